Background: an optimization exercise with open tools, aiming at small area, a short achievable clock period and few clock cycles per item. Do not read the settings as production practice.
At most, simulation tests tie the RTL to the original design; equivalence was not proved.
Runs are listed by start time; runs that overlapped did not see each other's results, and the first one shown may already differ from the original design.
Some runs may be left out. An edit can pass the tests and still lose a function that they never use.
For runs 2, 7 and 10, only the layout was checked, not whether the RTL still works.

==> design.v <==
package mspw_pkg;
  localparam int unsigned LEVEL_W     = 12;
  localparam int unsigned WINDOW_W    = 16;
  localparam int unsigned INC_W       = 8;
  localparam int unsigned OUT_IDX_W   = 4;
  localparam int unsigned OUT_WIDTH_W = 24;
  localparam int unsigned OUT_CNT_W   = 4;
  localparam int unsigned CFG_IDX_W   = 1;
  localparam int unsigned CFG_DATA_W  = 16;
  localparam int unsigned IN_TDATA_W  = 16;
  localparam int unsigned OUT_TDATA_W = 64;
  localparam logic [CFG_IDX_W-1:0] CFG_WINDOW_SAMPLES  = 1'd0;
  localparam logic [CFG_IDX_W-1:0] CFG_WIDTH_INCREMENT = 1'd1;
  localparam logic [WINDOW_W-1:0] WINDOW_RESET = 16'd1000;
  localparam logic [INC_W-1:0]    INC_RESET    = 8'd1;
  typedef struct packed {
    logic accum;
    logic scan_step;
    logic out_step;
  } cmd_t;
  typedef struct packed {
    logic close;
    logic ptr_last;
  } status_t;
endpackage
module mspw_ctrl (
  input  logic              clk_i,
  input  logic              rst_ni,
  input  logic              in_valid_i,
  output logic              in_ready_o,
  output logic              out_valid_o,
  input  logic              out_ready_i,
  input  mspw_pkg::status_t status_i,
  output mspw_pkg::cmd_t    cmd_o
);
  localparam logic [1:0] ST_ACCUM = 2'd0;
  localparam logic [1:0] ST_SCAN  = 2'd1;
  localparam logic [1:0] ST_READ  = 2'd2;
  logic [1:0] state_q, state_d;
  always_ff @(posedge clk_i or negedge rst_ni) begin
    if (!rst_ni) begin
      state_q <= ST_ACCUM;
    end else begin
      state_q <= state_d;
    end
  end
  always_comb begin
    state_d         = state_q;
    in_ready_o      = 1'b0;
    out_valid_o     = 1'b0;
    cmd_o           = '0;
    unique case (state_q)
      ST_ACCUM: begin
        in_ready_o  = 1'b1;
        cmd_o.accum = in_valid_i;
        if (in_valid_i && status_i.close) begin
          state_d = ST_SCAN;
        end
      end
      ST_SCAN: begin
        cmd_o.scan_step = 1'b1;
        if (status_i.ptr_last) begin
          state_d = ST_READ;
        end
      end
      ST_READ: begin
        out_valid_o    = 1'b1;
        cmd_o.out_step = out_ready_i;
        if (out_ready_i && status_i.ptr_last) begin
          state_d = ST_ACCUM;
        end
      end
      default: begin
        state_d = ST_ACCUM;
      end
    endcase
  end
endmodule
module mspw_datapath #(
  parameter int unsigned SENSOR_COUNT = 12,
  parameter int unsigned WIDTH_BITS   = 24
) (
  input  logic                                   clk_i,
  input  logic                                   rst_ni,
  input  logic                                   cfg_we_i,
  input  logic [mspw_pkg::CFG_IDX_W-1:0]         cfg_index_i,
  input  logic [mspw_pkg::CFG_DATA_W-1:0]        cfg_data_i,
  input  logic [mspw_pkg::LEVEL_W-1:0]           sensor_levels_i,
  input  mspw_pkg::cmd_t                         cmd_i,
  output mspw_pkg::status_t                      status_o,
  output logic [mspw_pkg::OUT_IDX_W-1:0]         sensor_index_o,
  output logic [mspw_pkg::OUT_WIDTH_W-1:0]       pulse_width_o,
  output logic [mspw_pkg::OUT_CNT_W-1:0]         active_count_o,
  output logic [mspw_pkg::OUT_WIDTH_W-1:0]       strongest_width_o,
  output logic [mspw_pkg::OUT_IDX_W-1:0]         strongest_index_o,
  output logic                                   last_result_o
);
  localparam int unsigned IDX_W = (SENSOR_COUNT > 1) ? $clog2(SENSOR_COUNT) : 1;
  localparam int unsigned ACT_W = $clog2(SENSOR_COUNT + 1);
  localparam logic [IDX_W-1:0] PTR_LAST = IDX_W'(SENSOR_COUNT - 1);
  logic [mspw_pkg::WINDOW_W-1:0] window_q;
  logic [mspw_pkg::INC_W-1:0]    inc_q;
  logic [mspw_pkg::WINDOW_W-1:0] count_q, count_inc, limit;
  logic [WIDTH_BITS-1:0]         acc_q [SENSOR_COUNT];
  logic [WIDTH_BITS-1:0]         acc_d [SENSOR_COUNT];
  logic [IDX_W-1:0]              ptr_q;
  logic [ACT_W-1:0]              active_q;
  logic [WIDTH_BITS-1:0]         best_q;
  logic [IDX_W-1:0]              best_idx_q;
  logic [WIDTH_BITS-1:0]         cur;
  logic                          ptr_last;
  logic [mspw_pkg::OUT_IDX_W+IDX_W-1:0]             ptr_ext, best_idx_ext;
  logic [mspw_pkg::OUT_WIDTH_W+WIDTH_BITS-1:0]      cur_ext, best_ext;
  logic [mspw_pkg::OUT_CNT_W+ACT_W-1:0]             active_ext;
  always_ff @(posedge clk_i or negedge rst_ni) begin
    if (!rst_ni) begin
      window_q <= mspw_pkg::WINDOW_RESET;
      inc_q    <= mspw_pkg::INC_RESET;
    end else if (cfg_we_i) begin
      unique case (cfg_index_i)
        mspw_pkg::CFG_WINDOW_SAMPLES:  window_q <= cfg_data_i;
        mspw_pkg::CFG_WIDTH_INCREMENT: inc_q    <= cfg_data_i[mspw_pkg::INC_W-1:0];
        default: ;
      endcase
    end
  end
  assign count_inc = count_q + mspw_pkg::WINDOW_W'(1);
  assign limit     = (window_q == '0) ? mspw_pkg::WINDOW_W'(1) : window_q;
  assign ptr_last  = (ptr_q == PTR_LAST);
  assign status_o.close    = (count_inc >= limit) || (count_inc == '0);
  assign status_o.ptr_last = ptr_last;
  always_ff @(posedge clk_i or negedge rst_ni) begin
    if (!rst_ni) begin
      count_q <= '0;
    end else if (cmd_i.accum) begin
      count_q <= status_o.close ? '0 : count_inc;
    end
  end
  for (genvar g = 0; g < SENSOR_COUNT; g++) begin : g_lane
    logic [WIDTH_BITS:0] sum;
    logic                low;
    assign sum = {1'b0, acc_q[g]} + (WIDTH_BITS + 1)'(inc_q);
    if (g < mspw_pkg::LEVEL_W) begin : g_pin
      assign low = ~sensor_levels_i[g];
    end else begin : g_nopin
      assign low = 1'b0;
    end
    always_comb begin
      acc_d[g] = acc_q[g];
      if (cmd_i.out_step && ptr_last) begin
        acc_d[g] = '0;
      end else if (cmd_i.accum && low) begin
        acc_d[g] = sum[WIDTH_BITS] ? '1 : sum[WIDTH_BITS-1:0];
      end
    end
    always_ff @(posedge clk_i or negedge rst_ni) begin
      if (!rst_ni) begin
        acc_q[g] <= '0;
      end else begin
        acc_q[g] <= acc_d[g];
      end
    end
  end
  assign cur = acc_q[ptr_q];
  always_ff @(posedge clk_i or negedge rst_ni) begin
    if (!rst_ni) begin
      ptr_q <= '0;
    end else if (cmd_i.scan_step || cmd_i.out_step) begin
      ptr_q <= ptr_last ? '0 : ptr_q + IDX_W'(1);
    end
  end
  always_ff @(posedge clk_i) begin
    if (cmd_i.accum) begin
      active_q   <= '0;
      best_q     <= '0;
      best_idx_q <= '0;
    end else if (cmd_i.scan_step) begin
      if (cur != '0) begin
        active_q <= active_q + ACT_W'(1);
      end
      if (cur > best_q) begin
        best_q     <= cur;
        best_idx_q <= ptr_q;
      end
    end
  end
  assign ptr_ext      = {{mspw_pkg::OUT_IDX_W{1'b0}}, ptr_q};
  assign best_idx_ext = {{mspw_pkg::OUT_IDX_W{1'b0}}, best_idx_q};
  assign cur_ext      = {{mspw_pkg::OUT_WIDTH_W{1'b0}}, cur};
  assign best_ext     = {{mspw_pkg::OUT_WIDTH_W{1'b0}}, best_q};
  assign active_ext   = {{mspw_pkg::OUT_CNT_W{1'b0}}, active_q};
  assign sensor_index_o    = ptr_ext[mspw_pkg::OUT_IDX_W-1:0];
  assign pulse_width_o     = cur_ext[mspw_pkg::OUT_WIDTH_W-1:0];
  assign active_count_o    = active_ext[mspw_pkg::OUT_CNT_W-1:0];
  assign strongest_width_o = best_ext[mspw_pkg::OUT_WIDTH_W-1:0];
  assign strongest_index_o = best_idx_ext[mspw_pkg::OUT_IDX_W-1:0];
  assign last_result_o     = ptr_last;
endmodule
module multi_sensor_pulse_width_window_unit #(
  parameter int unsigned SENSOR_COUNT = 12,
  parameter int unsigned WIDTH_BITS   = 24
) (
  input  logic                                 clk_i,
  input  logic                                 rst_ni,
  input  logic                                 cfg_we_i,
  input  logic [mspw_pkg::CFG_IDX_W-1:0]       cfg_index_i,
  input  logic [mspw_pkg::CFG_DATA_W-1:0]      cfg_data_i,
  input  logic                                 s_axis_tvalid,
  output logic                                 s_axis_tready,
  input  logic [mspw_pkg::IN_TDATA_W-1:0]      s_axis_tdata,
  output logic                                 m_axis_tvalid,
  input  logic                                 m_axis_tready,
  output logic [mspw_pkg::OUT_TDATA_W-1:0]     m_axis_tdata,
  output logic                                 m_axis_tlast
);
  mspw_pkg::cmd_t    cmd;
  mspw_pkg::status_t status;
  logic [mspw_pkg::OUT_IDX_W-1:0]   sensor_index;
  logic [mspw_pkg::OUT_WIDTH_W-1:0] pulse_width;
  logic [mspw_pkg::OUT_CNT_W-1:0]   active_count;
  logic [mspw_pkg::OUT_WIDTH_W-1:0] strongest_width;
  logic [mspw_pkg::OUT_IDX_W-1:0]   strongest_index;
  mspw_ctrl u_ctrl (
    .clk_i       (clk_i),
    .rst_ni      (rst_ni),
    .in_valid_i  (s_axis_tvalid),
    .in_ready_o  (s_axis_tready),
    .out_valid_o (m_axis_tvalid),
    .out_ready_i (m_axis_tready),
    .status_i    (status),
    .cmd_o       (cmd)
  );
  mspw_datapath #(
    .SENSOR_COUNT (SENSOR_COUNT),
    .WIDTH_BITS   (WIDTH_BITS)
  ) u_datapath (
    .clk_i             (clk_i),
    .rst_ni            (rst_ni),
    .cfg_we_i          (cfg_we_i),
    .cfg_index_i       (cfg_index_i),
    .cfg_data_i        (cfg_data_i),
    .sensor_levels_i   (s_axis_tdata[mspw_pkg::LEVEL_W-1:0]),
    .cmd_i             (cmd),
    .status_o          (status),
    .sensor_index_o    (sensor_index),
    .pulse_width_o     (pulse_width),
    .active_count_o    (active_count),
    .strongest_width_o (strongest_width),
    .strongest_index_o (strongest_index),
    .last_result_o     (m_axis_tlast)
  );
  assign m_axis_tdata = {4'd0, strongest_index, strongest_width, active_count,
                         pulse_width, sensor_index};
endmodule
==> run.sh <==
#!/bin/bash
# synth_recipe.tcl (not shown) runs the flow's synth.tcl, then flattens the netlist and writes it again
# the make line also repeats each setting of config.mk as NAME=value (left out here)
make -C /OpenROAD-flow-scripts/flow DESIGN_CONFIG=/design/flow/config.mk WORK_HOME=/design/flow/orfs CLKGATE_MAP_FILE= SYNTH_SCRIPT=/design/flow/synth_recipe.tcl finish
==> config.mk <==
export PLATFORM = sky130hd
export DESIGN_NAME = multi_sensor_pulse_width_window_unit
export DESIGN_NICKNAME = multi_sensor_pulse_width_window_unit
export VERILOG_FILES = /design/flow/design.v
export SDC_FILE = /design/flow/constraint.sdc
export NUM_CORES = 4
export LEC_CHECK = 0
export CAP_MARGIN = 20
export CORE_MARGIN = 2
export CORE_UTILIZATION = 40
export SLEW_MARGIN = 20
==> constraint.sdc <==
create_clock -name core_clock -period 5.5 [get_ports {clk_i}]
set_input_delay 1.1000 -clock core_clock [delete_from_list [all_inputs] [get_ports {clk_i}]]
set_output_delay 1.1000 -clock core_clock [all_outputs]
set_load 0.01 [all_outputs]
==> impl_metrics.prom, run 1 <==
# TYPE chip_impl_metric gauge
chip_impl_info{name="r2r_end",value="u_datapath.best_q[3]"} 1
chip_impl_metric{name="final.period_utilization",unit=""} 0.935
chip_impl_metric{name="rows",unit=""} 91
chip_impl_metric{name="routabilityCongestion",unit=""} 0.998
chip_impl_metric{name="die_width",unit="um"} 254
chip_impl_info{name="cts_root_buffer",value="sky130_fd_sc_hd__clkbuf_16"} 1
chip_impl_metric{name="detailedPlacementHpwl",unit="mm"} 70.4
chip_impl_metric{name="synth-edff-count",unit=""} 0
chip_impl_metric{name="max-clock-path-buffers",unit=""} 3
chip_impl_metric{name="final_core_util",unit=""} 0.461
chip_impl_metric{name="grt_max_degree",unit=""} 107
chip_impl_info{name="startpoint_type",value="flip-flop"} 1
chip_impl_metric{name="final-setup-viol-count",unit=""} 0
chip_impl_info{name="reg2reg_from",value="u_datapath.ptr_q[1]"} 1
chip_impl_metric{name="first_pass_iters",unit=""} 8
chip_impl_info{name="final_cell_mix",value="sky130_fd_sc_hd__dfrtp_1, sky130_fd_sc_hd__nand2_1, sky130_fd_sc_hd__a21oi_1, sky130_fd_sc_hd__o21ai_0, sky130_fd_sc_hd__nor2_1"} 1
chip_impl_metric{name="met1_routing_resource_usage_after_global_routing",unit=""} 0.394
chip_impl_metric{name="worst_ep_required_time",unit="ps"} 6010
chip_impl_metric{name="synth_seq_cells",unit=""} 366
chip_impl_metric{name="port_buffer_count",unit=""} 96
chip_impl_metric{name="globalRouteMet3Util",unit=""} 0.0476
chip_impl_metric{name="synth-async-reset-ratio",unit=""} 0.913
chip_impl_metric{name="boundaryPins",unit=""} 105
chip_impl_info{name="startpoint",value="u_datapath.ptr_q[1]"} 1
chip_impl_metric{name="globalRouteOverflowTotal",unit=""} 0
chip_impl_metric{name="finalCriticalPeriod",unit="ps"} 5140
chip_impl_metric{name="htreeDepth",unit=""} 2
chip_impl_metric{name="postCtsResizedCells",unit=""} 0
chip_impl_metric{name="regToRegSetupSlack",unit="ps"} 360
chip_impl_metric{name="final_hold_viol_count",unit=""} 0
chip_impl_metric{name="global_route.usage.total",unit=""} 0.293
chip_impl_metric{name="initial_core_util",unit=""} 0.405
chip_impl_metric{name="clkLatencyLatePin",unit="ps"} 600
chip_impl_metric{name="drive_gt1_frac",unit=""} 0.0724
chip_impl_metric{name="timing.clock.skew",unit="ps"} 30.0
chip_impl_info{name="run_status",value="timing/DRC/antenna clean"} 1
chip_impl_metric{name="yosys.cell_types.count",unit=""} 97
chip_impl_metric{name="layout-area-overhead-vs-synth",unit="%"} 13.8
chip_impl_info{name="synth_area_leader_cell",value="sky130_fd_sc_hd__dfrtp_1"} 1
chip_impl_metric{name="max_clock_freq",unit="MHz"} 194
chip_impl_info{name="tritoncts",value="built"} 1
chip_impl_metric{name="met2_capacity_usage_during_global_routing",unit=""} 0.461
chip_impl_info{name="globalRoute.busiestLayer",value="met2"} 1
chip_impl_metric{name="drtIter0Drc",unit=""} 2889
chip_impl_metric{name="maxSlewHeadroom",unit=""} 0.276
chip_impl_metric{name="worstMarginPinSlew",unit="ps"} 1090
chip_impl_info{name="netlist_top_cells_area",value="sky130_fd_sc_hd__dfrtp_1, sky130_fd_sc_hd__ha_1, sky130_fd_sc_hd__a21oi_1, sky130_fd_sc_hd__o21ai_0, sky130_fd_sc_hd__nand2_1"} 1
chip_impl_metric{name="total_core_area",unit="mm2"} 0.0617
chip_impl_info{name="holdCritPathClass",value="reg2reg"} 1
chip_impl_metric{name="timing.critical_path.arrival",unit="ps"} 5650
chip_impl_metric{name="synth.yosys.warnings",unit=""} 4
chip_impl_metric{name="cells_after_synth",unit=""} 2901
chip_impl_metric{name="slew_violations",unit=""} 0
chip_impl_metric{name="post_synth_instance_area",unit="mm2"} 0.0250
chip_impl_metric{name="synthesis.area_per_instance",unit="um2"} 8.62
chip_impl_metric{name="totalNegativeSetupSlack",unit="ps"} 0
chip_impl_info{name="critPathKind",value="reg2reg"} 1
chip_impl_metric{name="floorplan.die_area",unit="mm2"} 0.0645
chip_impl_metric{name="synth.top_cell.area_share",unit=""} 0.327
chip_impl_metric{name="grt_antenna_before_repair",unit=""} 1
chip_impl_info{name="most_used_flip_flop_cell_after_synthesis",value="sky130_fd_sc_hd__dfrtp_1"} 1
chip_impl_metric{name="fin_nets",unit=""} 3154
chip_impl_metric{name="number_of_global_route_vias_before_repair",unit=""} 22800
chip_impl_info{name="critPathCaptureType",value="flip-flop"} 1
chip_impl_metric{name="cts-buffers-inserted",unit=""} 47
chip_impl_info{name="setup_repair_after_global_routing_missed_its_margin",value="false"} 1
chip_impl_metric{name="routed_wire_length_per_instance",unit="um"} 25.1
chip_impl_metric{name="r2r.worst_path.cells",unit=""} 19
chip_impl_metric{name="synth.yosys.seq_area_share",unit=""} 0.360
chip_impl_metric{name="n_fill_cell",unit=""} 5950
chip_impl_metric{name="path_max_fanout",unit=""} 38
chip_impl_info{name="mostFrequentLayoutCell",value="sky130_fd_sc_hd__dfrtp_1"} 1
chip_impl_metric{name="drt-total-wl",unit="mm"} 96.3
chip_impl_metric{name="antenna_violating_nets_post_route",unit=""} 0
chip_impl_metric{name="numClockSinks",unit=""} 366
chip_impl_metric{name="detail_route.drc_violations",unit=""} 0
chip_impl_metric{name="cts_setup_buffers",unit=""} 0
chip_impl_metric{name="clkTransAtPathRegs",unit="ps"} 60
chip_impl_metric{name="hold_ws",unit="ps"} 490
chip_impl_metric{name="post_cts_hold_buffer_count",unit=""} 0
chip_impl_metric{name="grt_first_pass_wirelength",unit="mm"} 143
chip_impl_metric{name="die_y",unit="um"} 254
chip_impl_metric{name="max-cap-violations",unit=""} 0
chip_impl_metric{name="avgViaCountPerCell",unit=""} 6.39
chip_impl_info{name="critical_path.endpoint",value="u_datapath.best_q[3]"} 1
chip_impl_metric{name="detailed_route_via_count",unit=""} 24500
==> cells in the mapped netlist (28+ instances only) <==
| cell | number |
|---|---|
| sky130_fd_sc_hd__a21oi_1 | 223 |
| sky130_fd_sc_hd__and2_1 | 36 |
| sky130_fd_sc_hd__ha_1 | 142 |
| sky130_fd_sc_hd__nor2b_1 | 32 |
| sky130_fd_sc_hd__dfrtp_1 | 327 |
| sky130_fd_sc_hd__xnor2_1 | 60 |
| sky130_fd_sc_hd__dfxtp_1 | 32 |
| sky130_fd_sc_hd__and4_1 | 28 |
| sky130_fd_sc_hd__a21o_1 | 36 |
| sky130_fd_sc_hd__a22oi_1 | 40 |
| sky130_fd_sc_hd__nor2_1 | 187 |
| sky130_fd_sc_hd__a211oi_1 | 81 |
| sky130_fd_sc_hd__nand2_1 | 225 |
| sky130_fd_sc_hd__nand3_1 | 137 |
| sky130_fd_sc_hd__o21a_1 | 31 |
| sky130_fd_sc_hd__and3_1 | 72 |
| sky130_fd_sc_hd__nor3_1 | 88 |
| sky130_fd_sc_hd__a31oi_1 | 96 |
| sky130_fd_sc_hd__o21ai_0 | 220 |
| sky130_fd_sc_hd__clkbuf_1 | 106 |
| sky130_fd_sc_hd__a311oi_1 | 60 |
| sky130_fd_sc_hd__inv_1 | 130 |
==> layout make-up <==
cell class              instances  area [um2]  area share
inverters                     131         492      0.0173
flip-flops and latches        366        9010       0.317
multi-input cells            2246       14900       0.522
clock buffers                  77        1380      0.0485
diodes                          1        2.50   0.0000880
well taps                     837        1050      0.0368
repair buffers                170        1570      0.0552
clock inverters                 9        87.6     0.00308
==> kinds of logic after synthesis <==
group,after synthesis,share of synthesized area
simple gates,943,0.192
mux,41,0.0177
fa+ha+maj,154,0.0807
buf+inv,292,0.0486
xor+xnor,77,0.0270
flops,366,0.360
other cells,1,0.000150
compound gates,1027,0.274
==> flip-flops by register name (all words and copies together) (netlist names) <==
name,flops
u_datapath.acc_q,288
u_datapath.best_q,24
u_datapath.count_q,16
u_datapath.window_q,16
u_datapath.inc_q,8
u_datapath.active_q,4
u_datapath.best_idx_q,4
u_datapath.ptr_q,4
u_ctrl.state_q,2
==> routing by layer <==
metal  routed length, um  vias up
met3                7800      194
met2               44200     1139
met4                4480        0
met5                   0        -
met1               39800    12100
li1                    -    11100
==> stage by stage <==
step	area, um2	worst slack (ps)	std cells
after CTS	28400	349	3836
final	28400	356	3837
after global routing	28400	189	3836
after global placement	27000	453	3750
after detailed placement	27000	382	3750
after floorplan	25000	1380	2904
==> worst max-delay path: stages, from the launching register on <==
cell                        delay [ps]
sky130_fd_sc_hd__dfrtp_1           440
sky130_fd_sc_hd__inv_1             150
sky130_fd_sc_hd__ha_2              310
sky130_fd_sc_hd__buf_4             280
sky130_fd_sc_hd__a22o_1            230
sky130_fd_sc_hd__a221oi_1          550
sky130_fd_sc_hd__o2bb2ai_1         170
sky130_fd_sc_hd__nor4_1            340
sky130_fd_sc_hd__buf_4             200
sky130_fd_sc_hd__inv_1              60
sky130_fd_sc_hd__ha_1              270
sky130_fd_sc_hd__nand2_1            80
sky130_fd_sc_hd__nor3_1             60
sky130_fd_sc_hd__and4_1            210
sky130_fd_sc_hd__a211oi_1          220
sky130_fd_sc_hd__o21ai_0           180
sky130_fd_sc_hd__o31ai_4           750
sky130_fd_sc_hd__buf_12            270
sky130_fd_sc_hd__nor2_1             70
sky130_fd_sc_hd__a211oi_1          200
==> worst min path at each step <==
| stage | end | slack, ps | cells after the start | start |
|---|---|---|---|---|
| after detailed placement | u_datapath.count_q[15] | 480 | 2 | u_datapath.count_q[15] |
| after global placement | u_datapath.count_q[15] | 480 | 2 | u_datapath.count_q[15] |
| after global routing | u_datapath.best_q[4] | 510 | 2 | u_datapath.best_q[4] |
| after CTS | u_datapath.count_q[15] | 490 | 2 | u_datapath.count_q[15] |
| final | u_datapath.count_q[15] | 490 | 2 | u_datapath.count_q[15] |
| after floorplan | u_datapath.count_q[15] | 460 | 2 | u_datapath.count_q[15] |
Testbench counts, summed over its fixed seeds: cycles 31,019, windows 320.
Power of run 1 is not shown: the default activity estimate is doubtful for this run.
==> run 2, diff against run 1 <==
==> design.v (replaced) <==
package mspw_pkg;
  localparam int unsigned SENSORS     = 12;
  localparam int unsigned WIDTH_BITS  = 24;
  localparam int unsigned LO_BITS     = 8;
  localparam int unsigned WINDOW_W    = 16;
  localparam int unsigned INC_W       = 8;
  localparam int unsigned IDX_W       = 4;
  localparam int unsigned CNT_W       = 4;
  localparam logic [WINDOW_W-1:0] WINDOW_RESET = 16'd1000;
  localparam logic [INC_W-1:0]    INC_RESET    = 8'd1;
endpackage
module mspw_ctrl (
  input  logic                                 clk_i,
  input  logic                                 rst_ni,
  input  logic                                 cfg_we_i,
  input  logic                                 cfg_index_i,
  input  logic [15:0]                          cfg_data_i,
  input  logic                                 in_valid_i,
  output logic                                 in_ready_o,
  output logic                                 out_valid_o,
  input  logic                                 out_ready_i,
  output logic [63:0]                          out_data_o,
  output logic                                 out_last_o,
  output logic                                 clr_o,
  output logic                                 accept_o,
  output logic [mspw_pkg::INC_W-1:0]           inc_o,
  output logic [mspw_pkg::SENSORS-1:0]         rsel_o,
  input  logic [mspw_pkg::WIDTH_BITS-1:0]      rdata_i
);
  localparam int unsigned W = mspw_pkg::WIDTH_BITS;
  localparam int unsigned N = mspw_pkg::SENSORS;
  localparam logic [1:0] E_IDLE = 2'd0;
  localparam logic [1:0] E_SCAN = 2'd1;
  localparam logic [1:0] E_LOAD = 2'd2;   
  localparam logic [1:0] E_READ = 2'd3;
  logic [15:0] window_q;
  logic [7:0]  inc_q;
  always_ff @(posedge clk_i or negedge rst_ni) begin
    if (!rst_ni) begin
      window_q <= mspw_pkg::WINDOW_RESET;
      inc_q    <= mspw_pkg::INC_RESET;
    end else if (cfg_we_i) begin
      if (cfg_index_i) inc_q    <= cfg_data_i[7:0];
      else             window_q <= cfg_data_i;
    end
  end
  assign inc_o = inc_q;
  logic        init_q;      
  logic        ready_q;
  logic        go_q;        
  logic [1:0]  est_q;       
  logic [N-1:0] rsel_q;     
  logic        valid_q;
  logic        last_q;
  logic [16:0] cntp_q;      
  logic [W-1:0] cur_q;
  logic [3:0]  cidx_q;
  logic        cv_q;        
  logic [W-1:0] best_q;
  logic [3:0]  bidx_q;
  logic [3:0]  act_q;
  logic accept, close, start, xfer, beat10, lastxfer, at_limit;
  assign accept   = in_valid_i & ready_q;
  assign at_limit = (cntp_q >= {1'b0, window_q});
  assign close    = accept & at_limit;
  assign xfer     = valid_q & out_ready_i;
  assign beat10   = xfer & rsel_q[N-1] & (est_q == E_READ);    
  assign lastxfer = xfer & last_q;
  assign start    = (close | go_q) & ((est_q == E_IDLE) | lastxfer);
  assign clr_o    = init_q | beat10;
  assign accept_o = accept;
  assign rsel_o   = rsel_q;
  always_ff @(posedge clk_i or negedge rst_ni) begin
    if (!rst_ni) begin
      init_q  <= 1'b1;
      ready_q <= 1'b0;
      go_q    <= 1'b0;
      est_q   <= E_IDLE;
      rsel_q  <= N'(1);
      valid_q <= 1'b0;
      last_q  <= 1'b0;
    end else begin
      init_q <= 1'b0;
      if (init_q | beat10) ready_q <= 1'b1;
      else if (close)      ready_q <= 1'b0;
      go_q <= (close | go_q) & ~start;
      unique case (est_q)
        E_IDLE: begin
          if (start) est_q <= E_SCAN;
        end
        E_SCAN: begin
          rsel_q <= {rsel_q[N-2:0], rsel_q[N-1]};
          if (rsel_q[N-1]) est_q <= E_LOAD;
        end
        E_LOAD: begin
          rsel_q  <= {rsel_q[N-2:0], rsel_q[N-1]};
          valid_q <= 1'b1;
          last_q  <= 1'b0;
          est_q   <= E_READ;
        end
        E_READ: begin
          if (xfer) begin
            if (last_q) begin
              valid_q <= 1'b0;
              est_q   <= start ? E_SCAN : E_IDLE;
            end else begin
              rsel_q <= {rsel_q[N-2:0], rsel_q[N-1]};
              last_q <= rsel_q[N-1];
            end
          end
        end
        default: est_q <= E_IDLE;
      endcase
    end
  end
  always_ff @(posedge clk_i) begin
    if (init_q | close) cntp_q <= 17'd1;
    else if (accept)    cntp_q <= cntp_q + 17'd1;
  end
  logic load;
  logic [3:0] ridx;
  assign load = (est_q == E_SCAN) | (est_q == E_LOAD) | ((est_q == E_READ) & xfer & ~last_q);
  always_comb begin
    ridx = '0;
    for (int i = 0; i < N; i++) if (rsel_q[i]) ridx = ridx | 4'(i);
  end
  always_ff @(posedge clk_i) begin
    if (load) begin
      cur_q  <= rdata_i;
      cidx_q <= ridx;
    end
    cv_q <= (est_q == E_SCAN);
    if (cv_q) begin
      if (cidx_q == 4'd0) begin
        best_q <= cur_q;
        bidx_q <= 4'd0;
        act_q  <= {3'd0, |cur_q};
      end else begin
        if (cur_q > best_q) begin
          best_q <= cur_q;
          bidx_q <= cidx_q;
        end
        act_q <= act_q + {3'd0, |cur_q};
      end
    end
  end
  assign in_ready_o  = ready_q;
  assign out_valid_o = valid_q;
  assign out_last_o  = last_q;
  assign out_data_o  = {4'd0, bidx_q, best_q, act_q, cur_q, cidx_q};
endmodule
module mspw_datapath (
  input  logic                                 clk_i,
  input  logic                                 clr_i,      
  input  logic                                 accept_i,   
  input  logic [mspw_pkg::SENSORS-1:0]         levels_i,   
  input  logic [mspw_pkg::INC_W-1:0]           inc_i,
  input  logic [mspw_pkg::SENSORS-1:0]         rsel_i,     
  output logic [mspw_pkg::WIDTH_BITS-1:0]      rdata_o     
);
  localparam int unsigned W  = mspw_pkg::WIDTH_BITS;
  localparam int unsigned LB = mspw_pkg::LO_BITS;
  localparam int unsigned HB = W - LB;
  localparam int unsigned N  = mspw_pkg::SENSORS;
  logic [W-1:0] eff [N];
  for (genvar g = 0; g < N; g++) begin : g_lane
    logic [LB-1:0] lo_q;
    logic [HB-1:0] hi_q;
    logic          sat_q;
    logic [LB:0]   lo_sum;
    logic          sel, en;
    assign sel    = accept_i & ~levels_i[g];
    assign lo_sum = {1'b0, lo_q} + {1'b0, inc_i};
    assign en     = sel & lo_sum[LB];
    always_ff @(posedge clk_i) begin
      if (clr_i) begin
        lo_q  <= '0;
        hi_q  <= '0;
        sat_q <= 1'b0;
      end else if (sel) begin
        lo_q <= lo_sum[LB-1:0];
        if (en) begin
          hi_q  <= hi_q + HB'(1);
          sat_q <= sat_q | (&hi_q);
        end
      end
    end
    assign eff[g] = {hi_q, lo_q} | {W{sat_q}};
  end
  always_comb begin
    rdata_o = '0;
    for (int i = 0; i < N; i++) begin
      rdata_o = rdata_o | (eff[i] & {W{rsel_i[i]}});
    end
  end
endmodule
module multi_sensor_pulse_width_window_unit #(
  parameter int unsigned SENSOR_COUNT = 12,
  parameter int unsigned WIDTH_BITS   = 24
) (
  input  logic        clk_i,
  input  logic        rst_ni,
  input  logic        cfg_we_i,
  input  logic [0:0]  cfg_index_i,
  input  logic [15:0] cfg_data_i,
  input  logic        s_axis_tvalid,
  output logic        s_axis_tready,
  input  logic [15:0] s_axis_tdata,
  output logic        m_axis_tvalid,
  input  logic        m_axis_tready,
  output logic [63:0] m_axis_tdata,
  output logic        m_axis_tlast
);
  logic                                clr, accept;
  logic [mspw_pkg::INC_W-1:0]          inc;
  logic [mspw_pkg::SENSORS-1:0]        rsel;
  logic [mspw_pkg::WIDTH_BITS-1:0]     rdata;
  mspw_ctrl u_ctrl (
    .clk_i       (clk_i),
    .rst_ni      (rst_ni),
    .cfg_we_i    (cfg_we_i),
    .cfg_index_i (cfg_index_i[0]),
    .cfg_data_i  (cfg_data_i),
    .in_valid_i  (s_axis_tvalid),
    .in_ready_o  (s_axis_tready),
    .out_valid_o (m_axis_tvalid),
    .out_ready_i (m_axis_tready),
    .out_data_o  (m_axis_tdata),
    .out_last_o  (m_axis_tlast),
    .clr_o       (clr),
    .accept_o    (accept),
    .inc_o       (inc),
    .rsel_o      (rsel),
    .rdata_i     (rdata)
  );
  mspw_datapath u_datapath (
    .clk_i    (clk_i),
    .clr_i    (clr),
    .accept_i (accept),
    .levels_i (s_axis_tdata[mspw_pkg::SENSORS-1:0]),
    .inc_i    (inc),
    .rsel_i   (rsel),
    .rdata_o  (rdata)
  );
endmodule
--- a/config.mk
+++ b/config.mk
@@ -5,7 +5,9 @@
 export SDC_FILE = /design/flow/constraint.sdc
 export NUM_CORES = 4
 export LEC_CHECK = 0
+export ABC_CLOCK_PERIOD_IN_PS = 2300
 export CAP_MARGIN = 20
 export CORE_MARGIN = 2
-export CORE_UTILIZATION = 40
+export CORE_UTILIZATION = 50
+export SETUP_SLACK_MARGIN = 3.2
 export SLEW_MARGIN = 20
==> run 2 against run 1 <==
Compared with the run above:
- still clean
- via count decreased by 8.9%
- non-clock buffer count is 160 higher
- sequential share of layout area decreased by 1.7 points
- clock skew decreased by 15 ps
- global-route usage rose by 0.61 points
- die area is 23% lower
- critical path depth fell by 8
- cell count is 3.5% lower
- final area rose by 8.6%
==> impl_metrics.prom, run 2 <==
# TYPE chip_impl_metric gauge
chip_impl_metric{name="total_core_area",unit="mm2"} 0.0475
chip_impl_metric{name="routed_wire_length_per_instance",unit="um"} 20.9
chip_impl_metric{name="antenna_cells_inserted",unit=""} 0
chip_impl_metric{name="r2r.worst_path.cells",unit=""} 11
chip_impl_metric{name="critical_path.max_stage_delay",unit="ps"} 660
chip_impl_metric{name="drive_gt1_frac",unit=""} 0.230
chip_impl_metric{name="timing.clock.skew",unit="ps"} 14.9
chip_impl_metric{name="synth.top_cell.area_share",unit=""} 0.266
chip_impl_metric{name="totalNegativeSetupSlack",unit="ps"} 0
chip_impl_metric{name="synth.yosys.warnings",unit=""} 3
chip_impl_metric{name="numClockSinks",unit=""} 421
chip_impl_info{name="synth_area_leader_cell",value="sky130_fd_sc_hd__dfxtp_1"} 1
chip_impl_metric{name="initial_core_util",unit=""} 0.504
chip_impl_info{name="register_with_the_most_flip_flops",value="u_datapath.g_lane.hi_q"} 1
chip_impl_metric{name="regToRegSetupSlack",unit="ps"} 2610
chip_impl_metric{name="grt_first_pass_wirelength",unit="mm"} 117
chip_impl_metric{name="worst_ep_required_time",unit="ps"} 6020
chip_impl_metric{name="synth-async-reset-ratio",unit=""} 0.102
chip_impl_info{name="holdCritPathClass",value="in2async"} 1
chip_impl_metric{name="n_fill_cell",unit=""} 3936
chip_impl_metric{name="max-cap-violations",unit=""} 0
chip_impl_metric{name="clkLatencyLatePin",unit="ps"} 590
chip_impl_info{name="startpoint_type",value="flip-flop"} 1
chip_impl_info{name="mostFrequentLayoutCell",value="sky130_fd_sc_hd__o21ai_0"} 1
chip_impl_metric{name="clkTransAtPathRegs",unit="ps"} 60
chip_impl_info{name="final_cell_mix",value="sky130_fd_sc_hd__o21ai_0, sky130_fd_sc_hd__dfxtp_1, sky130_fd_sc_hd__nand2_1, sky130_fd_sc_hd__nor2_1, sky130_fd_sc_hd__ha_1"} 1
chip_impl_metric{name="placement.setup.worst_slack",unit="ps"} 1470
chip_impl_metric{name="global_route.usage.total",unit=""} 0.299
chip_impl_info{name="critPathCaptureType",value="flip-flop"} 1
chip_impl_info{name="ys_top_cells_by_count",value="sky130_fd_sc_hd__o21ai_0, sky130_fd_sc_hd__dfxtp_1, sky130_fd_sc_hd__nand2_1"} 1
chip_impl_info{name="tritoncts",value="built"} 1
chip_impl_metric{name="max-clock-path-buffers",unit=""} 3
chip_impl_metric{name="final.period_utilization",unit=""} 0.525
chip_impl_metric{name="die_y",unit="um"} 223
chip_impl_metric{name="synth_seq_cells",unit=""} 421
chip_impl_metric{name="htreeDepth",unit=""} 2
chip_impl_metric{name="worstMarginPinSlew",unit="ps"} 1260
chip_impl_metric{name="final_hold_viol_count",unit=""} 0
chip_impl_metric{name="yosys.cell_types.count",unit=""} 78
chip_impl_metric{name="maxSlewHeadroom",unit=""} 0.151
chip_impl_metric{name="first_pass_iters",unit=""} 5
chip_impl_metric{name="globalRouteOverflowTotal",unit=""} 0
chip_impl_metric{name="max_reg_flops",unit=""} 192
chip_impl_metric{name="timing.critical_path.arrival",unit="ps"} 3410
chip_impl_metric{name="port_buffer_count",unit=""} 96
chip_impl_metric{name="floorplan.die_area",unit="mm2"} 0.0497
chip_impl_metric{name="layout-area-overhead-vs-synth",unit="%"} 28.9
chip_impl_metric{name="drt-total-wl",unit="mm"} 77.3
chip_impl_metric{name="slew_violations",unit=""} 0
chip_impl_metric{name="grt_antenna_before_repair",unit=""} 6
chip_impl_metric{name="synthesis.area_per_instance",unit="um2"} 8.56
chip_impl_metric{name="worst-path-buf-inv",unit=""} 2
chip_impl_metric{name="detail_route.drc_violations",unit=""} 0
chip_impl_info{name="setup_repair_after_global_routing_missed_its_margin",value="true"} 1
chip_impl_metric{name="avgViaCountPerCell",unit=""} 6.03
chip_impl_metric{name="synth-edff-count",unit=""} 60
chip_impl_metric{name="final-setup-viol-count",unit=""} 0
chip_impl_metric{name="antenna_violating_nets_post_route",unit=""} 0
chip_impl_metric{name="number_of_global_route_vias_before_repair",unit=""} 21000
chip_impl_info{name="run_status",value="timing/DRC/antenna clean"} 1
chip_impl_info{name="critPathKind",value="reg2reg"} 1
chip_impl_info{name="worst_path_max_delay_cell",value="sky130_fd_sc_hd__dfstp_4"} 1
chip_impl_info{name="crit_path_cell_trace",value="buf_12 > ha_4 > inv_2 > fa_2 > nor2b_1 > o21a_1 > o21ai_4 > a21oi_4 > o211ai_4 > or4_4 > a21oi_2"} 1
chip_impl_info{name="netlist_top_cells_area",value="sky130_fd_sc_hd__dfxtp_1, sky130_fd_sc_hd__o21ai_0, sky130_fd_sc_hd__ha_1, sky130_fd_sc_hd__edfxtp_1, sky130_fd_sc_hd__nand2_1"} 1
chip_impl_metric{name="cells_after_synth",unit=""} 2799
chip_impl_metric{name="finalCriticalPeriod",unit="ps"} 2890
chip_impl_metric{name="cts-buffers-inserted",unit=""} 48
chip_impl_metric{name="worstSetupPathDepth",unit=""} 11
chip_impl_metric{name="drtIter0Drc",unit=""} 1754
chip_impl_metric{name="path_max_fanout",unit=""} 7
chip_impl_metric{name="grt_max_degree",unit=""} 89
chip_impl_metric{name="detailed_route_via_count",unit=""} 22300
chip_impl_info{name="worst_path_dominant_cell_family",value="compound AO/OA/AOI/OAI gates"} 1
chip_impl_metric{name="boundaryPins",unit=""} 105
chip_impl_info{name="cts_root_buffer",value="sky130_fd_sc_hd__clkbuf_16"} 1
chip_impl_metric{name="rows",unit=""} 80
chip_impl_metric{name="routabilityCongestion",unit=""} 0.892
chip_impl_metric{name="max_clock_freq",unit="MHz"} 346
chip_impl_info{name="largestRegisters",value="u_datapath.g_lane.hi_q (192), u_datapath.g_lane.lo_q (96)"} 1
chip_impl_metric{name="fin_nets",unit=""} 3256
chip_impl_info{name="most_used_flip_flop_cell_after_synthesis",value="sky130_fd_sc_hd__dfxtp_1"} 1
chip_impl_info{name="synth.most_common_cell",value="sky130_fd_sc_hd__o21ai_0"} 1
chip_impl_metric{name="post_synth_instance_area",unit="mm2"} 0.0240
chip_impl_metric{name="detailedPlacementHpwl",unit="mm"} 50.7
chip_impl_metric{name="synth.yosys.seq_area_share",unit=""} 0.386
chip_impl_metric{name="timing.final.ws_setup",unit="ps"} 2610
chip_impl_metric{name="die_width",unit="um"} 223
## run 2: cell count changes after synthesis, sizes merged, moves of 59 or more
cell | before | now
a21oi | 223 | 163
dfxtp | 32 | 318
xor2 | 17 | 93
edfxtp | 0 | 60
o21ai | 229 | 414
nand3 | 138 | 76
dfrtp | 327 | 34
nand4 | 26 | 106
a311oi | 60 | 1
a31oi | 96 | 10
a211oi | 82 | 23
## run 2: what timing repair did
item                       in CTS  in global routing
hold buffers                    0                  0
resized for setup             464                195
pin swaps                     132                160
setup endpoints to repair     408                298
setup buffers                 151                 58
cloned                          8                  3
## run 2: area by class of cell
type                    instances  area [um2]  area share
inverters                     117         443      0.0143
repair buffers                330        3050      0.0987
clock buffers                  59        1360      0.0439
clock inverters                29         300     0.00972
flip-flops and latches        421        9270       0.300
well taps                     615         769      0.0249
multi-input cells            2133       15700       0.508
## run 2: worst reg2reg max path, stage by stage (launching register included)
cell and delay [ps]:
sky130_fd_sc_hd__dfstp_4 660, sky130_fd_sc_hd__buf_12 140, sky130_fd_sc_hd__ha_4 140, sky130_fd_sc_hd__inv_2 40, sky130_fd_sc_hd__fa_2 360, sky130_fd_sc_hd__nor2b_1 120
sky130_fd_sc_hd__o21a_1 200, sky130_fd_sc_hd__o21ai_4 80, sky130_fd_sc_hd__a21oi_4 280, sky130_fd_sc_hd__o211ai_4 160, sky130_fd_sc_hd__or4_4 510, sky130_fd_sc_hd__a21oi_2 140
## run 2: metal layers
layer	vias up	global-route usage	share of wire
met5	-	0	0.00010
met4	2	0.143	0.046
met3	154	0.0528	0.069
met2	755	0.461	0.45
met1	10900	0.406	0.44
li1	10600	-	-
## run 2: cells by family (layout without fill, tap and decap cells)
group	count (synthesis)	in the layout	synth area share
multiplexers	36	36	0.0161
flip-flops	421	421	0.386
other	1	5	0.000157
AND/OR/NAND/NOR	980	983	0.207
buffers and inverters	258	535	0.0447
XOR/XNOR	185	185	0.0676
adder cells (fa/ha/maj)	167	167	0.0910
AO/OA/AOI/OAI	751	757	0.187
## run 2: per-stage QoR
stage / area (um2) / hold WS (ps) / util / std cells
6_report: 30900 / 384 / 0.650 / 3704
5_1_grt: 30900 / 385 / 0.650 / 3704
4_1_cts: 29400 / 471 / 0.618 / 3642
3_5_place_dp: 25700 / 462 / 0.541 / 3395
3_3_place_gp: 25700 / 452 / 0.541 / 3395
2_1_floorplan: 24400 / 445 / - / 2803
## run 2: worst paths after layout
kind / to / start
setup / recovery: u_datapath.g_lane[7].hi_q[12] / u_ctrl.inc_q[0]
hold / removal: u_ctrl.window_q[11] / rst_ni
setup reg to reg: u_datapath.g_lane[7].hi_q[12] / u_ctrl.inc_q[0]
hold reg to reg: u_datapath.g_lane[10].lo_q[2] / u_datapath.g_lane[10].lo_q[2]
max in group asynchronous: u_ctrl.rsel_q[0] / rst_ni
min in group core_clock: u_datapath.g_lane[10].lo_q[2] / u_datapath.g_lane[10].lo_q[2]
Power of run 2 is not shown: the default activity estimate is doubtful for this run.
==> run 3, diff against run 2 <==
--- a/design.v
+++ b/design.v
@@ -29,10 +29,11 @@
 );
   localparam int unsigned W = mspw_pkg::WIDTH_BITS;
   localparam int unsigned N = mspw_pkg::SENSORS;
-  localparam logic [1:0] E_IDLE = 2'd0;
-  localparam logic [1:0] E_SCAN = 2'd1;
-  localparam logic [1:0] E_LOAD = 2'd2;   
-  localparam logic [1:0] E_READ = 2'd3;
+  localparam logic [2:0] E_IDLE = 3'd0;
+  localparam logic [2:0] E_WAIT = 3'd1;   
+  localparam logic [2:0] E_SCAN = 3'd2;
+  localparam logic [2:0] E_LOAD = 3'd3;   
+  localparam logic [2:0] E_READ = 3'd4;
   logic [15:0] window_q;
   logic [7:0]  inc_q;
   always_ff @(posedge clk_i or negedge rst_ni) begin
@@ -45,20 +46,20 @@
     end
   end
   assign inc_o = inc_q;
-  logic        init_q;      
-  logic        ready_q;
-  logic        go_q;        
-  logic [1:0]  est_q;       
-  logic [N-1:0] rsel_q;     
-  logic        valid_q;
-  logic        last_q;
-  logic [16:0] cntp_q;      
+  logic         init_q;      
+  logic         ready_q;
+  logic         go_q;        
+  logic [2:0]   est_q;       
+  logic [N-1:0] rsel_q;      
+  logic         valid_q;
+  logic         last_q;
+  logic [16:0]  cntp_q;      
   logic [W-1:0] cur_q;
-  logic [3:0]  cidx_q;
-  logic        cv_q;        
+  logic [3:0]   cidx_q;
+  logic         cv_q;        
   logic [W-1:0] best_q;
-  logic [3:0]  bidx_q;
-  logic [3:0]  act_q;
+  logic [3:0]   bidx_q;
+  logic [3:0]   act_q;
   logic accept, close, start, xfer, beat10, lastxfer, at_limit;
   assign accept   = in_valid_i & ready_q;
   assign at_limit = (cntp_q >= {1'b0, window_q});
@@ -86,7 +87,10 @@
       go_q <= (close | go_q) & ~start;
       unique case (est_q)
         E_IDLE: begin
-          if (start) est_q <= E_SCAN;
+          if (start) est_q <= E_WAIT;
+        end
+        E_WAIT: begin
+          est_q <= E_SCAN;
         end
         E_SCAN: begin
           rsel_q <= {rsel_q[N-2:0], rsel_q[N-1]};
@@ -102,7 +106,7 @@
           if (xfer) begin
             if (last_q) begin
               valid_q <= 1'b0;
-              est_q   <= start ? E_SCAN : E_IDLE;
+              est_q   <= start ? E_WAIT : E_IDLE;
             end else begin
               rsel_q <= {rsel_q[N-2:0], rsel_q[N-1]};
               last_q <= rsel_q[N-1];
@@ -113,9 +117,17 @@
       endcase
     end
   end
+  logic [17:0] cpre;
+  for (genvar k = 0; k <= 17; k++) begin : g_cpre
+    if (k == 0) begin : g_z
+      assign cpre[k] = 1'b1;
+    end else begin : g_nz
+      assign cpre[k] = &cntp_q[k-1:0];
+    end
+  end
   always_ff @(posedge clk_i) begin
     if (init_q | close) cntp_q <= 17'd1;
-    else if (accept)    cntp_q <= cntp_q + 17'd1;
+    else if (accept)    cntp_q <= cntp_q ^ cpre[16:0];
   end
   logic load;
   logic [3:0] ridx;
@@ -158,41 +170,67 @@
   input  logic [mspw_pkg::SENSORS-1:0]         rsel_i,     
   output logic [mspw_pkg::WIDTH_BITS-1:0]      rdata_o     
 );
-  localparam int unsigned W  = mspw_pkg::WIDTH_BITS;
-  localparam int unsigned LB = mspw_pkg::LO_BITS;
-  localparam int unsigned HB = W - LB;
   localparam int unsigned N  = mspw_pkg::SENSORS;
-  logic [W-1:0] eff [N];
+  localparam int unsigned HB = 16;
+  localparam int unsigned RB = HB + 8 + 2;   
+  logic [RB-1:0] rlane [N];
+  logic [RB-1:0] rsel_bus;
   for (genvar g = 0; g < N; g++) begin : g_lane
-    logic [LB-1:0] lo_q;
+    logic [7:0]    lo_q;
     logic [HB-1:0] hi_q;
-    logic          sat_q;
-    logic [LB:0]   lo_sum;
-    logic          sel, en;
-    assign sel    = accept_i & ~levels_i[g];
-    assign lo_sum = {1'b0, lo_q} + {1'b0, inc_i};
-    assign en     = sel & lo_sum[LB];
+    logic          c4_q, c8_q, sat_q;
+    logic          sel;
+    logic [7:0]    add;
+    logic [4:0]    s0, s1;
+    logic [HB:0]   pre;       
+    assign sel = accept_i & ~levels_i[g];
+    assign add = inc_i & {8{sel}};
+    assign s0  = {1'b0, lo_q[3:0]} + {1'b0, add[3:0]};
+    assign s1  = {1'b0, lo_q[7:4]} + {1'b0, add[7:4]} + {4'd0, c4_q};
+    for (genvar k = 0; k <= HB; k++) begin : g_pre
+      if (k == 0) begin : g_z
+        assign pre[k] = 1'b1;
+      end else begin : g_nz
+        assign pre[k] = &hi_q[k-1:0];
+      end
+    end
     always_ff @(posedge clk_i) begin
       if (clr_i) begin
         lo_q  <= '0;
+        c4_q  <= 1'b0;
+        c8_q  <= 1'b0;
         hi_q  <= '0;
         sat_q <= 1'b0;
-      end else if (sel) begin
-        lo_q <= lo_sum[LB-1:0];
-        if (en) begin
-          hi_q  <= hi_q + HB'(1);
-          sat_q <= sat_q | (&hi_q);
-        end
+      end else begin
+        lo_q  <= {s1[3:0], s0[3:0]};
+        c4_q  <= s0[4];
+        c8_q  <= s1[4];
+        hi_q  <= hi_q ^ (pre[HB-1:0] & {HB{c8_q}});
+        sat_q <= sat_q | (c8_q & pre[HB]);
       end
     end
-    assign eff[g] = {hi_q, lo_q} | {W{sat_q}};
+    assign rlane[g] = {sat_q, c8_q, hi_q, lo_q};
   end
   always_comb begin
-    rdata_o = '0;
+    rsel_bus = '0;
     for (int i = 0; i < N; i++) begin
-      rdata_o = rdata_o | (eff[i] & {W{rsel_i[i]}});
-    end
-  end
+      rsel_bus = rsel_bus | (rlane[i] & {RB{rsel_i[i]}});
+    end
+  end
+  logic [7:0]    r_lo;
+  logic [HB-1:0] r_hi, r_hi_inc;
+  logic          r_c8, r_sat;
+  logic [HB:0]   r_pre;
+  assign {r_sat, r_c8, r_hi, r_lo} = rsel_bus;
+  for (genvar k = 0; k <= HB; k++) begin : g_rpre
+    if (k == 0) begin : g_z
+      assign r_pre[k] = 1'b1;
+    end else begin : g_nz
+      assign r_pre[k] = &r_hi[k-1:0];
+    end
+  end
+  assign r_hi_inc = r_hi ^ (r_pre[HB-1:0] & {HB{r_c8}});
+  assign rdata_o  = (r_sat | (r_c8 & r_pre[HB])) ? '1 : {r_hi_inc, r_lo};
 endmodule
 module multi_sensor_pulse_width_window_unit #(
   parameter int unsigned SENSOR_COUNT = 12,
--- a/config.mk
+++ b/config.mk
@@ -5,7 +5,6 @@
 export SDC_FILE = /design/flow/constraint.sdc
 export NUM_CORES = 4
 export LEC_CHECK = 0
-export ABC_CLOCK_PERIOD_IN_PS = 2300
 export CAP_MARGIN = 20
 export CORE_MARGIN = 2
 export CORE_UTILIZATION = 50
==> run 3 against run 2 <==
Compared with the run above:
- synthesized cell count is 17% lower
- register-to-register slack improved by 380 ps
- fmax is 15% higher
- critical endpoint is now u_ctrl.best_q[7]
- largest cell class unchanged
==> impl_metrics.prom, run 3 <==
# TYPE chip_impl_metric gauge
chip_impl_info{name="crit_path_cell_trace",value="buf_6 > buf_6 > ha_4 > a21o_1 > a21oi_2 > nor2b_1 > o21ai_1 > a21oi_2 > a2111oi_4 > buf_4 > buf_12 > a21oi_4 > clkbuf_16"} 1
chip_impl_metric{name="worst_ep_required_time",unit="ps"} 5800
chip_impl_info{name="final_cell_mix",value="sky130_fd_sc_hd__dfxtp_1, sky130_fd_sc_hd__nor2_1, sky130_fd_sc_hd__nand2_1, sky130_fd_sc_hd__inv_1, sky130_fd_sc_hd__ha_1"} 1
chip_impl_metric{name="synth-async-reset-ratio",unit=""} 0.0987
chip_impl_info{name="r2r_end",value="u_ctrl.best_q[7]"} 1
chip_impl_info{name="mostFrequentLayoutCell",value="sky130_fd_sc_hd__dfxtp_1"} 1
chip_impl_metric{name="rows",unit=""} 77
chip_impl_metric{name="grt_max_degree",unit=""} 75
chip_impl_info{name="cts_root_buffer",value="sky130_fd_sc_hd__clkbuf_16"} 1
chip_impl_info{name="most_used_flip_flop_cell_after_synthesis",value="sky130_fd_sc_hd__dfxtp_1"} 1
chip_impl_metric{name="antenna_violating_nets_post_route",unit=""} 0
chip_impl_metric{name="grt_antenna_before_repair",unit=""} 0
chip_impl_metric{name="timing.clock.skew",unit="ps"} 27.9
chip_impl_info{name="critPathCaptureType",value="flip-flop"} 1
chip_impl_info{name="startpoint_type",value="flip-flop"} 1
chip_impl_metric{name="totalNegativeSetupSlack",unit="ps"} 0
chip_impl_info{name="run_status",value="timing/DRC/antenna clean"} 1
chip_impl_metric{name="timing.critical_path.arrival",unit="ps"} 2800
chip_impl_metric{name="post_synth_instance_area",unit="mm2"} 0.0223
chip_impl_info{name="critPathKind",value="reg2reg"} 1
chip_impl_info{name="register_with_the_most_flip_flops",value="u_datapath.g_lane.hi_q"} 1
chip_impl_metric{name="worstMarginPinSlew",unit="ps"} 961
chip_impl_metric{name="cts-buffers-inserted",unit=""} 49
chip_impl_metric{name="clkLatencyLatePin",unit="ps"} 580
chip_impl_info{name="worst_path_max_delay_cell",value="sky130_fd_sc_hd__edfxtp_1"} 1
chip_impl_metric{name="grt_first_pass_wirelength",unit="mm"} 99.6
chip_impl_metric{name="max_reg_flops",unit=""} 192
chip_impl_metric{name="drt-total-wl",unit="mm"} 64.3
chip_impl_metric{name="globalRouteOverflowTotal",unit=""} 0
chip_impl_metric{name="path_max_fanout",unit=""} 7
chip_impl_metric{name="hold_path_cell_cnt",unit=""} 2
chip_impl_metric{name="final_hold_viol_count",unit=""} 0
chip_impl_metric{name="final_core_util",unit=""} 0.638
chip_impl_metric{name="finalCriticalPeriod",unit="ps"} 2500
chip_impl_metric{name="number_of_global_route_vias_before_repair",unit=""} 17700
chip_impl_metric{name="max_clock_freq",unit="MHz"} 399
chip_impl_metric{name="routed_wire_length_per_instance",unit="um"} 20.1
chip_impl_metric{name="synth_seq_cells",unit=""} 446
chip_impl_metric{name="synth.yosys.warnings",unit=""} 3
chip_impl_metric{name="drive_gt1_frac",unit=""} 0.242
chip_impl_info{name="tritoncts",value="built"} 1
chip_impl_metric{name="routabilityCongestion",unit=""} 0.828
chip_impl_metric{name="initial_core_util",unit=""} 0.505
chip_impl_metric{name="r2r.worst_path.cells",unit=""} 13
chip_impl_info{name="hold-path-endpoint",value="u_datapath.g_lane[6].sat_q"} 1
chip_impl_metric{name="floorplan.die_area",unit="mm2"} 0.0463
chip_impl_metric{name="hold_ws",unit="ps"} 457
chip_impl_metric{name="final-setup-viol-count",unit=""} 0
chip_impl_metric{name="detail_route.drc_violations",unit=""} 0
chip_impl_metric{name="cells_after_synth",unit=""} 2323
chip_impl_metric{name="maxSlewHeadroom",unit=""} 0.360
chip_impl_info{name="ys_top_cells_by_count",value="sky130_fd_sc_hd__dfxtp_1, sky130_fd_sc_hd__nor2_1, sky130_fd_sc_hd__nand2_1"} 1
chip_impl_info{name="netlist_top_cells_area",value="sky130_fd_sc_hd__dfxtp_1, sky130_fd_sc_hd__edfxtp_1, sky130_fd_sc_hd__ha_1, sky130_fd_sc_hd__nor2_1, sky130_fd_sc_hd__xor2_1"} 1
chip_impl_info{name="synth.most_common_cell",value="sky130_fd_sc_hd__dfxtp_1"} 1
chip_impl_metric{name="clkTransAtPathRegs",unit="ps"} 60
chip_impl_metric{name="drtIter0Drc",unit=""} 1200
chip_impl_metric{name="final.period_utilization",unit=""} 0.455
chip_impl_metric{name="total_core_area",unit="mm2"} 0.0441
chip_impl_metric{name="antenna_cells_inserted",unit=""} 0
chip_impl_info{name="setup_repair_after_global_routing_missed_its_margin",value="true"} 1
chip_impl_metric{name="global_route.usage.total",unit=""} 0.276
chip_impl_info{name="largestRegisters",value="u_datapath.g_lane.hi_q (192), u_datapath.g_lane.lo_q (96)"} 1
chip_impl_metric{name="die_width",unit="um"} 215
chip_impl_metric{name="max-cap-violations",unit=""} 0
chip_impl_metric{name="critical_path.max_stage_delay",unit="ps"} 410
chip_impl_metric{name="boundaryPins",unit=""} 105
chip_impl_metric{name="synth.top_cell.area_share",unit=""} 0.307
chip_impl_metric{name="detailed_route_via_count",unit=""} 17800
chip_impl_info{name="worst_hold_startpoint",value="u_datapath.g_lane[6].sat_q"} 1
chip_impl_metric{name="first_pass_iters",unit=""} 6
chip_impl_metric{name="htreeDepth",unit=""} 2
chip_impl_metric{name="avgViaCountPerCell",unit=""} 5.57
chip_impl_info{name="synth_area_leader_cell",value="sky130_fd_sc_hd__dfxtp_1"} 1
chip_impl_metric{name="numClockSinks",unit=""} 446
chip_impl_metric{name="slew_violations",unit=""} 0
chip_impl_metric{name="detailedPlacementHpwl",unit="mm"} 39.6
chip_impl_metric{name="synth.yosys.seq_area_share",unit=""} 0.438
chip_impl_metric{name="yosys.cell_types.count",unit=""} 61
chip_impl_metric{name="port_buffer_count",unit=""} 96
chip_impl_metric{name="die_y",unit="um"} 215
chip_impl_metric{name="fin_nets",unit=""} 2781
chip_impl_metric{name="max-clock-path-buffers",unit=""} 3
chip_impl_metric{name="regToRegSetupSlack",unit="ps"} 3000
chip_impl_metric{name="synth-edff-count",unit=""} 60
chip_impl_info{name="reg2reg_from",value="u_ctrl.cur_q[17]"} 1
chip_impl_info{name="holdCritPathClass",value="reg2reg"} 1
chip_impl_metric{name="layout-area-overhead-vs-synth",unit="%"} 26.4
chip_impl_metric{name="synthesis.area_per_instance",unit="um2"} 9.59
-- run 3: changes by cell type after synthesis, sizes merged, moves of 31 or more --
| cell | before | now |
|---|---|---|
| a21oi | 163 | 70 |
| a221oi | 3 | 66 |
| a22o | 0 | 63 |
| a22oi | 0 | 31 |
| and2 | 22 | 123 |
| inv | 117 | 148 |
| nand2 | 255 | 165 |
| nand4 | 106 | 46 |
| nor2 | 231 | 319 |
| o2111ai | 33 | 1 |
| o21ai | 414 | 48 |
| or3 | 68 | 6 |
| xor2 | 93 | 125 |
-- run 3: per-layer routing --
metal  GRT usage  up-vias  share of wire
met5           0        -              0
met4      0.0828        0          0.028
met3      0.0636      113          0.072
met2       0.443      523           0.46
met1       0.372     8682           0.44
li1            -     8461              -
-- run 3: final cells by class --
| class | instances | area [um2] |
|---|---|---|
| fill | 3651 | 16000 |
| multi-input combinational | 1637 | 12900 |
| sequential | 446 | 9800 |
| timing repair buffer | 281 | 2620 |
| clock buffer | 69 | 1370 |
| tap | 592 | 741 |
| inverter | 148 | 559 |
| clock inverter | 19 | 194 |
| timing repair inverter | 1 | 7.51 |
-- run 3: timing repair --
| item | CTS | global route |
|---|---|---|
| hold endpoints to repair | 0 | 0 |
| endpoints found under the setup margin | 401 | 188 |
| setup buffers | 136 | 32 |
| pin swaps | 52 | 74 |
| resized for setup | 435 | 125 |
| hold buffers | 0 | 0 |
| cloned | 13 | 2 |
-- run 3: kinds of logic (layout without fill, tap and decap cells) --
family	after synthesis	after routing	synth area share
AOI/OAI and AO/OA	345	351	0.111
xor gates and xnor gates	235	235	0.0924
adders and majority gates	179	179	0.113
buffers and inverters	253	518	0.0486
DFF	446	446	0.438
muxes	22	22	0.0111
other	1	5	0.000168
and+or+nand+nor	842	845	0.186
-- run 3: how the worst max path moves through the flow --
stage                startpoint                             to  slack, ps  cells past startpoint
4_1_cts        u_ctrl.cur_q[17]               u_ctrl.best_q[5]       2940                     13
3_5_place_dp      s_axis_tvalid   u_datapath.g_lane[7].lo_q[5]       1670                      8
3_3_place_gp   u_ctrl.rsel_q[3]                u_ctrl.cur_q[7]       1770                      8
5_1_grt        u_ctrl.cur_q[17]              u_ctrl.best_q[13]       2910                     13
6_report       u_ctrl.cur_q[17]               u_ctrl.best_q[7]       3000                     13
2_1_floorplan     s_axis_tvalid  u_datapath.g_lane[11].lo_q[5]       2870                      8
-- run 3: worst max-delay path, delay by kind of cell (launching register included) --
kind	cells	cell delay, ps
compound gates	6	700
fa+ha+maj	1	250
buf+inv	5	750
flops	1	410
simple gates	1	120
-- run 3: per-stage QoR --
step | setup slack, ps | std cells | area [um2]
after floorplan | 2870 | 2327 | 22700
after global placement | 1770 | 2921 | 23900
after detailed placement | 1670 | 2922 | 23900
after CTS | 2940 | 3159 | 27400
after global routing | 2910 | 3193 | 28200
final | 3000 | 3193 | 28200
Testbench counts for the RTL of run 3, summed over its fixed seeds: cycles 31,347, windows 320.
Power of run 3 is not shown: the default activity estimate is doubtful for this run.
==> run 4, diff against run 3 <==
--- a/config.mk
+++ b/config.mk
@@ -7,6 +7,8 @@
 export LEC_CHECK = 0
 export CAP_MARGIN = 20
 export CORE_MARGIN = 2
-export CORE_UTILIZATION = 50
-export SETUP_SLACK_MARGIN = 3.2
+export CORE_UTILIZATION = 60
+export CTS_BUF_LIST = sky130_fd_sc_hd__clkbuf_8
+export CTS_CLUSTER_SIZE = 30
+export SETUP_SLACK_MARGIN = 3.0
 export SLEW_MARGIN = 20
==> run 4 against run 3 <==
Compared with the run above:
- still clean on timing, DRC and antenna
- global-route usage rose by 3.6 points
- worst setup slack got worse by 71 ps
- count of clock-buffer cells in the layout increased by 26
- cell count is 4.5% lower
- die area down 16%
- non-clock buffer count fell by 67
- first-iteration DRC count up 2.5%
- via count decreased by 0.17%
- fmax down 2.8%
- final area is 4.7% lower
- clock skew is 1.4 ps higher
- register-to-register slack got worse by 40 ps
- critical endpoint is now m_axis_tdata[14]
- largest cell class unchanged
==> impl_metrics.prom, run 4 <==
# TYPE chip_impl_metric gauge
chip_impl_metric{name="routed_wire_length_per_instance",unit="um"} 19.8
chip_impl_metric{name="detail_route.drc_violations",unit=""} 0
chip_impl_info{name="tritoncts",value="built"} 1
chip_impl_metric{name="die_width",unit="um"} 197
chip_impl_metric{name="fin_nets",unit=""} 2737
chip_impl_info{name="setup_repair_after_global_routing_missed_its_margin",value="true"} 1
chip_impl_metric{name="synth.yosys.seq_area_share",unit=""} 0.438
chip_impl_metric{name="detailedPlacementHpwl",unit="mm"} 38.9
chip_impl_metric{name="worst_ep_required_time",unit="ps"} 4400
chip_impl_metric{name="total_core_area",unit="mm2"} 0.0366
chip_impl_info{name="final_cell_mix",value="sky130_fd_sc_hd__dfxtp_1, sky130_fd_sc_hd__nor2_1, sky130_fd_sc_hd__inv_1, sky130_fd_sc_hd__nand2_1, sky130_fd_sc_hd__ha_1"} 1
chip_impl_info{name="most_used_flip_flop_cell_after_synthesis",value="sky130_fd_sc_hd__dfxtp_1"} 1
chip_impl_metric{name="first_pass_iters",unit=""} 5
chip_impl_metric{name="max-cap-violations",unit=""} 0
chip_impl_info{name="holdCritPathClass",value="in2async"} 1
chip_impl_info{name="reg2reg_from",value="u_ctrl.cur_q[10]"} 1
chip_impl_info{name="ys_top_cells_by_count",value="sky130_fd_sc_hd__dfxtp_1, sky130_fd_sc_hd__nor2_1, sky130_fd_sc_hd__nand2_1"} 1
chip_impl_metric{name="numClockSinks",unit=""} 446
chip_impl_metric{name="final_hold_viol_count",unit=""} 0
chip_impl_metric{name="drive_gt1_frac",unit=""} 0.166
chip_impl_info{name="mostFrequentLayoutCell",value="sky130_fd_sc_hd__dfxtp_1"} 1
chip_impl_metric{name="worstMarginPinSlew",unit="ps"} 989
chip_impl_metric{name="hold_ws",unit="ps"} 457
chip_impl_metric{name="timing.critical_path.arrival",unit="ps"} 1480
chip_impl_metric{name="post_synth_instance_area",unit="mm2"} 0.0223
chip_impl_metric{name="global_route.usage.total",unit=""} 0.311
chip_impl_info{name="cts_root_buffer",value="sky130_fd_sc_hd__clkbuf_8"} 1
chip_impl_metric{name="synth_seq_cells",unit=""} 446
chip_impl_info{name="critPathCaptureType",value="output port"} 1
chip_impl_metric{name="final-setup-viol-count",unit=""} 0
chip_impl_metric{name="htreeDepth",unit=""} 3
chip_impl_metric{name="cts-buffers-inserted",unit=""} 75
chip_impl_metric{name="totalNegativeSetupSlack",unit="ps"} 0
chip_impl_metric{name="port_buffer_count",unit=""} 96
chip_impl_metric{name="boundaryPins",unit=""} 105
chip_impl_metric{name="grt_antenna_before_repair",unit=""} 1
chip_impl_metric{name="clkLatencyLatePin",unit="ps"} 640
chip_impl_metric{name="avgViaCountPerCell",unit=""} 5.82
chip_impl_metric{name="rows",unit=""} 70
chip_impl_metric{name="die_y",unit="um"} 197
chip_impl_metric{name="grt_first_pass_wirelength",unit="mm"} 93.7
chip_impl_metric{name="synth.top_cell.area_share",unit=""} 0.307
chip_impl_metric{name="grt_max_degree",unit=""} 83
chip_impl_info{name="startpoint_type",value="flip-flop"} 1
chip_impl_metric{name="slew_violations",unit=""} 0
chip_impl_metric{name="synth.yosys.warnings",unit=""} 3
chip_impl_metric{name="drtIter0Drc",unit=""} 1230
chip_impl_metric{name="floorplan.die_area",unit="mm2"} 0.0387
chip_impl_metric{name="number_of_global_route_vias_before_repair",unit=""} 17400
chip_impl_metric{name="layout-area-overhead-vs-synth",unit="%"} 20.4
chip_impl_metric{name="post_cts_hold_buffer_count",unit=""} 0
chip_impl_metric{name="max_reg_flops",unit=""} 192
chip_impl_metric{name="synthesis.area_per_instance",unit="um2"} 9.59
chip_impl_info{name="register_with_the_most_flip_flops",value="u_datapath.g_lane.hi_q"} 1
chip_impl_metric{name="antenna_cells_inserted",unit=""} 0
chip_impl_info{name="largestRegisters",value="u_datapath.g_lane.hi_q (192), u_datapath.g_lane.lo_q (96)"} 1
chip_impl_metric{name="globalRouteOverflowTotal",unit=""} 0
chip_impl_metric{name="finalCriticalPeriod",unit="ps"} 2580
chip_impl_metric{name="synth-async-reset-ratio",unit=""} 0.0987
chip_impl_metric{name="max-clock-path-buffers",unit=""} 3
chip_impl_metric{name="routabilityCongestion",unit=""} 0.861
chip_impl_metric{name="initial_core_util",unit=""} 0.609
chip_impl_metric{name="timing.clock.skew",unit="ps"} 29.3
chip_impl_info{name="run_status",value="timing/DRC/antenna clean"} 1
chip_impl_metric{name="drt-total-wl",unit="mm"} 60.5
chip_impl_info{name="startpoint",value="u_ctrl.cur_q[10]"} 1
chip_impl_metric{name="maxSlewHeadroom",unit=""} 0.337
chip_impl_metric{name="detailed_route_via_count",unit=""} 17700
chip_impl_metric{name="cells_after_synth",unit=""} 2323
chip_impl_metric{name="final.period_utilization",unit=""} 0.468
chip_impl_metric{name="path_max_fanout",unit=""} 2
chip_impl_metric{name="yosys.cell_types.count",unit=""} 61
chip_impl_info{name="netlist_top_cells_area",value="sky130_fd_sc_hd__dfxtp_1, sky130_fd_sc_hd__edfxtp_1, sky130_fd_sc_hd__ha_1, sky130_fd_sc_hd__nor2_1, sky130_fd_sc_hd__xor2_1"} 1
chip_impl_info{name="synth.most_common_cell",value="sky130_fd_sc_hd__dfxtp_1"} 1
chip_impl_metric{name="clkTransAtPathRegs",unit="ps"} 60
chip_impl_metric{name="max_clock_freq",unit="MHz"} 388
chip_impl_info{name="critPathKind",value="reg2out"} 1
chip_impl_metric{name="synth-edff-count",unit=""} 60
chip_impl_metric{name="n_fill_cell",unit=""} 2770
chip_impl_info{name="synth_area_leader_cell",value="sky130_fd_sc_hd__dfxtp_1"} 1
chip_impl_metric{name="antenna_violating_nets_post_route",unit=""} 0
run 4: changes by cell type in the layout (fill, tap and decap cells not counted), sizes merged, moves of 2 or more:
cell           delta
clkinv            -5
buf             -128
clkbuf           +27
clkdlybuf4s50    +12
bufinv            -2
clkdlybuf4s15     +7
dlygate4sd2      +43
clkinvlp          -2
inv              +33
run 4: cells by family after synthesis:
kind of cell,share of synthesized area
XOR/XNOR,0.0924
buffers and inverters,0.0486
AO/OA/AOI/OAI,0.111
AND/OR/NAND/NOR,0.186
other,0.000168
multiplexers,0.0111
flip-flops,0.438
adder cells (fa/ha/maj),0.113
run 4: what timing repair did:
item | CTS | global route
endpoints found under the setup margin | 406 | 134
gates resized for setup | 148 | 78
cloned | 7 | 3
pin swaps | 14 | 27
setup buffers | 56 | 43
run 4: path summary, 6_finish.rpt:
| kind | end | slack (ps) | depth (start not counted) |
|---|---|---|---|
| max | m_axis_tdata[14] | 2920 | 2 |
| min | u_ctrl.valid_q | 460 | 1 |
| max reg2reg | u_ctrl.bidx_q[2] | 2960 | 10 |
| min reg2reg | u_ctrl.bidx_q[1] | 470 | 0 |
| max in group asynchronous | u_ctrl.rsel_q[11] | 4590 | 1 |
| min in group core_clock | u_ctrl.bidx_q[1] | 470 | 0 |
run 4: stage by stage:
| step | std cells | instance area [um2] | util | setup WS, ps |
|---|---|---|---|---|
| final | 3049 | 26800 | 0.733 | 2920 |
| after global placement | 2801 | 23700 | 0.647 | 1790 |
| after floorplan | 2327 | 22500 | - | 2870 |
| after detailed placement | 2802 | 23700 | 0.648 | 1730 |
| after CTS | 3003 | 26100 | 0.712 | 2960 |
| after global routing | 3049 | 26800 | 0.733 | 2880 |
run 4: area by class of cell:
type | instances | area, um2 | area share
timing repair inverter | 1 | 7.51 | 0.000280
clock inverter | 43 | 215 | 0.00802
clock buffer | 95 | 1310 | 0.0487
multi-input combinational | 1634 | 12300 | 0.457
inverter | 148 | 559 | 0.0208
sequential | 446 | 9790 | 0.365
timing repair buffer | 214 | 2110 | 0.0788
tap | 468 | 586 | 0.0218
run 4: critical path: stages (launching register included):
cell and delay (ps):
sky130_fd_sc_hd__edfxtp_1 450, sky130_fd_sc_hd__buf_4 180, sky130_fd_sc_hd__clkdlybuf4s15_2 210
run 4: per-layer routing:
layer / track usage / wire (um) / vias to the layer above
li1: - / - / 8369
met1: 0.429 / 26700 / 8633
met2: 0.500 / 27700 / 639
met3: 0.0577 / 4540 / 107
met4: 0.0994 / 1550 / 0
met5: 0 / 0 / -
Power of run 4 is not shown: the default activity estimate is doubtful for this run.
==> run 5, diff against run 4 <==
--- a/design.v
+++ b/design.v
@@ -1,11 +1,8 @@
 package mspw_pkg;
   localparam int unsigned SENSORS     = 12;
   localparam int unsigned WIDTH_BITS  = 24;
-  localparam int unsigned LO_BITS     = 8;
   localparam int unsigned WINDOW_W    = 16;
   localparam int unsigned INC_W       = 8;
-  localparam int unsigned IDX_W       = 4;
-  localparam int unsigned CNT_W       = 4;
   localparam logic [WINDOW_W-1:0] WINDOW_RESET = 16'd1000;
   localparam logic [INC_W-1:0]    INC_RESET    = 8'd1;
 endpackage
@@ -22,7 +19,7 @@
   output logic [63:0]                          out_data_o,
   output logic                                 out_last_o,
   output logic                                 clr_o,
-  output logic                                 accept_o,
+  output logic                                 accept_en_o,
   output logic [mspw_pkg::INC_W-1:0]           inc_o,
   output logic [mspw_pkg::SENSORS-1:0]         rsel_o,
   input  logic [mspw_pkg::WIDTH_BITS-1:0]      rdata_i
@@ -31,6 +28,7 @@
   localparam int unsigned N = mspw_pkg::SENSORS;
   localparam logic [2:0] E_IDLE = 3'd0;
   localparam logic [2:0] E_WAIT = 3'd1;   
+  localparam logic [2:0] E_WT2  = 3'd5;
   localparam logic [2:0] E_SCAN = 3'd2;
   localparam logic [2:0] E_LOAD = 3'd3;   
   localparam logic [2:0] E_READ = 3'd4;
@@ -62,14 +60,14 @@
   logic [3:0]   act_q;
   logic accept, close, start, xfer, beat10, lastxfer, at_limit;
   assign accept   = in_valid_i & ready_q;
-  assign at_limit = (cntp_q >= {1'b0, window_q});
+  mspw_cmp #(.W(17)) u_lim (.a_i(cntp_q), .b_i({1'b0, window_q}), .gt_o(), .ge_o(at_limit));
   assign close    = accept & at_limit;
   assign xfer     = valid_q & out_ready_i;
   assign beat10   = xfer & rsel_q[N-1] & (est_q == E_READ);    
   assign lastxfer = xfer & last_q;
   assign start    = (close | go_q) & ((est_q == E_IDLE) | lastxfer);
   assign clr_o    = init_q | beat10;
-  assign accept_o = accept;
+  assign accept_en_o = ready_q;
   assign rsel_o   = rsel_q;
   always_ff @(posedge clk_i or negedge rst_ni) begin
     if (!rst_ni) begin
@@ -90,6 +88,9 @@
           if (start) est_q <= E_WAIT;
         end
         E_WAIT: begin
+          est_q <= E_WT2;
+        end
+        E_WT2: begin
           est_q <= E_SCAN;
         end
         E_SCAN: begin
@@ -129,7 +130,8 @@
     if (init_q | close) cntp_q <= 17'd1;
     else if (accept)    cntp_q <= cntp_q ^ cpre[16:0];
   end
-  logic load;
+  logic load, cur_gt;
+  mspw_cmp #(.W(W)) u_best (.a_i(cur_q), .b_i(best_q), .gt_o(cur_gt), .ge_o());
   logic [3:0] ridx;
   assign load = (est_q == E_SCAN) | (est_q == E_LOAD) | ((est_q == E_READ) & xfer & ~last_q);
   always_comb begin
@@ -148,7 +150,7 @@
         bidx_q <= 4'd0;
         act_q  <= {3'd0, |cur_q};
       end else begin
-        if (cur_q > best_q) begin
+        if (cur_gt) begin
           best_q <= cur_q;
           bidx_q <= cidx_q;
         end
@@ -161,10 +163,45 @@
   assign out_last_o  = last_q;
   assign out_data_o  = {4'd0, bidx_q, best_q, act_q, cur_q, cidx_q};
 endmodule
+module mspw_cmp #(
+  parameter int unsigned W = 24
+) (
+  input  logic [W-1:0] a_i,
+  input  logic [W-1:0] b_i,
+  output logic         gt_o,   
+  output logic         ge_o    
+);
+  localparam int unsigned L = $clog2(W);
+  localparam int unsigned P = 1 << L;
+  logic [P-1:0] g [L+1];
+  logic [P-1:0] e [L+1];
+  for (genvar i = 0; i < P; i++) begin : g_leaf
+    if (i < W) begin : g_bit
+      assign g[0][i] = a_i[i] & ~b_i[i];
+      assign e[0][i] = ~(a_i[i] ^ b_i[i]);
+    end else begin : g_pad
+      assign g[0][i] = 1'b0;
+      assign e[0][i] = 1'b1;
+    end
+  end
+  for (genvar l = 0; l < L; l++) begin : g_lvl
+    for (genvar i = 0; i < (P >> (l + 1)); i++) begin : g_node
+      assign g[l+1][i] = g[l][2*i+1] | (e[l][2*i+1] & g[l][2*i]);
+      assign e[l+1][i] = e[l][2*i+1] & e[l][2*i];
+    end
+    for (genvar i = (P >> (l + 1)); i < P; i++) begin : g_unused
+      assign g[l+1][i] = 1'b0;
+      assign e[l+1][i] = 1'b1;
+    end
+  end
+  assign gt_o = g[L][0];
+  assign ge_o = g[L][0] | e[L][0];
+endmodule
 module mspw_datapath (
   input  logic                                 clk_i,
   input  logic                                 clr_i,      
-  input  logic                                 accept_i,   
+  input  logic                                 accept_en_i,  
+  input  logic                                 valid_i,      
   input  logic [mspw_pkg::SENSORS-1:0]         levels_i,   
   input  logic [mspw_pkg::INC_W-1:0]           inc_i,
   input  logic [mspw_pkg::SENSORS-1:0]         rsel_i,     
@@ -172,19 +209,19 @@
 );
   localparam int unsigned N  = mspw_pkg::SENSORS;
   localparam int unsigned HB = 16;
-  localparam int unsigned RB = HB + 8 + 2;   
+  localparam int unsigned RB = HB + 8 + 1;   
   logic [RB-1:0] rlane [N];
   logic [RB-1:0] rsel_bus;
+  logic [7:0]    inc_r;
+  assign inc_r = inc_i & {8{accept_en_i}};
   for (genvar g = 0; g < N; g++) begin : g_lane
     logic [7:0]    lo_q;
     logic [HB-1:0] hi_q;
     logic          c4_q, c8_q, sat_q;
-    logic          sel;
     logic [7:0]    add;
     logic [4:0]    s0, s1;
     logic [HB:0]   pre;       
-    assign sel = accept_i & ~levels_i[g];
-    assign add = inc_i & {8{sel}};
+    assign add = inc_r & {8{valid_i & ~levels_i[g]}};
     assign s0  = {1'b0, lo_q[3:0]} + {1'b0, add[3:0]};
     assign s1  = {1'b0, lo_q[7:4]} + {1'b0, add[7:4]} + {4'd0, c4_q};
     for (genvar k = 0; k <= HB; k++) begin : g_pre
@@ -209,7 +246,7 @@
         sat_q <= sat_q | (c8_q & pre[HB]);
       end
     end
-    assign rlane[g] = {sat_q, c8_q, hi_q, lo_q};
+    assign rlane[g] = {sat_q, hi_q, lo_q};
   end
   always_comb begin
     rsel_bus = '0;
@@ -217,20 +254,7 @@
       rsel_bus = rsel_bus | (rlane[i] & {RB{rsel_i[i]}});
     end
   end
-  logic [7:0]    r_lo;
-  logic [HB-1:0] r_hi, r_hi_inc;
-  logic          r_c8, r_sat;
-  logic [HB:0]   r_pre;
-  assign {r_sat, r_c8, r_hi, r_lo} = rsel_bus;
-  for (genvar k = 0; k <= HB; k++) begin : g_rpre
-    if (k == 0) begin : g_z
-      assign r_pre[k] = 1'b1;
-    end else begin : g_nz
-      assign r_pre[k] = &r_hi[k-1:0];
-    end
-  end
-  assign r_hi_inc = r_hi ^ (r_pre[HB-1:0] & {HB{r_c8}});
-  assign rdata_o  = (r_sat | (r_c8 & r_pre[HB])) ? '1 : {r_hi_inc, r_lo};
+  assign rdata_o = rsel_bus[RB-2:0] | {(RB-1){rsel_bus[RB-1]}};
 endmodule
 module multi_sensor_pulse_width_window_unit #(
   parameter int unsigned SENSOR_COUNT = 12,
@@ -249,7 +273,7 @@
   output logic [63:0] m_axis_tdata,
   output logic        m_axis_tlast
 );
-  logic                                clr, accept;
+  logic                                clr, accept_en;
   logic [mspw_pkg::INC_W-1:0]          inc;
   logic [mspw_pkg::SENSORS-1:0]        rsel;
   logic [mspw_pkg::WIDTH_BITS-1:0]     rdata;
@@ -266,7 +290,7 @@
     .out_data_o  (m_axis_tdata),
     .out_last_o  (m_axis_tlast),
     .clr_o       (clr),
-    .accept_o    (accept),
+    .accept_en_o (accept_en),
     .inc_o       (inc),
     .rsel_o      (rsel),
     .rdata_i     (rdata)
@@ -274,7 +298,8 @@
   mspw_datapath u_datapath (
     .clk_i    (clk_i),
     .clr_i    (clr),
-    .accept_i (accept),
+    .accept_en_i (accept_en),
+    .valid_i  (s_axis_tvalid),
     .levels_i (s_axis_tdata[mspw_pkg::SENSORS-1:0]),
     .inc_i    (inc),
     .rsel_i   (rsel),
==> run 5 against run 4 <==
Compared with the run above:
- still clean
- synthesized cell count shrank 1.5%
- core utilization shrank 2.2 points
- via count shrank 2.9%
- critical endpoint is now m_axis_tdata[6]
- largest cell class unchanged
==> impl_metrics.prom, run 5 <==
# TYPE chip_impl_metric gauge
chip_impl_info{name="run_status",value="timing/DRC/antenna clean"} 1
chip_impl_metric{name="synth-edff-count",unit=""} 60
chip_impl_metric{name="worstMarginPinSlew",unit="ps"} 1080
chip_impl_metric{name="final-setup-viol-count",unit=""} 0
chip_impl_metric{name="number_of_global_route_vias_before_repair",unit=""} 16800
chip_impl_info{name="largestRegisters",value="u_datapath.g_lane.hi_q (192), u_datapath.g_lane.lo_q (96)"} 1
chip_impl_metric{name="synth.yosys.seq_area_share",unit=""} 0.448
chip_impl_info{name="worst_path_max_delay_cell",value="sky130_fd_sc_hd__edfxtp_1"} 1
chip_impl_metric{name="antenna_cells_inserted",unit=""} 0
chip_impl_metric{name="worst-path-buf-inv",unit=""} 1
chip_impl_info{name="mostFrequentLayoutCell",value="sky130_fd_sc_hd__dfxtp_1"} 1
chip_impl_info{name="final_cell_mix",value="sky130_fd_sc_hd__dfxtp_1, sky130_fd_sc_hd__nor2_1, sky130_fd_sc_hd__inv_1, sky130_fd_sc_hd__ha_1, sky130_fd_sc_hd__nand2_1"} 1
chip_impl_metric{name="htreeDepth",unit=""} 3
chip_impl_metric{name="timing.critical_path.arrival",unit="ps"} 1370
chip_impl_metric{name="synth.area.mux_share",unit=""} 0.0108
chip_impl_metric{name="rows",unit=""} 69
chip_impl_metric{name="slew_violations",unit=""} 0
chip_impl_metric{name="grt_max_degree",unit=""} 120
chip_impl_metric{name="yosys.cell_types.count",unit=""} 56
chip_impl_info{name="most_used_flip_flop_cell_after_synthesis",value="sky130_fd_sc_hd__dfxtp_1"} 1
chip_impl_metric{name="die_width",unit="um"} 195
chip_impl_metric{name="detail_route.drc_violations",unit=""} 0
chip_impl_metric{name="synth.yosys.warnings",unit=""} 9
chip_impl_info{name="crit_path_cell_trace",value="dlygate4sd2_1"} 1
chip_impl_info{name="worst_path_dominant_cell_family",value="flip-flops"} 1
chip_impl_metric{name="clkLatencyLatePin",unit="ps"} 630
chip_impl_metric{name="cts-buffers-inserted",unit=""} 72
chip_impl_metric{name="initial_core_util",unit=""} 0.612
chip_impl_metric{name="final.period_utilization",unit=""} 0.449
chip_impl_metric{name="numClockSinks",unit=""} 446
chip_impl_info{name="reg2reg_from",value="u_ctrl.rsel_q[0]"} 1
chip_impl_info{name="register_with_the_most_flip_flops",value="u_datapath.g_lane.hi_q"} 1
chip_impl_metric{name="critical_path.max_stage_delay",unit="ps"} 440
chip_impl_metric{name="post_cts_hold_buffer_count",unit=""} 0
chip_impl_metric{name="synthesis.area_per_instance",unit="um2"} 9.53
chip_impl_metric{name="fin_nets",unit=""} 2629
chip_impl_metric{name="antenna_violating_nets_post_route",unit=""} 0
chip_impl_metric{name="regToRegSetupSlack",unit="ps"} 3070
chip_impl_metric{name="timing.clock.skew",unit="ps"} 34.6
chip_impl_metric{name="boundaryPins",unit=""} 105
chip_impl_metric{name="yosys.area_share.simple",unit=""} 0.179
chip_impl_metric{name="port_buffer_count",unit=""} 96
chip_impl_metric{name="routed_wire_length_per_instance",unit="um"} 19.6
chip_impl_metric{name="synth-async-reset-ratio",unit=""} 0.0987
chip_impl_metric{name="post_synth_instance_area",unit="mm2"} 0.0218
chip_impl_metric{name="worst_ep_required_time",unit="ps"} 4400
chip_impl_info{name="startpoint_type",value="flip-flop"} 1
chip_impl_metric{name="finalCriticalPeriod",unit="ps"} 2470
chip_impl_metric{name="die_y",unit="um"} 195
chip_impl_metric{name="max_reg_flops",unit=""} 192
chip_impl_metric{name="drive_gt1_frac",unit=""} 0.148
chip_impl_info{name="main_combinational_cell_family_by_area_after_synthesis",value="simple AND/OR/NAND/NOR gates"} 1
chip_impl_metric{name="area_share_of_fa_ha_maj_cells_after_synthesis",unit=""} 0.114
chip_impl_metric{name="totalNegativeSetupSlack",unit="ps"} 0
chip_impl_metric{name="grt_first_pass_wirelength",unit="mm"} 89.3
chip_impl_info{name="tritoncts",value="built"} 1
chip_impl_info{name="critical_path.endpoint",value="m_axis_tdata[6]"} 1
chip_impl_metric{name="path_max_fanout",unit=""} 4
chip_impl_info{name="netlist_top_cells_area",value="sky130_fd_sc_hd__dfxtp_1, sky130_fd_sc_hd__edfxtp_1, sky130_fd_sc_hd__ha_1, sky130_fd_sc_hd__nor2_1, sky130_fd_sc_hd__xor2_1"} 1
chip_impl_info{name="setup_repair_after_global_routing_missed_its_margin",value="false"} 1
chip_impl_info{name="synth.most_common_cell",value="sky130_fd_sc_hd__nor2_1"} 1
chip_impl_metric{name="synth.top_cell.area_share",unit=""} 0.314
chip_impl_metric{name="grt_antenna_before_repair",unit=""} 2
chip_impl_metric{name="n_fill_cell",unit=""} 2756
chip_impl_info{name="startpoint",value="u_ctrl.cur_q[2]"} 1
chip_impl_metric{name="globalRouteOverflowTotal",unit=""} 0
chip_impl_metric{name="avgViaCountPerCell",unit=""} 5.88
chip_impl_metric{name="synth_seq_cells",unit=""} 446
chip_impl_metric{name="detailedPlacementHpwl",unit="mm"} 38.8
chip_impl_metric{name="maxSlewHeadroom",unit=""} 0.274
chip_impl_info{name="r2r_end",value="u_ctrl.cur_q[14]"} 1
chip_impl_info{name="critPathCaptureType",value="output port"} 1
chip_impl_metric{name="drt-total-wl",unit="mm"} 57.5
chip_impl_info{name="critPathKind",value="reg2out"} 1
chip_impl_metric{name="max_clock_freq",unit="MHz"} 405
chip_impl_metric{name="drtIter0Drc",unit=""} 1282
chip_impl_info{name="synth_area_leader_cell",value="sky130_fd_sc_hd__dfxtp_1"} 1
chip_impl_metric{name="detailed_route_via_count",unit=""} 17200
chip_impl_metric{name="synth_xor_xnor_area_share",unit=""} 0.0831
chip_impl_metric{name="r2r.worst_path.cells",unit=""} 3
chip_impl_metric{name="total_core_area",unit="mm2"} 0.0357
chip_impl_metric{name="final_hold_viol_count",unit=""} 0
chip_impl_metric{name="max-cap-violations",unit=""} 0
chip_impl_metric{name="cells_after_synth",unit=""} 2289
chip_impl_info{name="holdCritPathClass",value="reg2reg"} 1
chip_impl_metric{name="routabilityCongestion",unit=""} 0.875
chip_impl_info{name="ys_top_cells_by_count",value="sky130_fd_sc_hd__nor2_1, sky130_fd_sc_hd__dfxtp_1, sky130_fd_sc_hd__inv_1"} 1
chip_impl_metric{name="global_route.usage.total",unit=""} 0.301
chip_impl_metric{name="first_pass_iters",unit=""} 5
chip_impl_metric{name="layout-area-overhead-vs-synth",unit="%"} 16.2
chip_impl_metric{name="max-clock-path-buffers",unit=""} 3
chip_impl_metric{name="synth-compound-area-share",unit=""} 0.120
chip_impl_metric{name="worstSetupPathDepth",unit=""} 1
chip_impl_metric{name="floorplan.die_area",unit="mm2"} 0.0379
chip_impl_info{name="cts_root_buffer",value="sky130_fd_sc_hd__clkbuf_8"} 1
chip_impl_metric{name="clkTransAtPathRegs",unit="ps"} 60
==> run 5: cell count changes in the layout (fill, tap and decap cells not counted), sizes merged, moves of 22 or more <==
cell and change:
and2 -69, buf -62, nand2 -33, nor2 +33
a22oi -30, nand4 +22, xnor2 -22
==> run 5: cells by family after synthesis <==
kind of cell             count (synthesis)
AO/OA/AOI/OAI                          371
flip-flops                             446
adder cells (fa/ha/maj)                177
buffers and inverters                  250
other                                    1
XOR/XNOR                               207
AND/OR/NAND/NOR                        816
multiplexers                            21
==> run 5: cell type report <==
type                    instances  area, um2  share of cell area
well taps                     461        577              0.0228
repair inverters                1       7.51            0.000296
repair buffers                149       1350              0.0533
inverters                     145        548              0.0216
clock inverters                37        169             0.00667
multi-input cells            1599      11600               0.459
clock buffers                  94       1290              0.0511
flip-flops and latches        446       9760               0.385
==> run 5: what timing repair did <==
| item | CTS | global route |
|---|---|---|
| setup buffers | 14 | 16 |
| resized for setup | 80 | 24 |
| gates cloned | 3 | 1 |
| setup endpoints to repair | 410 | 210 |
| pin swaps | 1 | 2 |
==> run 5: per-stage QoR <==
stage | hold WS, ps | util | instances | worst slack, ps | cell area (um2)
final | 476 | 0.711 | 2932 | 3030 | 25300
after global routing | 501 | 0.711 | 2932 | 2990 | 25300
after CTS | 475 | 0.704 | 2915 | 2980 | 25100
after detailed placement | 461 | 0.661 | 2767 | 2020 | 23600
after global placement | 450 | 0.661 | 2767 | 2030 | 23600
after floorplan | 437 | - | 2293 | 2840 | 22400
==> run 5: worst min path at each step <==
stage / endpoint / depth (start not counted) / startpoint
2_1_floorplan: u_datapath.g_lane[0].sat_q / 2 / u_datapath.g_lane[0].sat_q
3_3_place_gp: u_datapath.g_lane[9].sat_q / 2 / u_datapath.g_lane[9].sat_q
3_5_place_dp: u_datapath.g_lane[6].sat_q / 2 / u_datapath.g_lane[6].sat_q
4_1_cts: u_datapath.g_lane[6].sat_q / 2 / u_datapath.g_lane[6].sat_q
5_1_grt: u_ctrl.bidx_q[1] / 0 / u_ctrl.cidx_q[1]
6_report: u_ctrl.bidx_q[2] / 0 / u_ctrl.cidx_q[2]
==> run 5: metal layers <==
layer,part of all wire,vias to the layer above,track usage
li1,-,8172,-
met1,0.45,8397,0.413
met2,0.45,574,0.468
met3,0.079,85,0.0663
met4,0.022,0,0.115
met5,0,-,0
Testbench counts for the RTL of run 5, summed over its fixed seeds: cycles 31,667, windows 320.
Power of run 5 is not shown: the default activity estimate is doubtful for this run.
==> run 6, diff against run 5 <==
--- a/config.mk
+++ b/config.mk
@@ -7,8 +7,8 @@
 export LEC_CHECK = 0
 export CAP_MARGIN = 20
 export CORE_MARGIN = 2
-export CORE_UTILIZATION = 60
-export CTS_BUF_LIST = sky130_fd_sc_hd__clkbuf_8
-export CTS_CLUSTER_SIZE = 30
-export SETUP_SLACK_MARGIN = 3.0
+export CORE_UTILIZATION = 70
+export CTS_CLUSTER_DIAMETER = 80
+export CTS_CLUSTER_SIZE = 25
+export SETUP_SLACK_MARGIN = 3.2
 export SLEW_MARGIN = 20
==> run 6 against run 5 <==
Compared with the run above:
- still clean
- sequential share of layout area rose by 0.54 points
- via count up 2.6%
- first-iteration DRC count rose by 23%
- clock skew decreased by 11 ps
- critical path type is now reg2reg
==> impl_metrics.prom, run 6 <==
# TYPE chip_impl_metric gauge
chip_impl_metric{name="synth.yosys.seq_area_share",unit=""} 0.448
chip_impl_metric{name="synthesis.area_per_instance",unit="um2"} 9.53
chip_impl_metric{name="grt_antenna_before_repair",unit=""} 3
chip_impl_metric{name="yosys.area_share.simple",unit=""} 0.179
chip_impl_info{name="synth_area_leader_cell",value="sky130_fd_sc_hd__dfxtp_1"} 1
chip_impl_metric{name="synth.area.mux_share",unit=""} 0.0108
chip_impl_info{name="startpoint_type",value="flip-flop"} 1
chip_impl_metric{name="clkTransAtPathRegs",unit="ps"} 100
chip_impl_metric{name="detailed_route_via_count",unit=""} 17700
chip_impl_metric{name="timing.critical_path.arrival",unit="ps"} 2720
chip_impl_metric{name="seqCellArea",unit="mm2"} 0.00976
chip_impl_info{name="critPathCaptureType",value="flip-flop"} 1
chip_impl_metric{name="finalCriticalPeriod",unit="ps"} 2460
chip_impl_info{name="worst_hold_startpoint",value="u_datapath.g_lane[2].sat_q"} 1
chip_impl_metric{name="max-cap-violations",unit=""} 0
chip_impl_info{name="cts_root_buffer",value="sky130_fd_sc_hd__clkbuf_16"} 1
chip_impl_info{name="final_cell_mix",value="sky130_fd_sc_hd__dfxtp_1, sky130_fd_sc_hd__nor2_1, sky130_fd_sc_hd__ha_1, sky130_fd_sc_hd__inv_1, sky130_fd_sc_hd__xor2_1"} 1
chip_impl_metric{name="max_reg_flops",unit=""} 192
chip_impl_metric{name="clkLatencyLatePin",unit="ps"} 550
chip_impl_metric{name="max-clock-path-buffers",unit=""} 3
chip_impl_metric{name="slew_violations",unit=""} 0
chip_impl_metric{name="timing.clock.skew",unit="ps"} 23.5
chip_impl_info{name="run_status",value="timing/DRC/antenna clean"} 1
chip_impl_metric{name="rows",unit=""} 64
chip_impl_info{name="setup_repair_after_global_routing_missed_its_margin",value="true"} 1
chip_impl_metric{name="post_cts_hold_buffer_count",unit=""} 0
chip_impl_metric{name="antenna_violating_nets_post_route",unit=""} 0
chip_impl_info{name="mostFrequentLayoutCell",value="sky130_fd_sc_hd__dfxtp_1"} 1
chip_impl_info{name="critPathKind",value="reg2reg"} 1
chip_impl_metric{name="initial_core_util",unit=""} 0.711
chip_impl_info{name="ys_top_cells_by_count",value="sky130_fd_sc_hd__nor2_1, sky130_fd_sc_hd__dfxtp_1, sky130_fd_sc_hd__inv_1"} 1
chip_impl_metric{name="number_of_global_route_vias_before_repair",unit=""} 17200
chip_impl_metric{name="die_width",unit="um"} 180
chip_impl_info{name="most_used_flip_flop_cell_after_synthesis",value="sky130_fd_sc_hd__dfxtp_1"} 1
chip_impl_metric{name="die_y",unit="um"} 180
chip_impl_metric{name="first_pass_iters",unit=""} 6
chip_impl_info{name="main_combinational_cell_family_by_area_after_synthesis",value="simple AND/OR/NAND/NOR gates"} 1
chip_impl_metric{name="htreeDepth",unit=""} 1
chip_impl_metric{name="global_route.usage.total",unit=""} 0.347
chip_impl_metric{name="grt_max_degree",unit=""} 85
chip_impl_metric{name="boundaryPins",unit=""} 105
chip_impl_metric{name="area_share_of_fa_ha_maj_cells_after_synthesis",unit=""} 0.114
chip_impl_info{name="largestRegisters",value="u_datapath.g_lane.hi_q (192), u_datapath.g_lane.lo_q (96)"} 1
chip_impl_metric{name="maxSlewHeadroom",unit=""} 0.525
chip_impl_metric{name="synth_seq_cells",unit=""} 446
chip_impl_metric{name="max_clock_freq",unit="MHz"} 407
chip_impl_metric{name="synth_xor_xnor_area_share",unit=""} 0.0831
chip_impl_metric{name="detail_route.drc_violations",unit=""} 0
chip_impl_metric{name="numClockSinks",unit=""} 446
chip_impl_metric{name="worstMarginPinSlew",unit="ps"} 706
chip_impl_metric{name="synth.yosys.warnings",unit=""} 9
chip_impl_metric{name="synth-async-reset-ratio",unit=""} 0.0987
chip_impl_info{name="startpoint",value="u_ctrl.cur_q[2]"} 1
chip_impl_metric{name="grt_first_pass_wirelength",unit="mm"} 90.6
chip_impl_metric{name="avgViaCountPerCell",unit=""} 6.27
chip_impl_info{name="synth.most_common_cell",value="sky130_fd_sc_hd__nor2_1"} 1
chip_impl_metric{name="routed_wire_length_per_instance",unit="um"} 20.6
chip_impl_metric{name="antenna_cells_inserted",unit=""} 0
chip_impl_metric{name="combined_area_of_the_multi_input_logic_cells",unit="mm2"} 0.0119
chip_impl_metric{name="drive_gt1_frac",unit=""} 0.181
chip_impl_info{name="netlist_top_cells_area",value="sky130_fd_sc_hd__dfxtp_1, sky130_fd_sc_hd__edfxtp_1, sky130_fd_sc_hd__ha_1, sky130_fd_sc_hd__nor2_1, sky130_fd_sc_hd__xor2_1"} 1
chip_impl_info{name="holdCritPathClass",value="reg2reg"} 1
chip_impl_metric{name="drtIter0Drc",unit=""} 1576
chip_impl_metric{name="yosys.cell_types.count",unit=""} 56
chip_impl_metric{name="totalNegativeSetupSlack",unit="ps"} 0
chip_impl_info{name="tritoncts",value="built"} 1
chip_impl_info{name="reg2reg_from",value="u_ctrl.cur_q[2]"} 1
chip_impl_metric{name="total_core_area",unit="mm2"} 0.0307
chip_impl_metric{name="cells_after_synth",unit=""} 2289
chip_impl_metric{name="layout-area-overhead-vs-synth",unit="%"} 14.6
chip_impl_metric{name="final-setup-viol-count",unit=""} 0
chip_impl_metric{name="port_buffer_count",unit=""} 96
chip_impl_metric{name="fin_nets",unit=""} 2627
chip_impl_metric{name="final_hold_viol_count",unit=""} 0
chip_impl_metric{name="synth-compound-area-share",unit=""} 0.120
chip_impl_info{name="register_with_the_most_flip_flops",value="u_datapath.g_lane.hi_q"} 1
chip_impl_metric{name="routabilityCongestion",unit=""} 0.863
chip_impl_metric{name="final.period_utilization",unit=""} 0.447
chip_impl_metric{name="path_max_fanout",unit=""} 7
chip_impl_metric{name="globalRouteOverflowTotal",unit=""} 0
chip_impl_metric{name="cts-buffers-inserted",unit=""} 22
chip_impl_metric{name="synth-edff-count",unit=""} 60
chip_impl_metric{name="worst_ep_required_time",unit="ps"} 5760
chip_impl_metric{name="drt-total-wl",unit="mm"} 58.0
chip_impl_metric{name="n_fill_cell",unit=""} 1883
chip_impl_metric{name="floorplan.die_area",unit="mm2"} 0.0326
chip_impl_metric{name="synth.top_cell.area_share",unit=""} 0.314
chip_impl_metric{name="post_synth_instance_area",unit="mm2"} 0.0218
chip_impl_metric{name="detailedPlacementHpwl",unit="mm"} 39.1
-- run 6: cell counts after synthesis --
No cell type changed its count.
-- run 6: cell families after synthesis --
logic type,count (synthesis)
adders and majority gates,177
muxes,21
and+or+nand+nor,816
DFF,446
AOI/OAI and AO/OA,371
buffers and inverters,250
other,1
xor gates and xnor gates,207
-- run 6: metal layers --
layer | up-vias | track usage | share of wire
met5 | - | 0 | 0.00022
met4 | 2 | 0.100 | 0.025
met3 | 117 | 0.0455 | 0.086
met2 | 770 | 0.571 | 0.47
met1 | 8671 | 0.482 | 0.42
li1 | 8112 | - | -
-- run 6: timing repair --
action	CTS	global route
cloned	3	3
pin swaps	10	12
endpoints found under the setup margin	445	343
resized for setup	228	73
setup buffers	59	17
-- run 6: critical path, cell delays in order (launching register included) --
cell and delay, ps:
sky130_fd_sc_hd__edfxtp_1 430, sky130_fd_sc_hd__buf_4 160, sky130_fd_sc_hd__ha_1 310, sky130_fd_sc_hd__nand4b_1 120, sky130_fd_sc_hd__nand2_1 90, sky130_fd_sc_hd__a21oi_1 90, sky130_fd_sc_hd__o21ai_1 210, sky130_fd_sc_hd__a21oi_2 100
sky130_fd_sc_hd__o41ai_4 300, sky130_fd_sc_hd__buf_6 190, sky130_fd_sc_hd__clkbuf_16 170
-- run 6: stage by stage --
step            util  setup WS (ps)  instance area, um2  hold slack [ps]  std cells
2_1_floorplan      -           2840               22500              437       2293
3_3_place_gp   0.770           2120               23600              452       2702
3_5_place_dp   0.770           2080               23600              472       2702
4_1_cts        0.810           3090               24800              496       2800
5_1_grt        0.815           2950               25000              511       2820
6_report       0.815           3040               25000              495       2820
-- run 6: area by class of cell --
class / instances / area share
Sequential cell: 446 / 0.391
Inverter: 145 / 0.0219
Timing Repair Buffer: 197 / 0.0628
Timing Repair inverter: 1 / 0.000300
Clock buffer: 34 / 0.0263
Clock inverter: 2 / 0.000952
Multi-Input combinational cell: 1599 / 0.477
Tap cell: 396 / 0.0198
-- run 6: path summary, 6_finish.rpt --
check / endpoint / slack (ps) / cells after the start
min in group asynchronous: u_ctrl.window_q[11] / 640 / 2
setup reg to reg: u_ctrl.best_q[20] / 3040 / 10
hold reg to reg: u_datapath.g_lane[2].sat_q / 490 / 2
setup / recovery: u_ctrl.best_q[20] / 3040 / 10
max in group asynchronous: u_ctrl.ready_q / 4410 / 2
hold / removal: u_datapath.g_lane[2].sat_q / 490 / 2
Power of run 6 is not shown: the default activity estimate is doubtful for this run.
==> run 7, diff against run 6 <==
--- a/design.v
+++ b/design.v
@@ -28,7 +28,6 @@
   localparam int unsigned N = mspw_pkg::SENSORS;
   localparam logic [2:0] E_IDLE = 3'd0;
   localparam logic [2:0] E_WAIT = 3'd1;   
-  localparam logic [2:0] E_WT2  = 3'd5;
   localparam logic [2:0] E_SCAN = 3'd2;
   localparam logic [2:0] E_LOAD = 3'd3;   
   localparam logic [2:0] E_READ = 3'd4;
@@ -88,9 +87,6 @@
           if (start) est_q <= E_WAIT;
         end
         E_WAIT: begin
-          est_q <= E_WT2;
-        end
-        E_WT2: begin
           est_q <= E_SCAN;
         end
         E_SCAN: begin
@@ -208,8 +204,9 @@
   output logic [mspw_pkg::WIDTH_BITS-1:0]      rdata_o     
 );
   localparam int unsigned N  = mspw_pkg::SENSORS;
+  localparam int unsigned W  = mspw_pkg::WIDTH_BITS;
   localparam int unsigned HB = 16;
-  localparam int unsigned RB = HB + 8 + 1;   
+  localparam int unsigned RB = HB + 8 + 2;   
   logic [RB-1:0] rlane [N];
   logic [RB-1:0] rsel_bus;
   logic [7:0]    inc_r;
@@ -246,7 +243,7 @@
         sat_q <= sat_q | (c8_q & pre[HB]);
       end
     end
-    assign rlane[g] = {sat_q, hi_q, lo_q};
+    assign rlane[g] = {sat_q, c8_q, hi_q, lo_q};
   end
   always_comb begin
     rsel_bus = '0;
@@ -254,7 +251,20 @@
       rsel_bus = rsel_bus | (rlane[i] & {RB{rsel_i[i]}});
     end
   end
-  assign rdata_o = rsel_bus[RB-2:0] | {(RB-1){rsel_bus[RB-1]}};
+  logic [7:0]    r_lo;
+  logic [HB-1:0] r_hi, r_hi_inc;
+  logic          r_c8, r_sat;
+  logic [HB:0]   r_pre;
+  assign {r_sat, r_c8, r_hi, r_lo} = rsel_bus;
+  for (genvar k = 0; k <= HB; k++) begin : g_rpre
+    if (k == 0) begin : g_z
+      assign r_pre[k] = 1'b1;
+    end else begin : g_nz
+      assign r_pre[k] = &r_hi[k-1:0];
+    end
+  end
+  assign r_hi_inc = r_hi ^ (r_pre[HB-1:0] & {HB{r_c8}});
+  assign rdata_o  = {r_hi_inc, r_lo} | {W{r_sat | (r_c8 & r_pre[HB])}};
 endmodule
 module multi_sensor_pulse_width_window_unit #(
   parameter int unsigned SENSOR_COUNT = 12,
==> run 7 against run 6 <==
Compared with the run above:
- non-clock buffer count is 56 higher
- fmax shrank 6.8%
- synthesized area rose by 2.3%
- sequential share of layout area fell by 2.1 points
- first-iteration DRC count grew 7.0%
- count of clock-buffer cells in the layout shrank 3
- largest cell class unchanged
- routed wire length up 9.9%
- critical path depth is 1 lower
==> impl_metrics.prom, run 7 <==
# TYPE chip_impl_metric gauge
chip_impl_info{name="run_status",value="timing/DRC/antenna clean"} 1
chip_impl_metric{name="grt_max_degree",unit=""} 51
chip_impl_metric{name="first_pass_iters",unit=""} 6
chip_impl_metric{name="cells_after_synth",unit=""} 2309
chip_impl_metric{name="drive_gt1_frac",unit=""} 0.224
chip_impl_info{name="largestRegisters",value="u_datapath.g_lane.hi_q (192), u_datapath.g_lane.lo_q (96)"} 1
chip_impl_metric{name="grt_antenna_before_repair",unit=""} 2
chip_impl_metric{name="maxSlewHeadroom",unit=""} 0.475
chip_impl_metric{name="clkLatencyLatePin",unit="ps"} 570
chip_impl_metric{name="routabilityCongestion",unit=""} 0.881
chip_impl_metric{name="worst_ep_required_time",unit="ps"} 5790
chip_impl_info{name="synth_area_leader_cell",value="sky130_fd_sc_hd__dfxtp_1"} 1
chip_impl_metric{name="global_route.usage.total",unit=""} 0.367
chip_impl_metric{name="die_width",unit="um"} 183
chip_impl_info{name="startpoint_type",value="flip-flop"} 1
chip_impl_info{name="most_used_flip_flop_cell_after_synthesis",value="sky130_fd_sc_hd__dfxtp_1"} 1
chip_impl_metric{name="totalNegativeSetupSlack",unit="ps"} 0
chip_impl_metric{name="routed_wire_length_per_instance",unit="um"} 21.9
chip_impl_metric{name="fin_nets",unit=""} 2712
chip_impl_metric{name="htreeDepth",unit=""} 1
chip_impl_metric{name="finalCriticalPeriod",unit="ps"} 2640
chip_impl_info{name="tritoncts",value="built"} 1
chip_impl_info{name="register_with_the_most_flip_flops",value="u_datapath.g_lane.hi_q"} 1
chip_impl_info{name="crit_path_cell_trace",value="buf_12 > buf_4 > a22oi_1 > nand2_1 > or2_2 > a31oi_4 > buf_12 > buf_16 > nand4_4"} 1
chip_impl_metric{name="regToRegSetupSlack",unit="ps"} 2860
chip_impl_metric{name="synth-async-reset-ratio",unit=""} 0.0987
chip_impl_metric{name="layout-area-overhead-vs-synth",unit="%"} 18.6
chip_impl_metric{name="cts-buffers-inserted",unit=""} 23
chip_impl_metric{name="port_buffer_count",unit=""} 96
chip_impl_info{name="globalRoute.busiestLayer",value="met2"} 1
chip_impl_metric{name="met2_capacity_usage_during_global_routing",unit=""} 0.602
chip_impl_metric{name="initial_core_util",unit=""} 0.709
chip_impl_metric{name="boundaryPins",unit=""} 105
chip_impl_info{name="netlist_top_cells_area",value="sky130_fd_sc_hd__dfxtp_1, sky130_fd_sc_hd__edfxtp_1, sky130_fd_sc_hd__ha_1, sky130_fd_sc_hd__nor2_1, sky130_fd_sc_hd__xor2_1"} 1
chip_impl_info{name="mostFrequentLayoutCell",value="sky130_fd_sc_hd__nor2_1"} 1
chip_impl_metric{name="final-setup-viol-count",unit=""} 0
chip_impl_metric{name="path_max_fanout",unit=""} 8
chip_impl_info{name="ys_top_cells_by_count",value="sky130_fd_sc_hd__nor2_1, sky130_fd_sc_hd__dfxtp_1, sky130_fd_sc_hd__nand2_1"} 1
chip_impl_metric{name="slew_violations",unit=""} 0
chip_impl_metric{name="timing.critical_path.arrival",unit="ps"} 2930
chip_impl_metric{name="max_reg_flops",unit=""} 192
chip_impl_metric{name="total_core_area",unit="mm2"} 0.0315
chip_impl_metric{name="rows",unit=""} 65
chip_impl_info{name="cts_root_buffer",value="sky130_fd_sc_hd__clkbuf_16"} 1
chip_impl_metric{name="detail_route.drc_violations",unit=""} 0
chip_impl_metric{name="synth.yosys.seq_area_share",unit=""} 0.437
chip_impl_metric{name="synth.top_cell.area_share",unit=""} 0.307
chip_impl_metric{name="final_hold_viol_count",unit=""} 0
chip_impl_metric{name="numClockSinks",unit=""} 446
chip_impl_metric{name="synth.yosys.warnings",unit=""} 9
chip_impl_metric{name="post_synth_instance_area",unit="mm2"} 0.0223
chip_impl_metric{name="clkTransAtPathRegs",unit="ps"} 100
chip_impl_metric{name="floorplan.die_area",unit="mm2"} 0.0333
chip_impl_info{name="synth.most_common_cell",value="sky130_fd_sc_hd__nor2_1"} 1
chip_impl_metric{name="met1_routing_resource_usage_after_global_routing",unit=""} 0.482
chip_impl_metric{name="globalRouteMet3Util",unit=""} 0.0595
chip_impl_metric{name="avgViaCountPerCell",unit=""} 6.34
chip_impl_metric{name="grt_first_pass_wirelength",unit="mm"} 96.8
chip_impl_metric{name="drt-total-wl",unit="mm"} 63.7
chip_impl_metric{name="antenna_cells_inserted",unit=""} 0
chip_impl_metric{name="globalRouteOverflowTotal",unit=""} 0
chip_impl_metric{name="yosys.cell_types.count",unit=""} 67
chip_impl_metric{name="critical_path.max_stage_delay",unit="ps"} 580
chip_impl_metric{name="die_y",unit="um"} 183
chip_impl_metric{name="detailed_route_via_count",unit=""} 18400
chip_impl_metric{name="synth-edff-count",unit=""} 60
chip_impl_metric{name="synthesis.area_per_instance",unit="um2"} 9.66
chip_impl_info{name="final_cell_mix",value="sky130_fd_sc_hd__nor2_1, sky130_fd_sc_hd__dfxtp_1, sky130_fd_sc_hd__nand2_1, sky130_fd_sc_hd__xor2_1, sky130_fd_sc_hd__ha_1"} 1
chip_impl_info{name="path_common_cell",value="sky130_fd_sc_hd__buf_12"} 1
chip_impl_info{name="worst_path_max_delay_cell",value="sky130_fd_sc_hd__dfrtp_4"} 1
chip_impl_metric{name="detailedPlacementHpwl",unit="mm"} 38.8
chip_impl_info{name="setup_repair_after_global_routing_missed_its_margin",value="true"} 1
chip_impl_info{name="critPathKind",value="reg2reg"} 1
chip_impl_info{name="holdCritPathClass",value="reg2reg"} 1
chip_impl_metric{name="antenna_violating_nets_post_route",unit=""} 0
chip_impl_info{name="critPathCaptureType",value="flip-flop"} 1
chip_impl_metric{name="final.period_utilization",unit=""} 0.480
chip_impl_metric{name="worstMarginPinSlew",unit="ps"} 787
chip_impl_metric{name="timing.clock.skew",unit="ps"} 29.8
chip_impl_metric{name="drtIter0Drc",unit=""} 1687
chip_impl_metric{name="max_clock_freq",unit="MHz"} 379
chip_impl_metric{name="synth_seq_cells",unit=""} 446
chip_impl_metric{name="number_of_global_route_vias_before_repair",unit=""} 18200
chip_impl_metric{name="max-cap-violations",unit=""} 0
chip_impl_metric{name="max-clock-path-buffers",unit=""} 3
## run 7: changes by cell type after synthesis, sizes merged, moves of 13 or more
cell    before  now
nand2      133  156
nand4       68   33
clkbuf      68   48
a21oi       90   68
o21ai       57   44
nor2       352  374
and3        18   31
xnor2       88  106
a22oi        1   24
buf         37   56
and4        16   38
## run 7: layer usage
metal,share of wire,wire length [um]
met4,0.047,3010
met3,0.087,5540
met5,0.00045,29
met1,0.40,25700
met2,0.46,29500
## run 7: cell families (layout without fill, tap and decap cells)
family	after synthesis	count (layout)	synth area share
other	1	5	0.000168
AO/OA/AOI/OAI	349	356	0.118
multiplexers	22	22	0.0110
AND/OR/NAND/NOR	836	837	0.182
XOR/XNOR	235	235	0.0923
adder cells (fa/ha/maj)	178	178	0.112
buffers and inverters	242	429	0.0474
flip-flops	446	446	0.437
## run 7: metrics by stage
| step | std cells | hold slack, ps | instance area [um2] | util | setup slack [ps] |
|---|---|---|---|---|---|
| after floorplan | 2313 | 425 | 22800 | - | 3030 |
| after global placement | 2724 | 435 | 23900 | 0.759 | 1870 |
| after detailed placement | 2724 | 450 | 23900 | 0.759 | 1820 |
| after CTS | 2877 | 464 | 25900 | 0.824 | 2920 |
| after global routing | 2910 | 512 | 26500 | 0.841 | 2800 |
| final | 2910 | 481 | 26500 | 0.841 | 2860 |
## run 7: critical path, delay by kind of cell, from the launching register on
kind	cells	cell delay [ps]
flip-flops	1	580
buffers and inverters	4	610
AO/OA/AOI/OAI	2	580
AND/OR/NAND/NOR	3	590
## run 7: area by class of cell
class                      count  area [um2]
multi-input combinational   1633       12700
sequential                   446        9790
fill                        1775        5010
timing repair buffer         253        2240
clock buffer                  31         606
inverter                     138         522
tap                          402         503
clock inverter                 6        97.6
timing repair inverter         1        7.51
## run 7: path summary, 6_finish.rpt
path                                       startpoint                         end  cells past startpoint
max                                  u_ctrl.rsel_q[2]             u_ctrl.cur_q[3]                      9
min                        u_datapath.g_lane[0].sat_q  u_datapath.g_lane[0].sat_q                      2
max reg2reg                          u_ctrl.rsel_q[2]             u_ctrl.cur_q[3]                      9
min reg2reg                u_datapath.g_lane[0].sat_q  u_datapath.g_lane[0].sat_q                      2
max in group asynchronous                      rst_ni            u_ctrl.rsel_q[9]                      1
min in group asynchronous                      rst_ni             u_ctrl.est_q[1]                      1
## run 7: repair_timing
action / in CTS / in global routing
setup buffers: 104 / 32
pin swaps: 35 / 26
gates cloned: 12 / 1
hold buffers: 0 / 0
gates resized for setup: 366 / 98
setup endpoints to repair: 474 / 166
Power of run 7 is not shown: the default activity estimate is doubtful for this run.
==> run 8, diff against run 7 <==
--- a/design.v
+++ b/design.v
@@ -28,6 +28,7 @@
   localparam int unsigned N = mspw_pkg::SENSORS;
   localparam logic [2:0] E_IDLE = 3'd0;
   localparam logic [2:0] E_WAIT = 3'd1;   
+  localparam logic [2:0] E_WT2  = 3'd5;
   localparam logic [2:0] E_SCAN = 3'd2;
   localparam logic [2:0] E_LOAD = 3'd3;   
   localparam logic [2:0] E_READ = 3'd4;
@@ -87,6 +88,9 @@
           if (start) est_q <= E_WAIT;
         end
         E_WAIT: begin
+          est_q <= E_WT2;
+        end
+        E_WT2: begin
           est_q <= E_SCAN;
         end
         E_SCAN: begin
@@ -204,9 +208,8 @@
   output logic [mspw_pkg::WIDTH_BITS-1:0]      rdata_o     
 );
   localparam int unsigned N  = mspw_pkg::SENSORS;
-  localparam int unsigned W  = mspw_pkg::WIDTH_BITS;
   localparam int unsigned HB = 16;
-  localparam int unsigned RB = HB + 8 + 2;   
+  localparam int unsigned RB = HB + 8 + 1;   
   logic [RB-1:0] rlane [N];
   logic [RB-1:0] rsel_bus;
   logic [7:0]    inc_r;
@@ -243,7 +246,7 @@
         sat_q <= sat_q | (c8_q & pre[HB]);
       end
     end
-    assign rlane[g] = {sat_q, c8_q, hi_q, lo_q};
+    assign rlane[g] = {sat_q, hi_q, lo_q};
   end
   always_comb begin
     rsel_bus = '0;
@@ -251,20 +254,7 @@
       rsel_bus = rsel_bus | (rlane[i] & {RB{rsel_i[i]}});
     end
   end
-  logic [7:0]    r_lo;
-  logic [HB-1:0] r_hi, r_hi_inc;
-  logic          r_c8, r_sat;
-  logic [HB:0]   r_pre;
-  assign {r_sat, r_c8, r_hi, r_lo} = rsel_bus;
-  for (genvar k = 0; k <= HB; k++) begin : g_rpre
-    if (k == 0) begin : g_z
-      assign r_pre[k] = 1'b1;
-    end else begin : g_nz
-      assign r_pre[k] = &r_hi[k-1:0];
-    end
-  end
-  assign r_hi_inc = r_hi ^ (r_pre[HB-1:0] & {HB{r_c8}});
-  assign rdata_o  = {r_hi_inc, r_lo} | {W{r_sat | (r_c8 & r_pre[HB])}};
+  assign rdata_o = rsel_bus[RB-2:0] | {(RB-1){rsel_bus[RB-1]}};
 endmodule
 module multi_sensor_pulse_width_window_unit #(
   parameter int unsigned SENSOR_COUNT = 12,
--- a/config.mk
+++ b/config.mk
@@ -5,6 +5,7 @@
 export SDC_FILE = /design/flow/constraint.sdc
 export NUM_CORES = 4
 export LEC_CHECK = 0
+export ABC_AREA = 1
 export CAP_MARGIN = 20
 export CORE_MARGIN = 2
 export CORE_UTILIZATION = 70
==> run 8 against run 7 <==
Compared with the run above:
- final area about the same
- clock skew fell by 3.5 ps
- die area is 2.4% higher
==> impl_metrics.prom, run 8 <==
# TYPE chip_impl_metric gauge
chip_impl_info{name="run_status",value="timing/DRC/antenna clean"} 1
chip_impl_info{name="tritoncts",value="built"} 1
chip_impl_metric{name="detailedPlacementHpwl",unit="mm"} 43.1
chip_impl_metric{name="slew_violations",unit=""} 0
chip_impl_metric{name="timing.clock.skew",unit="ps"} 26.3
chip_impl_metric{name="final_core_util",unit=""} 0.817
chip_impl_metric{name="floorplan.die_area",unit="mm2"} 0.0341
chip_impl_metric{name="worstMarginPinSlew",unit="ps"} 904
chip_impl_metric{name="hold_path_cell_cnt",unit=""} 2
chip_impl_metric{name="total_core_area",unit="mm2"} 0.0324
chip_impl_metric{name="totalNegativeSetupSlack",unit="ps"} 0
chip_impl_metric{name="synth.yosys.warnings",unit=""} 9
chip_impl_metric{name="synth_seq_cells",unit=""} 446
chip_impl_metric{name="clkLatencyLatePin",unit="ps"} 580
chip_impl_info{name="startpoint_type",value="flip-flop"} 1
chip_impl_metric{name="cts-buffers-inserted",unit=""} 23
chip_impl_metric{name="die_width",unit="um"} 185
chip_impl_info{name="final_cell_mix",value="sky130_fd_sc_hd__nand2_1, sky130_fd_sc_hd__inv_1, sky130_fd_sc_hd__dfxtp_1, sky130_fd_sc_hd__nor2_1, sky130_fd_sc_hd__a21oi_1"} 1
chip_impl_metric{name="synth.yosys.seq_area_share",unit=""} 0.427
chip_impl_metric{name="globalRouteOverflowTotal",unit=""} 0
chip_impl_info{name="reg2reg_from",value="u_ctrl.cur_q[1]"} 1
chip_impl_info{name="critPathCaptureType",value="flip-flop"} 1
chip_impl_metric{name="drtIter0Drc",unit=""} 1936
chip_impl_info{name="most_used_flip_flop_cell_after_synthesis",value="sky130_fd_sc_hd__dfxtp_1"} 1
chip_impl_metric{name="rows",unit=""} 66
chip_impl_info{name="synth.most_common_cell",value="sky130_fd_sc_hd__nand2_1"} 1
chip_impl_info{name="critPathKind",value="reg2reg"} 1
chip_impl_metric{name="n_fill_cell",unit=""} 2119
chip_impl_metric{name="max-cap-violations",unit=""} 0
chip_impl_metric{name="routed_wire_length_per_instance",unit="um"} 19.0
chip_impl_metric{name="clkTransAtPathRegs",unit="ps"} 100
chip_impl_metric{name="r2r.worst_path.cells",unit=""} 12
chip_impl_metric{name="antenna_violating_nets_post_route",unit=""} 0
chip_impl_metric{name="numClockSinks",unit=""} 446
chip_impl_metric{name="worst_ep_required_time",unit="ps"} 5780
chip_impl_metric{name="cells_after_synth",unit=""} 2895
chip_impl_metric{name="routabilityCongestion",unit=""} 0.927
chip_impl_metric{name="fin_nets",unit=""} 3258
chip_impl_metric{name="avgViaCountPerCell",unit=""} 5.98
chip_impl_info{name="synth_area_leader_cell",value="sky130_fd_sc_hd__dfxtp_1"} 1
chip_impl_info{name="worst_hold_startpoint",value="u_datapath.g_lane[0].sat_q"} 1
chip_impl_metric{name="detailed_route_via_count",unit=""} 20900
chip_impl_metric{name="htreeDepth",unit=""} 1
chip_impl_metric{name="initial_core_util",unit=""} 0.706
chip_impl_metric{name="grt_first_pass_wirelength",unit="mm"} 101
chip_impl_metric{name="timing.critical_path.arrival",unit="ps"} 2630
chip_impl_metric{name="post_synth_instance_area",unit="mm2"} 0.0229
chip_impl_metric{name="drt-total-wl",unit="mm"} 66.5
chip_impl_metric{name="first_pass_iters",unit=""} 8
chip_impl_metric{name="drive_gt1_frac",unit=""} 0.177
chip_impl_metric{name="layout-area-overhead-vs-synth",unit="%"} 15.6
chip_impl_metric{name="final-setup-viol-count",unit=""} 0
chip_impl_metric{name="boundaryPins",unit=""} 105
chip_impl_metric{name="max_reg_flops",unit=""} 192
chip_impl_metric{name="grt_antenna_before_repair",unit=""} 1
chip_impl_metric{name="yosys.cell_types.count",unit=""} 56
chip_impl_metric{name="grt_max_degree",unit=""} 53
chip_impl_metric{name="regToRegSetupSlack",unit="ps"} 3150
chip_impl_info{name="hold-path-endpoint",value="u_datapath.g_lane[0].sat_q"} 1
chip_impl_metric{name="finalCriticalPeriod",unit="ps"} 2350
chip_impl_metric{name="post_cts_hold_buffer_count",unit=""} 0
chip_impl_metric{name="max-clock-path-buffers",unit=""} 3
chip_impl_metric{name="synth.top_cell.area_share",unit=""} 0.299
chip_impl_metric{name="port_buffer_count",unit=""} 96
chip_impl_info{name="register_with_the_most_flip_flops",value="u_datapath.g_lane.hi_q"} 1
chip_impl_metric{name="detail_route.drc_violations",unit=""} 0
chip_impl_metric{name="path_max_fanout",unit=""} 7
chip_impl_metric{name="maxSlewHeadroom",unit=""} 0.396
chip_impl_metric{name="max_clock_freq",unit="MHz"} 426
chip_impl_metric{name="synth-edff-count",unit=""} 60
chip_impl_info{name="setup_repair_after_global_routing_missed_its_margin",value="true"} 1
chip_impl_info{name="mostFrequentLayoutCell",value="sky130_fd_sc_hd__nand2_1"} 1
chip_impl_metric{name="final.period_utilization",unit=""} 0.427
chip_impl_info{name="largestRegisters",value="u_datapath.g_lane.hi_q (192), u_datapath.g_lane.lo_q (96)"} 1
chip_impl_metric{name="synth-async-reset-ratio",unit=""} 0.0987
chip_impl_info{name="holdCritPathClass",value="reg2reg"} 1
chip_impl_info{name="cts_root_buffer",value="sky130_fd_sc_hd__clkbuf_16"} 1
chip_impl_info{name="ys_top_cells_by_count",value="sky130_fd_sc_hd__nand2_1, sky130_fd_sc_hd__inv_1, sky130_fd_sc_hd__nor2_1"} 1
chip_impl_info{name="netlist_top_cells_area",value="sky130_fd_sc_hd__dfxtp_1, sky130_fd_sc_hd__edfxtp_1, sky130_fd_sc_hd__ha_1, sky130_fd_sc_hd__nand2_1, sky130_fd_sc_hd__inv_1"} 1
chip_impl_metric{name="synthesis.area_per_instance",unit="um2"} 7.90
chip_impl_metric{name="global_route.usage.total",unit=""} 0.378
chip_impl_metric{name="number_of_global_route_vias_before_repair",unit=""} 19700
chip_impl_metric{name="die_y",unit="um"} 185
chip_impl_metric{name="final_hold_viol_count",unit=""} 0
chip_impl_info{name="r2r_end",value="u_ctrl.bidx_q[3]"} 1
## run 8: cell types whose count changed after synthesis, moves of 55 or more
cell | previous run | this run
sky130_fd_sc_hd__inv_1 | 138 | 410
sky130_fd_sc_hd__o21ai_0 | 34 | 184
sky130_fd_sc_hd__nand4_1 | 25 | 91
sky130_fd_sc_hd__a221oi_1 | 56 | 1
sky130_fd_sc_hd__a22o_1 | 67 | 5
sky130_fd_sc_hd__nand2_1 | 156 | 461
sky130_fd_sc_hd__a21oi_1 | 68 | 268
sky130_fd_sc_hd__xor2_1 | 129 | 6
sky130_fd_sc_hd__xnor2_1 | 106 | 13
## run 8: through the flow
step / hold WS (ps) / area (um2) / instances / worst slack [ps]
after floorplan: 422 / 23200 / 2899 / 3020
after global placement: 439 / 24400 / 3350 / 1850
after detailed placement: 443 / 24400 / 3350 / 1800
after CTS: 461 / 25800 / 3459 / 3180
after global routing: 476 / 26400 / 3500 / 3100
final: 462 / 26400 / 3501 / 3150
## run 8: logic make-up after synthesis
family | synth area share
compound gates | 0.132
xor+xnor | 0.00728
fa+ha+maj | 0.109
buf+inv | 0.0904
flops | 0.427
other cells | 0.000164
simple gates | 0.235
## run 8: final cells by class
type / count / area, um2 / share of cell area
Clock buffer: 32 / 619 / 0.0234
Sequential cell: 446 / 9780 / 0.370
Antenna cell: 1 / 2.50 / 0.0000946
Tap cell: 442 / 553 / 0.0209
Timing Repair inverter: 3 / 36.3 / 0.00137
Clock inverter: 8 / 123 / 0.00464
Inverter: 423 / 1660 / 0.0628
Timing Repair Buffer: 214 / 1870 / 0.0707
Multi-Input combinational cell: 1932 / 11800 / 0.446
## run 8: layer usage
layer / wire length [um] / global-route usage
met1: 25100 / 0.465
met2: 31500 / 0.637
met3: 5450 / 0.0504
met5: 0 / 0
met4: 4450 / 0.221
## run 8: worst max-delay path, stage by stage, from the launching register on
cell and delay [ps]:
sky130_fd_sc_hd__edfxtp_1 460, sky130_fd_sc_hd__buf_6 170, sky130_fd_sc_hd__ha_4 270, sky130_fd_sc_hd__a31o_4 150, sky130_fd_sc_hd__nand3_2 60, sky130_fd_sc_hd__nand2_1 70
sky130_fd_sc_hd__nand2_1 60, sky130_fd_sc_hd__nand2_2 120, sky130_fd_sc_hd__nand2_1 80, sky130_fd_sc_hd__nand2_2 140, sky130_fd_sc_hd__nand2_4 100, sky130_fd_sc_hd__a21boi_4 220
sky130_fd_sc_hd__clkbuf_16 190
## run 8: what timing repair did
action,CTS,global route
setup buffers,57,38
hold endpoints to repair,0,0
resized for setup,279,118
endpoints found under the setup margin,450,239
pin swaps,11,45
gates cloned,12,3
## run 8: worst max path at each step
stage | from | to | slack [ps] | cells past startpoint
detailed placement | m_axis_tready | u_datapath.g_lane[5].c8_q | 1800 | 10
global route | u_ctrl.cur_q[10] | u_ctrl.act_q[2] | 3100 | 8
global placement | m_axis_tready | u_datapath.g_lane[10].lo_q[6] | 1850 | 10
finish | u_ctrl.cur_q[1] | u_ctrl.bidx_q[3] | 3150 | 12
CTS | u_ctrl.rsel_q[4] | u_ctrl.cur_q[18] | 3180 | 7
floorplan | s_axis_tvalid | u_datapath.g_lane[2].lo_q[5] | 3020 | 9
Testbench counts for the RTL of run 8, summed over its fixed seeds: cycles 31,667, windows 320.
Power of run 8 is not shown: the default activity estimate is doubtful for this run.
==> run 9, diff against run 8 <==
--- a/config.mk
+++ b/config.mk
@@ -11,5 +11,5 @@
 export CORE_UTILIZATION = 70
 export CTS_CLUSTER_DIAMETER = 80
 export CTS_CLUSTER_SIZE = 25
-export SETUP_SLACK_MARGIN = 3.2
+export SETUP_SLACK_MARGIN = 3.0
 export SLEW_MARGIN = 20
==> run 9 against run 8 <==
Compared with the run above:
- clock skew decreased by 8.8 ps
- worst hold slack got worse by 2.8 ps
- die area unchanged
- via count decreased by 3.4%
- critical path type unchanged
- largest cell class unchanged
==> impl_metrics.prom, run 9 <==
# TYPE chip_impl_metric gauge
chip_impl_info{name="register_with_the_most_flip_flops",value="u_datapath.g_lane.hi_q"} 1
chip_impl_metric{name="global_route.usage.total",unit=""} 0.351
chip_impl_metric{name="die_y",unit="um"} 185
chip_impl_metric{name="detailedPlacementHpwl",unit="mm"} 42.1
chip_impl_metric{name="clkTransAtPathRegs",unit="ps"} 100
chip_impl_metric{name="met2_capacity_usage_during_global_routing",unit=""} 0.605
chip_impl_info{name="mostFrequentLayoutCell",value="sky130_fd_sc_hd__nand2_1"} 1
chip_impl_metric{name="r2r.worst_path.cells",unit=""} 5
chip_impl_metric{name="post_cts_hold_buffer_count",unit=""} 0
chip_impl_info{name="setup_repair_after_global_routing_missed_its_margin",value="true"} 1
chip_impl_info{name="globalRoute.busiestLayer",value="met2"} 1
chip_impl_metric{name="post_layout_nonfiller_instances",unit=""} 3422
chip_impl_info{name="worst_path_max_delay_cell",value="sky130_fd_sc_hd__dfrtp_2"} 1
chip_impl_info{name="worst_path_dominant_cell_family",value="buffers and inverters"} 1
chip_impl_metric{name="cts-buffers-inserted",unit=""} 22
chip_impl_metric{name="placed_cells_incl_taps",unit=""} 3347
chip_impl_info{name="run_status",value="timing/DRC/antenna clean"} 1
chip_impl_info{name="critical_path.endpoint",value="u_ctrl.cur_q[3]"} 1
chip_impl_metric{name="globalRouteOverflowTotal",unit=""} 0
chip_impl_info{name="netlist_top_cells_area",value="sky130_fd_sc_hd__dfxtp_1, sky130_fd_sc_hd__edfxtp_1, sky130_fd_sc_hd__ha_1, sky130_fd_sc_hd__nand2_1, sky130_fd_sc_hd__inv_1"} 1
chip_impl_metric{name="layout-area-overhead-vs-synth",unit="%"} 11.0
chip_impl_metric{name="n_fill_cell",unit=""} 2330
chip_impl_metric{name="floorplan.die_area",unit="mm2"} 0.0341
chip_impl_metric{name="grt_antenna_before_repair",unit=""} 0
chip_impl_info{name="ys_top_cells_by_count",value="sky130_fd_sc_hd__nand2_1, sky130_fd_sc_hd__inv_1, sky130_fd_sc_hd__nor2_1"} 1
chip_impl_metric{name="routed_wire_length_per_instance",unit="um"} 17.7
chip_impl_info{name="final_cell_mix",value="sky130_fd_sc_hd__nand2_1, sky130_fd_sc_hd__inv_1, sky130_fd_sc_hd__dfxtp_1, sky130_fd_sc_hd__nor2_1, sky130_fd_sc_hd__a21oi_1"} 1
chip_impl_metric{name="hold_ws",unit="ps"} 459
chip_impl_metric{name="final-setup-viol-count",unit=""} 0
chip_impl_metric{name="number_of_global_route_vias_before_repair",unit=""} 19500
chip_impl_metric{name="globalRouteMet3Util",unit=""} 0.0593
chip_impl_metric{name="synth-edff-count",unit=""} 60
chip_impl_info{name="r2r_end",value="u_ctrl.cur_q[3]"} 1
chip_impl_info{name="largestRegisters",value="u_datapath.g_lane.hi_q (192), u_datapath.g_lane.lo_q (96)"} 1
chip_impl_metric{name="post_synth_instance_area",unit="mm2"} 0.0229
chip_impl_metric{name="totalNegativeSetupSlack",unit="ps"} 0
chip_impl_metric{name="synth_seq_cells",unit=""} 446
chip_impl_metric{name="final_hold_viol_count",unit=""} 0
chip_impl_metric{name="worst-path-buf-inv",unit=""} 2
chip_impl_metric{name="cells_after_synth",unit=""} 2895
chip_impl_metric{name="timing.final.ws_setup",unit="ps"} 2980
chip_impl_info{name="reg2reg_from",value="u_ctrl.rsel_q[6]"} 1
chip_impl_metric{name="antenna_violating_nets_post_route",unit=""} 0
chip_impl_metric{name="rows",unit=""} 66
chip_impl_info{name="critPathKind",value="reg2reg"} 1
chip_impl_metric{name="port_buffer_count",unit=""} 96
chip_impl_metric{name="drt-total-wl",unit="mm"} 60.7
chip_impl_metric{name="boundaryPins",unit=""} 105
chip_impl_info{name="startpoint",value="u_ctrl.rsel_q[6]"} 1
chip_impl_metric{name="worst_ep_required_time",unit="ps"} 5870
chip_impl_metric{name="hold_path_cell_cnt",unit=""} 1
chip_impl_metric{name="timing.clock.skew",unit="ps"} 17.6
chip_impl_info{name="crit_path_cell_trace",value="clkinvlp_4 > o21ai_0 > nor4_4 > buf_4 > nand3_1"} 1
chip_impl_metric{name="max-cap-violations",unit=""} 0
chip_impl_metric{name="routabilityCongestion",unit=""} 0.902
chip_impl_metric{name="detail_route.drc_violations",unit=""} 0
chip_impl_metric{name="max_reg_flops",unit=""} 192
chip_impl_metric{name="max_clock_freq",unit="MHz"} 397
chip_impl_metric{name="htreeDepth",unit=""} 1
chip_impl_metric{name="final.period_utilization",unit=""} 0.458
chip_impl_info{name="tritoncts",value="built"} 1
chip_impl_metric{name="numClockSinks",unit=""} 446
chip_impl_metric{name="first_pass_iters",unit=""} 6
chip_impl_info{name="critPathCaptureType",value="flip-flop"} 1
chip_impl_metric{name="total_core_area",unit="mm2"} 0.0324
chip_impl_metric{name="met1_routing_resource_usage_after_global_routing",unit=""} 0.447
chip_impl_metric{name="grt_max_degree",unit=""} 71
chip_impl_metric{name="antenna_cells_inserted",unit=""} 0
chip_impl_metric{name="placement.setup.worst_slack",unit="ps"} 1770
chip_impl_metric{name="synth.top_cell.area_share",unit=""} 0.299
chip_impl_metric{name="fin_nets",unit=""} 3180
chip_impl_metric{name="synthesis.area_per_instance",unit="um2"} 7.90
chip_impl_info{name="synth_area_leader_cell",value="sky130_fd_sc_hd__dfxtp_1"} 1
chip_impl_metric{name="avgViaCountPerCell",unit=""} 5.91
chip_impl_info{name="cts_root_buffer",value="sky130_fd_sc_hd__clkbuf_16"} 1
chip_impl_metric{name="slew_violations",unit=""} 0
chip_impl_metric{name="finalCriticalPeriod",unit="ps"} 2520
chip_impl_info{name="holdCritPathClass",value="reg2reg"} 1
chip_impl_metric{name="die_width",unit="um"} 185
chip_impl_metric{name="worstSetupPathDepth",unit=""} 5
chip_impl_metric{name="synth.yosys.seq_area_share",unit=""} 0.427
chip_impl_metric{name="synth.yosys.warnings",unit=""} 9
chip_impl_metric{name="critical_path.max_stage_delay",unit="ps"} 700
chip_impl_metric{name="initial_core_util",unit=""} 0.706
chip_impl_metric{name="detailed_route_via_count",unit=""} 20200
chip_impl_info{name="worst_hold_startpoint",value="u_datapath.g_lane[10].hi_q[10]"} 1
chip_impl_metric{name="synth-async-reset-ratio",unit=""} 0.0987
chip_impl_metric{name="timing.critical_path.arrival",unit="ps"} 2890
chip_impl_metric{name="regToRegSetupSlack",unit="ps"} 2980
chip_impl_metric{name="worstMarginPinSlew",unit="ps"} 975
chip_impl_metric{name="yosys.cell_types.count",unit=""} 56
chip_impl_metric{name="grt_first_pass_wirelength",unit="mm"} 95.4
chip_impl_info{name="startpoint_type",value="flip-flop"} 1
chip_impl_metric{name="clkLatencyLatePin",unit="ps"} 560
chip_impl_metric{name="drtIter0Drc",unit=""} 1866
chip_impl_metric{name="seqCellArea",unit="mm2"} 0.00977
chip_impl_metric{name="path_max_fanout",unit=""} 24
chip_impl_metric{name="maxSlewHeadroom",unit=""} 0.344
chip_impl_metric{name="drive_gt1_frac",unit=""} 0.101
chip_impl_metric{name="max-clock-path-buffers",unit=""} 3
chip_impl_metric{name="combined_area_of_the_multi_input_logic_cells",unit="mm2"} 0.0114
chip_impl_info{name="most_used_flip_flop_cell_after_synthesis",value="sky130_fd_sc_hd__dfxtp_1"} 1
chip_impl_info{name="synth.most_common_cell",value="sky130_fd_sc_hd__nand2_1"} 1
-- run 9: worst min-delay path by stage --
| stage | to |
|---|---|
| global placement | u_datapath.g_lane[8].sat_q |
| floorplan | u_datapath.g_lane[10].hi_q[10] |
| detailed placement | u_datapath.g_lane[9].sat_q |
| finish | u_datapath.g_lane[10].hi_q[10] |
| CTS | u_datapath.g_lane[9].sat_q |
| global route | u_datapath.g_lane[6].hi_q[10] |
-- run 9: per-layer routing --
metal | wire length (um) | share of wire
met5 | 0 | 0
met4 | 1860 | 0.031
met3 | 4980 | 0.082
met2 | 29500 | 0.49
met1 | 24400 | 0.40
-- run 9: logic make-up (layout without fill, tap and decap cells) --
family | count (synthesis) | in the layout | share of synthesized area
fa+ha+maj | 177 | 177 | 0.109
xor+xnor | 19 | 19 | 0.00728
flops | 446 | 446 | 0.427
other cells | 1 | 5 | 0.000164
buf+inv | 523 | 603 | 0.0904
simple gates | 1184 | 1184 | 0.235
compound gates | 545 | 546 | 0.132
-- run 9: timing repair --
item	4_1_cts	5_1_grt
pin swaps	0	8
setup buffers	28	4
cloned	3	1
setup endpoints to repair	398	151
hold endpoints to repair	0	0
resized for setup	96	46
-- run 9: layout make-up --
class	count	area share
clock buffer	34	0.0247
multi-input combinational	1931	0.448
sequential	446	0.385
clock inverter	5	0.00325
inverter	423	0.0644
timing repair buffer	140	0.0527
timing repair inverter	1	0.000345
tap	442	0.0218
-- run 9: per-stage QoR --
step | utilization | cell area, um2
5_1_grt | 0.784 | 25400
2_1_floorplan | - | 23100
3_5_place_dp | 0.747 | 24200
6_report | 0.784 | 25400
4_1_cts | 0.778 | 25200
3_3_place_gp | 0.747 | 24200
Power of run 9 is not shown: the default activity estimate is doubtful for this run.
==> run 10, diff against run 9 <==
--- a/design.v
+++ b/design.v
@@ -173,29 +173,29 @@
 );
   localparam int unsigned L = $clog2(W);
   localparam int unsigned P = 1 << L;
-  logic [P-1:0] g [L+1];
-  logic [P-1:0] e [L+1];
+  logic [P-1:0] g [L+1];   
+  logic [P-1:0] s [L+1];   
   for (genvar i = 0; i < P; i++) begin : g_leaf
     if (i < W) begin : g_bit
       assign g[0][i] = a_i[i] & ~b_i[i];
-      assign e[0][i] = ~(a_i[i] ^ b_i[i]);
+      assign s[0][i] = ~a_i[i] & b_i[i];
     end else begin : g_pad
       assign g[0][i] = 1'b0;
-      assign e[0][i] = 1'b1;
+      assign s[0][i] = 1'b0;
     end
   end
   for (genvar l = 0; l < L; l++) begin : g_lvl
     for (genvar i = 0; i < (P >> (l + 1)); i++) begin : g_node
-      assign g[l+1][i] = g[l][2*i+1] | (e[l][2*i+1] & g[l][2*i]);
-      assign e[l+1][i] = e[l][2*i+1] & e[l][2*i];
+      assign g[l+1][i] = g[l][2*i+1] | (~s[l][2*i+1] & g[l][2*i]);
+      assign s[l+1][i] = s[l][2*i+1] | (~g[l][2*i+1] & s[l][2*i]);
     end
     for (genvar i = (P >> (l + 1)); i < P; i++) begin : g_unused
       assign g[l+1][i] = 1'b0;
-      assign e[l+1][i] = 1'b1;
+      assign s[l+1][i] = 1'b0;
     end
   end
   assign gt_o = g[L][0];
-  assign ge_o = g[L][0] | e[L][0];
+  assign ge_o = ~s[L][0];
 endmodule
 module mspw_datapath (
   input  logic                                 clk_i,
--- a/config.mk
+++ b/config.mk
@@ -5,11 +5,10 @@
 export SDC_FILE = /design/flow/constraint.sdc
 export NUM_CORES = 4
 export LEC_CHECK = 0
-export ABC_AREA = 1
 export CAP_MARGIN = 20
 export CORE_MARGIN = 2
 export CORE_UTILIZATION = 70
 export CTS_CLUSTER_DIAMETER = 80
 export CTS_CLUSTER_SIZE = 25
-export SETUP_SLACK_MARGIN = 3.0
+export SETUP_SLACK_MARGIN = 3.2
 export SLEW_MARGIN = 20
==> run 10 against run 9 <==
Compared with the run above:
- critical path type unchanged
- sequential share of layout area is 0.54 points higher
- final area is 1.4% lower
- clock skew is 2.3 ps higher
- fmax is 1.5% lower
- register-to-register slack worse by 40 ps
- worst hold slack better by 25 ps
- first-iteration DRC count is 19% lower
- still clean
- synthesized cell count is 22% lower
- non-clock buffer count is 86 higher
==> impl_metrics.prom, run 10 <==
# TYPE chip_impl_metric gauge
chip_impl_metric{name="number_of_global_route_vias_before_repair",unit=""} 17400
chip_impl_metric{name="fin_nets",unit=""} 2590
chip_impl_metric{name="slew_violations",unit=""} 0
chip_impl_metric{name="grt_first_pass_wirelength",unit="mm"} 92.3
chip_impl_metric{name="area_share_of_fa_ha_maj_cells_after_synthesis",unit=""} 0.102
chip_impl_metric{name="finalCriticalPeriod",unit="ps"} 2560
chip_impl_metric{name="antenna_violating_nets_post_route",unit=""} 0
chip_impl_metric{name="maxSlewHeadroom",unit=""} 0.304
chip_impl_info{name="main_combinational_cell_family_by_area_after_synthesis",value="simple AND/OR/NAND/NOR gates"} 1
chip_impl_metric{name="yosys.area_share.simple",unit=""} 0.181
chip_impl_info{name="synth.most_common_cell",value="sky130_fd_sc_hd__nor2_1"} 1
chip_impl_metric{name="post_layout_nonfiller_instances",unit=""} 2824
chip_impl_metric{name="port_buffer_count",unit=""} 96
chip_impl_metric{name="die_width",unit="um"} 179
chip_impl_info{name="run_status",value="timing/DRC/antenna clean"} 1
chip_impl_info{name="cts_root_buffer",value="sky130_fd_sc_hd__clkbuf_16"} 1
chip_impl_info{name="path_common_cell",value="sky130_fd_sc_hd__maj3_2"} 1
chip_impl_metric{name="htreeDepth",unit=""} 1
chip_impl_metric{name="detail_route.drc_violations",unit=""} 0
chip_impl_metric{name="post_synth_instance_area",unit="mm2"} 0.0215
chip_impl_metric{name="grt_antenna_before_repair",unit=""} 2
chip_impl_metric{name="synth.yosys.warnings",unit=""} 9
chip_impl_metric{name="worstSetupPathDepth",unit=""} 7
chip_impl_metric{name="drive_gt1_frac",unit=""} 0.199
chip_impl_metric{name="synth-async-reset-ratio",unit=""} 0.0987
chip_impl_metric{name="synth.top_cell.area_share",unit=""} 0.318
chip_impl_metric{name="synth-edff-count",unit=""} 60
chip_impl_metric{name="totalNegativeSetupSlack",unit="ps"} 0
chip_impl_metric{name="avgViaCountPerCell",unit=""} 6.37
chip_impl_info{name="register_with_the_most_flip_flops",value="u_datapath.g_lane.hi_q"} 1
chip_impl_metric{name="detailed_route_via_count",unit=""} 18000
chip_impl_metric{name="drtIter0Drc",unit=""} 1520
chip_impl_metric{name="worst_ep_required_time",unit="ps"} 5750
chip_impl_metric{name="grt_max_degree",unit=""} 50
chip_impl_metric{name="timing.critical_path.arrival",unit="ps"} 2810
chip_impl_metric{name="synth_seq_cells",unit=""} 446
chip_impl_metric{name="r2r.worst_path.cells",unit=""} 7
chip_impl_metric{name="clkTransAtPathRegs",unit="ps"} 100
chip_impl_metric{name="synthesis.area_per_instance",unit="um2"} 9.50
chip_impl_metric{name="global_route.usage.total",unit=""} 0.368
chip_impl_metric{name="post_cts_hold_buffer_count",unit=""} 0
chip_impl_info{name="worst_path_max_delay_cell",value="sky130_fd_sc_hd__edfxtp_1"} 1
chip_impl_metric{name="synth.yosys.seq_area_share",unit=""} 0.453
chip_impl_metric{name="max_reg_flops",unit=""} 192
chip_impl_metric{name="path_max_fanout",unit=""} 7
chip_impl_info{name="netlist_top_cells_area",value="sky130_fd_sc_hd__dfxtp_1, sky130_fd_sc_hd__edfxtp_1, sky130_fd_sc_hd__nor2_1, sky130_fd_sc_hd__ha_1, sky130_fd_sc_hd__xor2_1"} 1
chip_impl_metric{name="max-clock-path-buffers",unit=""} 3
chip_impl_metric{name="globalRouteOverflowTotal",unit=""} 0
chip_impl_metric{name="placed_cells_incl_taps",unit=""} 2669
chip_impl_metric{name="layout-area-overhead-vs-synth",unit="%"} 16.3
chip_impl_info{name="most_used_flip_flop_cell_after_synthesis",value="sky130_fd_sc_hd__dfxtp_1"} 1
chip_impl_metric{name="max-cap-violations",unit=""} 0
chip_impl_metric{name="hold_path_cell_cnt",unit=""} 2
chip_impl_metric{name="boundaryPins",unit=""} 105
chip_impl_metric{name="rows",unit=""} 64
chip_impl_metric{name="numClockSinks",unit=""} 446
chip_impl_metric{name="routed_wire_length_per_instance",unit="um"} 21.1
chip_impl_metric{name="timing.clock.skew",unit="ps"} 19.8
chip_impl_metric{name="yosys.cell_types.count",unit=""} 60
chip_impl_metric{name="cts-buffers-inserted",unit=""} 22
chip_impl_metric{name="clkLatencyLatePin",unit="ps"} 560
chip_impl_metric{name="final_hold_viol_count",unit=""} 0
chip_impl_metric{name="final.period_utilization",unit=""} 0.465
chip_impl_info{name="tritoncts",value="built"} 1
chip_impl_metric{name="initial_core_util",unit=""} 0.708
chip_impl_info{name="largestRegisters",value="u_datapath.g_lane.hi_q (192), u_datapath.g_lane.lo_q (96)"} 1
chip_impl_info{name="ys_top_cells_by_count",value="sky130_fd_sc_hd__nor2_1, sky130_fd_sc_hd__dfxtp_1, sky130_fd_sc_hd__inv_1"} 1
chip_impl_metric{name="floorplan.die_area",unit="mm2"} 0.0322
chip_impl_metric{name="first_pass_iters",unit=""} 6
chip_impl_metric{name="total_core_area",unit="mm2"} 0.0304
chip_impl_metric{name="synth-compound-area-share",unit=""} 0.121
chip_impl_metric{name="synth.area.mux_share",unit=""} 0.0173
chip_impl_metric{name="detailedPlacementHpwl",unit="mm"} 38.2
chip_impl_metric{name="cells_after_synth",unit=""} 2267
chip_impl_info{name="mostFrequentLayoutCell",value="sky130_fd_sc_hd__dfxtp_1"} 1
chip_impl_metric{name="drt-total-wl",unit="mm"} 59.6
chip_impl_metric{name="synth_xor_xnor_area_share",unit=""} 0.0822
chip_impl_metric{name="routabilityCongestion",unit=""} 0.861
chip_impl_info{name="holdCritPathClass",value="reg2reg"} 1
chip_impl_info{name="synth_area_leader_cell",value="sky130_fd_sc_hd__dfxtp_1"} 1
chip_impl_metric{name="n_fill_cell",unit=""} 1909
chip_impl_info{name="setup_repair_after_global_routing_missed_its_margin",value="true"} 1
chip_impl_metric{name="worst-path-buf-inv",unit=""} 0
chip_impl_metric{name="max_clock_freq",unit="MHz"} 391
chip_impl_info{name="critPathKind",value="reg2reg"} 1
chip_impl_metric{name="die_y",unit="um"} 179
chip_impl_info{name="worst_path_dominant_cell_family",value="adder cells"} 1
chip_impl_metric{name="final-setup-viol-count",unit=""} 0
chip_impl_info{name="crit_path_cell_trace",value="nand2b_4 > maj3_2 > maj3_2 > maj3_2 > o221ai_2 > a22oi_2 > nand3_4"} 1
chip_impl_info{name="final_cell_mix",value="sky130_fd_sc_hd__dfxtp_1, sky130_fd_sc_hd__nor2_1, sky130_fd_sc_hd__buf_4, sky130_fd_sc_hd__xor2_1, sky130_fd_sc_hd__inv_1"} 1
chip_impl_metric{name="worstMarginPinSlew",unit="ps"} 1030
chip_impl_info{name="critPathCaptureType",value="flip-flop"} 1
chip_impl_metric{name="critical_path.max_stage_delay",unit="ps"} 430
chip_impl_info{name="startpoint_type",value="flip-flop"} 1
run 10: cell count changes after synthesis, moves of 74 or more:
cell,delta
sky130_fd_sc_hd__inv_1,-277
sky130_fd_sc_hd__nand2_1,-342
sky130_fd_sc_hd__xor2_1,+109
sky130_fd_sc_hd__a21oi_1,-179
sky130_fd_sc_hd__a221oi_1,+74
sky130_fd_sc_hd__o21ai_0,-138
sky130_fd_sc_hd__xnor2_1,+74
run 10: kinds of logic (layout without fill, tap and decap cells):
| family | count (synthesis) | after routing |
|---|---|---|
| adders and majority gates | 158 | 158 |
| AOI/OAI and AO/OA | 364 | 367 |
| other | 1 | 6 |
| xor gates and xnor gates | 202 | 202 |
| muxes | 33 | 33 |
| and+or+nand+nor | 816 | 819 |
| DFF | 446 | 446 |
| buffers and inverters | 247 | 397 |
run 10: layout make-up:
class                           count  area, um2  share of cell area
Multi-Input combinational cell   1584      11700               0.469
Sequential cell                   446       9770               0.390
Timing Repair Buffer              226       1830              0.0730
Clock buffer                       32        619              0.0247
Inverter                          133        519              0.0207
Tap cell                          396        495              0.0198
Clock inverter                      5       60.1             0.00240
Timing Repair inverter              1       7.51            0.000300
Antenna cell                        1       2.50           0.0000999
run 10: metrics by stage:
stage | util | cell area (um2) | hold WS (ps) | setup slack, ps
after global placement | 0.766 | 23300 | 445 | 2050
after global routing | 0.823 | 25000 | 498 | 2860
after detailed placement | 0.766 | 23300 | 462 | 1970
after floorplan | - | 22200 | 425 | 2930
final | 0.823 | 25000 | 484 | 2940
after CTS | 0.814 | 24800 | 483 | 2970
run 10: timing repair:
item,in CTS,in global routing
endpoints found under the setup margin,399,114
gates resized for setup,277,63
setup buffers,75,33
cloned,9,0
pin swaps,26,22
run 10: final timing paths:
| path | start | endpoint | slack [ps] |
|---|---|---|---|
| worst max-delay path | u_ctrl.best_q[12] | u_ctrl.best_q[5] | 2940 |
| worst min-delay path | u_datapath.g_lane[1].sat_q | u_datapath.g_lane[1].sat_q | 480 |
| worst max register to register | u_ctrl.best_q[12] | u_ctrl.best_q[5] | 2940 |
| worst min register to register | u_datapath.g_lane[1].sat_q | u_datapath.g_lane[1].sat_q | 480 |
| max in group asynchronous | rst_ni | u_ctrl.ready_q | 4510 |
| min in group asynchronous | rst_ni | u_ctrl.est_q[2] | 550 |
run 10: per-layer routing:
layer	global-route usage	wire (um)
met5	0	0
met4	0.113	1590
met3	0.0521	5010
met2	0.613	28400
met1	0.500	24600
run 10: worst reg2reg max path, stage by stage (launching register included):
cell and delay [ps]:
sky130_fd_sc_hd__edfxtp_1 430, sky130_fd_sc_hd__nand2b_4 160, sky130_fd_sc_hd__maj3_2 310, sky130_fd_sc_hd__maj3_2 300, sky130_fd_sc_hd__maj3_2 310, sky130_fd_sc_hd__o221ai_2 240
sky130_fd_sc_hd__a22oi_2 230, sky130_fd_sc_hd__nand3_4 280
Power of run 10 is not shown: the default activity estimate is doubtful for this run.
==> run 11, diff against run 10 <==
--- a/design.v
+++ b/design.v
@@ -173,29 +173,29 @@
 );
   localparam int unsigned L = $clog2(W);
   localparam int unsigned P = 1 << L;
-  logic [P-1:0] g [L+1];   
-  logic [P-1:0] s [L+1];   
+  logic [P-1:0] g [L+1];
+  logic [P-1:0] e [L+1];
   for (genvar i = 0; i < P; i++) begin : g_leaf
     if (i < W) begin : g_bit
       assign g[0][i] = a_i[i] & ~b_i[i];
-      assign s[0][i] = ~a_i[i] & b_i[i];
+      assign e[0][i] = ~(a_i[i] ^ b_i[i]);
     end else begin : g_pad
       assign g[0][i] = 1'b0;
-      assign s[0][i] = 1'b0;
+      assign e[0][i] = 1'b1;
     end
   end
   for (genvar l = 0; l < L; l++) begin : g_lvl
     for (genvar i = 0; i < (P >> (l + 1)); i++) begin : g_node
-      assign g[l+1][i] = g[l][2*i+1] | (~s[l][2*i+1] & g[l][2*i]);
-      assign s[l+1][i] = s[l][2*i+1] | (~g[l][2*i+1] & s[l][2*i]);
+      assign g[l+1][i] = g[l][2*i+1] | (e[l][2*i+1] & g[l][2*i]);
+      assign e[l+1][i] = e[l][2*i+1] & e[l][2*i];
     end
     for (genvar i = (P >> (l + 1)); i < P; i++) begin : g_unused
       assign g[l+1][i] = 1'b0;
-      assign s[l+1][i] = 1'b0;
+      assign e[l+1][i] = 1'b1;
     end
   end
   assign gt_o = g[L][0];
-  assign ge_o = ~s[L][0];
+  assign ge_o = g[L][0] | e[L][0];
 endmodule
 module mspw_datapath (
   input  logic                                 clk_i,
--- a/config.mk
+++ b/config.mk
@@ -5,10 +5,11 @@
 export SDC_FILE = /design/flow/constraint.sdc
 export NUM_CORES = 4
 export LEC_CHECK = 0
+export ABC_AREA = 1
 export CAP_MARGIN = 20
 export CORE_MARGIN = 2
 export CORE_UTILIZATION = 70
 export CTS_CLUSTER_DIAMETER = 80
 export CTS_CLUSTER_SIZE = 25
-export SETUP_SLACK_MARGIN = 3.2
+export SETUP_SLACK_MARGIN = 3.4
 export SLEW_MARGIN = 20
==> run 11 against run 10 <==
Compared with the run above:
- still clean
- first-iteration DRC count is 56% higher
- cell count is 26% higher
- synthesized area is 6.2% higher
- count of clock-buffer cells in the layout is 2 higher
- final area is 9.7% higher
- worst setup slack better by 190 ps
==> impl_metrics.prom, run 11 <==
# TYPE chip_impl_metric gauge
chip_impl_metric{name="post_layout_nonfiller_instances",unit=""} 3547
chip_impl_metric{name="detailed_route_via_count",unit=""} 21600
chip_impl_info{name="cts_root_buffer",value="sky130_fd_sc_hd__clkbuf_16"} 1
chip_impl_info{name="synth.most_common_cell",value="sky130_fd_sc_hd__nand2_1"} 1
chip_impl_metric{name="post_synth_instance_area",unit="mm2"} 0.0229
chip_impl_info{name="worst_path_dominant_cell_family",value="flip-flops"} 1
chip_impl_info{name="final_cell_mix",value="sky130_fd_sc_hd__nand2_1, sky130_fd_sc_hd__inv_1, sky130_fd_sc_hd__dfxtp_1, sky130_fd_sc_hd__nor2_1, sky130_fd_sc_hd__a21oi_1"} 1
chip_impl_info{name="holdCritPathClass",value="reg2reg"} 1
chip_impl_metric{name="routed_wire_length_per_instance",unit="um"} 19.9
chip_impl_metric{name="totalNegativeSetupSlack",unit="ps"} 0
chip_impl_info{name="largestRegisters",value="u_datapath.g_lane.hi_q (192), u_datapath.g_lane.lo_q (96)"} 1
chip_impl_metric{name="synth.top_cell.area_share",unit=""} 0.299
chip_impl_metric{name="worstMarginPinSlew",unit="ps"} 781
chip_impl_metric{name="path_max_fanout",unit=""} 2
chip_impl_info{name="most_used_flip_flop_cell_after_synthesis",value="sky130_fd_sc_hd__dfxtp_1"} 1
chip_impl_metric{name="die_width",unit="um"} 185
chip_impl_metric{name="port_buffer_count",unit=""} 96
chip_impl_metric{name="worst_ep_required_time",unit="ps"} 4400
chip_impl_info{name="synth_area_leader_cell",value="sky130_fd_sc_hd__dfxtp_1"} 1
chip_impl_metric{name="worst-path-buf-inv",unit=""} 2
chip_impl_metric{name="placed_area",unit="mm2"} 0.0244
chip_impl_metric{name="clkLatencyLatePin",unit="ps"} 560
chip_impl_info{name="tritoncts",value="built"} 1
chip_impl_metric{name="critical_path.max_stage_delay",unit="ps"} 430
chip_impl_metric{name="yosys.cell_types.count",unit=""} 56
chip_impl_info{name="crit_path_cell_trace",value="buf_4 > buf_6"} 1
chip_impl_metric{name="layout-area-overhead-vs-synth",unit="%"} 20.2
chip_impl_metric{name="number_of_global_route_vias_before_repair",unit=""} 20200
chip_impl_metric{name="synth.yosys.warnings",unit=""} 9
chip_impl_metric{name="final.period_utilization",unit=""} 0.430
chip_impl_metric{name="max_clock_freq",unit="MHz"} 422
chip_impl_metric{name="floorplan.die_area",unit="mm2"} 0.0341
chip_impl_metric{name="final-setup-viol-count",unit=""} 0
chip_impl_metric{name="numClockSinks",unit=""} 446
chip_impl_metric{name="synth-edff-count",unit=""} 60
chip_impl_info{name="setup_repair_after_global_routing_missed_its_margin",value="true"} 1
chip_impl_metric{name="max-clock-path-buffers",unit=""} 3
chip_impl_info{name="run_status",value="timing/DRC/antenna clean"} 1
chip_impl_metric{name="detailedPlacementHpwl",unit="mm"} 43.0
chip_impl_metric{name="grt_max_degree",unit=""} 46
chip_impl_metric{name="fin_nets",unit=""} 3306
chip_impl_info{name="register_with_the_most_flip_flops",value="u_datapath.g_lane.hi_q"} 1
chip_impl_metric{name="timing.clock.skew",unit="ps"} 22.2
chip_impl_metric{name="slew_violations",unit=""} 0
chip_impl_info{name="critPathKind",value="reg2out"} 1
chip_impl_metric{name="grt_first_pass_wirelength",unit="mm"} 102
chip_impl_metric{name="hold_ws",unit="ps"} 459
chip_impl_metric{name="avgViaCountPerCell",unit=""} 6.10
chip_impl_metric{name="global_route.usage.total",unit=""} 0.384
chip_impl_info{name="netlist_top_cells_area",value="sky130_fd_sc_hd__dfxtp_1, sky130_fd_sc_hd__edfxtp_1, sky130_fd_sc_hd__ha_1, sky130_fd_sc_hd__nand2_1, sky130_fd_sc_hd__inv_1"} 1
chip_impl_metric{name="maxSlewHeadroom",unit=""} 0.475
chip_impl_metric{name="rows",unit=""} 66
chip_impl_metric{name="grt_antenna_before_repair",unit=""} 3
chip_impl_metric{name="synth-async-reset-ratio",unit=""} 0.0987
chip_impl_metric{name="cells_after_synth",unit=""} 2895
chip_impl_metric{name="max_reg_flops",unit=""} 192
chip_impl_info{name="mostFrequentLayoutCell",value="sky130_fd_sc_hd__nand2_1"} 1
chip_impl_metric{name="routabilityCongestion",unit=""} 0.920
chip_impl_metric{name="detail_route.drc_violations",unit=""} 0
chip_impl_metric{name="boundaryPins",unit=""} 105
chip_impl_metric{name="globalRouteOverflowTotal",unit=""} 0
chip_impl_metric{name="antenna_violating_nets_post_route",unit=""} 0
chip_impl_metric{name="first_pass_iters",unit=""} 9
chip_impl_metric{name="final_hold_viol_count",unit=""} 0
chip_impl_metric{name="drt-total-wl",unit="mm"} 70.5
chip_impl_metric{name="synth.yosys.seq_area_share",unit=""} 0.427
chip_impl_metric{name="clkTransAtPathRegs",unit="ps"} 100
chip_impl_metric{name="drtIter0Drc",unit=""} 2375
chip_impl_metric{name="drive_gt1_frac",unit=""} 0.217
chip_impl_metric{name="initial_core_util",unit=""} 0.706
chip_impl_metric{name="finalCriticalPeriod",unit="ps"} 2370
chip_impl_metric{name="total_core_area",unit="mm2"} 0.0324
chip_impl_metric{name="synthesis.area_per_instance",unit="um2"} 7.90
chip_impl_metric{name="synth_seq_cells",unit=""} 446
chip_impl_metric{name="die_y",unit="um"} 185
chip_impl_info{name="critPathCaptureType",value="output port"} 1
chip_impl_info{name="worst_path_max_delay_cell",value="sky130_fd_sc_hd__edfxtp_1"} 1
chip_impl_info{name="ys_top_cells_by_count",value="sky130_fd_sc_hd__nand2_1, sky130_fd_sc_hd__inv_1, sky130_fd_sc_hd__nor2_1"} 1
chip_impl_metric{name="max-cap-violations",unit=""} 0
chip_impl_info{name="startpoint_type",value="flip-flop"} 1
chip_impl_metric{name="htreeDepth",unit=""} 1
chip_impl_metric{name="final_design_area_no_fill",unit="mm2"} 0.0275
chip_impl_metric{name="timing.critical_path.arrival",unit="ps"} 1270
chip_impl_metric{name="placed_cells_incl_taps",unit=""} 3350
chip_impl_metric{name="cts-buffers-inserted",unit=""} 22
[run 11: cell types whose count changed after synthesis, moves of 40 or more]
cell and change:
sky130_fd_sc_hd__a21oi_1 +179, sky130_fd_sc_hd__a221oi_1 -74, sky130_fd_sc_hd__a22o_1 -70, sky130_fd_sc_hd__and2_1 -40, sky130_fd_sc_hd__clkbuf_1 -57, sky130_fd_sc_hd__inv_1 +277, sky130_fd_sc_hd__nand2_1 +342, sky130_fd_sc_hd__nand4_1 +55
sky130_fd_sc_hd__nor2b_1 -46, sky130_fd_sc_hd__o21ai_0 +138, sky130_fd_sc_hd__xnor2_1 -74, sky130_fd_sc_hd__xor2_1 -109
[run 11: final cells by class]
class | instances | area, um2
Multi-Input combinational cell | 1933 | 12300
Sequential cell | 446 | 9780
Fill cell | 1906 | 4890
Timing Repair Buffer | 263 | 2470
Inverter | 423 | 1700
Clock buffer | 34 | 638
Tap cell | 442 | 553
Timing Repair inverter | 2 | 41.3
Clock inverter | 3 | 32.5
Antenna cell | 1 | 2.50
[run 11: kinds of logic after synthesis]
family,after synthesis,share of synthesized area
flops,446,0.427
other cells,1,0.000164
compound gates,545,0.132
fa+ha+maj,177,0.109
simple gates,1184,0.235
buf+inv,523,0.0904
xor+xnor,19,0.00728
[run 11: metal layers]
layer  track usage  part of all wire  vias to the layer above
met1         0.476              0.37                    10300
met2         0.647              0.47                     1132
met5             0           0.00014                        -
li1              -                 -                     9919
met4         0.219             0.064                        2
met3        0.0528             0.088                      325
[run 11: worst paths after layout]
kind / from / end / slack, ps / cells past startpoint
worst max-delay path: u_ctrl.cur_q[19] / m_axis_tdata[23] / 3130 / 2
worst min-delay path: u_datapath.g_lane[6].hi_q[10] / u_datapath.g_lane[6].hi_q[10] / 460 / 1
worst max register to register: u_ctrl.cur_q[19] / u_ctrl.best_q[10] / 3130 / 9
worst min register to register: u_datapath.g_lane[6].hi_q[10] / u_datapath.g_lane[6].hi_q[10] / 460 / 1
max in group asynchronous: rst_ni / u_ctrl.rsel_q[4] / 4500 / 1
min in group asynchronous: rst_ni / u_ctrl.window_q[10] / 540 / 1
[run 11: repair_timing]
item                       in CTS  in global routing
setup endpoints to repair     491                259
hold buffers                    0                  0
gates resized for setup       410                175
setup buffers                  91                 52
cloned                         14                  2
pin swaps                      49                104
[run 11: worst register-to-register path: cells and delay by family (launching register included)]
family          cells  cell delay [ps]
buf+inv             3              500
compound gates      3              700
simple gates        2              170
fa+ha+maj           1              300
flops               1              430
[run 11: through the flow]
step,worst slack (ps),utilization
global placement,1860,0.754
finish,3130,0.849
detailed placement,1770,0.754
floorplan,3020,-
CTS,3150,0.813
global route,3080,0.849
Testbench counts for the RTL of run 11, summed over its fixed seeds: cycles 31,667, windows 320.
Power of run 11 is not shown: the default activity estimate is doubtful for this run.
==> run 12, diff against run 11 <==
--- a/config.mk
+++ b/config.mk
@@ -5,11 +5,10 @@
 export SDC_FILE = /design/flow/constraint.sdc
 export NUM_CORES = 4
 export LEC_CHECK = 0
-export ABC_AREA = 1
 export CAP_MARGIN = 20
 export CORE_MARGIN = 2
 export CORE_UTILIZATION = 70
 export CTS_CLUSTER_DIAMETER = 80
 export CTS_CLUSTER_SIZE = 25
-export SETUP_SLACK_MARGIN = 3.4
+export SETUP_SLACK_MARGIN = 3.3
 export SLEW_MARGIN = 20
==> run 12 against run 11 <==
Compared with the run above:
- flip-flop and latch count unchanged
- sequential share of layout area increased by 3.1 points
- register-to-register slack got worse by 130 ps
- via count decreased by 17%
- routed wire length decreased by 14%
- core utilization decreased by 2.7 points
- synthesized cell count decreased by 21%
- fmax decreased by 5.3%
- global-route usage decreased by 2.4 points
- worst setup slack got worse by 130 ps
- cell count decreased by 20%
- critical path depth increased by 8
- largest cell class unchanged
==> impl_metrics.prom, run 12 <==
# TYPE chip_impl_metric gauge
chip_impl_metric{name="worst_ep_required_time",unit="ps"} 5770
chip_impl_metric{name="met2_capacity_usage_during_global_routing",unit=""} 0.598
chip_impl_metric{name="detail_route.drc_violations",unit=""} 0
chip_impl_metric{name="initial_core_util",unit=""} 0.711
chip_impl_metric{name="finalCriticalPeriod",unit="ps"} 2500
chip_impl_metric{name="drt-total-wl",unit="mm"} 60.7
chip_impl_metric{name="synthesis.area_per_instance",unit="um2"} 9.53
chip_impl_metric{name="grt_max_degree",unit=""} 62
chip_impl_metric{name="synth.yosys.warnings",unit=""} 9
chip_impl_info{name="register_with_the_most_flip_flops",value="u_datapath.g_lane.hi_q"} 1
chip_impl_metric{name="total_core_area",unit="mm2"} 0.0307
chip_impl_metric{name="number_of_global_route_vias_before_repair",unit=""} 17800
chip_impl_metric{name="post_synth_instance_area",unit="mm2"} 0.0218
chip_impl_metric{name="met1_routing_resource_usage_after_global_routing",unit=""} 0.474
chip_impl_info{name="critPathKind",value="reg2reg"} 1
chip_impl_metric{name="drtIter0Drc",unit=""} 1607
chip_impl_metric{name="routabilityCongestion",unit=""} 0.892
chip_impl_metric{name="synth-edff-count",unit=""} 60
chip_impl_metric{name="globalRouteMet3Util",unit=""} 0.0691
chip_impl_info{name="synth_area_leader_cell",value="sky130_fd_sc_hd__dfxtp_1"} 1
chip_impl_metric{name="floorplan.die_area",unit="mm2"} 0.0326
chip_impl_metric{name="clkTransAtPathRegs",unit="ps"} 100
chip_impl_metric{name="rows",unit=""} 64
chip_impl_info{name="netlist_top_cells_area",value="sky130_fd_sc_hd__dfxtp_1, sky130_fd_sc_hd__edfxtp_1, sky130_fd_sc_hd__ha_1, sky130_fd_sc_hd__nor2_1, sky130_fd_sc_hd__xor2_1"} 1
chip_impl_info{name="globalRoute.busiestLayer",value="met2"} 1
chip_impl_metric{name="synth-async-reset-ratio",unit=""} 0.0987
chip_impl_metric{name="r2r.worst_path.cells",unit=""} 10
chip_impl_metric{name="n_fill_cell",unit=""} 1845
chip_impl_metric{name="timing.clock.skew",unit="ps"} 29.0
chip_impl_metric{name="final.period_utilization",unit=""} 0.455
chip_impl_info{name="tritoncts",value="built"} 1
chip_impl_metric{name="synth.top_cell.area_share",unit=""} 0.314
chip_impl_info{name="most_used_flip_flop_cell_after_synthesis",value="sky130_fd_sc_hd__dfxtp_1"} 1
chip_impl_info{name="mostFrequentLayoutCell",value="sky130_fd_sc_hd__dfxtp_1"} 1
chip_impl_metric{name="port_buffer_count",unit=""} 96
chip_impl_metric{name="final_hold_viol_count",unit=""} 0
chip_impl_info{name="r2r_end",value="u_ctrl.best_q[5]"} 1
chip_impl_info{name="largestRegisters",value="u_datapath.g_lane.hi_q (192), u_datapath.g_lane.lo_q (96)"} 1
chip_impl_metric{name="first_pass_iters",unit=""} 5
chip_impl_info{name="holdCritPathClass",value="reg2reg"} 1
chip_impl_metric{name="grt_first_pass_wirelength",unit="mm"} 94.2
chip_impl_metric{name="detailed_route_via_count",unit=""} 17900
chip_impl_metric{name="slew_violations",unit=""} 0
chip_impl_metric{name="htreeDepth",unit=""} 1
chip_impl_metric{name="routed_wire_length_per_instance",unit="um"} 21.5
chip_impl_metric{name="max_reg_flops",unit=""} 192
chip_impl_metric{name="yosys.cell_types.count",unit=""} 56
chip_impl_info{name="startpoint_type",value="flip-flop"} 1
chip_impl_metric{name="fin_nets",unit=""} 2629
chip_impl_info{name="run_status",value="timing/DRC/antenna clean"} 1
chip_impl_metric{name="max-clock-path-buffers",unit=""} 3
chip_impl_metric{name="grt_antenna_before_repair",unit=""} 1
chip_impl_metric{name="final-setup-viol-count",unit=""} 0
chip_impl_metric{name="global_route.usage.total",unit=""} 0.361
chip_impl_metric{name="avgViaCountPerCell",unit=""} 6.36
chip_impl_info{name="critPathCaptureType",value="flip-flop"} 1
chip_impl_metric{name="totalNegativeSetupSlack",unit="ps"} 0
chip_impl_metric{name="path_max_fanout",unit=""} 13
chip_impl_info{name="reg2reg_from",value="u_ctrl.cur_q[11]"} 1
chip_impl_metric{name="globalRouteOverflowTotal",unit=""} 0
chip_impl_metric{name="antenna_cells_inserted",unit=""} 0
chip_impl_metric{name="timing.critical_path.arrival",unit="ps"} 2770
chip_impl_metric{name="die_y",unit="um"} 180
chip_impl_info{name="cts_root_buffer",value="sky130_fd_sc_hd__clkbuf_16"} 1
chip_impl_metric{name="die_width",unit="um"} 180
chip_impl_metric{name="boundaryPins",unit=""} 105
chip_impl_metric{name="maxSlewHeadroom",unit=""} 0.314
chip_impl_info{name="setup_repair_after_global_routing_missed_its_margin",value="true"} 1
chip_impl_metric{name="antenna_violating_nets_post_route",unit=""} 0
chip_impl_info{name="critical_path.endpoint",value="u_ctrl.best_q[5]"} 1
chip_impl_metric{name="numClockSinks",unit=""} 446
chip_impl_metric{name="post_cts_hold_buffer_count",unit=""} 0
chip_impl_metric{name="layout-area-overhead-vs-synth",unit="%"} 15.7
chip_impl_metric{name="drive_gt1_frac",unit=""} 0.191
chip_impl_metric{name="synth_seq_cells",unit=""} 446
chip_impl_metric{name="regToRegSetupSlack",unit="ps"} 3000
chip_impl_metric{name="max-cap-violations",unit=""} 0
chip_impl_info{name="final_cell_mix",value="sky130_fd_sc_hd__dfxtp_1, sky130_fd_sc_hd__nor2_1, sky130_fd_sc_hd__ha_1, sky130_fd_sc_hd__inv_1, sky130_fd_sc_hd__xor2_1"} 1
chip_impl_metric{name="cells_after_synth",unit=""} 2289
chip_impl_metric{name="synth.yosys.seq_area_share",unit=""} 0.448
chip_impl_info{name="ys_top_cells_by_count",value="sky130_fd_sc_hd__nor2_1, sky130_fd_sc_hd__dfxtp_1, sky130_fd_sc_hd__inv_1"} 1
chip_impl_metric{name="max_clock_freq",unit="MHz"} 400
chip_impl_metric{name="clkLatencyLatePin",unit="ps"} 550
chip_impl_metric{name="worstMarginPinSlew",unit="ps"} 1020
chip_impl_metric{name="detailedPlacementHpwl",unit="mm"} 39.1
chip_impl_info{name="startpoint",value="u_ctrl.cur_q[11]"} 1
chip_impl_metric{name="cts-buffers-inserted",unit=""} 22
chip_impl_info{name="synth.most_common_cell",value="sky130_fd_sc_hd__nor2_1"} 1
==> run 12: cell count changes in the layout (fill, tap and decap cells not counted), moves of 41 or more <==
cell                       delta
sky130_fd_sc_hd__xor2_1     +113
sky130_fd_sc_hd__a221oi_1    +73
sky130_fd_sc_hd__xnor2_1     +75
sky130_fd_sc_hd__nand2_1    -320
sky130_fd_sc_hd__and2_1      +50
sky130_fd_sc_hd__o21ai_0     -96
sky130_fd_sc_hd__nor2_1      +44
sky130_fd_sc_hd__a21oi_1    -196
sky130_fd_sc_hd__inv_1      -229
sky130_fd_sc_hd__nor2_2      -41
sky130_fd_sc_hd__a22o_1      +70
==> run 12: cells by family (layout without fill, tap and decap cells) <==
family | Yosys count | count (layout) | share of synthesized area
simple gates | 816 | 816 | 0.179
flops | 446 | 446 | 0.448
compound gates | 371 | 374 | 0.120
buf+inv | 250 | 378 | 0.0454
xor+xnor | 207 | 207 | 0.0831
fa+ha+maj | 177 | 177 | 0.114
mux | 21 | 21 | 0.0108
other cells | 1 | 5 | 0.000172
==> run 12: timing repair <==
action,in CTS,in global routing
resized for setup,326,56
setup buffers,63,16
pin swaps,20,13
cloned,8,1
endpoints found under the setup margin,444,177
endpoints found under the hold margin,0,0
==> run 12: through the flow <==
step                      hold slack (ps)  setup WS (ps)  std cells  cell area (um2)   util
after floorplan                       437           2840       2293            22500      -
after detailed placement              462           1980       2698            23600  0.769
after global placement                450           2120       2698            23600  0.769
after global routing                  521           2940       2820            25200  0.822
after CTS                             487           3040       2803            24800  0.810
final                                 485           3000       2820            25200  0.822
==> run 12: metal layers <==
metal / part of all wire / vias up
met3: 0.089 / 171
met1: 0.41 / 8782
met2: 0.47 / 842
met4: 0.035 / 2
li1: - / 8133
met5: 0.00015 / -
==> run 12: final cells by class <==
cell class | instances | area (um2) | share of cell area
inverter | 145 | 548 | 0.0217
multi-input combinational | 1600 | 12100 | 0.479
sequential | 446 | 9770 | 0.387
timing repair buffer | 198 | 1680 | 0.0668
clock buffer | 32 | 609 | 0.0242
clock inverter | 2 | 38.8 | 0.00154
tap | 396 | 495 | 0.0196
timing repair inverter | 1 | 7.51 | 0.000298
==> run 12: worst min path at each step <==
stage	from	to	slack [ps]	cells past startpoint
detailed placement	u_datapath.g_lane[1].sat_q	u_datapath.g_lane[1].sat_q	460	2
global route	u_datapath.g_lane[6].sat_q	u_datapath.g_lane[6].sat_q	520	2
global placement	u_datapath.g_lane[1].sat_q	u_datapath.g_lane[1].sat_q	450	2
floorplan	u_datapath.g_lane[0].sat_q	u_datapath.g_lane[0].sat_q	440	2
finish	u_datapath.g_lane[1].sat_q	u_datapath.g_lane[1].sat_q	490	2
CTS	u_datapath.g_lane[1].sat_q	u_datapath.g_lane[1].sat_q	490	2
==> run 12: critical path, cell delays in order (launching register included) <==
cell	delay, ps
sky130_fd_sc_hd__edfxtp_1	430
sky130_fd_sc_hd__buf_4	170
sky130_fd_sc_hd__ha_1	310
sky130_fd_sc_hd__nand2_1	110
sky130_fd_sc_hd__nor2_1	140
sky130_fd_sc_hd__a211oi_1	70
sky130_fd_sc_hd__o21ai_0	210
sky130_fd_sc_hd__a21oi_2	100
sky130_fd_sc_hd__o41ai_4	320
sky130_fd_sc_hd__buf_4	200
sky130_fd_sc_hd__buf_12	140
Power of run 12 is not shown: the default activity estimate is doubtful for this run.

what the ideal ports hide:
How much do the figures lean on ideal ports? The routed layouts below were timed once more, with nothing changed but the port constraints. Step 1 (the two cells are an assumption about what drives the block):
set clk [get_ports {clk_i}]
set_driving_cell -lib_cell sky130_fd_sc_hd__clkbuf_16 $clk
set_driving_cell -lib_cell sky130_fd_sc_hd__buf_2 [delete_from_list [all_inputs] $clk]
Step 2 also shifts input and output timing later by t, the mid clock arrival at the registers, as if the neighbouring blocks saw the same clock. a / b / c = ideal / step 1 / step 2; a / b = the first two.
run	t, ns	slack for setup (ns)	worst register clock-pin slew, ns
run 1	0.646	0.356 / 0.356 / 0.356	0.06 / 0.06
run 2	0.637	2.612 / 2.612 / 2.147	0.07 / 0.07
run 3	0.623	2.995 / 2.992 / 2.561	0.07 / 0.07
run 4	0.672	2.924 / 2.874 / 2.390	0.07 / 0.07
run 5	0.664	3.028 / 2.977 / 2.429	0.07 / 0.07
run 6	0.591	3.042 / 3.042 / 2.646	0.10 / 0.10
run 7	0.606	2.861 / 2.861 / 2.626	0.11 / 0.11
run 8	0.619	3.151 / 3.144 / 2.662	0.11 / 0.11
run 9	0.604	2.979 / 2.979 / 2.487	0.11 / 0.11
run 10	0.601	2.942 / 2.942 / 2.658	0.10 / 0.10
run 11	0.613	3.133 / 3.075 / 2.622	0.11 / 0.11
run 12	0.598	3.000 / 2.989 / 2.658	0.11 / 0.11
After both steps every run listed still meets setup and hold. For run 5, which loses most, drivers alone change the setup slack by -0.051 ns; drivers and shift together by -0.599 ns.
